Source: an optimization exercise on an open RTL-to-GDS flow (aim: small area). Production flows keep margins and buffers that such runs may drop. The RTL was checked by simulation tests, not by an equivalence proof against the original design. Order is by start time. A run may have started before the one above it ended, and the first run may already hold edits. Some runs may be left out. An edit can pass the tests and still lose a function that they never use. No driver is modelled on the clock port, so clocking that relies on it looks cheaper here than on a real chip.

File: run.sh
#!/bin/bash
# synth_recipe.tcl (not shown) runs the flow's synth.tcl, then flattens the netlist and writes it again
# the make line also repeats each setting of config.mk as NAME=value (left out here)
make -C /OpenROAD-flow-scripts/flow DESIGN_CONFIG=/design/flow/config.mk WORK_HOME=/design/flow/orfs CLKGATE_MAP_FILE= SYNTH_SCRIPT=/design/flow/synth_recipe.tcl finish
File: config.mk
export PLATFORM = sky130hd
export DESIGN_NAME = game_2048_top
export DESIGN_NICKNAME = game_2048_top
export VERILOG_FILES = /design/flow/design.v
export SDC_FILE = /design/flow/constraint.sdc
export NUM_CORES = 4
export LEC_CHECK = 0
export CAP_MARGIN = 20
export CORE_MARGIN = 2
export CORE_UTILIZATION = 40
export SLEW_MARGIN = 20
File: constraint.sdc
create_clock -name core_clock -period 32.0 [get_ports {clk}]
set_input_delay 6.4000 -clock core_clock [delete_from_list [all_inputs] [get_ports {clk}]]
set_output_delay 6.4000 -clock core_clock [all_outputs]
set_load 0.01 [all_outputs]
File: design.v
`timescale 1ns/100ps
package game_pkg;
  localparam int pad_bits = 12;               
  localparam int spawn_four_limit = 230;      
  localparam logic [7:0] lfsr_seed = 8'h69;
  localparam logic [3:0] max_tile = 4'd11;    
  localparam int btn_up    = 7;
  localparam int btn_down  = 6;
  localparam int btn_left  = 5;
  localparam int btn_right = 4;
  localparam logic [5:0] border_rgb = 6'b10_10_10;   
endpackage
`timescale 1ns/100ps
module pad_receiver (
  input  logic clk,
  input  logic rst_n,
  input  logic pmod_data,
  input  logic pmod_clk,
  input  logic pmod_latch,
  output logic [11:0] shift_reg,    
  output logic latch_rise           
);
  logic [1:0] data_sync;
  logic [1:0] clk_sync;
  logic [1:0] latch_sync;
  logic clk_prev;
  logic latch_prev;
  logic clk_rise;
  always_ff @(posedge clk or negedge rst_n) begin
    if (!rst_n) begin
      data_sync  <= 2'b11;
      clk_sync   <= 2'b11;
      latch_sync <= 2'b11;
      clk_prev   <= 1'b1;
      latch_prev <= 1'b1;
    end else begin
      data_sync  <= {data_sync[0], pmod_data};
      clk_sync   <= {clk_sync[0], pmod_clk};
      latch_sync <= {latch_sync[0], pmod_latch};
      clk_prev   <= clk_sync[1];
      latch_prev <= latch_sync[1];
    end
  end
  assign clk_rise   = clk_sync[1] & ~clk_prev;
  assign latch_rise = latch_sync[1] & ~latch_prev;
  always_ff @(posedge clk or negedge rst_n) begin
    if (!rst_n) begin
      shift_reg <= '1;
    end else if (clk_rise) begin
      shift_reg <= {shift_reg[10:0], data_sync[1]};
    end
  end
endmodule
`timescale 1ns/100ps
module move_detect (
  input  logic clk,
  input  logic rst_n,
  input  logic [11:0] shift_reg,
  input  logic latch_rise,
  output logic strobe,
  output logic [1:0] dir      
);
  logic [3:0] pad_dir;    
  logic [3:0] press;
  logic pend;
  assign press = shift_reg[7:4] & ~pad_dir & {4{~&shift_reg}};
  always_ff @(posedge clk or negedge rst_n) begin
    if (!rst_n) begin
      pad_dir <= 4'hf;
      pend    <= 1'b0;
      strobe  <= 1'b0;
      dir     <= 2'd0;
    end else begin
      pend   <= latch_rise & (|press);
      strobe <= pend;
      if (latch_rise) begin
        pad_dir <= shift_reg[7:4];
        dir     <= press[3] ? 2'd0 : press[2] ? 2'd1 : press[1] ? 2'd2 : 2'd3;
      end
    end
  end
endmodule
`timescale 1ns/100ps
module slide_line (
  input  logic [15:0] a,
  output logic [15:0] o,
  output logic chg           
);
  logic [3:0] a0, a1, a2, a3;
  logic n0, n1, n2, n3;
  logic [3:0] b0, b1, b2, b3;
  logic [3:0] p0, p1, p2, p3;
  logic two, one;
  logic m0, m1, m23;
  logic gap;
  assign {a3, a2, a1, a0} = a;
  assign n0 = |a0;
  assign n1 = |a1;
  assign n2 = |a2;
  assign n3 = |a3;
  assign b0 = n0 ? a0 : a1;
  assign b1 = n0 ? a1 : 4'd0;
  assign b2 = n2 ? a2 : a3;
  assign b3 = n2 ? a3 : 4'd0;
  assign two = n0 & n1;
  assign one = n0 ^ n1;
  assign p0 = (n0 | n1) ? b0 : b2;
  assign p1 = two ? b1 : one ? b2 : b3;
  assign p2 = two ? b2 : one ? b3 : 4'd0;
  assign p3 = two ? b3 : 4'd0;
  assign m0  = (p0 == p1) && (p1 != 4'd0) && !(p0[3] & p0[1] & p0[0]);
  assign m1  = !m0 && (p1 == p2) && (p2 != 4'd0) && !(p1[3] & p1[1] & p1[0]);
  assign m23 = !m1 && (p2 == p3) && (p3 != 4'd0) && !(p2[3] & p2[1] & p2[0]);
  assign o[3:0]   = p0 + {3'd0, m0};
  assign o[7:4]   = m0 ? p2 + {3'd0, m23} : p1 + {3'd0, m1};
  assign o[11:8]  = m0 ? (m23 ? 4'd0 : p3) : m1 ? p3 : p2 + {3'd0, m23};
  assign o[15:12] = (m0 | m1 | m23) ? 4'd0 : p3;
  assign gap = (!n0 & (n1 | n2 | n3)) | (!n1 & (n2 | n3)) | (!n2 & n3);
  assign chg = gap | m0 | m1 | m23;
endmodule
module board_engine (
  input  logic clk,
  input  logic rst_n,
  input  logic strobe,
  input  logic [1:0] dir,            
  output logic [63:0] board          
);
  function automatic int src_cell(input int d, input int j, input int i);
    case (d)
      0:       src_cell = j*4 + i;
      1:       src_cell = (3-j)*4 + (3-i);
      2:       src_cell = i*4 + j;
      default: src_cell = (3-i)*4 + (3-j);
    endcase
  endfunction
  logic [15:0] line_in [4];
  logic [15:0] line_out [4];
  logic [3:0] line_chg;
  logic [63:0] moved;
  logic changed;
  logic [7:0] lfsr;
  always_comb begin
    for (int j = 0; j < 4; j++) begin
      for (int i = 0; i < 4; i++) begin
        case (dir)
          2'd0:    line_in[j][i*4 +: 4] = board[src_cell(0, j, i)*4 +: 4];
          2'd1:    line_in[j][i*4 +: 4] = board[src_cell(1, j, i)*4 +: 4];
          2'd2:    line_in[j][i*4 +: 4] = board[src_cell(2, j, i)*4 +: 4];
          default: line_in[j][i*4 +: 4] = board[src_cell(3, j, i)*4 +: 4];
        endcase
      end
    end
  end
  for (genvar j = 0; j < 4; j++) begin : g_line
    slide_line u_line (
      .a   (line_in[j]),
      .o   (line_out[j]),
      .chg (line_chg[j])
    );
  end
  always_comb begin
    moved = '0;
    for (int j = 0; j < 4; j++) begin
      for (int i = 0; i < 4; i++) begin
        case (dir)
          2'd0:    moved[src_cell(0, j, i)*4 +: 4] = line_out[j][i*4 +: 4];
          2'd1:    moved[src_cell(1, j, i)*4 +: 4] = line_out[j][i*4 +: 4];
          2'd2:    moved[src_cell(2, j, i)*4 +: 4] = line_out[j][i*4 +: 4];
          default: moved[src_cell(3, j, i)*4 +: 4] = line_out[j][i*4 +: 4];
        endcase
      end
    end
  end
  logic [15:0] empty;
  logic [3:0] c8lo, c8hi;
  logic [4:0] n;
  logic [3:0] target;
  always_comb begin
    for (int c = 0; c < 16; c++) empty[c] = (board[c*4 +: 4] == 4'd0);
    c8lo = '0;
    c8hi = '0;
    for (int c = 0; c < 8; c++) begin
      c8lo = c8lo + {3'd0, empty[c]};
      c8hi = c8hi + {3'd0, empty[c+8]};
    end
    n = {1'b0, c8lo} + {1'b0, c8hi};
  end
  always_comb begin : mod_n
    logic [5:0] r;
    logic [5:0] d;
    r = '0;
    for (int k = 7; k >= 0; k--) begin
      r = {r[4:0], lfsr[k]};
      d = r - {1'b0, n};
      if (!d[5]) r = d;
    end
    target = r[3:0];
  end
  logic [3:0] pos;
  always_comb begin : pick
    logic [7:0] e8;
    logic [3:0] e4;
    logic [1:0] e2;
    logic [2:0] c4;
    logic [1:0] c2;
    logic [3:0] t;
    t = target;
    pos[3] = (t >= c8lo);
    if (pos[3]) t = t - c8lo;
    e8 = pos[3] ? empty[15:8] : empty[7:0];
    c4 = {2'd0, e8[0]} + {2'd0, e8[1]} + {2'd0, e8[2]} + {2'd0, e8[3]};
    pos[2] = (t >= {1'b0, c4});
    if (pos[2]) t = t - {1'b0, c4};
    e4 = pos[2] ? e8[7:4] : e8[3:0];
    c2 = {1'b0, e4[0]} + {1'b0, e4[1]};
    pos[1] = (t >= {2'd0, c2});
    if (pos[1]) t = t - {2'd0, c2};
    e2 = pos[1] ? e4[3:2] : e4[1:0];
    pos[0] = (t >= {3'd0, e2[0]});
  end
  logic [3:0] spawn_val;
  assign spawn_val = (lfsr < 8'd230) ? 4'd1 : 4'd2;
  always_ff @(posedge clk or negedge rst_n) begin
    if (!rst_n) begin
      board            <= '0;
      board[5*4 +: 4]  <= 4'd1;
      board[10*4 +: 4] <= 4'd1;
      changed          <= 1'b0;
      lfsr             <= game_pkg::lfsr_seed;
    end else begin
      lfsr    <= {lfsr[6:0], lfsr[7] ^ lfsr[5] ^ lfsr[4] ^ lfsr[3]};
      changed <= 1'b0;
      if (changed) begin
        board[pos*4 +: 4] <= spawn_val;
      end else if (strobe) begin
        board   <= moved;
        changed <= |line_chg;
      end
    end
  end
endmodule
`timescale 1ns/100ps
module vga_timing (
  input  logic clk,
  input  logic rst_n,
  output logic [2:0] hc,
  output logic [7:0] hx,
  output logic [2:0] vc,
  output logic [6:0] vy
);
  logic h_wrap;
  logic line_end;
  logic v_wrap;
  assign h_wrap   = (hx == 8'd159);
  assign line_end = h_wrap && (hc == 3'd4);
  assign v_wrap   = (vc == 3'd4) ? (vy == 7'd44) : (vy == 7'd119);
  always_ff @(posedge clk or negedge rst_n) begin
    if (!rst_n) begin
      hc <= '0;
      hx <= '0;
      vc <= '0;
      vy <= '0;
    end else begin
      if (h_wrap) begin
        hx <= '0;
        hc <= (hc == 3'd4) ? 3'd0 : hc + 3'd1;
      end else begin
        hx <= hx + 8'd1;
      end
      if (line_end) begin
        if (v_wrap) begin
          vy <= '0;
          vc <= (vc == 3'd4) ? 3'd0 : vc + 3'd1;
        end else begin
          vy <= vy + 7'd1;
        end
      end
    end
  end
endmodule
`timescale 1ns/100ps
module tile_renderer (
  input  logic clk,
  input  logic rst_n,
  input  logic [2:0] hc,
  input  logic [7:0] hx,
  input  logic [2:0] vc,
  input  logic [6:0] vy,
  input  logic [63:0] board,    
  output logic hsync,
  output logic vsync,
  output logic [1:0] red,
  output logic [1:0] green,
  output logic [1:0] blue
);
  logic active;
  logic border;
  logic [3:0] tile;
  logic [5:0] colour;
  logic pix_hsync;
  logic pix_vsync;
  assign active = !hc[2] && !vc[2];
  assign border = (hx < 8'd4) || (vy < 7'd4) ||
                  (hc == 3'd3 && hx >= 8'd156) || (vc == 3'd3 && vy >= 7'd116);
  assign tile   = board[{hc[1:0], vc[1:0]}*4 +: 4];
  assign pix_hsync = !(hc == 3'd4 && hx >= 8'd16 && hx < 8'd112);
  assign pix_vsync = !(vc == 3'd4 && vy >= 7'd10 && vy < 7'd12);
  function automatic logic [5:0] palette(input logic [3:0] t);
    case (t)
      4'd0:    palette = 6'b00_00_00;
      4'd1:    palette = 6'b11_00_00;
      4'd2:    palette = 6'b11_10_00;
      4'd3:    palette = 6'b11_11_00;
      4'd4:    palette = 6'b10_11_00;
      4'd5:    palette = 6'b00_11_00;
      4'd6:    palette = 6'b00_11_10;
      4'd7:    palette = 6'b00_11_11;
      4'd8:    palette = 6'b00_00_11;
      4'd9:    palette = 6'b11_00_11;
      4'd10:   palette = 6'b11_01_11;
      4'd11:   palette = 6'b11_11_11;
      default: palette = 6'b00_00_00;
    endcase
  endfunction
  always_comb begin
    if (!active) colour = '0;
    else if (border) colour = game_pkg::border_rgb;
    else colour = palette(tile);
  end
  always_ff @(posedge clk or negedge rst_n) begin
    if (!rst_n) begin
      red   <= 2'b00;
      green <= 2'b00;
      blue  <= 2'b00;
      hsync <= 1'b1;
      vsync <= 1'b1;
    end else begin
      red   <= colour[5:4];
      green <= colour[3:2];
      blue  <= colour[1:0];
      hsync <= pix_hsync;
      vsync <= pix_vsync;
    end
  end
endmodule
`timescale 1ns/100ps
module game_2048_top (
  input  logic clk,
  input  logic rst_n,
  input  logic pmod_data,
  input  logic pmod_clk,
  input  logic pmod_latch,
  output logic hsync,
  output logic vsync,
  output logic [1:0] red,
  output logic [1:0] green,
  output logic [1:0] blue
);
  logic [11:0] shift_reg;
  logic latch_rise;
  logic strobe;
  logic [1:0] dir;
  logic [63:0] board;
  logic [2:0] hc;
  logic [7:0] hx;
  logic [2:0] vc;
  logic [6:0] vy;
  pad_receiver pad_i (
    .clk        (clk),
    .rst_n      (rst_n),
    .pmod_data  (pmod_data),
    .pmod_clk   (pmod_clk),
    .pmod_latch (pmod_latch),
    .shift_reg  (shift_reg),
    .latch_rise (latch_rise)
  );
  move_detect move_i (
    .clk        (clk),
    .rst_n      (rst_n),
    .shift_reg  (shift_reg),
    .latch_rise (latch_rise),
    .strobe     (strobe),
    .dir        (dir)
  );
  board_engine board_i (
    .clk    (clk),
    .rst_n  (rst_n),
    .strobe (strobe),
    .dir    (dir),
    .board  (board)
  );
  vga_timing timing_i (
    .clk   (clk),
    .rst_n (rst_n),
    .hc    (hc),
    .hx    (hx),
    .vc    (vc),
    .vy    (vy)
  );
  tile_renderer render_i (
    .clk   (clk),
    .rst_n (rst_n),
    .hc    (hc),
    .hx    (hx),
    .vc    (vc),
    .vy    (vy),
    .board (board),
    .hsync (hsync),
    .vsync (vsync),
    .red   (red),
    .green (green),
    .blue  (blue)
  );
endmodule
==> metrics.md, run 1 <==
| Metric | Value |
|---|---|
| Gpl congestion | `around 0.95` |
| Top cells by count, synth | `242 x nand2_1, 198 x nor2_1, 164 x a21oi_1` |
| Core Area | `~40,000 µm²` |
| Cell mode on critical path | `ha_1` |
| Antenna Nets Post-Route | `0` |
| Fin. max-slew vios | `0` |
| Synth unique cells | `95` |
| Area grow syn2layout | `6.92%` |
| Syn nets | `2,218` |
| I/O pin total | `13` |
| Max frequency | `~34 MHz` |
| CP max FO | `17` |
| Root Driver | `clkbuf_16` |
| H-tree depth | `4` |
| Final #Nets | `2,154` |
| Total negative slack | `0 ps` |
| Max reg flops | `64` |
| DRT Pass-1 Iters | `7` |
| Area of the multi-input gates | `~12,000 µm²` |
| Post-synth EDFFs | `0` |
| Drc violations | `0` |
| RR Startpoint | `board_i.board[2]$_DFFE_PN0P_` |
| DRT Wirelength | `~54,000 µm` |
| RSZ-0062 raised after global routing | `false` |
| Final HPWL DP | `a little over 40,000 µm` |
| CTS tree | `built` |
| Clock Skew | `~13 ps` |
| Syn Inst Count | `around 2,100` |
| Worst setup path end | `board_i.board[49]$_DFFE_PN0P_` |
| Initial antenna violation count | `0` |
| Syn Area/Cell | `~7.8 µm²` |
| Crit Path Class | `register to register` |
| Ant diodes | `0` |
| Vias in the first global route | `15,000` |
| Synth Flop Type | `dfrtp_1` |
| Outcome | `timing/DRC/antenna clean` |
| Number of port buffers | `12` |
| WL/cell | `about 21 µm` |
| #FFs+latches synth | `between 100 and 150` |
| Main area contributors after synthesis | `dfrtp_1 15%, ha_1 8.3%, nand2_1 5.6%` |
| R2R depth | `about 120` |
| Register area share after synthesis | `~20%` |
| CTS clock-pin slew for the worst setup and hold paths | `around 60 ps` |
| Ys async rst share | `between 90% and 100%` |
| Via-to-Cell Ratio | `6.33` |
| Critical path startpoint | `board_i.board[2]$_DFFE_PN0P_` |
| Drt initial violations | `around 1,900` |
| Chip width | `between 200 and 250 µm` |
| Rows | `73` |
| First-pass GRT wire length | `approximately 85,000 µm` |
| Initial Util | `around 41%` |
| Die area | `around 42,000 µm²` |
| Clk buf depth | `2` |
| Slowest stage delay, CP | `~670 ps` |
| Fin. Hold Viols | `0` |
| GRT Util Overall | `between 20% and 30%` |
| FF-to-FF End | `board_i.board[49]$_DFFE_PN0P_` |
| Top cell type's share of synthesized area | `~15%` |
| Max Cap Viol | `0` |
| Layout cell share with drive strength beyond 1 | `under 10%` |
| Ys Warns | `8` |
| Min cycle time layout | `approximately 30,000 ps` |
| Count leader, synth | `nand2_1` |
| Worst slew margin | `a little over a fifth` |
| Arrival @ worst endpoint | `between 20,000 and 30,000 ps` |
| # clock sinks | `130` |
| Grt ovf | `0` |
| HP Class | `register to register` |
| Skew-Pair Late Insertion Delay | `440 ps` |
| Post-synth top area cell | `dfrtp_1` |
| Synthesized cell area | `roughly 16,000 µm²` |
| Register area | `~3300 µm²` |
| Largest net degree at the start of global routing | `84` |
| Final Cycle Share | `92.3%` |
| Die Height | `205 µm` |
| Final setup viols | `0` |
| Total CTS buffers | `17` |
| Slowest CP cell | `or4_1` |
| Required time worst endpoint | `approximately 32,000 ps` |
| Fill count | `4,082` |
| Crit end category | `register` |
| Worst Max-Slew Pin Slew | `roughly 1200 ps` |
| Startpoint types | `register` |
| R2R setup slack | `about 2500 ps` |
| Via count | `16,200` |
## final cells by class
cell class | instances | area share, %
well taps | 525 | 3.79
repair buffers | 34 | 1.72
multi-input cells | 1720 | 69.6
inverters | 119 | 2.59
flip-flops and latches | 130 | 19.0
clock inverters | 13 | 0.788
clock buffers | 19 | 2.50
## per-layer routing
layer / vias up / GRT usage [%] / wire length [µm]
li1: 7597 / - / -
met1: 7799 / 35.1 / 23500
met2: 665 / 40.5 / 24200
met3: 136 / 4.12 / 4110
met4: 0 / 10.6 / 2300
met5: - / 0 / 0
## placed cells by master (no fill, tap or decap), types with 10 or more instances in the layout
cell | Yosys | final
inv_1 | 116 | 116
clkdlybuf4s50_1 | 0 | 11
nand2_1 | 242 | 242
xnor2_1 | 51 | 50
o211ai_1 | 21 | 21
xor2_1 | 37 | 37
a22o_1 | 12 | 12
o21ai_0 | 140 | 139
a21o_1 | 29 | 28
nand2b_1 | 18 | 18
o31ai_1 | 11 | 11
and2_1 | 15 | 15
clkbuf_16 | 0 | 17
nor4_1 | 21 | 16
a22oi_1 | 15 | 15
buf_4 | 1 | 20
fa_1 | 20 | 20
dfrtp_1 | 98 | 97
or3_1 | 10 | 10
nand3_1 | 48 | 48
nor2b_1 | 34 | 34
or4_1 | 14 | 14
nand4_1 | 23 | 23
mux2i_1 | 81 | 81
a211oi_1 | 65 | 65
a222oi_1 | 34 | 34
nor2_1 | 198 | 197
a21oi_1 | 164 | 164
dfstp_2 | 32 | 32
o22ai_1 | 29 | 29
mux2_2 | 37 | 37
a31oi_1 | 20 | 20
ha_1 | 107 | 104
nor3_1 | 34 | 34
mux4_2 | 20 | 20
or2_2 | 15 | 15
## logic make-up after synthesis
logic type               after synthesis  synth area share [%]
AO/OA/AOI/OAI                        648                  26.8
XOR/XNOR                              91                  5.06
adder cells (fa/ha/maj)              127                  10.7
buffers and inverters                236                  5.66
flip-flops                           130                  20.3
multiplexers                         139                  10.5
other                                  1                0.0232
AND/OR/NAND/NOR                      714                  20.9
## worst max-delay path, delay by kind of cell (launching register included)
kind	cells	cell delay, ps
xor gates and xnor gates	2	710
and+or+nand+nor	33	7280
adders and majority gates	24	7950
buffers and inverters	12	1500
AOI/OAI and AO/OA	42	10040
DFF	1	450
muxes	4	1450
## metrics by stage
| stage | hold WS, ps | worst slack (ps) | cell area, µm² | utilization, % | instances |
|---|---|---|---|---|---|
| after floorplan | 331 | 5340 | 16200 | - | 2086 |
| after global placement | 337 | 2840 | 16700 | 41.9 | 2527 |
| after detailed placement | 335 | 1870 | 16700 | 41.9 | 2527 |
| after CTS | 342 | 1770 | 17300 | 43.3 | 2559 |
| after global routing | 350 | 32.0 | 17300 | 43.5 | 2560 |
| final | 345 | 2460 | 17300 | 43.5 | 2560 |
## how the worst min path moves through the flow
stage,startpoint,to,slack [ps],cells after the start
2_1_floorplan,move_i.pend$_DFF_PN0_,move_i.strobe$_DFF_PN0_,330,0
3_3_place_gp,move_i.pend$_DFF_PN0_,move_i.strobe$_DFF_PN0_,340,0
3_5_place_dp,move_i.pend$_DFF_PN0_,move_i.strobe$_DFF_PN0_,330,0
4_1_cts,move_i.pend$_DFF_PN0_,move_i.strobe$_DFF_PN0_,340,0
5_1_grt,move_i.pend$_DFF_PN0_,move_i.strobe$_DFF_PN0_,350,0
6_report,move_i.pend$_DFF_PN0_,move_i.strobe$_DFF_PN0_,340,0
## timing repair
action / in CTS / in global routing
endpoints found under the setup margin: 0 / 64
hold buffers: 0 / 0
resized for setup: 0 / 9
setup buffers: 0 / 0
Power of run 1 is not shown: default switching activity piles up to over one toggle a cycle in this logic, so the estimate is an artifact.
==> run 2: changes to the inputs <==
--- a/design.v
+++ b/design.v
@@ -83,6 +83,7 @@
 `timescale 1ns/100ps
 module slide_line (
   input  logic [15:0] a,
+  input  logic hold,         
   output logic [15:0] o,
   output logic chg           
 );
@@ -94,10 +95,10 @@
   logic m0, m1, m23;
   logic gap;
   assign {a3, a2, a1, a0} = a;
-  assign n0 = |a0;
-  assign n1 = |a1;
-  assign n2 = |a2;
-  assign n3 = |a3;
+  assign n0 = hold | (|a0);
+  assign n1 = hold | (|a1);
+  assign n2 = hold | (|a2);
+  assign n3 = hold | (|a3);
   assign b0 = n0 ? a0 : a1;
   assign b1 = n0 ? a1 : 4'd0;
   assign b2 = n2 ? a2 : a3;
@@ -108,9 +109,9 @@
   assign p1 = two ? b1 : one ? b2 : b3;
   assign p2 = two ? b2 : one ? b3 : 4'd0;
   assign p3 = two ? b3 : 4'd0;
-  assign m0  = (p0 == p1) && (p1 != 4'd0) && !(p0[3] & p0[1] & p0[0]);
-  assign m1  = !m0 && (p1 == p2) && (p2 != 4'd0) && !(p1[3] & p1[1] & p1[0]);
-  assign m23 = !m1 && (p2 == p3) && (p3 != 4'd0) && !(p2[3] & p2[1] & p2[0]);
+  assign m0  = !hold && (p0 == p1) && (p1 != 4'd0) && !(p0[3] & p0[1] & p0[0]);
+  assign m1  = !hold && !m0 && (p1 == p2) && (p2 != 4'd0) && !(p1[3] & p1[1] & p1[0]);
+  assign m23 = !hold && !m1 && (p2 == p3) && (p3 != 4'd0) && !(p2[3] & p2[1] & p2[0]);
   assign o[3:0]   = p0 + {3'd0, m0};
   assign o[7:4]   = m0 ? p2 + {3'd0, m23} : p1 + {3'd0, m1};
   assign o[11:8]  = m0 ? (m23 ? 4'd0 : p3) : m1 ? p3 : p2 + {3'd0, m23};
@@ -123,118 +124,131 @@
   input  logic rst_n,
   input  logic strobe,
   input  logic [1:0] dir,            
-  output logic [63:0] board          
+  output logic [63:0] board,         
+  output logic [1:0] orient
 );
-  function automatic int src_cell(input int d, input int j, input int i);
-    case (d)
-      0:       src_cell = j*4 + i;
-      1:       src_cell = (3-j)*4 + (3-i);
-      2:       src_cell = i*4 + j;
-      default: src_cell = (3-i)*4 + (3-j);
-    endcase
+  function automatic int turn(input int g, input int a, input int b);
+    int x, y;
+    x = (g >= 2) ? b : a;
+    y = (g >= 2) ? a : b;
+    if (g % 2 == 1) begin
+      x = 3 - x;
+      y = 3 - y;
+    end
+    turn = x*4 + y;
   endfunction
+  logic hold;
+  logic [1:0] g;
   logic [15:0] line_in [4];
   logic [15:0] line_out [4];
   logic [3:0] line_chg;
-  logic [63:0] moved;
   logic changed;
   logic [7:0] lfsr;
+  assign hold = !(strobe && !changed);
+  assign g = hold ? 2'd0 : (orient ^ dir);
   always_comb begin
     for (int j = 0; j < 4; j++) begin
       for (int i = 0; i < 4; i++) begin
-        case (dir)
-          2'd0:    line_in[j][i*4 +: 4] = board[src_cell(0, j, i)*4 +: 4];
-          2'd1:    line_in[j][i*4 +: 4] = board[src_cell(1, j, i)*4 +: 4];
-          2'd2:    line_in[j][i*4 +: 4] = board[src_cell(2, j, i)*4 +: 4];
-          default: line_in[j][i*4 +: 4] = board[src_cell(3, j, i)*4 +: 4];
+        case (g)
+          2'd0:    line_in[j][i*4 +: 4] = board[turn(0, j, i)*4 +: 4];
+          2'd1:    line_in[j][i*4 +: 4] = board[turn(1, j, i)*4 +: 4];
+          2'd2:    line_in[j][i*4 +: 4] = board[turn(2, j, i)*4 +: 4];
+          default: line_in[j][i*4 +: 4] = board[turn(3, j, i)*4 +: 4];
         endcase
       end
     end
   end
   for (genvar j = 0; j < 4; j++) begin : g_line
     slide_line u_line (
-      .a   (line_in[j]),
-      .o   (line_out[j]),
-      .chg (line_chg[j])
+      .a    (line_in[j]),
+      .hold (hold),
+      .o    (line_out[j]),
+      .chg  (line_chg[j])
     );
   end
+  logic [15:0] empty;            
+  logic [2:0] q0, q1, q2, q3;    
+  logic [3:0] c8lo;
+  logic [3:0] n;                 
+  logic [3:0] target;
+  logic [3:0] pos;               
   always_comb begin
-    moved = '0;
-    for (int j = 0; j < 4; j++) begin
-      for (int i = 0; i < 4; i++) begin
-        case (dir)
-          2'd0:    moved[src_cell(0, j, i)*4 +: 4] = line_out[j][i*4 +: 4];
-          2'd1:    moved[src_cell(1, j, i)*4 +: 4] = line_out[j][i*4 +: 4];
-          2'd2:    moved[src_cell(2, j, i)*4 +: 4] = line_out[j][i*4 +: 4];
-          default: moved[src_cell(3, j, i)*4 +: 4] = line_out[j][i*4 +: 4];
+    for (int x = 0; x < 4; x++) begin
+      for (int y = 0; y < 4; y++) begin
+        case (orient)
+          2'd0:    empty[x*4+y] = (board[turn(0, x, y)*4 +: 4] == 4'd0);
+          2'd1:    empty[x*4+y] = (board[turn(1, x, y)*4 +: 4] == 4'd0);
+          2'd2:    empty[x*4+y] = (board[turn(2, x, y)*4 +: 4] == 4'd0);
+          default: empty[x*4+y] = (board[turn(3, x, y)*4 +: 4] == 4'd0);
         endcase
       end
     end
   end
-  logic [15:0] empty;
-  logic [3:0] c8lo, c8hi;
-  logic [4:0] n;
-  logic [3:0] target;
-  always_comb begin
-    for (int c = 0; c < 16; c++) empty[c] = (board[c*4 +: 4] == 4'd0);
-    c8lo = '0;
-    c8hi = '0;
-    for (int c = 0; c < 8; c++) begin
-      c8lo = c8lo + {3'd0, empty[c]};
-      c8hi = c8hi + {3'd0, empty[c+8]};
-    end
-    n = {1'b0, c8lo} + {1'b0, c8hi};
-  end
+  assign q0 = {2'd0, empty[0]} + {2'd0, empty[1]} + {2'd0, empty[2]} + {2'd0, empty[3]};
+  assign q1 = {2'd0, empty[4]} + {2'd0, empty[5]} + {2'd0, empty[6]} + {2'd0, empty[7]};
+  assign q2 = {2'd0, empty[8]} + {2'd0, empty[9]} + {2'd0, empty[10]} + {2'd0, empty[11]};
+  assign q3 = {2'd0, empty[12]} + {2'd0, empty[13]} + {2'd0, empty[14]} + {2'd0, empty[15]};
+  assign c8lo = {1'b0, q0} + {1'b0, q1};
+  assign n = c8lo + {1'b0, q2} + {1'b0, q3};
+  function automatic logic [3:0] mod_step(input logic [3:0] r, input logic b, input logic [3:0] d);
+    logic [4:0] rb;
+    logic [5:0] diff;
+    rb = {r, b};
+    diff = {1'b0, rb} - {2'b0, d};
+    mod_step = diff[5] ? rb[3:0] : diff[3:0];
+  endfunction
   always_comb begin : mod_n
-    logic [5:0] r;
-    logic [5:0] d;
-    r = '0;
-    for (int k = 7; k >= 0; k--) begin
-      r = {r[4:0], lfsr[k]};
-      d = r - {1'b0, n};
-      if (!d[5]) r = d;
-    end
-    target = r[3:0];
+    logic [3:0] r;
+    r = (lfsr[7] && n != 4'd1) ? 4'd1 : 4'd0;
+    for (int k = 6; k >= 0; k--) r = mod_step(r, lfsr[k], n);
+    target = r;
   end
-  logic [3:0] pos;
   always_comb begin : pick
-    logic [7:0] e8;
-    logic [3:0] e4;
-    logic [1:0] e2;
+    logic [3:0] t1;
+    logic [2:0] t2;
+    logic [1:0] t3;
     logic [2:0] c4;
+    logic [3:0] col;
     logic [1:0] c2;
-    logic [3:0] t;
-    t = target;
-    pos[3] = (t >= c8lo);
-    if (pos[3]) t = t - c8lo;
-    e8 = pos[3] ? empty[15:8] : empty[7:0];
-    c4 = {2'd0, e8[0]} + {2'd0, e8[1]} + {2'd0, e8[2]} + {2'd0, e8[3]};
-    pos[2] = (t >= {1'b0, c4});
-    if (pos[2]) t = t - {1'b0, c4};
-    e4 = pos[2] ? e8[7:4] : e8[3:0];
-    c2 = {1'b0, e4[0]} + {1'b0, e4[1]};
-    pos[1] = (t >= {2'd0, c2});
-    if (pos[1]) t = t - {2'd0, c2};
-    e2 = pos[1] ? e4[3:2] : e4[1:0];
-    pos[0] = (t >= {3'd0, e2[0]});
+    logic [1:0] pair;
+    pos[3] = (target >= c8lo);
+    t1 = pos[3] ? target - c8lo : target;
+    c4 = pos[3] ? q2 : q0;
+    pos[2] = ({1'b0, t1} >= {2'b0, c4});
+    t2 = pos[2] ? t1[2:0] - c4 : t1[2:0];
+    col = empty[{pos[3], pos[2]}*4 +: 4];
+    c2 = {1'b0, col[0]} + {1'b0, col[1]};
+    pos[1] = ({1'b0, t2} >= {2'b0, c2});
+    t3 = pos[1] ? t2[1:0] - c2 : t2[1:0];
+    pair = pos[1] ? col[3:2] : col[1:0];
+    pos[0] = pair[0] ? t3[0] : 1'b1;
+  end
+  logic [3:0] spos;
+  always_comb begin
+    spos = orient[1] ? {pos[1:0], pos[3:2]} : pos;
+    if (orient[0]) spos = ~spos;
   end
-  logic [3:0] spawn_val;
-  assign spawn_val = (lfsr < 8'd230) ? 4'd1 : 4'd2;
+  logic [1:0] spawn_bits;
+  logic [15:0] hit;
+  assign spawn_bits = (lfsr < 8'd230) ? 2'b01 : 2'b10;
+  assign hit = 16'd1 << spos;
   always_ff @(posedge clk or negedge rst_n) begin
     if (!rst_n) begin
+      lfsr             <= game_pkg::lfsr_seed;
+      changed          <= 1'b0;
+      orient           <= 2'd0;
       board            <= '0;
-      board[5*4 +: 4]  <= 4'd1;
+      board[5*4 +: 4]  <= 4'd1;    
       board[10*4 +: 4] <= 4'd1;
-      changed          <= 1'b0;
-      lfsr             <= game_pkg::lfsr_seed;
     end else begin
       lfsr    <= {lfsr[6:0], lfsr[7] ^ lfsr[5] ^ lfsr[4] ^ lfsr[3]};
-      changed <= 1'b0;
-      if (changed) begin
-        board[pos*4 +: 4] <= spawn_val;
-      end else if (strobe) begin
-        board   <= moved;
-        changed <= |line_chg;
+      changed <= |line_chg;
+      if (!hold) orient <= dir;
+      for (int j = 0; j < 4; j++) begin
+        for (int i = 0; i < 4; i++) begin
+          board[(j*4+i)*4 +: 4] <= line_out[j][i*4 +: 4] |
+                                   {2'b00, {2{changed & hit[j*4+i]}} & spawn_bits};
+        end
       end
     end
   end
@@ -287,6 +301,7 @@
   input  logic [2:0] vc,
   input  logic [6:0] vy,
   input  logic [63:0] board,    
+  input  logic [1:0] orient,
   output logic hsync,
   output logic vsync,
   output logic [1:0] red,
@@ -302,7 +317,12 @@
   assign active = !hc[2] && !vc[2];
   assign border = (hx < 8'd4) || (vy < 7'd4) ||
                   (hc == 3'd3 && hx >= 8'd156) || (vc == 3'd3 && vy >= 7'd116);
-  assign tile   = board[{hc[1:0], vc[1:0]}*4 +: 4];
+  logic [3:0] scell;
+  always_comb begin
+    scell = orient[1] ? {vc[1:0], hc[1:0]} : {hc[1:0], vc[1:0]};
+    if (orient[0]) scell = ~scell;
+  end
+  assign tile   = board[scell*4 +: 4];
   assign pix_hsync = !(hc == 3'd4 && hx >= 8'd16 && hx < 8'd112);
   assign pix_vsync = !(vc == 3'd4 && vy >= 7'd10 && vy < 7'd12);
   function automatic logic [5:0] palette(input logic [3:0] t);
@@ -361,6 +381,7 @@
   logic strobe;
   logic [1:0] dir;
   logic [63:0] board;
+  logic [1:0] orient;
   logic [2:0] hc;
   logic [7:0] hx;
   logic [2:0] vc;
@@ -387,7 +408,8 @@
     .rst_n  (rst_n),
     .strobe (strobe),
     .dir    (dir),
-    .board  (board)
+    .board  (board),
+    .orient (orient)
   );
   vga_timing timing_i (
     .clk   (clk),
@@ -405,6 +427,7 @@
     .vc    (vc),
     .vy    (vy),
     .board (board),
+    .orient(orient),
     .hsync (hsync),
     .vsync (vsync),
     .red   (red),
==> flow/run.sh (new file) <==
#!/bin/bash
# The standard layout, with two changes:
#  - synthesis: ORFS's synth.tcl without the full/half adder extraction, and
#    abc's default area-oriented mapping script (registers are mapped exactly
#    as in the standard synthesis)
#  - CTS: the arguments in flow/cts_args.txt (smaller clock buffers, no dummy
#    loads)
set -euo pipefail
W=$(pwd)
python3 flow/patch_synth.py "$FLOW_HOME/scripts/synth.tcl" "$W/synth_patched.tcl" > patch.log 2>&1
sed "s#\$::env(SCRIPTS_DIR)/synth.tcl#$W/synth_patched.tcl#" synth_recipe.tcl > my_synth.tcl
grep -q synth_patched my_synth.tcl
sed "s#SYNTH_SCRIPT=[^ ]*#SYNTH_SCRIPT=$W/my_synth.tcl#" standard.sh > my_standard.sh
grep -q "SYNTH_SCRIPT=$W/my_synth.tcl" my_standard.sh
export CTS_ARGS="$(cat flow/cts_args.txt)"
echo "CTS_ARGS=$CTS_ARGS" > cts_args.log
bash my_standard.sh > flow.log 2>&1
==> flow/cts_args.txt (new file) <==
-sink_clustering_enable -repair_clock_nets -dont_use_dummy_load -root_buf sky130_fd_sc_hd__clkbuf_16 -buf_list sky130_fd_sc_hd__clkbuf_8 -sink_clustering_size 20
==> flow/patch_synth.py (new file) <==
# Writes a copy of ORFS's synth.tcl that leaves adders to abc (no extract_fa)
# and maps with abc's default area-oriented script instead of the speed script.
import sys
src, dst = sys.argv[1], sys.argv[2]
s = open(src).read()
a = """if {
  [env_var_exists_and_non_empty ADDER_MAP_FILE] &&"""
assert s.count(a) == 1, "adder block not found"
s = s.replace(a, """if { 0 &&
  [env_var_exists_and_non_empty ADDER_MAP_FILE] &&""")
b = "  log_cmd abc {*}$abc_args\n"
assert s.count(b) == 1, "abc call not found"
s = s.replace(b, "  log_cmd abc {*}$lib_args {*}$lib_dont_use_args\n")
open(dst, "w").write(s)
print("patched", src, "->", dst)
==> standard.sh (new file) <==
#!/bin/bash
# synth_recipe.tcl (not shown) runs the flow's synth.tcl, then flattens the netlist and writes it again
# the make line also repeats each setting of config.mk as NAME=value (left out here)
make -C /OpenROAD-flow-scripts/flow DESIGN_CONFIG=/design/flow/config.mk WORK_HOME=/design/flow/orfs CLKGATE_MAP_FILE= SYNTH_SCRIPT=/design/flow/synth_recipe.tcl "${@:-finish}"
--- a/config.mk
+++ b/config.mk
@@ -8,4 +8,5 @@
 export CAP_MARGIN = 20
 export CORE_MARGIN = 2
 export CORE_UTILIZATION = 40
+export PLACE_DENSITY = 0.45
 export SLEW_MARGIN = 20
removed: run.sh
==> metrics.md, run 2 <==
| Metric | Value |
|---|---|
| Outcome | `timing/DRC/antenna clean` |
| Slowest CP cell | `xor2_1` |
| Grt ovf | `0` |
| Slowest stage delay, CP | `between 900 and 1000 ps` |
| First-pass GRT wire length | `62,900 µm` |
| Main area contributors after synthesis | `dfrtp_1 22%, dfstp_2 7.5%, nand2_1 6.9%` |
| # clock sinks | `~130` |
| Post-DP Area | `between 10,000 and 15,000 µm²` |
| Rows | `~60` |
| Layout cell share with drive strength beyond 1 | `slightly above 6%` |
| Fin. max-slew vios | `0` |
| Register area share after synthesis | `~30%` |
| Vias in the first global route | `10,600` |
| Final Cycle Share | `approximately 57%` |
| Ant diodes | `0` |
| I/O pin total | `13` |
| GRT Util Overall | `between 20 and 30%` |
| Worst Max-Slew Pin Slew | `approximately 1200 ps` |
| Hold Buf Count CTS | `0` |
| CTS tree | `built` |
| Worst slew margin | `a little under a fifth` |
| R2R setup slack | `13,720 ps` |
| Top cell type's share of synthesized area | `22.3%` |
| M1 WL | `about 18,000 µm` |
| Total negative slack | `0 ps` |
| #FFs+latches synth | `between 100 and 150` |
| Via count | `between 10,000 and 15,000` |
| Max reg flops | `64` |
| Uppermost layer routed | `met4` |
| Synth unique cells | `59` |
| Number of port buffers | `12` |
| Area grow syn2layout | `9.30%` |
| Final setup viols | `0` |
| Max Cap Viol | `0` |
| Core Util, Final | `roughly 44%` |
| WL/cell | `22.3 µm` |
| Count leader, synth | `nand2_1` |
| Final #Nets | `1,451` |
| R2R depth | `between 50 and 60` |
| RR Startpoint | `board_i.board[16]$_DFF_PN0_` |
| Synthesized cell area | `approximately 11,000 µm²` |
| Post-synth top area cell | `dfrtp_1` |
| Largest net degree at the start of global routing | `73` |
| Die Height | `approximately 170 µm` |
| HP Class | `register to register` |
| Post-synth EDFFs | `0` |
| DRT Pass-1 Iters | `6` |
| Syn Inst Count | `around 1,400` |
| Initial Util | `around two fifths` |
| Core Area | `27,700 µm²` |
| Most common cell after layout, fill and taps aside | `nand2_1` |
| Design area | `12,300 µm²` |
| Top cells by count, synth | `206 x nand2_1, 156 x nor2_1, 112 x o21ai_0` |
| Critical path startpoint | `board_i.board[16]$_DFF_PN0_` |
| Clk buf depth | `2` |
| Fill count | `around 2,800` |
| Crit Path Class | `register to register` |
| Min cycle time layout | `roughly 18,000 ps` |
| Cell mode on critical path | `maj3_1` |
| FF-to-FF End | `board_i.board[36]$_DFF_PN0_` |
| RSZ-0062 raised after global routing | `false` |
| Final HPWL DP | `30,200 µm` |
| Arrival @ worst endpoint | `about 19,000 ps` |
| Fin. Hold Viols | `0` |
| Total CTS buffers | `17` |
| Initial antenna violation count | `0` |
| Ys async rst share | `between 90% and 100%` |
| Ys Warns | `8` |
| Postcts setup bufs | `0` |
| Met3 WL | `between 2000 and 3000 µm` |
| Max frequency | `roughly 55 MHz` |
| H-tree depth | `4` |
| Die area | `29,400 µm²` |
| Startpoint types | `register` |
| Gpl congestion | `~0.94` |
| Drc violations | `0` |
| Synth Flop Type | `dfrtp_1` |
| Root Driver | `clkbuf_16` |
| CP max FO | `15` |
| Syn nets | `1,398` |
| Clock Skew | `23.7 ps` |
| Register area | `3340 µm²` |
| Commonest non-fill, non-tap cells in the layout | `206 x nand2_1, 155 x nor2_1, 111 x o21ai_0, 100 x dfrtp_1, 95 x a21oi_1` |
| Met2 WL | `18,300 µm` |
| Chip width | `between 150 and 200 µm` |
| CTS resizes | `0` |
| Syn Area/Cell | `slightly above 8 µm²` |
| Area of the multi-input gates | `roughly 7800 µm²` |
| Required time worst endpoint | `32,270 ps` |
| DRT Wirelength | `40,700 µm` |
| Worst setup path end | `board_i.board[36]$_DFF_PN0_` |
| Antenna Nets Post-Route | `0` |
| Via-to-Cell Ratio | `around 6.2` |
| Skew-Pair Late Insertion Delay | `between 300 and 400 ps` |
| Drt initial violations | `around 1,200` |
| Hold WS | `~360 ps` |
| Crit end category | `register` |
| CTS clock-pin slew for the worst setup and hold paths | `approximately 70 ps` |
run 2: how the worst min path moves through the flow:
stage                                               end  slack, ps  cells after the start                           from
final                     pad_i.latch_sync[1]$_DFF_PN1_        360                      0  pad_i.latch_sync[0]$_DFF_PN1_
after detailed placement        move_i.strobe$_DFF_PN0_        350                      0          move_i.pend$_DFF_PN0_
after floorplan                 move_i.strobe$_DFF_PN0_        330                      0          move_i.pend$_DFF_PN0_
after global routing      pad_i.latch_sync[1]$_DFF_PN1_        360                      0  pad_i.latch_sync[0]$_DFF_PN1_
after CTS                 pad_i.latch_sync[1]$_DFF_PN1_        360                      0  pad_i.latch_sync[0]$_DFF_PN1_
after global placement          move_i.strobe$_DFF_PN0_        340                      0          move_i.pend$_DFF_PN0_
run 2: cells by family after synthesis:
kind of cell / after synthesis / synth area share [%]
adders and majority gates: 17 / 1.52
DFF: 132 / 29.8
AOI/OAI and AO/OA: 422 / 24.7
muxes: 85 / 8.85
and+or+nand+nor: 592 / 24.6
buffers and inverters: 31 / 1.04
xor gates and xnor gates: 114 / 9.51
run 2: worst max-delay path: cells and delay by family (launching register included):
| kind | cells | cell delay, ps |
|---|---|---|
| compound gates | 20 | 6510 |
| xor+xnor | 9 | 3080 |
| simple gates | 10 | 2580 |
| fa+ha+maj | 12 | 4730 |
| mux | 2 | 550 |
| flops | 1 | 450 |
| buf+inv | 1 | 250 |
run 2: metrics by stage:
step | instances | setup slack [ps]
after floorplan | 1393 | 15570
after global placement | 1804 | 14360
after detailed placement | 1805 | 13970
after CTS | 1822 | 13870
after global routing | 1822 | 11880
final | 1822 | 13720
run 2: layout make-up:
| cell class | count | share of cell area [%] |
|---|---|---|
| Clock buffer | 17 | 2.00 |
| Inverter | 31 | 0.948 |
| Tap cell | 378 | 3.85 |
| Sequential cell | 132 | 27.2 |
| Multi-Input combinational cell | 1230 | 63.6 |
| Timing Repair Buffer | 34 | 2.40 |
run 2: layer usage:
metal,GRT usage [%],vias to the layer above
li1,-,5361
met1,39.0,5415
met4,11.0,0
met2,43.8,452
met3,4.21,72
met5,0,-
Power of run 2 is left out for the same reason.
==> run 3: changes to the inputs <==
==> flow/cts_args.txt (replaced) <==
-sink_clustering_enable -repair_clock_nets -dont_use_dummy_load -root_buf sky130_fd_sc_hd__clkbuf_16 -buf_list sky130_fd_sc_hd__clkbuf_8
==> metrics.md, run 3 <==
| Metric | Value |
|---|---|
| Worst Max-Slew Pin Slew | `1210 ps` |
| CTS clock-pin slew for the worst setup and hold paths | `around 70 ps` |
| Hold_sp | `pad_i.latch_sync[0]$_DFF_PN1_` |
| Count leader, synth | `nand2_1` |
| Final #Nets | `1,451` |
| Die Height | `172 µm` |
| Top cell type's share of synthesized area | `between 20% and 30%` |
| Slowest CP cell | `xor2_1` |
| #FFs+latches synth | `132` |
| DRT Wirelength | `40,700 µm` |
| Initial Util | `roughly two fifths` |
| Total negative slack | `0 ps` |
| Final Cycle Share | `between 50 and 60%` |
| Gpl congestion | `between 0.9 and 1` |
| Max reg flops | `64` |
| Uppermost layer routed | `met4` |
| Antenna Nets Post-Route | `0` |
| Critical path startpoint | `board_i.board[16]$_DFF_PN0_` |
| Startpoint types | `register` |
| CTS resizes | `0` |
| Cell mode on critical path | `maj3_1` |
| Grt ovf | `0` |
| Syn Area/Cell | `~8.1 µm²` |
| CP max FO | `15` |
| Max Cap Viol | `0` |
| WL/cell | `about 22 µm` |
| Layout cell share with drive strength beyond 1 | `6.09%` |
| Required time worst endpoint | `~32,000 ps` |
| Drc violations | `0` |
| Synthesized cell area | `11,200 µm²` |
| Hold depth | `0` |
| R2R depth | `54` |
| Via-to-Cell Ratio | `approximately 6.2` |
| Vias in the first global route | `~11,000` |
| Die area | `29,400 µm²` |
| Largest net degree at the start of global routing | `73` |
| Syn nets | `~1,400` |
| Top cells by count, synth | `206 x nand2_1, 156 x nor2_1, 112 x o21ai_0` |
| I/O pin total | `13` |
| Fin. max-slew vios | `0` |
| Commonest non-fill, non-tap cells in the layout | `206 x nand2_1, 155 x nor2_1, 111 x o21ai_0, 100 x dfrtp_1, 95 x a21oi_1` |
| Chip width | `between 150 and 200 µm` |
| Skew-Pair Late Insertion Delay | `380 ps` |
| Hold Buf Count CTS | `0` |
| Syn Inst Count | `~1,400` |
| Crit Path Class | `register to register` |
| M1 WL | `roughly 18,000 µm` |
| Ys async rst share | `between 90% and 100%` |
| Fin. Hold Viols | `0` |
| Fill count | `2,806` |
| Via count | `11,300` |
| Ys Warns | `8` |
| Synth unique cells | `about 60` |
| Total CTS buffers | `17` |
| Postcts setup bufs | `0` |
| Number of port buffers | `12` |
| Crit end category | `register` |
| Rows | `61` |
| CTS tree | `built` |
| Post-synth EDFFs | `0` |
| RSZ-0062 raised after global routing | `false` |
| RR Startpoint | `board_i.board[16]$_DFF_PN0_` |
| Met2 WL | `roughly 18,000 µm` |
| Synth Flop Type | `dfrtp_1` |
| Drt initial violations | `~1,200` |
| Met3 WL | `about 2700 µm` |
| Arrival @ worst endpoint | `between 15,000 and 20,000 ps` |
| Clock Skew | `approximately 24 ps` |
| Register area share after synthesis | `29.8%` |
| Area grow syn2layout | `9.30%` |
| Initial antenna violation count | `0` |
| Main area contributors after synthesis | `dfrtp_1 22%, dfstp_2 7.5%, nand2_1 6.9%` |
| Ant diodes | `0` |
| Outcome | `timing/DRC/antenna clean` |
| Slowest stage delay, CP | `980 ps` |
| Min cycle time layout | `between 15,000 and 20,000 ps` |
| Worst slew margin | `between 10% and 20%` |
| Root Driver | `clkbuf_16` |
| Most common cell after layout, fill and taps aside | `nand2_1` |
| Final HPWL DP | `between 30,000 and 40,000 µm` |
| First-pass GRT wire length | `62,900 µm` |
| Max frequency | `54.7 MHz` |
| Final setup viols | `0` |
| DRT Pass-1 Iters | `6` |
| H-tree depth | `4` |
| Post-synth top area cell | `dfrtp_1` |
| GRT Util Overall | `roughly 28%` |
| HP Class | `register to register` |
| Clk buf depth | `2` |
| Core Area | `27,700 µm²` |
| # clock sinks | `about 130` |
-- run 3: cells by family (layout without fill, tap and decap cells) --
group           Yosys count  count (layout)  share of synthesized area, %
mux                      85              85                          8.85
fa+ha+maj                17              17                          1.52
xor+xnor                114             114                          9.51
buf+inv                  31              82                          1.04
simple gates            592             592                          24.6
compound gates          422             422                          24.7
flops                   132             132                          29.8
-- run 3: worst paths after layout --
check                                                 to  slack (ps)
max in group asynchronous    board_i.board[28]$_DFF_PN0_       24620
min in group asynchronous      board_i.lfsr[1]$_DFF_PN0_        6060
min                        pad_i.latch_sync[1]$_DFF_PN1_         360
min reg2reg                pad_i.latch_sync[1]$_DFF_PN1_         360
max                          board_i.board[36]$_DFF_PN0_       13720
max reg2reg                  board_i.board[36]$_DFF_PN0_       13720
-- run 3: area by class of cell --
cell class / count / area, µm² / share of cell area, %
Tap cell: 378 / 473 / 3.85
Sequential cell: 132 / 3340 / 27.2
Inverter: 31 / 116 / 0.948
Clock buffer: 17 / 245 / 2.00
Timing Repair Buffer: 34 / 294 / 2.40
Multi-Input combinational cell: 1230 / 7800 / 63.6
-- run 3: worst max-delay path, delay by kind of cell (launching register included) --
kind / cells / cell delay [ps]
AO/OA/AOI/OAI: 20 / 6510
adder cells (fa/ha/maj): 12 / 4730
XOR/XNOR: 9 / 3080
AND/OR/NAND/NOR: 10 / 2580
multiplexers: 2 / 550
flip-flops: 1 / 450
buffers and inverters: 1 / 250
-- run 3: per-layer routing --
layer	global-route usage, %	vias up
met5	0	-
met4	11.0	0
met3	4.21	72
met2	43.8	452
met1	39.0	5415
li1	-	5361
-- run 3: metrics by stage --
step | cell area, µm² | setup slack (ps) | hold WS [ps] | std cells | utilization, %
final | 12300 | 13720 | 357 | 1822 | 44.3
after global routing | 12300 | 11880 | 361 | 1822 | 44.3
after CTS | 12300 | 13870 | 359 | 1822 | 44.3
after detailed placement | 12000 | 13970 | 346 | 1805 | 43.4
after global placement | 12000 | 14360 | 337 | 1804 | 43.3
after floorplan | 11200 | 15570 | 331 | 1393 | -
Power of run 3 is left out for the same reason.
==> run 4: changes to the inputs <==
==> flow/run.sh (replaced) <==
#!/bin/bash
# The standard layout, with two changes:
#  - synthesis: ORFS's synth.tcl without the full/half adder extraction, and
#    abc mapping with flow/abc.script (area oriented) instead of ORFS's speed
#    script; registers are mapped exactly as in the standard synthesis
#  - CTS: the arguments in flow/cts_args.txt (smaller clock buffers, no dummy
#    loads)
# Each tool's output: flow.log (make), orfs/logs/ (per step), patch.log.
set -euo pipefail
W=$(pwd)
python3 flow/patch_synth.py "$FLOW_HOME/scripts/synth.tcl" "$W/synth_patched.tcl" "$W/flow/abc.script" > patch.log 2>&1
sed "s#\$::env(SCRIPTS_DIR)/synth.tcl#$W/synth_patched.tcl#" synth_recipe.tcl > my_synth.tcl
grep -q synth_patched my_synth.tcl
sed "s#SYNTH_SCRIPT=[^ ]*#SYNTH_SCRIPT=$W/my_synth.tcl#" standard.sh > my_standard.sh
grep -q "SYNTH_SCRIPT=$W/my_synth.tcl" my_standard.sh
export CTS_ARGS="$(cat flow/cts_args.txt)"
echo "CTS_ARGS=$CTS_ARGS" > cts_args.log
bash my_standard.sh > flow.log 2>&1
==> flow/abc.script (new file) <==
strash
&get -n
&fraig -x
&put
scorr
dc2
strash
&get -n
&deepsyn -T 120
&put
strash
dch -f
amap
==> flow/patch_synth.py (replaced) <==
# Writes a copy of ORFS's synth.tcl that leaves adders to abc (no extract_fa)
# and maps with the abc script given (area oriented) instead of ORFS's
# speed script. Registers are mapped exactly as in the standard synthesis.
import sys
src, dst, script = sys.argv[1], sys.argv[2], sys.argv[3]
s = open(src).read()
a = """if {
  [env_var_exists_and_non_empty ADDER_MAP_FILE] &&"""
assert s.count(a) == 1, "adder block not found"
s = s.replace(a, """if { 0 &&
  [env_var_exists_and_non_empty ADDER_MAP_FILE] &&""")
b = "  log_cmd abc {*}$abc_args\n"
assert s.count(b) == 1, "abc call not found"
s = s.replace(b, "  log_cmd abc -script " + script + " {*}$lib_args {*}$lib_dont_use_args\n")
open(dst, "w").write(s)
print("patched", src, "->", dst)
==> metrics.md, run 4 <==
| Metric | Value |
|---|---|
| Outcome | `timing/DRC/antenna clean` |
| # clock sinks | `roughly 130` |
| CP max FO | `24` |
| Via count | `about 11,000` |
| Syn nets | `~1,400` |
| HP Class | `register to register` |
| Largest net degree at the start of global routing | `about 70` |
| I/O pin total | `13` |
| Slowest stage delay, CP | `~700 ps` |
| Die Height | `approximately 160 µm` |
| CTS tree | `built` |
| Fin. Hold Viols | `0` |
| Max reg flops | `64` |
| Startpoint types | `register` |
| Critical path startpoint | `board_i.orient[0]$_DFFE_PN0P_` |
| Via-to-Cell Ratio | `around 6.3` |
| Skew-Pair Late Insertion Delay | `~380 ps` |
| Max Cap Viol | `0` |
| Post-synth top area cell | `dfrtp_1` |
| Hold Buf Count CTS | `0` |
| Final HPWL DP | `between 20,000 and 30,000 µm` |
| Post-synth EDFFs | `0` |
| RR Startpoint | `board_i.orient[0]$_DFFE_PN0P_` |
| Root Driver | `clkbuf_16` |
| Total CTS buffers | `17` |
| Postcts setup bufs | `0` |
| Hold_sp | `move_i.pend$_DFF_PN0_` |
| DRT Wirelength | `36,600 µm` |
| Drt initial violations | `between 1,000 and 1,500` |
| Final setup viols | `0` |
| Gpl congestion | `a little under 1` |
| First-pass GRT wire length | `56,800 µm` |
| Worst Max-Slew Pin Slew | `952 ps` |
| Vias in the first global route | `approximately 10,000` |
| Required time worst endpoint | `around 32,000 ps` |
| Area grow syn2layout | `9.17%` |
| Layout cell share with drive strength beyond 1 | `4.89%` |
| Count leader, synth | `nor2_1` |
| RSZ-0062 raised after global routing | `false` |
| Die area | `26,100 µm²` |
| Synth unique cells | `43` |
| Synth Flop Type | `dfrtp_1` |
| Core Area | `approximately 24,000 µm²` |
| Max frequency | `around 56 MHz` |
| Drc violations | `0` |
| Worst slew margin | `36.3%` |
| Ant diodes | `0` |
| Clk buf depth | `2` |
| Grt ovf | `0` |
| Arrival @ worst endpoint | `18,230 ps` |
| Min cycle time layout | `~18,000 ps` |
| Worst path buffer plus inverter count | `8` |
| CTS clock-pin slew for the worst setup and hold paths | `around 60 ps` |
| Final Cycle Share | `56.3%` |
| Initial Util | `between 40% and 50%` |
| Initial antenna violation count | `0` |
| Pre-CTS setup slack | `14,220 ps` |
| CTS resizes | `0` |
| Top cells by count, synth | `240 x nor2_1, 157 x clkinv_1, 150 x o22ai_1` |
| Commonest non-fill, non-tap cells in the layout | `238 x nor2_1, 157 x clkinv_1, 150 x o22ai_1, 125 x o21ai_0, 109 x nand2_1` |
| Crit Path Class | `register to register` |
| Core Util, Final | `~45%` |
| Cell mode on critical path | `nor2_1` |
| Clock Skew | `between 40 and 50 ps` |
| DRT Pass-1 Iters | `7` |
| Register area share after synthesis | `between 30% and 40%` |
| Slowest CP cell | `dfrtp_1` |
| Syn Area/Cell | `7.27 µm²` |
| Crit end category | `register` |
| Delay-heaviest family, CP | `compound AO/OA/AOI/OAI gates` |
| Antenna Nets Post-Route | `0` |
| Total negative slack | `0 ps` |
| WL/cell | `between 20 and 25 µm` |
| Ys Warns | `8` |
| GRT Util Overall | `about 28%` |
| Final #Nets | `around 1,400` |
| Syn Inst Count | `roughly 1,400` |
| Ys async rst share | `100%` |
| H-tree depth | `4` |
| Top cell type's share of synthesized area | `25.2%` |
| #FFs+latches synth | `about 130` |
| Number of port buffers | `12` |
| Synthesized cell area | `about 9900 µm²` |
| Most common cell after layout, fill and taps aside | `nor2_1` |
| Fin. max-slew vios | `0` |
| Setup WS post-layout | `approximately 14,000 ps` |
| Main area contributors after synthesis | `dfrtp_1 25%, o22ai_1 9.5%, nor2_1 9.1%` |
| Rows | `57` |
| Chip width | `approximately 160 µm` |
run 4: changes by cell type after synthesis, moves of 17 or more:
cell      delta
and2_0      -18
clkinv_1   +126
maj3_1      -17
mux2i_1     -61
nand2_1     -97
nand3_1     -21
nor2_1      +84
o22a_1      +64
o22ai_1    +127
xnor2_1     -68
xor2_1      -41
run 4: area by class of cell:
type | count | area, µm²
sequential | 132 | 3340
clock buffer | 17 | 245
timing repair buffer | 29 | 249
tap | 324 | 405
inverter | 157 | 589
fill | 2588 | 13500
multi-input combinational | 1075 | 6000
run 4: path summary, 6_finish.rpt:
check / end / slack (ps) / cells after the start
setup reg to reg: board_i.board[48]$_DFF_PN0_ / 13980 / 88
hold / removal: move_i.strobe$_DFF_PN0_ / 350 / 0
setup / recovery: board_i.board[48]$_DFF_PN0_ / 13980 / 88
min in group asynchronous: timing_i.vy[4]$_DFFE_PN0P_ / 5990 / 1
hold reg to reg: move_i.strobe$_DFF_PN0_ / 350 / 0
max in group asynchronous: board_i.board[29]$_DFF_PN0_ / 24680 / 2
run 4: logic make-up (layout without fill, tap and decap cells):
logic type      count (synthesis)  after routing  synth area share, %
compound gates                581            581                 38.3
buf+inv                       157            203                 5.94
simple gates                  494            494                 22.0
flops                         132            132                 33.7
run 4: per-layer routing:
layer	GRT usage, %	vias to the layer above	share of wire [%]
met3	3.80	73	6.5
met4	11.2	0	3.7
met5	0	-	0
met2	44.0	413	44
li1	-	5285	-
met1	39.3	5151	45
run 4: stage by stage:
stage | hold WS (ps) | instance area [µm²] | instances
global placement | 334 | 10600 | 1717
finish | 348 | 10800 | 1734
CTS | 351 | 10800 | 1734
floorplan | 331 | 9920 | 1364
global route | 356 | 10800 | 1734
detailed placement | 336 | 10600 | 1717
Power of run 4 is left out for the same reason.
==> run 5: changes to the inputs <==
--- a/flow/run.sh
+++ b/flow/run.sh
@@ -5,6 +5,8 @@
 #    script; registers are mapped exactly as in the standard synthesis
 #  - CTS: the arguments in flow/cts_args.txt (smaller clock buffers, no dummy
 #    loads)
+#  - port buffers: every input and output port still gets its own buffer, a
+#    buf_1 instead of the larger cell buffer_ports picks by default
 # Each tool's output: flow.log (make), orfs/logs/ (per step), patch.log.
 set -euo pipefail
 W=$(pwd)
@@ -14,5 +16,6 @@
 sed "s#SYNTH_SCRIPT=[^ ]*#SYNTH_SCRIPT=$W/my_synth.tcl#" standard.sh > my_standard.sh
 grep -q "SYNTH_SCRIPT=$W/my_synth.tcl" my_standard.sh
 export CTS_ARGS="$(cat flow/cts_args.txt)"
-echo "CTS_ARGS=$CTS_ARGS" > cts_args.log
+export BUFFER_PORTS_ARGS="-buffer_cell sky130_fd_sc_hd__buf_1"
+echo "CTS_ARGS=$CTS_ARGS BUFFER_PORTS_ARGS=$BUFFER_PORTS_ARGS" > cts_args.log
 bash my_standard.sh > flow.log 2>&1
--- a/config.mk
+++ b/config.mk
@@ -5,8 +5,9 @@
 export SDC_FILE = /design/flow/constraint.sdc
 export NUM_CORES = 4
 export LEC_CHECK = 0
-export CAP_MARGIN = 20
+export CAP_MARGIN = 10
 export CORE_MARGIN = 2
 export CORE_UTILIZATION = 40
+export GPL_TIMING_DRIVEN = 0
 export PLACE_DENSITY = 0.45
-export SLEW_MARGIN = 20
+export SLEW_MARGIN = 10
==> metrics.md, run 5 <==
| Metric | Value |
|---|---|
| Arrival @ worst endpoint | `approximately 19,000 ps` |
| Outcome | `timing/DRC/antenna clean` |
| Crit end category | `register` |
| Drc violations | `0` |
| Fin. max-slew vios | `0` |
| Count leader, synth | `nor2_1` |
| Clock Skew | `45.1 ps` |
| Slowest stage delay, CP | `roughly 900 ps` |
| CP max FO | `24` |
| Layout cell share with drive strength beyond 1 | `4.63%` |
| Final HPWL DP | `28,000 µm` |
| Hold Buf Count CTS | `0` |
| Max Cap Viol | `0` |
| Skew-Pair Late Insertion Delay | `about 390 ps` |
| Rows | `57` |
| Post-synth EDFFs | `0` |
| Gpl congestion | `1.00` |
| Max frequency | `about 52 MHz` |
| Synth Flop Type | `dfrtp_1` |
| WL/cell | `around 21 µm` |
| Fin. Hold Viols | `0` |
| Chip width | `about 160 µm` |
| Top cell type's share of synthesized area | `25.2%` |
| Drt initial violations | `roughly 970` |
| Syn Inst Count | `1,364` |
| Startpoint types | `register` |
| #FFs+latches synth | `approximately 130` |
| CTS resizes | `0` |
| Clk buf depth | `2` |
| Root Driver | `clkbuf_16` |
| RSZ-0062 raised after global routing | `false` |
| Worst slew margin | `22.2%` |
| H-tree depth | `4` |
| Required time worst endpoint | `between 30,000 and 40,000 ps` |
| CTS tree | `built` |
| Synthesized cell area | `about 10000 µm²` |
| Total CTS buffers | `17` |
| Crit Path Class | `register to register` |
| HP Class | `register to register` |
| Final setup viols | `0` |
| Vias in the first global route | `roughly 10,000` |
| Cell mode on critical path | `nor2_1` |
| Area grow syn2layout | `8.74%` |
| DRT Pass-1 Iters | `7` |
| Worst Max-Slew Pin Slew | `around 1200 ps` |
| Main area contributors after synthesis | `dfrtp_1 25%, o22ai_1 9.5%, nor2_1 9.1%` |
| Antenna Nets Post-Route | `0` |
| Ys Warns | `8` |
| Via-to-Cell Ratio | `roughly 6.3` |
| Syn Area/Cell | `around 7.3 µm²` |
| Syn nets | `~1,400` |
| Synth unique cells | `43` |
| # clock sinks | `roughly 130` |
| GRT Util Overall | `between 20% and 30%` |
| Initial Util | `~40%` |
| Min cycle time layout | `approximately 19,000 ps` |
| Final #Nets | `around 1,400` |
| Initial antenna violation count | `1` |
| Ant diodes | `0` |
| Via count | `10,800` |
| Post-synth top area cell | `dfrtp_1` |
| I/O pin total | `13` |
| CTS clock-pin slew for the worst setup and hold paths | `90 ps` |
| Commonest non-fill, non-tap cells in the layout | `238 x nor2_1, 156 x clkinv_1, 149 x o22ai_1, 125 x o21ai_0, 109 x nand2_1` |
| First-pass GRT wire length | `roughly 57,000 µm` |
| Final Cycle Share | `slightly above 60%` |
| Most common cell after layout, fill and taps aside | `nor2_1` |
| Postcts setup bufs | `0` |
| DRT Wirelength | `36,000 µm` |
| Ys async rst share | `100%` |
| Total negative slack | `0 ps` |
| Slowest CP cell | `o21ai_0` |
| Grt ovf | `0` |
| Top cells by count, synth | `240 x nor2_1, 157 x clkinv_1, 150 x o22ai_1` |
| Number of port buffers | `12` |
| R2R setup slack | `12,690 ps` |
| Core Area | `around 24,000 µm²` |
| Register area share after synthesis | `approximately 34%` |
| Max reg flops | `64` |
| Die area | `26,100 µm²` |
| Largest net degree at the start of global routing | `49` |
| Die Height | `161 µm` |
run 5: cell counts after synthesis:
Identical to the previous run, type by type.
run 5: stage by stage:
step | utilization, % | hold slack (ps) | instance area [µm²] | std cells | setup slack [ps]
3_5_place_dp | 43.3 | 335 | 10500 | 1709 | 12790
3_3_place_gp | 42.6 | 337 | 10400 | 1700 | 12880
4_1_cts | 44.3 | 332 | 10800 | 1726 | 12730
5_1_grt | 44.4 | 343 | 10800 | 1727 | 10040
6_report | 44.4 | 325 | 10800 | 1727 | 12690
2_1_floorplan | - | 331 | 9920 | 1364 | 16610
run 5: path summary, 6_finish.rpt:
| check | startpoint | to | cells past startpoint |
|---|---|---|---|
| max | board_i.orient[0]$_DFFE_PN0P_ | board_i.board[52]$_DFF_PN0_ | 85 |
| min | move_i.pend$_DFF_PN0_ | move_i.strobe$_DFF_PN0_ | 0 |
| max reg2reg | board_i.orient[0]$_DFFE_PN0P_ | board_i.board[52]$_DFF_PN0_ | 85 |
| min reg2reg | move_i.pend$_DFF_PN0_ | move_i.strobe$_DFF_PN0_ | 0 |
| max in group asynchronous | rst_n | board_i.board[40]$_DFF_PN1_ | 3 |
| min in group asynchronous | rst_n | timing_i.hx[0]$_DFF_PN0_ | 1 |
run 5: area by class of cell:
class,count,area [µm²]
Clock buffer,17,245
Timing Repair Buffer,22,193
Sequential cell,132,3340
Multi-Input combinational cell,1075,6010
Tap cell,324,405
Fill cell,2539,13500
Inverter,157,589
run 5: cell families after synthesis:
kind of cell / Yosys count / synth area share (%)
and+or+nand+nor: 494 / 22.0
buffers and inverters: 157 / 5.94
AOI/OAI and AO/OA: 581 / 38.3
DFF: 132 / 33.7
run 5: worst max-delay path: cells and delay by family, from the launching register on:
family                 cells  cell delay, ps
AND/OR/NAND/NOR           31            4230
AO/OA/AOI/OAI             46           11320
buffers and inverters      8            2740
flip-flops                 1             730
run 5: per-layer routing:
| metal | global-route usage, % | wire length, µm | vias up |
|---|---|---|---|
| li1 | - | - | 5264 |
| met1 | 39.5 | 16500 | 5059 |
| met2 | 43.6 | 16000 | 409 |
| met3 | 4.29 | 2300 | 81 |
| met4 | 9.42 | 1210 | 0 |
| met5 | 0 | 0 | - |
Power of run 5 is left out for the same reason.
==> run 6: changes to the inputs <==
--- a/design.v
+++ b/design.v
@@ -26,15 +26,16 @@
   logic clk_prev;
   logic latch_prev;
   logic clk_rise;
+  always_ff @(posedge clk) begin
+    data_sync <= {data_sync[0], pmod_data};
+  end
   always_ff @(posedge clk or negedge rst_n) begin
     if (!rst_n) begin
-      data_sync  <= 2'b11;
       clk_sync   <= 2'b11;
       latch_sync <= 2'b11;
       clk_prev   <= 1'b1;
       latch_prev <= 1'b1;
     end else begin
-      data_sync  <= {data_sync[0], pmod_data};
       clk_sync   <= {clk_sync[0], pmod_clk};
       latch_sync <= {latch_sync[0], pmod_latch};
       clk_prev   <= clk_sync[1];
@@ -69,16 +70,19 @@
       pad_dir <= 4'hf;
       pend    <= 1'b0;
       strobe  <= 1'b0;
-      dir     <= 2'd0;
     end else begin
       pend   <= latch_rise & (|press);
       strobe <= pend;
       if (latch_rise) begin
         pad_dir <= shift_reg[7:4];
-        dir     <= press[3] ? 2'd0 : press[2] ? 2'd1 : press[1] ? 2'd2 : 2'd3;
       end
     end
   end
+  always_ff @(posedge clk) begin
+    if (latch_rise) begin
+      dir <= press[3] ? 2'd0 : press[2] ? 2'd1 : press[1] ? 2'd2 : 2'd3;
+    end
+  end
 endmodule
 `timescale 1ns/100ps
 module slide_line (
==> metrics.md, run 6 <==
| Metric | Value |
|---|---|
| R2R depth | `between 80 and 90` |
| Die area | `26,500 µm²` |
| WL/cell | `roughly 21 µm` |
| DRT Wirelength | `~38,000 µm` |
| Clk buf depth | `2` |
| Syn Area/Cell | `between 7 and 8 µm²` |
| First-pass GRT wire length | `approximately 60,000 µm` |
| Via count | `around 11,000` |
| Crit Path Class | `register to register` |
| Design area | `around 11,000 µm²` |
| Synth Flop Type | `dfrtp_1` |
| Rows | `58` |
| Synth unique cells | `between 40 and 50` |
| HP Class | `register to register` |
| Crit end category | `register` |
| Hold Buf Count CTS | `0` |
| Syn Inst Count | `between 1,000 and 1,500` |
| Grt ovf | `0` |
| Min cycle time layout | `18,670 ps` |
| Via-to-Cell Ratio | `approximately 6.2` |
| Initial antenna violation count | `0` |
| Ant diodes | `0` |
| Area grow syn2layout | `8.36%` |
| Cell mode on critical path | `nor2_1` |
| Max reg flops | `between 60 and 70` |
| Top cell type's share of synthesized area | `approximately 24%` |
| Delay-heaviest family, CP | `compound AO/OA/AOI/OAI gates` |
| Final HPWL DP | `around 30,000 µm` |
| Commonest non-fill, non-tap cells in the layout | `283 x nor2_1, 199 x clkinv_1, 144 x o22ai_1, 120 x o21ai_0, 119 x a21oi_1` |
| GRT Util Overall | `a little under 30%` |
| Final setup viols | `0` |
| Count leader, synth | `nor2_1` |
| Max Cap Viol | `0` |
| Chip width | `between 150 and 200 µm` |
| Gpl congestion | `between 1 and 1.5` |
| Synthesized cell area | `between 10,000 and 15,000 µm²` |
| Total CTS buffers | `17` |
| Ys async rst share | `between 90 and 100%` |
| Core Area | `approximately 25,000 µm²` |
| Worst slew margin | `roughly 21%` |
| Skew-Pair Late Insertion Delay | `slightly below 400 ps` |
| Fin. Hold Viols | `0` |
| Drc violations | `0` |
| Max frequency | `53.6 MHz` |
| Worst path buffer plus inverter count | `8` |
| # clock sinks | `132` |
| Worst Max-Slew Pin Slew | `1190 ps` |
| RSZ-0062 raised after global routing | `false` |
| CTS tree | `built` |
| Slowest CP cell | `a21oi_1` |
| Number of port buffers | `12` |
| Syn nets | `1,436` |
| Die Height | `about 160 µm` |
| CTS resizes | `0` |
| Ys Warns | `8` |
| CP max FO | `22` |
| Register area share after synthesis | `between 30% and 40%` |
| H-tree depth | `4` |
| Post-synth EDFFs | `2` |
| DRT Pass-1 Iters | `8` |
| Arrival @ worst endpoint | `between 15,000 and 20,000 ps` |
| Final Cycle Share | `roughly three fifths` |
| Largest net degree at the start of global routing | `37` |
| Final #Nets | `roughly 1,500` |
| Vias in the first global route | `10,100` |
| Drt initial violations | `~1,300` |
| Slowest stage delay, CP | `around 900 ps` |
| Total negative slack | `0 ps` |
| Startpoint types | `register` |
| I/O pin total | `13` |
| #FFs+latches synth | `around 130` |
| Hold depth | `0` |
| CTS clock-pin slew for the worst setup and hold paths | `around 100 ps` |
| Antenna Nets Post-Route | `0` |
| Fin. max-slew vios | `0` |
| Outcome | `timing/DRC/antenna clean` |
| Post-DP Area | `10,700 µm²` |
| Critical Path Stages | `between 80 and 90` |
| Clock Skew | `roughly 40 ps` |
| Root Driver | `clkbuf_16` |
| Postcts setup bufs | `0` |
| Most common cell after layout, fill and taps aside | `nor2_1` |
| Top cells by count, synth | `286 x nor2_1, 199 x clkinv_1, 144 x o22ai_1` |
| Layout cell share with drive strength beyond 1 | `slightly above 4%` |
| Initial Util | `40.5%` |
| Required time worst endpoint | `around 32,000 ps` |
| Post-synth top area cell | `dfrtp_1` |
| Main area contributors after synthesis | `dfrtp_1 24%, nor2_1 11%, o22ai_1 8.9%` |
[run 6: layout make-up]
| type | count | area [µm²] |
|---|---|---|
| multi-input cells | 1100 | 6040 |
| fillers | 2615 | 14000 |
| repair buffers | 19 | 160 |
| inverters | 199 | 747 |
| clock buffers | 17 | 245 |
| well taps | 330 | 413 |
| flip-flops and latches | 132 | 3340 |
[run 6: worst paths after layout]
kind                                          startpoint                     endpoint  slack (ps)
setup / recovery           board_i.orient[0]$_DFFE_PN0P_  board_i.board[41]$_DFF_PN0_       13330
hold / removal                pad_i.data_sync[0]$_DFF_P_   pad_i.data_sync[1]$_DFF_P_         310
setup reg to reg           board_i.orient[0]$_DFFE_PN0P_  board_i.board[41]$_DFF_PN0_       13330
hold reg to reg               pad_i.data_sync[0]$_DFF_P_   pad_i.data_sync[1]$_DFF_P_         310
max in group asynchronous                          rst_n  board_i.board[18]$_DFF_PN0_       25050
min in group asynchronous                          rst_n     timing_i.hx[1]$_DFF_PN0_        6040
[run 6: routing by layer]
metal | track usage, % | up-vias | share of wire [%]
li1 | - | 5427 | -
met1 | 40.6 | 5270 | 45
met3 | 4.48 | 67 | 6.8
met2 | 45.7 | 400 | 45
met5 | 0 | - | 0
met4 | 8.89 | 0 | 2.7
[run 6: cell families after synthesis]
family                 synth area share (%)
flip-flops                             33.1
AO/OA/AOI/OAI                          36.6
buffers and inverters                  7.40
AND/OR/NAND/NOR                        22.6
XOR/XNOR                              0.260
[run 6: per-stage QoR]
stage                     util [%]  worst slack, ps  std cells  hold slack, ps
after floorplan                  -            17490       1431             310
after global placement        42.3            13650       1773             314
after detailed placement      42.9            13450       1780             317
after CTS                     43.8            13430       1797             315
after global routing          43.8            11070       1797             325
final                         43.8            13330       1797             313
[run 6: worst reg2reg max path: cells and delay by family, from the launching register on]
family | cells | cell delay (ps)
buffers and inverters | 8 | 2620
AO/OA/AOI/OAI | 41 | 10070
flip-flops | 1 | 700
AND/OR/NAND/NOR | 37 | 5180
Power of run 6 is left out for the same reason.
==> run 7: changes to the inputs <==
--- a/design.v
+++ b/design.v
@@ -26,16 +26,15 @@
   logic clk_prev;
   logic latch_prev;
   logic clk_rise;
-  always_ff @(posedge clk) begin
-    data_sync <= {data_sync[0], pmod_data};
-  end
   always_ff @(posedge clk or negedge rst_n) begin
     if (!rst_n) begin
+      data_sync  <= 2'b11;
       clk_sync   <= 2'b11;
       latch_sync <= 2'b11;
       clk_prev   <= 1'b1;
       latch_prev <= 1'b1;
     end else begin
+      data_sync  <= {data_sync[0], pmod_data};
       clk_sync   <= {clk_sync[0], pmod_clk};
       latch_sync <= {latch_sync[0], pmod_latch};
       clk_prev   <= clk_sync[1];
@@ -70,19 +69,16 @@
       pad_dir <= 4'hf;
       pend    <= 1'b0;
       strobe  <= 1'b0;
+      dir     <= 2'd0;
     end else begin
       pend   <= latch_rise & (|press);
       strobe <= pend;
       if (latch_rise) begin
         pad_dir <= shift_reg[7:4];
+        dir     <= press[3] ? 2'd0 : press[2] ? 2'd1 : press[1] ? 2'd2 : 2'd3;
       end
     end
   end
-  always_ff @(posedge clk) begin
-    if (latch_rise) begin
-      dir <= press[3] ? 2'd0 : press[2] ? 2'd1 : press[1] ? 2'd2 : 2'd3;
-    end
-  end
 endmodule
 `timescale 1ns/100ps
 module slide_line (
==> flow/cts_args.txt (replaced) <==
-sink_clustering_enable -repair_clock_nets -dont_use_dummy_load -root_buf sky130_fd_sc_hd__clkbuf_16 -buf_list sky130_fd_sc_hd__clkbuf_16 -sink_clustering_size 30 -sink_clustering_max_diameter 120
==> metrics.md, run 7 <==
| Metric | Value |
|---|---|
| Outcome | `timing/DRC/antenna clean` |
| Ys Warns | `8` |
| Via-to-Cell Ratio | `6.28` |
| Hold Path End | `move_i.strobe$_DFF_PN0_` |
| Die Height | `roughly 160 µm` |
| Final HPWL DP | `approximately 28,000 µm` |
| Rows | `57` |
| Final setup viols | `0` |
| Most common cell after layout, fill and taps aside | `nor2_1` |
| Final #Nets | `around 1,400` |
| Core Area | `around 24,000 µm²` |
| Hold depth | `0` |
| Main area contributors after synthesis | `dfrtp_1 25%, o22ai_1 9.5%, nor2_1 9.1%` |
| Clock Skew | `between 20 and 30 ps` |
| Via count | `about 11,000` |
| Count leader, synth | `nor2_1` |
| Total CTS buffers | `17` |
| Area of the multi-input gates | `approximately 6000 µm²` |
| Hold WS | `around 330 ps` |
| Drt initial violations | `about 1,000` |
| Gpl congestion | `between 1 and 1.5` |
| R2R setup slack | `12,750 ps` |
| H-tree depth | `4` |
| Number of port buffers | `12` |
| Antenna Nets Post-Route | `0` |
| DRT Wirelength | `approximately 36,000 µm` |
| Chip width | `161 µm` |
| Die area | `26,100 µm²` |
| Slowest stage delay, CP | `890 ps` |
| Startpoint types | `register` |
| Min cycle time layout | `19,250 ps` |
| Design area | `~11,000 µm²` |
| Syn Area/Cell | `approximately 7.3 µm²` |
| Final Cycle Share | `around three fifths` |
| Cell mode on critical path | `nor2_1` |
| Layout cell share with drive strength beyond 1 | `4.63%` |
| Hold_sp | `move_i.pend$_DFF_PN0_` |
| Synth unique cells | `43` |
| Arrival @ worst endpoint | `19,490 ps` |
| Max frequency | `51.9 MHz` |
| CP max FO | `24` |
| Clk buf depth | `2` |
| Largest net degree at the start of global routing | `49` |
| First-pass GRT wire length | `between 50,000 and 60,000 µm` |
| Post-synth EDFFs | `0` |
| Slowest CP cell | `o21ai_0` |
| Grt ovf | `0` |
| Drc violations | `0` |
| Hold Buf Count CTS | `0` |
| I/O pin total | `13` |
| Postcts setup bufs | `0` |
| WL/cell | `around 21 µm` |
| FF-to-FF End | `board_i.board[36]$_DFF_PN0_` |
| Initial Util | `about 41%` |
| Top cells by count, synth | `240 x nor2_1, 157 x clkinv_1, 150 x o22ai_1` |
| Required time worst endpoint | `approximately 32,000 ps` |
| Vias in the first global route | `~9,900` |
| RSZ-0062 raised after global routing | `false` |
| Max Cap Viol | `0` |
| Synthesized cell area | `between 9000 and 10,000 µm²` |
| Total negative slack | `0 ps` |
| Synth Flop Type | `dfrtp_1` |
| CTS tree | `built` |
| Initial antenna violation count | `1` |
| Post-synth top area cell | `dfrtp_1` |
| Root Driver | `clkbuf_16` |
| Skew-Pair Late Insertion Delay | `between 400 and 500 ps` |
| R2R depth | `85` |
| CTS resizes | `0` |
| Max reg flops | `64` |
| RR Startpoint | `board_i.orient[0]$_DFFE_PN0P_` |
| Fill count | `~2,500` |
| CTS clock-pin slew for the worst setup and hold paths | `60 ps` |
| Crit end category | `register` |
| # clock sinks | `~130` |
| Worst slew margin | `22.0%` |
| Fin. Hold Viols | `0` |
| #FFs+latches synth | `between 100 and 150` |
| DRT Pass-1 Iters | `7` |
| Ant diodes | `0` |
| HP Class | `register to register` |
| Register area | `roughly 3300 µm²` |
| Syn Inst Count | `between 1,000 and 1,500` |
| Top cell type's share of synthesized area | `roughly 25%` |
| Post-DP Area | `between 10,000 and 15,000 µm²` |
| Crit Path Class | `register to register` |
| Syn nets | `between 1,000 and 1,500` |
| Critical path startpoint | `board_i.orient[0]$_DFFE_PN0P_` |
| Fin. max-slew vios | `0` |
| Area grow syn2layout | `10.6%` |
| Commonest non-fill, non-tap cells in the layout | `238 x nor2_1, 156 x clkinv_1, 149 x o22ai_1, 125 x o21ai_0, 109 x nand2_1` |
| Register area share after synthesis | `~34%` |
| Worst Max-Slew Pin Slew | `between 1000 and 1500 ps` |
| Ys async rst share | `100%` |
| GRT Util Overall | `between 20 and 30%` |
[run 7: worst max-delay path by stage]
| stage | endpoint | slack, ps |
|---|---|---|
| final | board_i.board[36]$_DFF_PN0_ | 12750 |
| after global placement | board_i.board[36]$_DFF_PN0_ | 12880 |
| after CTS | board_i.board[36]$_DFF_PN0_ | 12740 |
| after floorplan | board_i.board[37]$_DFF_PN0_ | 16610 |
| after detailed placement | board_i.board[36]$_DFF_PN0_ | 12790 |
| after global routing | board_i.board[36]$_DFF_PN0_ | 10060 |
[run 7: through the flow]
step | utilization (%) | setup slack [ps] | cells
after CTS | 45.1 | 12740 | 1726
final | 45.1 | 12750 | 1727
after floorplan | - | 16610 | 1364
after global routing | 45.1 | 10060 | 1727
after global placement | 42.6 | 12880 | 1700
after detailed placement | 43.3 | 12790 | 1709
[run 7: cells by family after synthesis]
family                 count (synthesis)  synth area share, %
buffers and inverters                157                 5.94
AO/OA/AOI/OAI                        581                 38.3
flip-flops                           132                 33.7
AND/OR/NAND/NOR                      494                 22.0
[run 7: worst max-delay path, delay by kind of cell (launching register included)]
kind | cells | cell delay, ps
AO/OA/AOI/OAI | 46 | 11320
AND/OR/NAND/NOR | 31 | 4230
buffers and inverters | 8 | 2740
flip-flops | 1 | 720
[run 7: area by class of cell]
cell class              count  share of cell area, %
inverters                 157                   5.37
repair buffers             22                   1.76
well taps                 324                   3.70
clock buffers              17                   3.88
multi-input cells        1075                   54.8
flip-flops and latches    132                   30.5
[run 7: routing by layer]
| layer | GRT usage (%) | routed length (µm) | up-vias |
|---|---|---|---|
| met1 | 39.7 | 16600 | 5088 |
| li1 | - | - | 5279 |
| met2 | 43.8 | 16100 | 399 |
| met4 | 9.50 | 1100 | 0 |
| met3 | 4.08 | 2340 | 78 |
| met5 | 0 | 0 | - |
Power of run 7 is left out for the same reason.
==> run 8: changes to the inputs <==
--- a/flow/run.sh
+++ b/flow/run.sh
@@ -16,6 +16,6 @@
 sed "s#SYNTH_SCRIPT=[^ ]*#SYNTH_SCRIPT=$W/my_synth.tcl#" standard.sh > my_standard.sh
 grep -q "SYNTH_SCRIPT=$W/my_synth.tcl" my_standard.sh
 export CTS_ARGS="$(cat flow/cts_args.txt)"
-export BUFFER_PORTS_ARGS="-buffer_cell sky130_fd_sc_hd__buf_1"
+export BUFFER_PORTS_ARGS=""
 echo "CTS_ARGS=$CTS_ARGS BUFFER_PORTS_ARGS=$BUFFER_PORTS_ARGS" > cts_args.log
 bash my_standard.sh > flow.log 2>&1
==> flow/cts_args.txt (replaced) <==
-sink_clustering_enable -repair_clock_nets -dont_use_dummy_load -root_buf sky130_fd_sc_hd__clkbuf_16 -buf_list sky130_fd_sc_hd__clkbuf_8
==> metrics.md, run 8 <==
| Metric | Value |
|---|---|
| Outcome | `timing/DRC/antenna clean` |
| Final Cycle Share | `just over 60%` |
| WL/cell | `around 21 µm` |
| Ys async rst share | `between 90% and 100%` |
| Worst setup path end | `board_i.board[0]$_DFF_PN0_` |
| Top cells by count, synth | `240 x nor2_1, 157 x clkinv_1, 150 x o22ai_1` |
| H-tree depth | `4` |
| Synthesized cell area | `9920 µm²` |
| Initial antenna violation count | `1` |
| Register area share after synthesis | `between 30% and 40%` |
| CP max FO | `24` |
| DRT Wirelength | `approximately 36,000 µm` |
| Postcts setup bufs | `0` |
| Via count | `between 10,000 and 15,000` |
| Vias in the first global route | `roughly 10,000` |
| Synth Flop Type | `dfrtp_1` |
| Skew-Pair Late Insertion Delay | `390 ps` |
| Arrival @ worst endpoint | `slightly below 20,000 ps` |
| Number of port buffers | `12` |
| Syn Inst Count | `roughly 1,400` |
| Main area contributors after synthesis | `dfrtp_1 25%, o22ai_1 9.5%, nor2_1 9.1%` |
| CTS resizes | `0` |
| Syn Area/Cell | `roughly 7.3 µm²` |
| Slowest CP cell | `o21ai_0` |
| Drt initial violations | `about 1,200` |
| # clock sinks | `132` |
| Total CTS buffers | `17` |
| Max frequency | `between 50 and 60 MHz` |
| Startpoint types | `register` |
| Drc violations | `0` |
| Cell mode on critical path | `nor2_1` |
| Required time worst endpoint | `between 30,000 and 40,000 ps` |
| Count leader, synth | `nor2_1` |
| Die area | `between 20,000 and 30,000 µm²` |
| Clock Skew | `about 48 ps` |
| R2R depth | `85` |
| Crit end category | `register` |
| Rows | `between 50 and 60` |
| Via-to-Cell Ratio | `around 6.3` |
| Final HPWL DP | `between 20,000 and 30,000 µm` |
| Worst slew margin | `23.2%` |
| Critical path startpoint | `board_i.orient[0]$_DFFE_PN0P_` |
| Most common cell after layout, fill and taps aside | `nor2_1` |
| Worst Max-Slew Pin Slew | `about 1100 ps` |
| RR Startpoint | `board_i.orient[0]$_DFFE_PN0P_` |
| Final setup viols | `0` |
| Grt ovf | `0` |
| Final #Nets | `around 1,400` |
| Ys Warns | `8` |
| Max Cap Viol | `0` |
| Layout cell share with drive strength beyond 1 | `between 4 and 5%` |
| Post-synthesis compound-gate area fraction | `38.3%` |
| First-pass GRT wire length | `around 56,000 µm` |
| Hold Buf Count CTS | `0` |
| #FFs+latches synth | `132` |
| Post-synth top area cell | `dfrtp_1` |
| Syn nets | `~1,400` |
| Antenna Nets Post-Route | `0` |
| Commonest non-fill, non-tap cells in the layout | `238 x nor2_1, 157 x clkinv_1, 149 x o22ai_1, 125 x o21ai_0, 109 x nand2_1` |
| R2R setup slack | `~13,000 ps` |
| CTS clock-pin slew for the worst setup and hold paths | `80 ps` |
| Largest net degree at the start of global routing | `a little over 80` |
| Slowest stage delay, CP | `around 880 ps` |
| RSZ-0062 raised after global routing | `false` |
| Synth unique cells | `43` |
| Fill count | `around 2,500` |
| Gpl congestion | `approximately 0.99` |
| Die Height | `between 150 and 200 µm` |
| Root Driver | `clkbuf_16` |
| Largest family of logic cells by synthesized area | `compound AO/OA/AOI/OAI gates` |
| Area grow syn2layout | `9.31%` |
| Initial Util | `between 40% and 50%` |
| Fin. Hold Viols | `0` |
| Fin. max-slew vios | `0` |
| HP Class | `register to register` |
| Total negative slack | `0 ps` |
| I/O pin total | `13` |
| Clk buf depth | `2` |
| Max reg flops | `64` |
| Chip width | `about 160 µm` |
| Fraction of the mapped netlist area in simple logic gates | `22.0%` |
| Min cycle time layout | `a little under 20,000 ps` |
| Core Area | `approximately 24,000 µm²` |
| DRT Pass-1 Iters | `9` |
| Post-synth EDFFs | `0` |
| FF-to-FF End | `board_i.board[0]$_DFF_PN0_` |
| CTS tree | `built` |
| Area share of xor/xnor cells in the synthesized design | `0%` |
| GRT Util Overall | `approximately 28%` |
| Crit Path Class | `register to register` |
| Proportion of synthesized area in mux cells | `0%` |
| Adder-cell share of the synthesized area | `0%` |
| Top cell type's share of synthesized area | `about 25%` |
## run 8: worst min-delay path by stage
stage                                   endpoint  slack [ps]  depth (start not counted)                         start
finish                   move_i.strobe$_DFF_PN0_         350                          0         move_i.pend$_DFF_PN0_
global route        pad_i.data_sync[1]$_DFF_PN1_         370                          0  pad_i.data_sync[0]$_DFF_PN1_
CTS                      move_i.strobe$_DFF_PN0_         350                          0         move_i.pend$_DFF_PN0_
detailed placement       move_i.strobe$_DFF_PN0_         330                          0         move_i.pend$_DFF_PN0_
global placement         move_i.strobe$_DFF_PN0_         340                          0         move_i.pend$_DFF_PN0_
floorplan                move_i.strobe$_DFF_PN0_         330                          0         move_i.pend$_DFF_PN0_
## run 8: layer usage
layer / global-route usage, % / vias to the layer above / wire [µm]
met2: 42.5 / 432 / 15700
met3: 5.47 / 95 / 2620
met1: 38.4 / 5025 / 16200
met4: 10.8 / 0 / 1490
li1: - / 5268 / -
met5: 0 / - / 0
## run 8: cells by family after synthesis
kind of cell           count (synthesis)
and+or+nand+nor                      494
buffers and inverters                157
AOI/OAI and AO/OA                    581
DFF                                  132
## run 8: per-stage QoR
stage / utilization [%] / instance area (µm²) / setup WS (ps) / hold slack [ps] / std cells
finish: 44.6 / 10800 / 12660 / 349 / 1727
global route: 44.6 / 10800 / 9840 / 367 / 1726
CTS: 44.4 / 10800 / 12840 / 349 / 1723
detailed placement: 43.4 / 10600 / 12890 / 335 / 1706
global placement: 42.9 / 10400 / 12840 / 337 / 1700
floorplan: - / 9920 / 16610 / 331 / 1364
## run 8: critical path, delay by kind of cell, from the launching register on
kind	cells	cell delay (ps)
AO/OA/AOI/OAI	46	11350
AND/OR/NAND/NOR	31	4390
buffers and inverters	8	2740
flip-flops	1	710
## run 8: cell type report
class	count	area (µm²)	share of cell area, %
multi-input cells	1075	6010	55.4
flip-flops and latches	132	3340	30.8
inverters	157	589	5.44
well taps	324	405	3.74
repair buffers	21	248	2.28
clock buffers	17	245	2.26
diodes	1	2.50	0.0231
Power of run 8 is left out for the same reason.
==> run 9: changes to the inputs <==
--- a/flow/run.sh
+++ b/flow/run.sh
@@ -16,6 +16,6 @@
 sed "s#SYNTH_SCRIPT=[^ ]*#SYNTH_SCRIPT=$W/my_synth.tcl#" standard.sh > my_standard.sh
 grep -q "SYNTH_SCRIPT=$W/my_synth.tcl" my_standard.sh
 export CTS_ARGS="$(cat flow/cts_args.txt)"
-export BUFFER_PORTS_ARGS=""
+export BUFFER_PORTS_ARGS="-buffer_cell sky130_fd_sc_hd__buf_1"
 echo "CTS_ARGS=$CTS_ARGS BUFFER_PORTS_ARGS=$BUFFER_PORTS_ARGS" > cts_args.log
 bash my_standard.sh > flow.log 2>&1
--- a/config.mk
+++ b/config.mk
@@ -8,6 +8,6 @@
 export CAP_MARGIN = 10
 export CORE_MARGIN = 2
 export CORE_UTILIZATION = 40
-export GPL_TIMING_DRIVEN = 0
+export GPL_TIMING_DRIVEN = 1
 export PLACE_DENSITY = 0.45
 export SLEW_MARGIN = 10
==> metrics.md, run 9 <==
| Metric | Value |
|---|---|
| Outcome | `timing/DRC/antenna clean` |
| Register area share after synthesis | `around a third` |
| R2R setup slack | `roughly 14,000 ps` |
| Max frequency | `between 50 and 60 MHz` |
| Fin. Hold Viols | `0` |
| Synth Flop Type | `dfrtp_1` |
| Largest net degree at the start of global routing | `~70` |
| HP Class | `register to register` |
| Root Driver | `clkbuf_16` |
| Number of port buffers | `12` |
| Critical Path Stages | `85` |
| Total CTS buffers | `17` |
| Gpl congestion | `~1.0` |
| Most common cell after layout, fill and taps aside | `nor2_1` |
| Slowest stage delay, CP | `slightly above 800 ps` |
| Main area contributors after synthesis | `dfrtp_1 25%, o22ai_1 9.5%, nor2_1 9.1%` |
| Syn nets | `around 1,400` |
| Die Height | `between 150 and 200 µm` |
| CTS tree | `built` |
| Skew-Pair Late Insertion Delay | `between 300 and 400 ps` |
| Chip width | `161 µm` |
| Via count | `approximately 11,000` |
| Clock Skew | `about 54 ps` |
| WL/cell | `between 20 and 25 µm` |
| # clock sinks | `~130` |
| Grt ovf | `0` |
| Hold Buf Count CTS | `0` |
| Ys Warns | `8` |
| Ant diodes | `0` |
| Worst Max-Slew Pin Slew | `about 1000 ps` |
| Ys async rst share | `between 90% and 100%` |
| Die area | `between 20,000 and 30,000 µm²` |
| Max Cap Viol | `0` |
| Syn Area/Cell | `about 7.3 µm²` |
| Clk buf depth | `2` |
| Post-synth top area cell | `dfrtp_1` |
| Final #Nets | `around 1,400` |
| Final Cycle Share | `56.4%` |
| Initial Util | `between 40% and 50%` |
| Slowest CP cell | `o21ai_0` |
| Delay-heaviest family, CP | `compound AO/OA/AOI/OAI gates` |
| Area grow syn2layout | `8.44%` |
| Drc violations | `0` |
| Synth unique cells | `43` |
| Cell mode on critical path | `nor2_1` |
| First-pass GRT wire length | `between 50,000 and 60,000 µm` |
| DRT Pass-1 Iters | `6` |
| Synthesized cell area | `9920 µm²` |
| Commonest non-fill, non-tap cells in the layout | `238 x nor2_1, 157 x clkinv_1, 150 x o22ai_1, 125 x o21ai_0, 109 x nand2_1` |
| Fin. max-slew vios | `0` |
| I/O pin total | `13` |
| Count leader, synth | `nor2_1` |
| Layout cell share with drive strength beyond 1 | `about 4.9%` |
| CTS resizes | `0` |
| Max reg flops | `64` |
| Postcts setup bufs | `0` |
| H-tree depth | `4` |
| Total negative slack | `0 ps` |
| Startpoint types | `register` |
| Antenna Nets Post-Route | `0` |
| Core Area | `about 24,000 µm²` |
| Min cycle time layout | `between 15,000 and 20,000 ps` |
| Hold depth | `0` |
| Vias in the first global route | `about 10,000` |
| Drt initial violations | `~1,200` |
| Crit Path Class | `register to register` |
| Worst path buffer plus inverter count | `9` |
| DRT Wirelength | `about 37,000 µm` |
| Final HPWL DP | `approximately 28,000 µm` |
| RSZ-0062 raised after global routing | `false` |
| Rows | `57` |
| CP max FO | `24` |
| Required time worst endpoint | `about 32,000 ps` |
| R2R depth | `85` |
| Final setup viols | `0` |
| #FFs+latches synth | `132` |
| Top cell type's share of synthesized area | `~25%` |
| Post-synth EDFFs | `0` |
| GRT Util Overall | `28.4%` |
| Arrival @ worst endpoint | `between 15,000 and 20,000 ps` |
| Syn Inst Count | `1,364` |
| Initial antenna violation count | `0` |
| CTS clock-pin slew for the worst setup and hold paths | `~60 ps` |
| Crit end category | `register` |
| Via-to-Cell Ratio | `roughly 6.3` |
| Worst slew margin | `29.9%` |
| Top cells by count, synth | `240 x nor2_1, 157 x clkinv_1, 150 x o22ai_1` |
-- run 9: through the flow --
step           utilization [%]  area [µm²]  cells  worst slack (ps)  hold WS (ps)
2_1_floorplan                -        9920   1364             16610           331
3_3_place_gp              43.2       10500   1717             14870           334
3_5_place_dp              43.2       10500   1717             14360           339
4_1_cts                   44.2       10800   1734             14270           354
5_1_grt                   44.2       10800   1734             11320           361
6_report                  44.2       10800   1734             13960           351
-- run 9: logic make-up after synthesis --
kind of cell           after synthesis  share of synthesized area, %
and+or+nand+nor                    494                          22.0
DFF                                132                          33.7
buffers and inverters              157                          5.94
AOI/OAI and AO/OA                  581                          38.3
-- run 9: cell type report --
class                      instances  area, µm²
inverter                         157        589
clock buffer                      17        245
sequential                       132       3340
fill                            2556      13600
timing repair buffer              29        176
multi-input combinational       1075       6000
tap                              324        405
-- run 9: final timing paths --
path / start / end
max in group asynchronous: rst_n / board_i.board[8]$_DFF_PN0_
setup reg to reg: board_i.orient[0]$_DFFE_PN0P_ / board_i.board[8]$_DFF_PN0_
min in group asynchronous: rst_n / timing_i.hx[1]$_DFF_PN0_
hold reg to reg: move_i.pend$_DFF_PN0_ / move_i.strobe$_DFF_PN0_
setup / recovery: board_i.orient[0]$_DFFE_PN0P_ / board_i.board[8]$_DFF_PN0_
hold / removal: move_i.pend$_DFF_PN0_ / move_i.strobe$_DFF_PN0_
-- run 9: worst reg2reg max path, delay by kind of cell, from the launching register on --
| kind | cells | cell delay (ps) |
|---|---|---|
| buffers and inverters | 9 | 2720 |
| DFF | 1 | 690 |
| and+or+nand+nor | 31 | 4070 |
| AOI/OAI and AO/OA | 45 | 10330 |
-- run 9: layer usage --
| layer | vias to the layer above | track usage, % | share of wire (%) |
|---|---|---|---|
| met5 | - | 0 | 0 |
| met4 | 0 | 10.2 | 3.5 |
| met3 | 82 | 4.24 | 7.0 |
| met2 | 458 | 44.1 | 44 |
| met1 | 5089 | 40.2 | 45 |
| li1 | 5282 | - | - |
Power of run 9 is left out for the same reason.
==> run 10: changes to the inputs <==
--- a/config.mk
+++ b/config.mk
@@ -5,9 +5,9 @@
 export SDC_FILE = /design/flow/constraint.sdc
 export NUM_CORES = 4
 export LEC_CHECK = 0
-export CAP_MARGIN = 10
+export CAP_MARGIN = 0
 export CORE_MARGIN = 2
 export CORE_UTILIZATION = 40
 export GPL_TIMING_DRIVEN = 1
 export PLACE_DENSITY = 0.45
-export SLEW_MARGIN = 10
+export SLEW_MARGIN = 0
==> metrics.md, run 10 <==
| Metric | Value |
|---|---|
| Largest net degree at the start of global routing | `between 70 and 80` |
| Rows | `57` |
| Synth Flop Type | `dfrtp_1` |
| Total negative slack | `0 ps` |
| Core Area | `24,300 µm²` |
| Clock Skew | `around 54 ps` |
| HP Class | `register to register` |
| Ys async rst share | `100%` |
| Slowest stage delay, CP | `810 ps` |
| Via count | `10,900` |
| Postcts setup bufs | `0` |
| Fin. max-slew vios | `0` |
| GRT Util Overall | `28.4%` |
| DRT Pass-1 Iters | `6` |
| CP max FO | `24` |
| Min cycle time layout | `between 15,000 and 20,000 ps` |
| First-pass GRT wire length | `approximately 58,000 µm` |
| Final setup viols | `0` |
| Met2 usage | `between 40% and 50%` |
| GR peak layer | `met2` |
| Final #Nets | `roughly 1,400` |
| I/O pin total | `13` |
| Crit Path Class | `register to register` |
| Via-to-Cell Ratio | `around 6.3` |
| Top cells by count, synth | `240 x nor2_1, 157 x clkinv_1, 150 x o22ai_1` |
| Critical Path Stages | `85` |
| Met1 Use GR | `about two fifths` |
| Fill count | `between 2,000 and 3,000` |
| Syn Area/Cell | `around 7.3 µm²` |
| Count leader, synth | `nor2_1` |
| Commonest non-fill, non-tap cells in the layout | `238 x nor2_1, 157 x clkinv_1, 150 x o22ai_1, 125 x o21ai_0, 109 x nand2_1` |
| Die Height | `about 160 µm` |
| Main area contributors after synthesis | `dfrtp_1 25%, o22ai_1 9.5%, nor2_1 9.1%` |
| Synth unique cells | `43` |
| R2R depth | `85` |
| Chip width | `161 µm` |
| R2R setup slack | `~14,000 ps` |
| Crit end category | `register` |
| Synthesized cell area | `9920 µm²` |
| Post-DP Area | `approximately 11,000 µm²` |
| Core Util, Final | `around 44%` |
| Ys Warns | `8` |
| Ant diodes | `0` |
| RR Startpoint | `board_i.orient[0]$_DFFE_PN0P_` |
| Drc violations | `0` |
| Outcome | `timing/DRC/antenna clean` |
| Root Driver | `clkbuf_16` |
| Syn Inst Count | `1,364` |
| Design area | `10,800 µm²` |
| Fin. Hold Viols | `0` |
| Register area share after synthesis | `roughly a third` |
| Worst slew margin | `29.9%` |
| Area grow syn2layout | `8.44%` |
| Die area | `around 26,000 µm²` |
| Antenna Nets Post-Route | `0` |
| Post-synth EDFFs | `0` |
| Hold Buf Count CTS | `0` |
| Skew-Pair Late Insertion Delay | `a little under 400 ps` |
| Final Cycle Share | `a little under three fifths` |
| Max reg flops | `64` |
| Arrival @ worst endpoint | `roughly 18,000 ps` |
| #FFs+latches synth | `132` |
| Top cell type's share of synthesized area | `25.2%` |
| Startpoint types | `register` |
| Vias in the first global route | `a little over 10,000` |
| CTS tree | `built` |
| Required time worst endpoint | `between 30,000 and 40,000 ps` |
| Delay-heaviest family, CP | `compound AO/OA/AOI/OAI gates` |
| CTS resizes | `0` |
| Drt initial violations | `between 1,000 and 1,500` |
| Clk buf depth | `2` |
| Max frequency | `55.4 MHz` |
| FF-to-FF End | `board_i.board[8]$_DFF_PN0_` |
| GRT met3 Usage | `under 10%` |
| H-tree depth | `4` |
| Grt ovf | `0` |
| DRT Wirelength | `~37,000 µm` |
| Number of port buffers | `12` |
| Post-synth top area cell | `dfrtp_1` |
| Critical path startpoint | `board_i.orient[0]$_DFFE_PN0P_` |
| Gpl congestion | `1.01` |
| Max Cap Viol | `0` |
| Most common cell after layout, fill and taps aside | `nor2_1` |
| Final HPWL DP | `approximately 28,000 µm` |
| Slowest CP cell | `o21ai_0` |
| Cell mode on critical path | `nor2_1` |
| # clock sinks | `between 100 and 150` |
| WL/cell | `21.2 µm` |
| Worst Max-Slew Pin Slew | `1040 ps` |
| CTS clock-pin slew for the worst setup and hold paths | `roughly 60 ps` |
| Initial Util | `roughly 41%` |
| Layout cell share with drive strength beyond 1 | `between 4 and 5%` |
| RSZ-0062 raised after global routing | `false` |
| Total CTS buffers | `17` |
| Worst path buffer plus inverter count | `9` |
| Initial antenna violation count | `0` |
| Worst setup path end | `board_i.board[8]$_DFF_PN0_` |
| Syn nets | `about 1,400` |
run 10: cell counts after synthesis:
No cell type changed its count.
run 10: kinds of logic after synthesis:
group	count (synthesis)	share of synthesized area [%]
buffers and inverters	157	5.94
DFF	132	33.7
and+or+nand+nor	494	22.0
AOI/OAI and AO/OA	581	38.3
run 10: worst min-delay path by stage:
stage | startpoint | endpoint | slack (ps) | cells after the start
floorplan | move_i.pend$_DFF_PN0_ | move_i.strobe$_DFF_PN0_ | 330 | 0
global placement | move_i.pend$_DFF_PN0_ | move_i.strobe$_DFF_PN0_ | 330 | 0
detailed placement | move_i.pend$_DFF_PN0_ | move_i.strobe$_DFF_PN0_ | 340 | 0
CTS | move_i.pend$_DFF_PN0_ | move_i.strobe$_DFF_PN0_ | 350 | 0
global route | move_i.pend$_DFF_PN0_ | move_i.strobe$_DFF_PN0_ | 360 | 0
finish | move_i.pend$_DFF_PN0_ | move_i.strobe$_DFF_PN0_ | 350 | 0
run 10: area by class of cell:
cell class	instances	area, µm²	area share, %
Multi-Input combinational cell	1075	6000	55.8
Sequential cell	132	3340	31.1
Inverter	157	589	5.48
Tap cell	324	405	3.77
Clock buffer	17	245	2.28
Timing Repair Buffer	29	176	1.64
run 10: stage by stage:
step                setup slack (ps)  hold WS (ps)  cells
floorplan                      16610           331   1364
global placement               14870           334   1717
detailed placement             14360           339   1717
CTS                            14270           354   1734
global route                   11320           361   1734
finish                         13960           351   1734
run 10: worst register-to-register path: cells and delay by family, from the launching register on:
| kind | cells | cell delay, ps |
|---|---|---|
| AO/OA/AOI/OAI | 45 | 10330 |
| flip-flops | 1 | 690 |
| AND/OR/NAND/NOR | 31 | 4070 |
| buffers and inverters | 9 | 2720 |
run 10: layer usage:
layer  vias to the layer above  wire, µm
li1                       5282         -
met1                      5089     16600
met2                       458     16400
met3                        82      2570
met4                         0      1280
met5                         -         0
Power of run 10 is left out for the same reason.
==> run 11: changes to the inputs <==
==> config.mk (replaced) <==
export PLATFORM = sky130hd
export DESIGN_NAME = game_2048_top
export DESIGN_NICKNAME = game_2048_top
export VERILOG_FILES = /design/flow/design.v
export SDC_FILE = /design/flow/constraint.sdc
export NUM_CORES = 4
export LEC_CHECK = 0
export CAP_MARGIN = 10
export CORE_MARGIN = 2
export CORE_UTILIZATION = 65
export GPL_TIMING_DRIVEN = 1
export PLACE_DENSITY = 0.7
export SLEW_MARGIN = 10
==> metrics.md, run 11 <==
| Metric | Value |
|---|---|
| Outcome | `timing/DRC/antenna clean` |
| DRT Pass-1 Iters | `6` |
| CTS clock-pin slew for the worst setup and hold paths | `around 90 ps` |
| Main area contributors after synthesis | `dfrtp_1 25%, o22ai_1 9.5%, nor2_1 9.1%` |
| Ys Warns | `8` |
| Min cycle time layout | `between 15,000 and 20,000 ps` |
| Fin. Hold Viols | `0` |
| Startpoint types | `register` |
| I/O pin total | `13` |
| Post-synth EDFFs | `0` |
| Synth unique cells | `43` |
| Clock Skew | `~24 ps` |
| H-tree depth | `4` |
| Register area share after synthesis | `33.7%` |
| #FFs+latches synth | `about 130` |
| Rows | `45` |
| Slowest stage delay, CP | `700 ps` |
| # clock sinks | `between 100 and 150` |
| CTS resizes | `0` |
| Vias in the first global route | `between 10,000 and 15,000` |
| Final #Nets | `1,417` |
| Syn Area/Cell | `7.27 µm²` |
| Largest net degree at the start of global routing | `79` |
| CP max FO | `24` |
| Count leader, synth | `nor2_1` |
| Final HPWL DP | `roughly 26,000 µm` |
| Gpl congestion | `roughly 1.0` |
| Worst Max-Slew Pin Slew | `1060 ps` |
| Clk buf depth | `2` |
| Syn nets | `approximately 1,400` |
| Grt ovf | `0` |
| Number of port buffers | `12` |
| Top cells by count, synth | `240 x nor2_1, 157 x clkinv_1, 150 x o22ai_1` |
| Chip width | `about 130 µm` |
| Via count | `11,600` |
| Arrival @ worst endpoint | `18,870 ps` |
| Most common cell after layout, fill and taps aside | `nor2_1` |
| Die area | `around 16,000 µm²` |
| Hold Buf Count CTS | `0` |
| Drc violations | `0` |
| Antenna Nets Post-Route | `0` |
| Postcts setup bufs | `0` |
| Initial Util | `between 60% and 70%` |
| Crit end category | `register` |
| Layout cell share with drive strength beyond 1 | `between 4 and 5%` |
| Root Driver | `clkbuf_16` |
| Max frequency | `roughly 54 MHz` |
| Die Height | `between 100 and 150 µm` |
| Via-to-Cell Ratio | `just over 7` |
| Drt initial violations | `1,667` |
| Core Area | `between 15,000 and 20,000 µm²` |
| Post-synth top area cell | `dfrtp_1` |
| WL/cell | `between 20 and 25 µm` |
| First-pass GRT wire length | `about 54,000 µm` |
| Syn Inst Count | `about 1,400` |
| CTS tree | `built` |
| Synth Flop Type | `dfrtp_1` |
| Synthesized cell area | `just under 10,000 µm²` |
| Area grow syn2layout | `6.67%` |
| Worst slew margin | `28.5%` |
| Fin. max-slew vios | `0` |
| Ant diodes | `0` |
| Ys async rst share | `100%` |
| Crit Path Class | `register to register` |
| Top cell type's share of synthesized area | `25.2%` |
| Slowest CP cell | `dfrtp_1` |
| Cell mode on critical path | `nor2_1` |
| Total negative slack | `0 ps` |
| Total CTS buffers | `17` |
| Required time worst endpoint | `roughly 32,000 ps` |
| RSZ-0062 raised after global routing | `false` |
| Max Cap Viol | `0` |
| Max reg flops | `between 60 and 70` |
| Commonest non-fill, non-tap cells in the layout | `238 x nor2_1, 157 x clkinv_1, 150 x o22ai_1, 126 x o21ai_0, 109 x nand2_1` |
| DRT Wirelength | `roughly 35,000 µm` |
| GRT Util Overall | `roughly 43%` |
| Core Util, Final | `70.4%` |
| HP Class | `register to register` |
| Initial antenna violation count | `0` |
| Skew-Pair Late Insertion Delay | `380 ps` |
| Final setup viols | `0` |
| Final Cycle Share | `58.1%` |
run 11: cell counts after synthesis:
Identical to the previous run, type by type.
run 11: path summary, 6_finish.rpt:
path	start	endpoint	slack, ps	depth (start not counted)
worst max-delay path	board_i.orient[0]$_DFFE_PN0P_	board_i.board[12]$_DFF_PN0_	13390	93
worst min-delay path	pad_i.clk_sync[0]$_DFF_PN1_	pad_i.clk_sync[1]$_DFF_PN1_	350	0
worst max register to register	board_i.orient[0]$_DFFE_PN0P_	board_i.board[12]$_DFF_PN0_	13390	93
worst min register to register	pad_i.clk_sync[0]$_DFF_PN1_	pad_i.clk_sync[1]$_DFF_PN1_	350	0
max in group asynchronous	rst_n	board_i.board[61]$_DFF_PN0_	24400	2
min in group asynchronous	rst_n	timing_i.vy[4]$_DFFE_PN0P_	6250	1
run 11: kinds of logic (layout without fill, tap and decap cells):
family,Yosys count,after routing,synth area share [%]
DFF,132,132,33.7
AOI/OAI and AO/OA,581,581,38.3
and+or+nand+nor,494,494,22.0
buffers and inverters,157,203,5.94
run 11: stage by stage:
stage	std cells	hold slack (ps)	area (µm²)	setup slack [ps]
after global routing	1598	356	10600	11370
after floorplan	1364	331	9920	16610
after CTS	1598	354	10600	14060
after detailed placement	1581	354	10300	14170
after global placement	1581	346	10300	15320
final	1598	353	10600	13390
run 11: area by class of cell:
class / count / area [µm²]
clock buffers: 17 / 245
fillers: 1229 / 4450
inverters: 157 / 589
multi-input cells: 1075 / 5990
flip-flops and latches: 132 / 3340
well taps: 188 / 235
repair buffers: 29 / 176
run 11: critical path, delay by kind of cell (launching register included):
kind / cells / cell delay, ps
AOI/OAI and AO/OA: 48 / 10220
buffers and inverters: 9 / 2670
DFF: 1 / 700
and+or+nand+nor: 36 / 4870
run 11: per-layer routing:
| layer | part of all wire, % | vias to the layer above | global-route usage (%) | routed length [µm] |
|---|---|---|---|---|
| met3 | 11 | 185 | 10.2 | 3790 |
| met5 | 0 | - | 0 | 0 |
| met4 | 6.1 | 0 | 22.5 | 2120 |
| li1 | - | 5288 | - | - |
| met2 | 46 | 771 | 71.2 | 15900 |
| met1 | 37 | 5345 | 52.1 | 12900 |
Power of run 11 is left out for the same reason.
==> run 12: changes to the inputs <==
==> flow/cts_args.txt (replaced) <==
-sink_clustering_enable -repair_clock_nets -dont_use_dummy_load -root_buf sky130_fd_sc_hd__clkbuf_16 -buf_list {sky130_fd_sc_hd__clkbuf_4 sky130_fd_sc_hd__clkbuf_8}
--- a/config.mk
+++ b/config.mk
@@ -7,7 +7,7 @@
 export LEC_CHECK = 0
 export CAP_MARGIN = 10
 export CORE_MARGIN = 2
-export CORE_UTILIZATION = 65
+export CORE_UTILIZATION = 55
 export GPL_TIMING_DRIVEN = 1
-export PLACE_DENSITY = 0.7
+export PLACE_DENSITY = 0.6
 export SLEW_MARGIN = 10
==> metrics.md, run 12 <==
| Metric | Value |
|---|---|
| # clock sinks | `132` |
| Antenna Nets Post-Route | `0` |
| Count leader, synth | `nor2_1` |
| Uppermost layer routed | `met4` |
| Required time worst endpoint | `32,180 ps` |
| RSZ-0062 raised after global routing | `false` |
| Critical Path Stages | `83` |
| Syn Area/Cell | `~7.3 µm²` |
| Final Cycle Share | `a little under three fifths` |
| M1 WL | `14,200 µm` |
| Top cells by count, synth | `240 x nor2_1, 157 x clkinv_1, 150 x o22ai_1` |
| Initial antenna violation count | `0` |
| Layout cell share with drive strength beyond 1 | `between 4 and 5%` |
| Main area contributors after synthesis | `dfrtp_1 25%, o22ai_1 9.5%, nor2_1 9.1%` |
| Postcts setup bufs | `0` |
| Final #Nets | `between 1,000 and 1,500` |
| Vias in the first global route | `about 9,800` |
| Ant diodes | `0` |
| Fraction of the mapped netlist area in simple logic gates | `about 22%` |
| Rows | `49` |
| Synth Flop Type | `dfrtp_1` |
| Area of the multi-input gates | `about 6000 µm²` |
| Met2 WL | `between 10,000 and 15,000 µm` |
| R2R depth | `83` |
| Via-to-Cell Ratio | `roughly 6.8` |
| R2R setup slack | `around 14,000 ps` |
| Drc violations | `0` |
| GRT Util Overall | `approximately a third` |
| CTS clock-pin slew for the worst setup and hold paths | `60 ps` |
| Register area share after synthesis | `about 34%` |
| Crit end category | `register` |
| Arrival @ worst endpoint | `approximately 18,000 ps` |
| Delay-heaviest family, CP | `compound AO/OA/AOI/OAI gates` |
| Total CTS buffers | `17` |
| Max frequency | `55.3 MHz` |
| Die area | `between 15,000 and 20,000 µm²` |
| Chip width | `138 µm` |
| Most common cell after layout, fill and taps aside | `nor2_1` |
| #FFs+latches synth | `132` |
| Commonest non-fill, non-tap cells in the layout | `238 x nor2_1, 157 x clkinv_1, 150 x o22ai_1, 126 x o21ai_0, 109 x nand2_1` |
| Drt initial violations | `about 1,500` |
| Ys async rst share | `between 90% and 100%` |
| Hold depth | `0` |
| Grt ovf | `0` |
| DRT Wirelength | `33,300 µm` |
| Synthesized cell area | `about 9900 µm²` |
| Slowest stage delay, CP | `roughly 820 ps` |
| Crit Path Class | `register to register` |
| Hold Buf Count CTS | `0` |
| Final setup viols | `0` |
| Root Driver | `clkbuf_16` |
| Fin. max-slew vios | `0` |
| CTS tree | `built` |
| Worst Max-Slew Pin Slew | `between 1000 and 1500 ps` |
| Top cell type's share of synthesized area | `between 20% and 30%` |
| Min cycle time layout | `between 15,000 and 20,000 ps` |
| CTS resizes | `0` |
| Fin cells | `1,637` |
| Ys Warns | `8` |
| Total negative slack | `0 ps` |
| H-tree depth | `4` |
| Via count | `approximately 11,000` |
| CP max FO | `24` |
| Post-synth EDFFs | `0` |
| Gpl congestion | `roughly 1.1` |
| Max Cap Viol | `0` |
| Core Area | `17,800 µm²` |
| Proportion of synthesized area in mux cells | `0%` |
| Slowest CP cell | `o21ai_0` |
| Syn nets | `around 1,400` |
| Initial Util | `a little under three fifths` |
| Die Height | `138 µm` |
| Startpoint types | `register` |
| I/O pin total | `13` |
| Area share of xor/xnor cells in the synthesized design | `0%` |
| Syn Inst Count | `roughly 1,400` |
| Fill count | `roughly 1,700` |
| Area grow syn2layout | `7.04%` |
| Placed cells | `between 1,500 and 2,000` |
| Final HPWL DP | `25,300 µm` |
| HP Class | `register to register` |
| Outcome | `timing/DRC/antenna clean` |
| Max reg flops | `64` |
| Cell mode on critical path | `nor2_1` |
| Skew-Pair Late Insertion Delay | `380 ps` |
| Register area | `3340 µm²` |
| Worst slew margin | `18.1%` |
| Worst path buffer plus inverter count | `7` |
| Synth unique cells | `43` |
| Met3 WL | `3300 µm` |
| Core Util, Final | `between 50% and 60%` |
| Largest family of logic cells by synthesized area | `compound AO/OA/AOI/OAI gates` |
| Fin. Hold Viols | `0` |
| WL/cell | `between 20 and 25 µm` |
| Largest net degree at the start of global routing | `just over 70` |
| First-pass GRT wire length | `52,400 µm` |
| Post-synthesis compound-gate area fraction | `about two fifths` |
| DRT Pass-1 Iters | `9` |
| Number of port buffers | `12` |
| Adder-cell share of the synthesized area | `0%` |
| Clk buf depth | `2` |
| Clock Skew | `about 32 ps` |
| Post-synth top area cell | `dfrtp_1` |
-- run 12: changes by cell type in the layout (fill, tap and decap cells not counted), sizes merged --
cell	delta
buf	-2
-- run 12: final timing paths --
kind | to | from
setup / recovery | board_i.board[37]$_DFF_PN0_ | board_i.orient[0]$_DFFE_PN0P_
max in group asynchronous | board_i.board[47]$_DFF_PN0_ | rst_n
hold / removal | move_i.strobe$_DFF_PN0_ | move_i.pend$_DFF_PN0_
hold reg to reg | move_i.strobe$_DFF_PN0_ | move_i.pend$_DFF_PN0_
min in group asynchronous | timing_i.hx[2]$_DFF_PN0_ | rst_n
setup reg to reg | board_i.board[37]$_DFF_PN0_ | board_i.orient[0]$_DFFE_PN0P_
-- run 12: routing by layer --
layer,GRT usage [%],vias to the layer above
met5,0,-
met4,15.1,0
met3,8.52,122
met2,51.8,655
met1,47.1,5035
li1,-,5259
-- run 12: worst reg2reg max path, delay by kind of cell, from the launching register on --
kind                   cells  cell delay (ps)
and+or+nand+nor           30             4260
DFF                        1              700
buffers and inverters      7             2310
AOI/OAI and AO/OA         46            10650
-- run 12: cell type report --
cell class	count	area share (%)
clock buffer	17	2.31
inverter	157	5.55
multi-input combinational	1075	56.4
sequential	132	31.5
tap	229	2.70
timing repair buffer	27	1.52
-- run 12: metrics by stage --
stage          worst slack, ps  hold slack [ps]  cell area [µm²]
4_1_cts                  14210              359            10600
5_1_grt                  11380              364            10600
3_5_place_dp             14260              337            10400
6_report                 13910              359            10600
3_3_place_gp             15070              335            10400
2_1_floorplan            16610              331             9920
-- run 12: logic make-up after synthesis --
kind of cell,after synthesis
buffers and inverters,157
flip-flops,132
AND/OR/NAND/NOR,494
AO/OA/AOI/OAI,581
Power of run 12 is left out for the same reason.
==> run 13: changes to the inputs <==
==> flow/cts_args.txt (replaced) <==
-sink_clustering_enable -repair_clock_nets -dont_use_dummy_load -root_buf sky130_fd_sc_hd__clkbuf_16 -buf_list sky130_fd_sc_hd__clkbuf_8
==> metrics.md, run 13 <==
| Metric | Value |
|---|---|
| CTS clock-pin slew for the worst setup and hold paths | `around 60 ps` |
| Synth unique cells | `43` |
| Slowest CP cell | `o21ai_0` |
| Antenna Nets Post-Route | `0` |
| Post-synth top area cell | `dfrtp_1` |
| Drt initial violations | `between 1,000 and 1,500` |
| Fin. Hold Viols | `0` |
| Max frequency | `between 50 and 60 MHz` |
| Fill count | `1,680` |
| R2R setup slack | `about 14,000 ps` |
| Register area share after synthesis | `between 30% and 40%` |
| Syn Inst Count | `about 1,400` |
| Outcome | `timing/DRC/antenna clean` |
| Skew-Pair Late Insertion Delay | `between 300 and 400 ps` |
| Worst slew margin | `18.1%` |
| Total CTS buffers | `17` |
| Total negative slack | `0 ps` |
| Vias in the first global route | `a little under 10,000` |
| Slowest stage delay, CP | `just over 800 ps` |
| Crit Path Class | `register to register` |
| Worst setup path end | `board_i.board[37]$_DFF_PN0_` |
| Grt ovf | `0` |
| I/O pin total | `13` |
| Synthesized cell area | `around 9900 µm²` |
| Top cells by count, synth | `240 x nor2_1, 157 x clkinv_1, 150 x o22ai_1` |
| Ys async rst share | `100%` |
| FF-to-FF End | `board_i.board[37]$_DFF_PN0_` |
| Commonest non-fill, non-tap cells in the layout | `238 x nor2_1, 157 x clkinv_1, 150 x o22ai_1, 126 x o21ai_0, 109 x nand2_1` |
| Die area | `around 19,000 µm²` |
| Layout cell share with drive strength beyond 1 | `approximately 4.8%` |
| Startpoint types | `register` |
| # clock sinks | `around 130` |
| Post-synth EDFFs | `0` |
| Fin. max-slew vios | `0` |
| Number of port buffers | `12` |
| Synth Flop Type | `dfrtp_1` |
| Core Area | `roughly 18,000 µm²` |
| HP Class | `register to register` |
| Required time worst endpoint | `between 30,000 and 40,000 ps` |
| Chip width | `between 100 and 150 µm` |
| Postcts setup bufs | `0` |
| Syn nets | `1,369` |
| CP max FO | `24` |
| Gpl congestion | `between 1 and 1.5` |
| RR Startpoint | `board_i.orient[0]$_DFFE_PN0P_` |
| Count leader, synth | `nor2_1` |
| Clk buf depth | `2` |
| Drc violations | `0` |
| Arrival @ worst endpoint | `roughly 18,000 ps` |
| Most common cell after layout, fill and taps aside | `nor2_1` |
| Via count | `between 10,000 and 15,000` |
| Crit end category | `register` |
| Clock Skew | `approximately 32 ps` |
| Final Cycle Share | `56.5%` |
| Die Height | `about 140 µm` |
| Max reg flops | `64` |
| Ys Warns | `8` |
| Top cell type's share of synthesized area | `between 20% and 30%` |
| CTS tree | `built` |
| Max Cap Viol | `0` |
| Hold Buf Count CTS | `0` |
| Area grow syn2layout | `7.04%` |
| Final #Nets | `about 1,400` |
| Ant diodes | `0` |
| Hold WS | `between 300 and 400 ps` |
| Initial Util | `55.6%` |
| DRT Wirelength | `33,300 µm` |
| First-pass GRT wire length | `approximately 52,000 µm` |
| Root Driver | `clkbuf_16` |
| #FFs+latches synth | `between 100 and 150` |
| DRT Pass-1 Iters | `9` |
| GRT Util Overall | `34.4%` |
| Largest net degree at the start of global routing | `71` |
| Main area contributors after synthesis | `dfrtp_1 25%, o22ai_1 9.5%, nor2_1 9.1%` |
| Design area | `between 10,000 and 15,000 µm²` |
| Syn Area/Cell | `slightly above 7 µm²` |
| R2R depth | `between 80 and 90` |
| CTS resizes | `0` |
| Cell mode on critical path | `nor2_1` |
| Via-to-Cell Ratio | `a little under 7` |
| H-tree depth | `4` |
| RSZ-0062 raised after global routing | `false` |
| Worst Max-Slew Pin Slew | `around 1200 ps` |
| Rows | `a little under 50` |
| Critical path startpoint | `board_i.orient[0]$_DFFE_PN0P_` |
| Initial antenna violation count | `0` |
| WL/cell | `between 20 and 25 µm` |
| Min cycle time layout | `about 18,000 ps` |
| Final HPWL DP | `approximately 25,000 µm` |
| Final setup viols | `0` |
| Post-DP Area | `about 10,000 µm²` |
-- run 13: final cells by class --
cell class	instances	area, µm²	share of cell area (%)
clock buffer	17	245	2.31
tap	229	287	2.70
inverter	157	589	5.55
sequential	132	3340	31.5
timing repair buffer	27	161	1.52
multi-input combinational	1075	5990	56.4
-- run 13: kinds of logic after synthesis --
family,count (synthesis),synth area share (%)
buffers and inverters,157,5.94
DFF,132,33.7
AOI/OAI and AO/OA,581,38.3
and+or+nand+nor,494,22.0
-- run 13: critical path, delay by kind of cell, from the launching register on --
kind	cells	cell delay (ps)
flops	1	700
buf+inv	7	2310
simple gates	30	4240
compound gates	46	10650
-- run 13: worst min path at each step --
stage,start,endpoint,slack [ps],cells after the start
after global placement,move_i.pend$_DFF_PN0_,move_i.strobe$_DFF_PN0_,340,0
after global routing,pad_i.clk_sync[0]$_DFF_PN1_,pad_i.clk_sync[1]$_DFF_PN1_,360,0
after floorplan,move_i.pend$_DFF_PN0_,move_i.strobe$_DFF_PN0_,330,0
after detailed placement,move_i.pend$_DFF_PN0_,move_i.strobe$_DFF_PN0_,340,0
final,move_i.pend$_DFF_PN0_,move_i.strobe$_DFF_PN0_,360,0
after CTS,pad_i.data_sync[0]$_DFF_PN1_,pad_i.data_sync[1]$_DFF_PN1_,360,0
-- run 13: per-stage QoR --
stage / setup WS (ps) / utilization [%] / std cells
floorplan: 16610 / - / 1364
global placement: 15070 / 58.1 / 1620
detailed placement: 14260 / 58.1 / 1620
CTS: 14210 / 59.5 / 1637
global route: 11380 / 59.5 / 1637
finish: 13910 / 59.5 / 1637
-- run 13: metal layers --
metal / track usage [%] / vias to the layer above / part of all wire (%)
met1: 47.1 / 5035 / 43
met3: 8.52 / 122 / 9.9
met5: 0 / - / 0
met4: 15.1 / 0 / 4.7
met2: 51.8 / 655 / 43
li1: - / 5259 / -
Power of run 13 is left out for the same reason.
==> run 14: changes to the inputs <==
--- a/design.v
+++ b/design.v
@@ -21,35 +21,38 @@
   output logic latch_rise           
 );
   logic [1:0] data_sync;
-  logic [1:0] clk_sync;
-  logic [1:0] latch_sync;
-  logic clk_prev;
-  logic latch_prev;
+  logic [1:0] clk_sync_n;
+  logic [1:0] latch_sync_n;
+  logic clk_prev_n;
+  logic latch_prev_n;
   logic clk_rise;
+  logic [11:0] shift_reg_n;
+  always_ff @(posedge clk) begin
+    data_sync <= {data_sync[0], pmod_data};
+  end
   always_ff @(posedge clk or negedge rst_n) begin
     if (!rst_n) begin
-      data_sync  <= 2'b11;
-      clk_sync   <= 2'b11;
-      latch_sync <= 2'b11;
-      clk_prev   <= 1'b1;
-      latch_prev <= 1'b1;
+      clk_sync_n   <= 2'b00;
+      latch_sync_n <= 2'b00;
+      clk_prev_n   <= 1'b0;
+      latch_prev_n <= 1'b0;
     end else begin
-      data_sync  <= {data_sync[0], pmod_data};
-      clk_sync   <= {clk_sync[0], pmod_clk};
-      latch_sync <= {latch_sync[0], pmod_latch};
-      clk_prev   <= clk_sync[1];
-      latch_prev <= latch_sync[1];
+      clk_sync_n   <= {clk_sync_n[0], ~pmod_clk};
+      latch_sync_n <= {latch_sync_n[0], ~pmod_latch};
+      clk_prev_n   <= clk_sync_n[1];
+      latch_prev_n <= latch_sync_n[1];
     end
   end
-  assign clk_rise   = clk_sync[1] & ~clk_prev;
-  assign latch_rise = latch_sync[1] & ~latch_prev;
+  assign clk_rise   = ~clk_sync_n[1] & clk_prev_n;
+  assign latch_rise = ~latch_sync_n[1] & latch_prev_n;
   always_ff @(posedge clk or negedge rst_n) begin
     if (!rst_n) begin
-      shift_reg <= '1;
+      shift_reg_n <= '0;
     end else if (clk_rise) begin
-      shift_reg <= {shift_reg[10:0], data_sync[1]};
+      shift_reg_n <= {shift_reg_n[10:0], ~data_sync[1]};
     end
   end
+  assign shift_reg = ~shift_reg_n;
 endmodule
 `timescale 1ns/100ps
 module move_detect (
@@ -60,25 +63,28 @@
   output logic strobe,
   output logic [1:0] dir      
 );
-  logic [3:0] pad_dir;    
+  logic [3:0] pad_dir_n;  
   logic [3:0] press;
   logic pend;
-  assign press = shift_reg[7:4] & ~pad_dir & {4{~&shift_reg}};
+  assign press = shift_reg[7:4] & pad_dir_n & {4{~&shift_reg}};
   always_ff @(posedge clk or negedge rst_n) begin
     if (!rst_n) begin
-      pad_dir <= 4'hf;
+      pad_dir_n <= 4'h0;
       pend    <= 1'b0;
       strobe  <= 1'b0;
-      dir     <= 2'd0;
     end else begin
       pend   <= latch_rise & (|press);
       strobe <= pend;
       if (latch_rise) begin
-        pad_dir <= shift_reg[7:4];
-        dir     <= press[3] ? 2'd0 : press[2] ? 2'd1 : press[1] ? 2'd2 : 2'd3;
+        pad_dir_n <= ~shift_reg[7:4];
       end
     end
   end
+  always_ff @(posedge clk) begin
+    if (latch_rise) begin
+      dir <= press[3] ? 2'd0 : press[2] ? 2'd1 : press[1] ? 2'd2 : 2'd3;
+    end
+  end
 endmodule
 `timescale 1ns/100ps
 module slide_line (
==> flow/run.sh (replaced) <==
#!/bin/bash
# The standard layout, with these changes:
#  - synthesis: ORFS's synth.tcl without the full/half adder extraction, and
#    abc mapping with each flow/abc_*.script (area oriented), keeping the
#    smallest result, instead of ORFS's speed script; registers are
#    mapped exactly as in the standard synthesis
#  - CTS: the arguments in flow/cts_args.txt (small clock buffers, no dummy
#    loads); flow/post_cts.tcl then upsizes the leaf buffers that drive many
#    flip-flops
#  - port buffers: every input and output port still gets its own buffer, a
#    buf_1 instead of the larger cell buffer_ports picks by default
# Each tool's output: flow.log (make), orfs/logs/ (per step), patch.log.
set -euo pipefail
W=$(pwd)
python3 flow/patch_synth.py "$FLOW_HOME/scripts/synth.tcl" "$W/synth_patched.tcl" "$W/flow" > patch.log 2>&1
sed "s#\$::env(SCRIPTS_DIR)/synth.tcl#$W/synth_patched.tcl#" synth_recipe.tcl > my_synth.tcl
grep -q synth_patched my_synth.tcl
sed "s#SYNTH_SCRIPT=[^ ]*#SYNTH_SCRIPT=$W/my_synth.tcl#" standard.sh > my_standard.sh
grep -q "SYNTH_SCRIPT=$W/my_synth.tcl" my_standard.sh
export CTS_ARGS="$(cat flow/cts_args.txt)"
export POST_CTS_TCL="$W/flow/post_cts.tcl"
export BUFFER_PORTS_ARGS="-buffer_cell sky130_fd_sc_hd__buf_1"
echo "CTS_ARGS=$CTS_ARGS BUFFER_PORTS_ARGS=$BUFFER_PORTS_ARGS" > cts_args.log
bash my_standard.sh > flow.log 2>&1
==> flow/abc_ds0.script (new file) <==
strash
&get -n
&fraig -x
&put
scorr
dc2
strash
&get -n
&deepsyn -T 90 -S 0
&put
strash
dch -f
amap
==> flow/abc_ds1.script (new file) <==
strash
&get -n
&fraig -x
&put
scorr
dc2
strash
&get -n
&deepsyn -T 90 -S 1
&put
strash
dch -f
amap
==> flow/abc_ds2.script (new file) <==
strash
&get -n
&fraig -x
&put
scorr
dc2
strash
&get -n
&deepsyn -T 90 -S 2
&put
strash
dch -f
amap
==> flow/abc_ds3.script (new file) <==
strash
&get -n
&fraig -x
&put
scorr
dc2
strash
&get -n
&deepsyn -T 90 -S 3
&put
strash
dch -f
amap
==> flow/cts_args.txt (replaced) <==
-sink_clustering_enable -repair_clock_nets -dont_use_dummy_load -root_buf sky130_fd_sc_hd__clkbuf_16 -buf_list sky130_fd_sc_hd__clkbuf_4
==> flow/patch_synth.py (replaced) <==
# Writes a copy of ORFS's synth.tcl that
#  - leaves adders to abc (no extract_fa / adder map), and
#  - maps the logic with abc several times, with each of the scripts named
#    flow/abc_*.script (area oriented), and keeps the smallest result.
# Registers are mapped before abc, exactly as in the standard synthesis.
import sys, glob, os
src, dst, flowdir = sys.argv[1], sys.argv[2], sys.argv[3]
scripts = sorted(glob.glob(os.path.join(flowdir, "abc_*.script")))
assert scripts, "no abc scripts"
s = open(src).read()
a = """if {
  [env_var_exists_and_non_empty ADDER_MAP_FILE] &&"""
assert s.count(a) == 1, "adder block not found"
s = s.replace(a, """if { 0 &&
  [env_var_exists_and_non_empty ADDER_MAP_FILE] &&""")
b = "  log_cmd abc {*}$abc_args\n"
assert s.count(b) == 1, "abc call not found"
tcl = ["  design -save my_pre_abc",
       "  set my_best_area 1e30",
       "  set my_best_script {}",
       "  foreach my_script {%s} {" % " ".join(scripts),
       "    design -load my_pre_abc",
       "    log_cmd abc -script $my_script {*}$lib_args {*}$lib_dont_use_args",
       "    set my_stat [tee -q -s result.string stat {*}$lib_args]",
       "    regexp {Chip area for module [^:]*: ([0-9.eE+]+)} $my_stat -> my_area",
       "    puts \"abc script $my_script: area $my_area\"",
       "    if { $my_area < $my_best_area } {",
       "      set my_best_area $my_area",
       "      set my_best_script $my_script",
       "      design -save my_best",
       "    }",
       "  }",
       "  design -load my_best",
       "  puts \"kept abc script $my_best_script: area $my_best_area\"",
       ""]
s = s.replace(b, "\n".join(tcl))
open(dst, "w").write(s)
print("patched", src, "->", dst, "with", scripts)
==> flow/post_cts.tcl (new file) <==
# Clock leaf buffers are clkbuf_4 (flow/cts_args.txt); the ones that drive
# many flip-flops are upsized to clkbuf_8, so that every flip-flop clock pin
# keeps a fast slew. Then the placement is legalized again.
set my_block [ord::get_db_block]
set my_resized 0
foreach my_inst [$my_block getInsts] {
  if { [[$my_inst getMaster] getName] ne "sky130_fd_sc_hd__clkbuf_4" } { continue }
  set my_out [$my_inst findITerm X]
  if { $my_out eq "NULL" } { continue }
  set my_net [$my_out getNet]
  if { $my_net eq "NULL" } { continue }
  if { [$my_net getSigType] ne "CLOCK" } { continue }
  set my_sinks [expr { [llength [$my_net getITerms]] - 1 }]
  if { $my_sinks >= 9 } {
    puts "post_cts: [$my_inst getName] drives $my_sinks pins ([$my_net getName]), now clkbuf_8"
    replace_cell [$my_inst getName] sky130_fd_sc_hd__clkbuf_8
    incr my_resized
  }
}
puts "post_cts: upsized $my_resized clock buffers"
if { $my_resized > 0 } {
  detailed_placement
  check_placement -verbose
}
removed: flow/abc.script
==> metrics.md, run 14 <==
| Metric | Value |
|---|---|
| Post-synth top area cell | `dfrtp_1` |
| Arrival @ worst endpoint | `18,260 ps` |
| Die Height | `between 100 and 150 µm` |
| Hold_sp | `pad_i.data_sync[0]$_DFF_P_` |
| R2R setup slack | `about 14,000 ps` |
| Syn Inst Count | `around 1,400` |
| Slowest stage delay, CP | `710 ps` |
| Top cells by count, synth | `265 x nor2_1, 177 x o22ai_1, 154 x clkinv_1` |
| Design area | `about 11,000 µm²` |
| Outcome | `timing/DRC/antenna clean` |
| CP max FO | `26` |
| # clock sinks | `132` |
| Synth unique cells | `54` |
| Area grow syn2layout | `6.13%` |
| Grt ovf | `0` |
| Syn Area/Cell | `around 7 µm²` |
| RR Startpoint | `board_i.orient[0]$_DFFE_PN0P_` |
| Gpl congestion | `between 1 and 1.5` |
| FF-to-FF End | `board_i.board[21]$_DFF_PN0_` |
| Initial Util | `a little under three fifths` |
| Drc violations | `0` |
| Min cycle time layout | `~18,000 ps` |
| Crit Path Class | `register to register` |
| Skew-Pair Late Insertion Delay | `390 ps` |
| Hold Path End | `pad_i.data_sync[1]$_DFF_P_` |
| DRT Pass-1 Iters | `12` |
| Ys async rst share | `between 90% and 100%` |
| Core Area | `17,800 µm²` |
| Crit end category | `register` |
| Die area | `approximately 19,000 µm²` |
| Commonest non-fill, non-tap cells in the layout | `265 x nor2_1, 177 x o22ai_1, 154 x clkinv_1, 125 x o21ai_0, 120 x dfrtp_1` |
| Biggest register | `board_i.board` |
| Rows | `49` |
| I/O pin total | `13` |
| Synth Flop Type | `dfrtp_1` |
| Placed cells | `between 1,500 and 2,000` |
| Post-synth EDFFs | `2` |
| CTS tree | `built` |
| Vias in the first global route | `about 11,000` |
| Register area share after synthesis | `around a third` |
| Chip width | `139 µm` |
| Worst slew margin | `between 15 and 20%` |
| Post-DP Area | `10,400 µm²` |
| Worst Max-Slew Pin Slew | `~1200 ps` |
| Drt initial violations | `1,817` |
| Main area contributors after synthesis | `dfrtp_1 30%, o22ai_1 11%, nor2_1 10%` |
| Via-to-Cell Ratio | `slightly below 7` |
| Fin cells | `1,655` |
| Final HPWL DP | `26,800 µm` |
| Slowest CP cell | `o21ai_0` |
| First-pass GRT wire length | `approximately 57,000 µm` |
| WL/cell | `22.0 µm` |
| RSZ-0062 raised after global routing | `false` |
| Count leader, synth | `nor2_1` |
| Via count | `roughly 12,000` |
| CTS clock-pin slew for the worst setup and hold paths | `70 ps` |
| Largest net degree at the start of global routing | `70` |
| Required time worst endpoint | `between 30,000 and 40,000 ps` |
| Top cell type's share of synthesized area | `between 30% and 40%` |
| #FFs+latches synth | `~130` |
| Hold depth | `0` |
| Syn nets | `1,389` |
| Max Cap Viol | `0` |
| Fin. Hold Viols | `0` |
| Final #Nets | `between 1,000 and 1,500` |
| Setup WS post-layout | `14,010 ps` |
| Startpoint types | `register` |
| Number of port buffers | `12` |
| Cell mode on critical path | `nor2_1` |
| Max frequency | `55.6 MHz` |
| Ys Warns | `8` |
| Antenna Nets Post-Route | `0` |
| Total negative slack | `0 ps` |
| GRT Util Overall | `around 38%` |
| Most common cell after layout, fill and taps aside | `nor2_1` |
| Final Cycle Share | `a little under three fifths` |
| R2R depth | `81` |
| Pre-CTS setup slack | `roughly 14,000 ps` |
| DRT Wirelength | `36,300 µm` |
| HP Class | `register to register` |
| Max reg flops | `64` |
| Clock Skew | `about 36 ps` |
| Initial antenna violation count | `0` |
| Synthesized cell area | `9960 µm²` |
| Final setup viols | `0` |
| Fin. max-slew vios | `0` |
| Layout cell share with drive strength beyond 1 | `around 2.7%` |
run 14: final cells by class:
class / count / area, µm²
fill: 1668 / 7270
multi-input combinational: 1098 / 6070
sequential: 132 / 3310
inverter: 154 / 578
tap: 229 / 287
clock buffer: 17 / 183
timing repair buffer: 24 / 139
antenna: 1 / 2.50
run 14: logic make-up (layout without fill, tap and decap cells):
| kind of cell | after synthesis | count (layout) | synth area share, % |
|---|---|---|---|
| compound gates | 580 | 580 | 37.6 |
| xor+xnor | 4 | 4 | 0.352 |
| buf+inv | 154 | 195 | 5.80 |
| flops | 132 | 132 | 33.2 |
| other cells | 0 | 1 | 0 |
| simple gates | 514 | 514 | 23.0 |
run 14: critical path: cells and delay by family, from the launching register on:
kind,cells,cell delay [ps]
compound gates,42,10160
xor+xnor,1,220
buf+inv,8,2440
flops,1,700
simple gates,30,4380
run 14: stage by stage:
| stage | util [%] | hold WS (ps) |
|---|---|---|
| floorplan | - | 310 |
| global placement | 58.2 | 315 |
| detailed placement | 58.2 | 319 |
| global route | 59.3 | 348 |
| finish | 59.3 | 332 |
run 14: how the worst max path moves through the flow:
stage | start | to | slack, ps | depth (start not counted)
global route | board_i.orient[0]$_DFFE_PN0P_ | board_i.board[53]$_DFF_PN0_ | 11830 | 80
floorplan | board_i.orient[0]$_DFFE_PN0P_ | board_i.board[21]$_DFF_PN0_ | 17200 | 79
finish | board_i.orient[0]$_DFFE_PN0P_ | board_i.board[21]$_DFF_PN0_ | 14010 | 81
detailed placement | board_i.orient[0]$_DFFE_PN0P_ | board_i.board[53]$_DFF_PN0_ | 14430 | 81
global placement | board_i.orient[0]$_DFFE_PN0P_ | board_i.board[21]$_DFF_PN0_ | 15400 | 83
run 14: layer usage:
layer | track usage [%] | up-vias | wire [µm]
li1 | - | 5370 | -
met3 | 11.7 | 203 | 4250
met1 | 49.1 | 5203 | 14500
met2 | 57.3 | 743 | 15600
met5 | 0.501 | - | 0
met4 | 16.6 | 0 | 2050
Power of run 14 is left out for the same reason.
==> run 15: changes to the inputs <==
==> flow/abc_ds4.script (new file) <==
strash
&get -n
&fraig -x
&put
scorr
dc2
strash
&get -n
&deepsyn -T 90 -S 4
&put
strash
dch -f
amap
==> flow/abc_ds5.script (new file) <==
strash
&get -n
&fraig -x
&put
scorr
dc2
strash
&get -n
&deepsyn -T 90 -S 5
&put
strash
dch -f
amap
==> flow/abc_ds6.script (new file) <==
strash
&get -n
&fraig -x
&put
scorr
dc2
strash
&get -n
&deepsyn -T 90 -S 6
&put
strash
dch -f
amap
==> metrics.md, run 15 <==
| Metric | Value |
|---|---|
| Grt ovf | `0` |
| Die area | `approximately 19,000 µm²` |
| Clock Skew | `between 30 and 40 ps` |
| Via count | `approximately 12,000` |
| Worst slew margin | `approximately a fifth` |
| Drt initial violations | `around 1,800` |
| Fin. max-slew vios | `0` |
| GRT Util Overall | `37.5%` |
| Max reg flops | `64` |
| Number of port buffers | `12` |
| HP Class | `register to register` |
| Post-synth EDFFs | `2` |
| R2R depth | `81` |
| Fin. Hold Viols | `0` |
| I/O pin total | `13` |
| Rows | `slightly below 50` |
| Final #Nets | `approximately 1,400` |
| Ys async rst share | `around 97%` |
| Crit Path Class | `register to register` |
| Total negative slack | `0 ps` |
| Worst path buffer plus inverter count | `8` |
| Largest net degree at the start of global routing | `70` |
| R2R setup slack | `roughly 14,000 ps` |
| Arrival @ worst endpoint | `~18,000 ps` |
| Biggest register | `board_i.board` |
| Via-to-Cell Ratio | `just under 7` |
| Cell mode on critical path | `nor2_1` |
| Top cell type's share of synthesized area | `a little under a third` |
| Final HPWL DP | `26,800 µm` |
| CTS clock-pin slew for the worst setup and hold paths | `70 ps` |
| Skew-Pair Late Insertion Delay | `just under 400 ps` |
| Syn nets | `~1,400` |
| Layout cell share with drive strength beyond 1 | `under 10%` |
| #FFs+latches synth | `roughly 130` |
| Delay-heaviest family, CP | `compound AO/OA/AOI/OAI gates` |
| First-pass GRT wire length | `about 57,000 µm` |
| Ys Warns | `8` |
| Slowest stage delay, CP | `710 ps` |
| Chip width | `139 µm` |
| Final Cycle Share | `a little under three fifths` |
| RR Startpoint | `board_i.orient[0]$_DFFE_PN0P_` |
| Antenna Nets Post-Route | `0` |
| Commonest non-fill, non-tap cells in the layout | `265 x nor2_1, 177 x o22ai_1, 154 x clkinv_1, 125 x o21ai_0, 120 x dfrtp_1` |
| Initial antenna violation count | `0` |
| Startpoint types | `register` |
| Synthesized cell area | `9960 µm²` |
| Min cycle time layout | `17,990 ps` |
| Area grow syn2layout | `6.13%` |
| DRT Wirelength | `36,300 µm` |
| DRT Pass-1 Iters | `12` |
| Max frequency | `55.6 MHz` |
| Most common cell after layout, fill and taps aside | `nor2_1` |
| CP max FO | `26` |
| Synth unique cells | `between 50 and 60` |
| Post-synth top area cell | `dfrtp_1` |
| CTS tree | `built` |
| Syn Inst Count | `1,384` |
| Final setup viols | `0` |
| Core Area | `about 18,000 µm²` |
| Drc violations | `0` |
| Synth Flop Type | `dfrtp_1` |
| Initial Util | `between 50% and 60%` |
| Hold_sp | `pad_i.data_sync[0]$_DFF_P_` |
| FF-to-FF End | `board_i.board[21]$_DFF_PN0_` |
| Die Height | `about 140 µm` |
| Hold Path End | `pad_i.data_sync[1]$_DFF_P_` |
| Vias in the first global route | `about 11,000` |
| Hold depth | `0` |
| RSZ-0062 raised after global routing | `false` |
| Crit end category | `register` |
| Top cells by count, synth | `265 x nor2_1, 177 x o22ai_1, 154 x clkinv_1` |
| Register area share after synthesis | `about a third` |
| Main area contributors after synthesis | `dfrtp_1 30%, o22ai_1 11%, nor2_1 10%` |
| Required time worst endpoint | `approximately 32,000 ps` |
| Syn Area/Cell | `7.20 µm²` |
| # clock sinks | `between 100 and 150` |
| Max Cap Viol | `0` |
| Gpl congestion | `~1.1` |
| WL/cell | `22.0 µm` |
| Worst Max-Slew Pin Slew | `about 1200 ps` |
| Slowest CP cell | `o21ai_0` |
| Count leader, synth | `nor2_1` |
| Outcome | `timing/DRC/antenna clean` |
## run 15: per-stage QoR
step                      util (%)  worst slack [ps]  hold slack, ps  instances  area (µm²)
after detailed placement      58.2             14430             319       1637       10400
after floorplan                  -             17200             310       1384        9960
final                         59.3             14010             332       1655       10600
after global placement        58.2             15400             315       1637       10400
after global routing          59.3             11830             348       1654       10600
## run 15: kinds of logic (layout without fill, tap and decap cells)
family                 Yosys count  after routing  share of synthesized area [%]
flip-flops                     132            132                           33.2
buffers and inverters          154            195                           5.80
other                            0              1                              0
XOR/XNOR                         4              4                          0.352
AO/OA/AOI/OAI                  580            580                           37.6
AND/OR/NAND/NOR                514            514                           23.0
## run 15: worst register-to-register path, delay by kind of cell (launching register included)
| family | cells | cell delay (ps) |
|---|---|---|
| compound gates | 42 | 10160 |
| simple gates | 30 | 4380 |
| buf+inv | 8 | 2440 |
| flops | 1 | 700 |
| xor+xnor | 1 | 220 |
## run 15: worst max path at each step
stage / startpoint / endpoint / slack (ps) / cells past startpoint
2_1_floorplan: board_i.orient[0]$_DFFE_PN0P_ / board_i.board[21]$_DFF_PN0_ / 17200 / 79
3_3_place_gp: board_i.orient[0]$_DFFE_PN0P_ / board_i.board[21]$_DFF_PN0_ / 15400 / 83
3_5_place_dp: board_i.orient[0]$_DFFE_PN0P_ / board_i.board[53]$_DFF_PN0_ / 14430 / 81
5_1_grt: board_i.orient[0]$_DFFE_PN0P_ / board_i.board[53]$_DFF_PN0_ / 11830 / 80
6_report: board_i.orient[0]$_DFFE_PN0P_ / board_i.board[21]$_DFF_PN0_ / 14010 / 81
## run 15: layout make-up
| cell class | instances | area [µm²] |
|---|---|---|
| fillers | 1668 | 7270 |
| clock buffers | 17 | 183 |
| well taps | 229 | 287 |
| inverters | 154 | 578 |
| diodes | 1 | 2.50 |
| multi-input cells | 1098 | 6070 |
| repair buffers | 24 | 139 |
| flip-flops and latches | 132 | 3310 |
## run 15: per-layer routing
layer	part of all wire, %	track usage (%)	vias to the layer above
li1	-	-	5370
met3	12	11.7	203
met2	43	57.3	743
met4	5.6	16.6	0
met1	40	49.1	5203
met5	0	0.501	-
Power of run 15 is left out for the same reason.
==> run 16: changes to the inputs <==
--- a/design.v
+++ b/design.v
@@ -317,7 +317,6 @@
   logic active;
   logic border;
   logic [3:0] tile;
-  logic [5:0] colour;
   logic pix_hsync;
   logic pix_vsync;
   assign active = !hc[2] && !vc[2];
@@ -331,43 +330,37 @@
   assign tile   = board[scell*4 +: 4];
   assign pix_hsync = !(hc == 3'd4 && hx >= 8'd16 && hx < 8'd112);
   assign pix_vsync = !(vc == 3'd4 && vy >= 7'd10 && vy < 7'd12);
+  logic [3:0] shown;
   function automatic logic [5:0] palette(input logic [3:0] t);
     case (t)
-      4'd0:    palette = 6'b00_00_00;
-      4'd1:    palette = 6'b11_00_00;
-      4'd2:    palette = 6'b11_10_00;
-      4'd3:    palette = 6'b11_11_00;
-      4'd4:    palette = 6'b10_11_00;
-      4'd5:    palette = 6'b00_11_00;
-      4'd6:    palette = 6'b00_11_10;
-      4'd7:    palette = 6'b00_11_11;
-      4'd8:    palette = 6'b00_00_11;
-      4'd9:    palette = 6'b11_00_11;
-      4'd10:   palette = 6'b11_01_11;
-      4'd11:   palette = 6'b11_11_11;
+      4'd0:    palette = 6'b00_00_00;   
+      4'd1:    palette = 6'b11_00_00;   
+      4'd2:    palette = 6'b11_10_00;   
+      4'd3:    palette = 6'b11_11_00;   
+      4'd4:    palette = 6'b10_11_00;   
+      4'd5:    palette = 6'b00_11_00;   
+      4'd6:    palette = 6'b00_11_10;   
+      4'd7:    palette = 6'b00_11_11;   
+      4'd8:    palette = 6'b00_00_11;   
+      4'd9:    palette = 6'b11_00_11;   
+      4'd10:   palette = 6'b11_01_11;   
+      4'd11:   palette = 6'b11_11_11;   
+      4'd12:   palette = game_pkg::border_rgb;
       default: palette = 6'b00_00_00;
     endcase
   endfunction
-  always_comb begin
-    if (!active) colour = '0;
-    else if (border) colour = game_pkg::border_rgb;
-    else colour = palette(tile);
-  end
   always_ff @(posedge clk or negedge rst_n) begin
     if (!rst_n) begin
-      red   <= 2'b00;
-      green <= 2'b00;
-      blue  <= 2'b00;
-      hsync <= 1'b1;
+      shown <= 4'd0;
+      hsync <= 1'b1;   
       vsync <= 1'b1;
     end else begin
-      red   <= colour[5:4];
-      green <= colour[3:2];
-      blue  <= colour[1:0];
+      shown <= !active ? 4'd0 : border ? 4'd12 : tile;
       hsync <= pix_hsync;
       vsync <= pix_vsync;
     end
   end
+  assign {red, green, blue} = palette(shown);
 endmodule
 `timescale 1ns/100ps
 module game_2048_top (
==> metrics.md, run 16 <==
| Metric | Value |
|---|---|
| Delay-heaviest family, CP | `compound AO/OA/AOI/OAI gates` |
| Critical Path Stages | `88` |
| Layout cell share with drive strength beyond 1 | `around 3%` |
| Top cells by count, synth | `238 x nor2_1, 190 x clkinv_1, 136 x o22ai_1` |
| Fin. max-slew vios | `0` |
| Number of port buffers | `12` |
| Ant diodes | `0` |
| Register area | `roughly 3300 µm²` |
| Outcome | `timing/DRC/antenna clean` |
| GRT Util Overall | `a little over a third` |
| Cell mode on critical path | `nor2_1` |
| # clock sinks | `between 100 and 150` |
| Synthesized cell area | `9880 µm²` |
| Worst slew margin | `a little over a quarter` |
| WL/cell | `around 21 µm` |
| Main area contributors after synthesis | `dfrtp_1 30%, nor2_1 9.0%, o22ai_1 8.6%` |
| Biggest register | `board_i.board` |
| Min cycle time layout | `17,970 ps` |
| I/O pin total | `13` |
| #FFs+latches synth | `130` |
| Syn nets | `between 1,000 and 1,500` |
| Top cell type's share of synthesized area | `approximately 30%` |
| Commonest non-fill, non-tap cells in the layout | `238 x nor2_1, 190 x clkinv_1, 136 x o22ai_1, 133 x o21ai_0, 118 x dfrtp_1` |
| Syn Inst Count | `1,381` |
| Via-to-Cell Ratio | `between 6 and 7` |
| Chip width | `138 µm` |
| Register area share after synthesis | `about 33%` |
| HP Class | `register to register` |
| Clock Skew | `roughly 37 ps` |
| DRT Wirelength | `about 35,000 µm` |
| Via count | `11,300` |
| Core Area | `around 18,000 µm²` |
| Skew-Pair Late Insertion Delay | `approximately 390 ps` |
| Final Cycle Share | `56.2%` |
| Final setup viols | `0` |
| Crit end category | `register` |
| Drc violations | `0` |
| Antenna Nets Post-Route | `0` |
| Required time worst endpoint | `32,210 ps` |
| Post-synth EDFFs | `2` |
| Arrival @ worst endpoint | `18,180 ps` |
| Grt ovf | `0` |
| Startpoint types | `register` |
| RSZ-0062 raised after global routing | `false` |
| Count leader, synth | `nor2_1` |
| Vias in the first global route | `between 10,000 and 15,000` |
| Fill count | `roughly 1,700` |
| R2R depth | `around 90` |
| Max frequency | `between 50 and 60 MHz` |
| Die Height | `around 140 µm` |
| Total negative slack | `0 ps` |
| Largest net degree at the start of global routing | `about 80` |
| Fin cells | `1,654` |
| R2R setup slack | `14,030 ps` |
| Final #Nets | `between 1,000 and 1,500` |
| RR Startpoint | `board_i.orient[0]$_DFFE_PN0P_` |
| Drt initial violations | `between 1,000 and 1,500` |
| Area grow syn2layout | `6.50%` |
| Synth Flop Type | `dfrtp_1` |
| Gpl congestion | `roughly 1.1` |
| Worst Max-Slew Pin Slew | `between 1000 and 1500 ps` |
| Fin. Hold Viols | `0` |
| Max reg flops | `64` |
| Syn Area/Cell | `a little over 7 µm²` |
| CTS clock-pin slew for the worst setup and hold paths | `roughly 90 ps` |
| Critical path startpoint | `board_i.orient[0]$_DFFE_PN0P_` |
| Ys Warns | `8` |
| First-pass GRT wire length | `~55,000 µm` |
| Final HPWL DP | `26,700 µm` |
| Placed cells | `around 1,600` |
| Slowest CP cell | `dfrtp_1` |
| Initial antenna violation count | `0` |
| Worst path buffer plus inverter count | `6` |
| Die area | `about 19,000 µm²` |
| Worst setup path end | `board_i.board[57]$_DFF_PN0_` |
| Ys async rst share | `a little over nine tenths` |
| CP max FO | `25` |
| Max Cap Viol | `0` |
| Synth unique cells | `51` |
| Post-synth top area cell | `dfrtp_1` |
| CTS tree | `built` |
| Core Util, Final | `between 50 and 60%` |
| Crit Path Class | `register to register` |
| DRT Pass-1 Iters | `9` |
| Most common cell after layout, fill and taps aside | `nor2_1` |
| Slowest stage delay, CP | `between 700 and 800 ps` |
| Area of the multi-input gates | `between 5000 and 6000 µm²` |
| Initial Util | `between 50% and 60%` |
| FF-to-FF End | `board_i.board[57]$_DFF_PN0_` |
| Rows | `between 40 and 50` |
run 16: layout make-up:
cell class | instances | area share [%]
Multi-Input combinational cell | 1061 | 56.2
Sequential cell | 130 | 31.0
Inverter | 190 | 6.78
Tap cell | 229 | 2.72
Clock buffer | 17 | 1.80
Timing Repair Buffer | 27 | 1.53
run 16: how the worst min path moves through the flow:
| stage | startpoint | end | depth (start not counted) |
|---|---|---|---|
| final | move_i.pend$_DFF_PN0_ | move_i.strobe$_DFF_PN0_ | 0 |
| after global routing | move_i.pend$_DFF_PN0_ | move_i.strobe$_DFF_PN0_ | 0 |
| after detailed placement | pad_i.data_sync[0]$_DFF_P_ | pad_i.data_sync[1]$_DFF_P_ | 0 |
| after global placement | pad_i.data_sync[0]$_DFF_P_ | pad_i.data_sync[1]$_DFF_P_ | 0 |
| after floorplan | pad_i.data_sync[0]$_DFF_P_ | pad_i.data_sync[1]$_DFF_P_ | 0 |
run 16: metal layers:
| layer | track usage [%] | part of all wire [%] | vias up | routed length (µm) |
|---|---|---|---|---|
| li1 | - | - | 5340 | - |
| met5 | 0 | 0 | - | 0 |
| met1 | 50.2 | 42 | 5207 | 14600 |
| met2 | 54.5 | 43 | 649 | 15000 |
| met3 | 6.82 | 9.5 | 112 | 3280 |
| met4 | 16.1 | 4.7 | 0 | 1630 |
run 16: through the flow:
stage,hold slack [ps],worst slack [ps],area [µm²]
after detailed placement,318,14630,10300
after global routing,354,11830,10500
after global placement,318,15430,10300
after floorplan,310,17580,9880
final,326,14030,10500
run 16: kinds of logic (layout without fill, tap and decap cells):
kind of cell | Yosys count | in the layout | synth area share (%)
XOR/XNOR | 5 | 5 | 0.443
AO/OA/AOI/OAI | 565 | 565 | 37.5
AND/OR/NAND/NOR | 491 | 491 | 21.8
flip-flops | 130 | 130 | 33.0
buffers and inverters | 190 | 234 | 7.22
Power of run 16 is left out for the same reason.
==> run 17: changes to the inputs <==
--- a/design.v
+++ b/design.v
@@ -317,7 +317,6 @@
   logic active;
   logic border;
   logic [3:0] tile;
-  logic pix_hsync;
   logic pix_vsync;
   assign active = !hc[2] && !vc[2];
   assign border = (hx < 8'd4) || (vy < 7'd4) ||
@@ -328,7 +327,7 @@
     if (orient[0]) scell = ~scell;
   end
   assign tile   = board[scell*4 +: 4];
-  assign pix_hsync = !(hc == 3'd4 && hx >= 8'd16 && hx < 8'd112);
+  assign hsync = !(hc == 3'd4 && hx >= 8'd17 && hx < 8'd113);
   assign pix_vsync = !(vc == 3'd4 && vy >= 7'd10 && vy < 7'd12);
   logic [3:0] shown;
   function automatic logic [5:0] palette(input logic [3:0] t);
@@ -352,11 +351,9 @@
   always_ff @(posedge clk or negedge rst_n) begin
     if (!rst_n) begin
       shown <= 4'd0;
-      hsync <= 1'b1;   
       vsync <= 1'b1;
     end else begin
       shown <= !active ? 4'd0 : border ? 4'd12 : tile;
-      hsync <= pix_hsync;
       vsync <= pix_vsync;
     end
   end
==> metrics.md, run 17 <==
| Metric | Value |
|---|---|
| Vias in the first global route | `slightly above 10,000` |
| Hold_sp | `pad_i.data_sync[0]$_DFF_P_` |
| Commonest non-fill, non-tap cells in the layout | `220 x nor2_1, 187 x clkinv_1, 154 x o21ai_0, 150 x o22ai_1, 118 x dfrtp_1` |
| WL/cell | `approximately 21 µm` |
| Core Area | `approximately 17,000 µm²` |
| Critical path startpoint | `board_i.orient[0]$_DFFE_PN0P_` |
| DRT Pass-1 Iters | `9` |
| Hold depth | `0` |
| HP Class | `register to register` |
| Syn Inst Count | `approximately 1,400` |
| Drt initial violations | `1,585` |
| Main area contributors after synthesis | `dfrtp_1 30%, o22ai_1 9.6%, nor2_1 8.4%` |
| CP max FO | `24` |
| Die Height | `approximately 140 µm` |
| DRT Wirelength | `between 30,000 and 40,000 µm` |
| Synth Flop Type | `dfrtp_1` |
| Count leader, synth | `nor2_1` |
| Max reg flops | `64` |
| Gpl congestion | `roughly 1.1` |
| CTS tree | `built` |
| Crit end category | `register` |
| Register area share after synthesis | `33.0%` |
| Final #Nets | `~1,400` |
| Post-synth EDFFs | `2` |
| Required time worst endpoint | `32,300 ps` |
| Area grow syn2layout | `6.60%` |
| Syn Area/Cell | `between 7 and 8 µm²` |
| Final HPWL DP | `27,000 µm` |
| Biggest register | `board_i.board` |
| Top cell type's share of synthesized area | `between 30% and 40%` |
| Die area | `roughly 19,000 µm²` |
| Arrival @ worst endpoint | `20,030 ps` |
| Rows | `48` |
| Slowest stage delay, CP | `910 ps` |
| Worst slew margin | `about a quarter` |
| GRT Util Overall | `a little under two fifths` |
| Largest net degree at the start of global routing | `77` |
| Grt ovf | `0` |
| Skew-Pair Late Insertion Delay | `about 380 ps` |
| Most common cell after layout, fill and taps aside | `nor2_1` |
| CTS clock-pin slew for the worst setup and hold paths | `about 100 ps` |
| Total negative slack | `0 ps` |
| Clock Skew | `between 30 and 40 ps` |
| Final setup viols | `0` |
| Max Cap Viol | `0` |
| Cell mode on critical path | `nor2_1` |
| Final Cycle Share | `61.7%` |
| Drc violations | `0` |
| Synthesized cell area | `a little under 10,000 µm²` |
| Syn nets | `1,376` |
| Fin. max-slew vios | `0` |
| Ys Warns | `8` |
| R2R depth | `a little under 90` |
| Ys async rst share | `96.9%` |
| Initial Util | `56.6%` |
| Min cycle time layout | `19,730 ps` |
| Outcome | `timing/DRC/antenna clean` |
| Fin. Hold Viols | `0` |
| Hold Path End | `pad_i.data_sync[1]$_DFF_P_` |
| # clock sinks | `around 130` |
| Antenna Nets Post-Route | `0` |
| Number of port buffers | `12` |
| RSZ-0062 raised after global routing | `false` |
| Crit Path Class | `register to register` |
| I/O pin total | `13` |
| Max frequency | `around 51 MHz` |
| Via-to-Cell Ratio | `slightly below 7` |
| Post-synth top area cell | `dfrtp_1` |
| Top cells by count, synth | `220 x nor2_1, 187 x clkinv_1, 154 x o21ai_0` |
| Via count | `about 11,000` |
| Worst Max-Slew Pin Slew | `1100 ps` |
| Slowest CP cell | `o311ai_1` |
| Initial antenna violation count | `0` |
| FF-to-FF End | `board_i.board[16]$_DFF_PN0_` |
| Ant diodes | `0` |
| R2R setup slack | `between 10,000 and 15,000 ps` |
| Chip width | `138 µm` |
| First-pass GRT wire length | `54,100 µm` |
| Synth unique cells | `52` |
| #FFs+latches synth | `about 130` |
| RR Startpoint | `board_i.orient[0]$_DFFE_PN0P_` |
| Startpoint types | `register` |
| Layout cell share with drive strength beyond 1 | `between 3 and 4%` |
-- run 17: cells by family (layout without fill, tap and decap cells) --
family / count (synthesis) / after routing / share of synthesized area, %
AO/OA/AOI/OAI: 595 / 595 / 39.2
AND/OR/NAND/NOR: 458 / 458 / 20.5
XOR/XNOR: 2 / 2 / 0.178
buffers and inverters: 187 / 234 / 7.15
flip-flops: 129 / 129 / 33.0
-- run 17: final cells by class --
cell class | count | area, µm²
inverter | 187 | 702
clock buffer | 17 | 183
fill | 1639 | 6890
multi-input combinational | 1055 | 5880
timing repair buffer | 30 | 184
sequential | 129 | 3240
tap | 225 | 282
-- run 17: how the worst max path moves through the flow --
stage | depth (start not counted) | slack (ps) | to
floorplan | 89 | 15400 | board_i.board[16]$_DFF_PN0_
global placement | 92 | 13690 | board_i.board[16]$_DFF_PN0_
detailed placement | 89 | 12790 | board_i.board[16]$_DFF_PN0_
global route | 91 | 9910 | board_i.board[16]$_DFF_PN0_
finish | 89 | 12270 | board_i.board[16]$_DFF_PN0_
-- run 17: worst max-delay path, delay by kind of cell (launching register included) --
kind	cells	cell delay (ps)
AOI/OAI and AO/OA	44	11710
buffers and inverters	9	2760
DFF	1	670
and+or+nand+nor	36	4530
-- run 17: per-stage QoR --
step | instance area [µm²] | hold slack, ps | cells | worst slack, ps | util (%)
2_1_floorplan | 9820 | 310 | 1371 | 15400 | -
3_3_place_gp | 10300 | 312 | 1626 | 13690 | 59.3
3_5_place_dp | 10300 | 322 | 1626 | 12790 | 59.3
5_1_grt | 10500 | 317 | 1643 | 9910 | 60.3
6_report | 10500 | 305 | 1643 | 12270 | 60.3
-- run 17: routing by layer --
metal / global-route usage, % / wire length, µm / part of all wire [%]
met1: 50.8 / 14400 / 41
met2: 56.8 / 15100 / 43
met3: 8.54 / 3850 / 11
met4: 17.6 / 1630 / 4.7
met5: 0 / 0 / 0
Power of run 17 is left out for the same reason.

## port drivers added, routing unchanged
The results above use ideal ports. As a check the final layouts listed here were re-extracted and re-timed, cells and wires unchanged.
Step 1 (the two cells are an assumption about what drives the block):
set clk [get_ports {clk}]
set_driving_cell -lib_cell sky130_fd_sc_hd__clkbuf_16 $clk
set_driving_cell -lib_cell sky130_fd_sc_hd__buf_2 [delete_from_list [all_inputs] $clk]
Step 2, shift: input delay + t, output delay - t, t = (earliest + latest rising clock arrival at the registers) / 2. This alone moves slack from input paths to output paths.
Slacks: no drivers / after step 1 / after step 2; pairs: no drivers / after step 1.
| run | shift t [ns] | slack for setup (ns) | worst setup path after step 2 | latest minus earliest clock arrival (ns) | worst data-port slew with drivers (ns) |
|---|---|---|---|---|---|
| run 1 | 0.489 | 2.464 / 2.464 / 2.464 | register to register | 0.013 / 0.014 | 0.04 |
| run 2 | 0.425 | 13.725 / 13.725 / 13.725 | register to register | 0.026 / 0.025 | 0.04 |
| run 3 | 0.425 | 13.725 / 13.725 / 13.725 | register to register | 0.026 / 0.025 | 0.04 |
| run 4 | 0.413 | 13.983 / 13.983 / 13.983 | register to register | 0.041 / 0.041 | 0.04 |
| run 5 | 0.417 | 12.692 / 12.692 / 12.692 | register to register | 0.045 / 0.046 | 0.03 |
| run 6 | 0.420 | 13.328 / 13.328 / 13.328 | register to register | 0.049 / 0.049 | 0.03 |
| run 7 | 0.468 | 12.749 / 12.749 / 12.749 | register to register | 0.030 / 0.030 | 0.03 |
| run 8 | 0.417 | 12.661 / 12.661 / 12.661 | register to register | 0.048 / 0.048 | 0.04 |
| run 9 | 0.416 | 13.962 / 13.962 / 13.962 | register to register | 0.054 / 0.054 | 0.04 |
| run 10 | 0.416 | 13.962 / 13.962 / 13.962 | register to register | 0.054 / 0.054 | 0.04 |
| run 11 | 0.422 | 13.394 / 13.394 / 13.394 | register to register | 0.037 / 0.036 | 0.03 |
| run 12 | 0.411 | 13.914 / 13.914 / 13.914 | register to register | 0.038 / 0.038 | 0.04 |
| run 13 | 0.411 | 13.914 / 13.914 / 13.914 | register to register | 0.038 / 0.038 | 0.04 |
| run 14 | 0.420 | 14.008 / 14.008 / 14.008 | register to register | 0.036 / 0.036 | 0.03 |
| run 15 | 0.420 | 14.008 / 14.008 / 14.008 | register to register | 0.036 / 0.036 | 0.03 |
| run 16 | 0.418 | 14.030 / 14.030 / 14.030 | register to register | 0.038 / 0.037 | 0.03 |
| run 17 | 0.408 | 12.271 / 12.271 / 12.271 | register to register | 0.033 / 0.033 | 0.03 |
After both steps setup and hold are still met in every run listed.
